From an optimization exercise on the open Yosys and OpenROAD flow, aimed at small area; shortcuts taken in it are not production practice. RTL that was checked went through simulation tests only; none was proved equivalent to the original. Runs are listed by start time; runs that overlapped did not see each other's results, and the first one shown may already differ from the original design. Some runs may be left out. An edit can pass the tests and still lose a function that they never use. Only the layout flow was run in runs 3 to 6, 10 to 13 and 17; the RTL was not checked for function there. Power and IR drop assume default switching activity.

File: design/flow/run.sh
#!/bin/bash
# synth_recipe.tcl (not shown) runs the flow's synth.tcl, then flattens the netlist and writes it again
# the make line also repeats each setting of config.mk as NAME=value (left out here)
make -C /OpenROAD-flow-scripts/flow DESIGN_CONFIG=/design/flow/config.mk WORK_HOME=/design/flow/orfs CLKGATE_MAP_FILE= SYNTH_SCRIPT=/design/flow/synth_recipe.tcl finish
File: design/flow/config.mk
export PLATFORM = sky130hd
export DESIGN_NAME = mixer_multi_ramp
export DESIGN_NICKNAME = mixer_multi_ramp
export VERILOG_FILES = /design/flow/design.v
export SDC_FILE = /design/flow/constraint.sdc
export NUM_CORES = 4
export LEC_CHECK = 0
export CAP_MARGIN = 20
export CORE_MARGIN = 2
export CORE_UTILIZATION = 40
export SLEW_MARGIN = 20
File: design/flow/constraint.sdc
create_clock -name core_clock -period 10.0 [get_ports {clk}]
set_input_delay 2.0000 -clock core_clock [delete_from_list [all_inputs] [get_ports {clk}]]
set_output_delay 2.0000 -clock core_clock [all_outputs]
set_load 0.01 [all_outputs]
File: design/flow/design.v
module mixer_multi_ramp #(
  parameter int N_CH      = 4,
  parameter int W_SAMPLE  = 24,
  parameter int W_GAIN    = 8,
  parameter int W_OUT     = 24,
  parameter int RAMP_STEP = 4
) (
  input  logic                   clk,
  input  logic                   rst_n,
  input  logic                   bclk,
  input  logic                   lrclk,
  input  logic [N_CH-1:0]        in,
  input  logic [N_CH*W_GAIN-1:0] level,
  input  logic [N_CH-1:0]        mute,
  output logic                   out,
  output logic [W_OUT-1:0]       out_p,
  output logic                   out_valid,
  output logic                   sat
);
  localparam int W_CNT = $clog2(W_SAMPLE + 1);
  localparam int W_ACC = W_SAMPLE + W_GAIN + $clog2(N_CH) + 1;
  localparam int W_CH  = (N_CH > 1) ? $clog2(N_CH) : 1;
  localparam int W_PRD = W_SAMPLE + W_GAIN + 1;
  localparam logic [W_CNT-1:0]  CNT_FULL = W_CNT'(W_SAMPLE);
  localparam logic [W_CH-1:0]   LAST_CH  = W_CH'(N_CH - 1);
  localparam logic [W_GAIN:0]   STEP     = (W_GAIN + 1)'(RAMP_STEP);
  typedef enum logic [1:0] {IDLE, MAC, SAT, DONE} state_t;
  state_t state_reg, state_next;
  logic   start, mac_en;
  logic bclk_q, lrclk_q;
  logic bclk_rise, bclk_fall, lr_edge;
  logic pending_reg;
  logic [N_CH*W_SAMPLE-1:0] sample_flat;
  logic [N_CH*W_GAIN-1:0]   gain_flat;
  logic [W_SAMPLE-1:0]      cur_sample;
  logic [W_GAIN-1:0]        cur_gain;
  logic signed [W_PRD-1:0]  prod;
  logic [W_CH-1:0]          ch_reg;
  logic signed [W_ACC-1:0]  acc_reg;
  logic signed [W_ACC-1:0]  shifted;
  logic [W_ACC-W_OUT:0]     hi_bits;
  logic                     over;
  logic [W_OUT-1:0]         clip_val;
  logic [W_OUT-1:0]         res_reg;
  logic                     res_sat_reg;
  logic [W_OUT-1:0]         out_sr_reg;
  logic [W_OUT-1:0]         out_p_reg;
  logic                     out_valid_reg;
  logic                     sat_reg;
  assign bclk_rise = bclk & ~bclk_q;
  assign bclk_fall = ~bclk & bclk_q;
  assign lr_edge   = lrclk ^ lrclk_q;
  always_ff @(posedge clk) begin
    bclk_q  <= bclk;
    lrclk_q <= lrclk;
  end
  generate
    for (genvar gi = 0; gi < N_CH; gi++) begin : g_ch
      logic [W_SAMPLE-1:0] sr_reg, word_reg, sample_reg, just_word;
      logic [W_CNT-1:0]    cnt_reg;
      logic [W_GAIN-1:0]   gain_reg, tgt, gain_next;
      logic [W_GAIN:0]     diff, delta;
      logic                up;
      assign just_word = sr_reg << (CNT_FULL - cnt_reg);
      always_ff @(posedge clk) begin
        if (!rst_n) begin
          sr_reg     <= '0;
          cnt_reg    <= '0;
          word_reg   <= '0;
          sample_reg <= '0;
        end else begin
          if (lr_edge) begin
            sr_reg   <= '0;
            cnt_reg  <= '0;
            word_reg <= just_word;
          end else if (bclk_rise && (cnt_reg < CNT_FULL)) begin
            sr_reg  <= {sr_reg[W_SAMPLE-2:0], in[gi]};
            cnt_reg <= cnt_reg + 1'b1;
          end
          if (start) sample_reg <= lr_edge ? just_word : word_reg;
        end
      end
      assign tgt       = mute[gi] ? '0 : level[gi*W_GAIN +: W_GAIN];
      assign up        = (tgt > gain_reg);
      assign diff      = up ? ({1'b0, tgt} - {1'b0, gain_reg}) : ({1'b0, gain_reg} - {1'b0, tgt});
      assign delta     = (diff > STEP) ? STEP : diff;
      assign gain_next = up ? (gain_reg + delta[W_GAIN-1:0]) : (gain_reg - delta[W_GAIN-1:0]);
      always_ff @(posedge clk) begin
        if (!rst_n)               gain_reg <= '0;
        else if (state_reg == DONE) gain_reg <= gain_next;
      end
      assign sample_flat[gi*W_SAMPLE +: W_SAMPLE] = sample_reg;
      assign gain_flat[gi*W_GAIN +: W_GAIN]       = gain_reg;
    end
  endgenerate
  always_comb begin
    cur_sample = '0;
    cur_gain   = '0;
    for (int i = 0; i < N_CH; i++) begin
      if (ch_reg == W_CH'(i)) begin
        cur_sample = sample_flat[i*W_SAMPLE +: W_SAMPLE];
        cur_gain   = gain_flat[i*W_GAIN +: W_GAIN];
      end
    end
  end
  assign prod = $signed(cur_sample) * $signed({1'b0, cur_gain});
  assign shifted  = acc_reg >>> (W_GAIN - 1);
  assign hi_bits  = shifted[W_ACC-1:W_OUT-1];
  assign over     = ~((&hi_bits) | (~|hi_bits));
  assign clip_val = !over ? shifted[W_OUT-1:0] :
                    shifted[W_ACC-1] ? {1'b1, {(W_OUT-1){1'b0}}} : {1'b0, {(W_OUT-1){1'b1}}};
  always_comb begin
    state_next = state_reg;
    start      = 1'b0;
    mac_en     = 1'b0;
    case (state_reg)
      IDLE: begin
        if (lr_edge || pending_reg) begin
          start      = 1'b1;
          state_next = MAC;
        end
      end
      MAC: begin
        mac_en = 1'b1;
        if (ch_reg == LAST_CH) state_next = SAT;
      end
      SAT:     state_next = DONE;
      DONE:    state_next = IDLE;
      default: state_next = IDLE;
    endcase
  end
  always_ff @(posedge clk) begin
    if (!rst_n) begin
      state_reg     <= IDLE;
      pending_reg   <= 1'b0;
      ch_reg        <= '0;
      acc_reg       <= '0;
      res_reg       <= '0;
      res_sat_reg   <= 1'b0;
      out_sr_reg    <= '0;
      out_p_reg     <= '0;
      out_valid_reg <= 1'b0;
      sat_reg       <= 1'b0;
    end else begin
      state_reg   <= state_next;
      pending_reg <= start ? 1'b0 : (pending_reg | (lr_edge && (state_reg != IDLE)));
      if (start) begin
        acc_reg <= '0;
        ch_reg  <= '0;
      end else if (mac_en) begin
        acc_reg <= acc_reg + W_ACC'(prod);
        ch_reg  <= ch_reg + 1'b1;
      end
      if (state_reg == SAT) begin
        res_reg     <= clip_val;
        res_sat_reg <= over;
      end
      out_valid_reg <= (state_reg == DONE);
      if (state_reg == DONE) begin
        out_p_reg  <= res_reg;
        sat_reg    <= res_sat_reg;
        out_sr_reg <= res_reg;
      end else if (bclk_fall) begin
        out_sr_reg <= out_sr_reg << 1;
      end
    end
  end
  assign out       = out_sr_reg[W_OUT-1];
  assign out_p     = out_p_reg;
  assign out_valid = out_valid_reg;
  assign sat       = sat_reg;
endmodule
==> flow_summary.yaml, run 1 <==
cts:
  cts.repair.resized: 0
  cts_buffers: 53
  cts_tree: "built"
  clk_pin_slew_ns: 0.06
  htreeDepth: 2
  clk_path_buf_depth: 3
  clock_latency_ns: 0.64
  cts.sink_count: 457
  cts_hold_buf: 0
  clockRootBuffer: "clkbuf_16"
  cts_setup_buffers: 0
setup_path:
  endpoint_kind: "flop"
  cp-startpoint: "mute[1]"
  r2r_end: "acc_reg[30]$_SDFFE_PP0N_"
  r2r_cells: 23
  startpoint_type: "primary input"
  rrSetupSlack_ns: 2.12
  cp.required_ns: 10.54
  cp_max_fo: 15
  criticalPathCategory: "primary input to flop"
  critical-path-slowest-cell: "clkdlybuf4s50_1"
  slowest_delay_ns: 0.57
  worst_ep_arrival_time_ns: 8.50
  timing.rr.start: "ch_reg[0]$_SDFFE_PP0N_"
min_path:
  hold_class: "flop to flop"
  hold_path.startpoint: "g_ch[1].sr_reg[23]$_SDFFE_PP0P_"
  hold_path_end: "g_ch[1].sr_reg[23]$_SDFFE_PP0P_"
  min_path_cells: 2
logic_synthesis:
  synth_largest_area_cell: "dfxtp_1"
  synth.top_cells.by_area: "dfxtp_1 (27%), fa_1 (12%), nand2_1 (7.2%)"
  synth_edf_count: 0
  synthArstFlopShare: 0
  synthDistinctLibCells: 83
  synth-seq-cells: 457
  netlist_area_um2: 33400
  syn-num-nets: 4429
  syn_area_per_cell_um2: 8.33
  synth_flop_cell: "dfxtp_1"
  yosys_warnings: 1
  syn_inst: 4002
  synth_top_area_share: 0.274
  yosysSeqAreaShare: 0.274
routing:
  vias_per_cell: 5.29
  route.vias.total: 26700
  firstDrtPassIters: 5
  drt_wl_total_um: 80900
  remaining_drc_errors: 0
  drt-initial-drc-count: 1667
  wl_per_cell_um: 16.0
  detail-route-antenna-nets: 0
global_route:
  grt_usage: 0.189
  overflow: 0
  grt_max_degree: 110
  grt_pass1_vias: 25900
  antenna_found_initial: 0
  grt_pass1_wl_um: 135000
timing:
  setup-tns-final_ns: 0
  fmax_mhz: 126
  skew_ns: 0.0405
  fin_crit_ns: 7.96
  relSlewSlack: 0.261
  finalCritPeriodShare: 0.796
  tightestPinTransition_ns: 1.11
  maxSlewViolCount: 0
  rsz0062_at_grt: "no"
  hold_viol: 0
  finalSetupViolations: 0
floorplan:
  start_util: 0.405
  fp.dieH_um: 293
  die_area_um2: 85700
  ios: 71
  core_um2: 82400
  core.rowCount: 105
  dieWidth_um: 293
finish:
  fin_nets: 4355
  drive_gt1_frac: 0.0582
  fin_area_um2: 36900
  synthToLayoutAreaGrowth_pct: 10.5
outcome:
  status: "finished clean"
pwr:
  power.total_w: 0.00641
  leakage_nw: 16.2
  power_per_cell_area_nw_per_um2: 174
  peakVddDrop_mv: 0.141
job:
  drv_cap: 0
placed_design:
  io_buffers: 70
  gp_congestion: 0.890
  dp_hpwl_um: 60100
  place_area_um2: 34900
[area by class of cell]
cell class	count	area [um^2]
Timing Repair Buffer	113	1040
Clock inverter	26	385
Multi-Input combinational cell	2965	22200
Tap cell	1070	1340
Sequential cell	457	9150
Clock buffer	73	1480
Antenna cell	1	2.50
Fill cell	8137	45500
Inverter	338	1270
[synth_stat cells (all sizes together), types with 8 or more instances]
| cell type | instances |
|---|---|
| clkbuf | 189 |
| a211oi | 42 |
| a21boi | 10 |
| a21o | 65 |
| nand2b | 73 |
| nand4 | 15 |
| and3 | 21 |
| mux2 | 19 |
| nor2 | 302 |
| o211ai | 33 |
| nand3 | 59 |
| dfxtp | 457 |
| a221oi | 11 |
| xor2 | 44 |
| o211a | 59 |
| mux4 | 38 |
| nor3 | 24 |
| nand2 | 636 |
| buf | 53 |
| nand3b | 8 |
| o22a | 98 |
| a21oi | 358 |
| a22o | 15 |
| xnor2 | 55 |
| a31oi | 11 |
| nor3b | 10 |
| and2 | 15 |
| o21bai | 11 |
| nor2b | 105 |
| inv | 337 |
| ha | 188 |
| a32o | 21 |
| o221ai | 10 |
| mux2i | 174 |
| o21ai | 157 |
| fa | 195 |
[cells in the final DEF (no fill, tap or decap), types with 21 or more instances in the layout]
cell type	count
nor2b_1	103
nand2_1	635
nor3_1	24
a21o_1	65
a32o_1	21
nor2_1	300
o22a_1	98
clkdlybuf4s50_1	69
clkbuf_16	53
xor2_1	37
mux2i_1	174
inv_1	337
xnor2_1	55
dfxtp_1	456
o211ai_1	33
nand2b_1	72
ha_1	182
a211oi_1	42
o21ai_0	135
nand3_1	58
o211a_1	59
fa_1	195
buf_4	43
and3_1	21
mux4_2	38
a21oi_1	355
[cells by family after synthesis]
logic type / count (synthesis) / synth area share
XOR/XNOR: 99 / 0.0260
multiplexers: 231 / 0.0843
AO/OA/AOI/OAI: 958 / 0.190
buffers and inverters: 580 / 0.0656
adder cells (fa/ha/maj): 383 / 0.188
flip-flops: 457 / 0.274
AND/OR/NAND/NOR: 1294 / 0.172
[metal layers]
layer  GRT usage  part of all wire  vias up
met3      0.0211             0.034       68
li1            -                 -    13500
met4      0.0344             0.014        0
met2       0.310              0.45      390
met1       0.271              0.50    12700
met5           0                 0        -
[critical path: cells and delay by family]
family	cells	cell delay, ns
AO/OA/AOI/OAI	14	3.30
AND/OR/NAND/NOR	5	1.18
adder cells (fa/ha/maj)	3	0.96
buffers and inverters	2	0.62
multiplexers	2	0.43
[stage by stage]
step,hold slack (ns),std cells,worst slack (ns),util
finish,0.454,5043,2.04,0.447
detailed placement,0.448,4942,1.53,0.424
global placement,0.443,4942,1.63,0.424
CTS,0.456,5041,2.07,0.446
floorplan,0.433,4002,2.84,-
global route,0.482,5042,1.32,0.447
[worst max path at each step]
stage / to / cells after the start
after floorplan: g_ch[1].gain_reg[7]$_SDFFE_PN0P_ / 27
after global placement: g_ch[1].gain_reg[7]$_SDFFE_PN0P_ / 26
after detailed placement: g_ch[1].gain_reg[7]$_SDFFE_PN0P_ / 26
after CTS: acc_reg[33]$_SDFFE_PP0N_ / 22
after global routing: g_ch[1].gain_reg[7]$_SDFFE_PN0P_ / 26
final: g_ch[1].gain_reg[7]$_SDFFE_PN0P_ / 26
[power by group]
| part | internal, W | total, W | switching [W] |
|---|---|---|---|
| Sequential | 0.00206 | 0.00224 | 0.000178 |
| Clock | 0.00121 | 0.00204 | 0.000838 |
| Combinational | 0.000799 | 0.00213 | 0.00133 |
| Total | 0.00406 | 0.00641 | 0.00235 |
==> inputs of run 2 (changes only) <==
==> design/flow/design.v (replaced) <==
module mixer_multi_ramp (
  input  logic        clk,
  input  logic        rst_n,
  input  logic        bclk,
  input  logic        lrclk,
  input  logic [3:0]  in,
  input  logic [31:0] level,
  input  logic [3:0]  mute,
  output logic        out,
  output logic [23:0] out_p,
  output logic        out_valid,
  output logic        sat
);
  logic        bclk_q, lrclk_q;
  logic        rise, fall, tog;
  logic        busy, act;
  logic [4:0]  cnt;
  logic [33:0] acc;
  logic [7:0]  g [4];
  logic [9:0]  bsum;
  logic        first, full, res_en, rot_en, done;
  logic [1:0]  ch;
  logic [7:0]  tgt, gnew;
  logic [8:0]  d;
  logic        over;
  logic [23:0] res;
  logic        out_q;
  logic        sbit;
  assign rise = bclk & ~bclk_q;
  assign fall = ~bclk & bclk_q;
  assign tog  = lrclk ^ lrclk_q;
  assign act  = tog | busy;
  always_ff @(posedge clk) begin
    bclk_q  <= bclk;
    lrclk_q <= lrclk;
  end
  assign full   = cnt[4] & cnt[3];
  assign first  = (cnt == 5'd0);
  assign res_en = act & (cnt == 5'd24);
  assign rot_en = act & full & ~cnt[2];
  assign done   = act & cnt[2] & full;
  assign ch     = cnt[1:0];
  always_ff @(posedge clk) begin
    if (!rst_n) begin
      cnt  <= '0;
      busy <= 1'b0;
    end else begin
      if (tog) busy <= 1'b1;
      else if (done) busy <= 1'b0;
      if (done) cnt <= '0;
      else if (act | (rise & ~full)) cnt <= cnt + 5'd1;
    end
  end
  always_comb begin
    bsum = '0;
    for (int c = 0; c < 4; c++) if (in[c] & bclk) bsum = bsum + {2'b0, g[c]};
  end
  always_ff @(posedge clk) begin
    if ((rise | act) & ~full) acc <= first ? -{24'b0, bsum} : {acc[32:0], 1'b0} + {24'b0, bsum};
  end
  assign tgt  = mute[ch] ? 8'd0 : level[ch*8 +: 8];
  assign d    = {1'b0, tgt} - {1'b0, g[0]};
  always_comb begin
    if (!d[8] && d[7:0] > 8'd4)      gnew = g[0] + 8'd4;
    else if (d[8] && d[7:0] < 8'd252) gnew = g[0] - 8'd4;
    else                              gnew = tgt;
  end
  always_ff @(posedge clk) begin
    if (!rst_n) begin
      for (int c = 0; c < 4; c++) g[c] <= '0;
    end else if (rot_en) begin
      g[0] <= g[1];
      g[1] <= g[2];
      g[2] <= g[3];
      g[3] <= gnew;
    end
  end
  assign over = ~((&acc[33:30]) | ~(|acc[33:30]));
  assign res  = over ? {acc[33], {23{~acc[33]}}} : acc[30:7];
  always_comb begin
    sbit = 1'b0;
    for (int k = 0; k < 24; k++) if (cnt == 5'(k)) sbit = out_p[23-k];
  end
  always_ff @(posedge clk) begin
    if (!rst_n) begin
      out_p     <= '0;
      sat       <= 1'b0;
      out_valid <= 1'b0;
      out_q     <= 1'b0;
    end else begin
      out_valid <= res_en;
      if (res_en) begin
        out_p <= res;
        sat   <= over;
      end
      if (res_en)    out_q <= res[23];
      else if (fall) out_q <= sbit;
    end
  end
  assign out = out_q;
endmodule
==> run 2 against run 1 <==
First-iteration DRC count decreased by 72%. Synthesized cell count is 76% lower. Clock power is 81% lower. Critical endpoint is now acc[33]$_DFFE_PP_. Largest power group unchanged. Highest routed layer unchanged.
==> flow_summary.yaml, run 2 <==
logic_synthesis:
  yosys_warnings: 2
  synth_edf_count: 34
  syn_inst: 946
  yosys-top-cells-count: "nand2_1 (101), dfxtp_1 (67), nor2_1 (56)"
  syn_area_per_cell_um2: 8.48
  synth_largest_area_cell: "dfxtp_1"
  yosysMostFrequentCell: "nand2_1"
  syn-num-nets: 1044
  synth-compound-area-share: 0.230
  synthAdderAreaFrac: 0.0889
  netlist_area_um2: 8020
  synth_xor_area_frac: 0.0574
  synthArstFlopShare: 0
  synthMuxAreaShare: 0.0413
  synthDistinctLibCells: 82
  yosysSeqAreaShare: 0.294
  synth-seq-cells: 101
  synth.top_cells.by_area: "dfxtp_1 (17%), edfxtp_1 (13%), ha_1 (7.6%)"
  synth_flop_cell: "dfxtp_1"
  synth_simple_gate_area_frac: 0.245
  synth_top_area_share: 0.167
  synth_comb_area_leader: "simple AND/OR/NAND/NOR gates"
cts:
  cts.sink_count: 101
  cts.repair.resized: 0
  cts_setup_buffers: 0
  clock_latency_ns: 0.36
  htreeDepth: 3
  cts_hold_buf: 0
  cts_tree: "built"
  cts_buffers: 9
  clk_path_buf_depth: 2
  clockRootBuffer: "clkbuf_16"
  clk_pin_slew_ns: 0.09
floorplan:
  core.rowCount: 51
  die_area_um2: 21200
  core_um2: 19600
  fp.dieH_um: 146
  ios: 71
  dieWidth_um: 146
  start_util: 0.410
routing:
  route.vias.total: 7166
  drt-initial-drc-count: 473
  remaining_drc_errors: 0
  vias_per_cell: 5.71
  drt_wl_total_um: 22800
  firstDrtPassIters: 4
  detail-route-antenna-nets: 0
  wl_per_cell_um: 18.1
setup_path:
  critical_path_buf_inv_count: 2
  critPathTopFamily: "compound AO/OA/AOI/OAI gates"
  rrSetupSlack_ns: 3.26
  endpoint_kind: "flop"
  slowest_delay_ns: 0.64
  r2r_cells: 25
  cp.depth: 26
  critical-path-slowest-cell: "clkdlybuf4s50_1"
  crit_path_frequent_cell: "ha_1"
  worst_ep_arrival_time_ns: 8.73
  cp.required_ns: 10.12
  cp-startpoint: "in[0]"
  cp_max_fo: 16
  criticalPathCategory: "primary input to flop"
  timing.rr.start: "g[0][1]$_SDFFE_PN0P_"
  startpoint_type: "primary input"
  cp-endpoint: "acc[33]$_DFFE_PP_"
  r2r_end: "acc[33]$_DFFE_PP_"
timing:
  finalSetupViolations: 0
  fmax_mhz: 116
  skew_ns: 0.0181
  hold_viol: 0
  tightestPinTransition_ns: 1.04
  relSlewSlack: 0.303
  rsz0062_at_grt: "no"
  maxSlewViolCount: 0
  finalCritPeriodShare: 0.861
  setup-tns-final_ns: 0
  fin_crit_ns: 8.61
finish:
  num_antenna_cells: 0
  num-fill-cells: 1986
  drive_gt1_frac: 0.0626
  synthToLayoutAreaGrowth_pct: 15.8
  fin_area_um2: 9290
  fin_nets: 1084
  final_cell_mix: "nand2_1 (100), clkdlybuf4s50_1 (69), dfxtp_1 (67)"
  largest_register: "acc"
  largest_reg_flops: 34
  layout_commonest_cell: "nand2_1"
job:
  drv_cap: 0
outcome:
  status: "finished clean"
placed_design:
  gp_congestion: 0.859
  dp_hpwl_um: 16600
  io_buffers: 70
  place_area_um2: 8950
global_route:
  grt_usage: 0.217
  grt_pass1_wl_um: 37300
  grt_pass1_vias: 6815
  overflow: 0
  grt_max_degree: 61
  antenna_found_initial: 0
pwr:
  leakage_nw: 3.43
  peakVddDrop_mv: 0.107
  power_per_cell_area_nw_per_um2: 145
min_path:
  hold_class: "flop to flop"
==> run 2: tightest hold or removal path: stages (launching register included) <==
cell      delay, ns
dfxtp_1        0.33
nand2_1        0.05
a21boi_0       0.06
==> run 2: routing by layer <==
layer  GRT usage  up-vias  part of all wire  wire length [um]
li1            -     3579                 -                 -
met1       0.320     3375              0.50             11400
met4      0.0559        0             0.017               378
met5           0        -                 0                 0
met3      0.0401       23             0.054              1230
met2       0.324      189              0.43              9790
==> run 2: final cells by class <==
type | instances | area [um^2] | area share
Multi-Input combinational cell | 758 | 5360 | 0.578
Sequential cell | 101 | 2360 | 0.254
Timing Repair Buffer | 79 | 763 | 0.0822
Tap cell | 265 | 332 | 0.0357
Clock buffer | 9 | 225 | 0.0242
Inverter | 37 | 139 | 0.0150
Clock inverter | 7 | 103 | 0.0110
==> run 2: report_power, final <==
group	internal [W]	switching [W]
registers	0.000485	0.0000576
clock network	0.000204	0.000183
logic	0.000182	0.000236
==> run 2: stage by stage <==
| step | cells | hold WS (ns) | setup WS [ns] | utilization | total power, W |
|---|---|---|---|---|---|
| after floorplan | 946 | 0.455 | 2.06 | - | 0.000848 |
| after global placement | 1240 | 0.474 | 0.855 | 0.457 | 0.000962 |
| after detailed placement | 1240 | 0.479 | 0.806 | 0.457 | 0.000965 |
| after CTS | 1256 | 0.490 | 1.18 | 0.474 | 0.00135 |
| after global routing | 1256 | 0.511 | 0.852 | 0.474 | 0.00142 |
| final | 1256 | 0.488 | 1.39 | 0.474 | 0.00135 |
==> run 2: worst min path at each step <==
stage,cells after the start,to,slack (ns),start
6_report,2,g[0][7]$_SDFFE_PN0P_,0.49,g[1][7]$_SDFFE_PN0P_
5_1_grt,2,g[1][7]$_SDFFE_PN0P_,0.51,g[1][7]$_SDFFE_PN0P_
4_1_cts,2,g[0][7]$_SDFFE_PN0P_,0.49,g[1][7]$_SDFFE_PN0P_
3_5_place_dp,2,g[0][7]$_SDFFE_PN0P_,0.48,g[1][7]$_SDFFE_PN0P_
3_3_place_gp,2,g[0][7]$_SDFFE_PN0P_,0.47,g[1][7]$_SDFFE_PN0P_
2_1_floorplan,2,g[2][0]$_SDFFE_PN0P_,0.46,g[3][0]$_SDFFE_PN0P_
==> run 2: cells by family (layout without fill, tap and decap cells) <==
kind of cell | Yosys count | in the layout
XOR/XNOR | 51 | 51
adder cells (fa/ha/maj) | 54 | 54
AO/OA/AOI/OAI | 264 | 264
AND/OR/NAND/NOR | 369 | 369
buffers and inverters | 87 | 132
flip-flops | 101 | 101
multiplexers | 20 | 20
==> inputs of run 3 (changes only) <==
--- a/design/flow/design.v
+++ b/design/flow/design.v
@@ -14,8 +14,10 @@
   logic        bclk_q, lrclk_q;
   logic        rise, fall, tog;
   logic        busy, act;
-  logic [4:0]  cnt;
-  logic [33:0] acc;
+  logic [5:0]  cnt;
+  logic [30:0] acc;
+  logic [32:0] wide;
+  logic        sticky, ovf;
   logic [7:0]  g [4];
   logic [9:0]  bsum;
   logic        first, full, res_en, rot_en, done;
@@ -34,11 +36,11 @@
     bclk_q  <= bclk;
     lrclk_q <= lrclk;
   end
-  assign full   = cnt[4] & cnt[3];
-  assign first  = (cnt == 5'd0);
-  assign res_en = act & (cnt == 5'd24);
-  assign rot_en = act & full & ~cnt[2];
-  assign done   = act & cnt[2] & full;
+  assign full   = cnt[5] | (cnt[4] & cnt[3]);
+  assign first  = (cnt == 6'd0);
+  assign res_en = act & (cnt == 6'd24);
+  assign rot_en = act & full;
+  assign done   = act & (cnt == 6'd39);
   assign ch     = cnt[1:0];
   always_ff @(posedge clk) begin
     if (!rst_n) begin
@@ -48,23 +50,28 @@
       if (tog) busy <= 1'b1;
       else if (done) busy <= 1'b0;
       if (done) cnt <= '0;
-      else if (act | (rise & ~full)) cnt <= cnt + 5'd1;
+      else if (act | (rise & ~full)) cnt <= cnt + 6'd1;
     end
   end
   always_comb begin
     bsum = '0;
     for (int c = 0; c < 4; c++) if (in[c] & bclk) bsum = bsum + {2'b0, g[c]};
   end
+  assign wide = {acc[30], acc, 1'b0} + {23'b0, bsum};
+  assign ovf  = (wide[32] != wide[31]) | (wide[31] != wide[30]);
   always_ff @(posedge clk) begin
-    if ((rise | act) & ~full) acc <= first ? -{24'b0, bsum} : {acc[32:0], 1'b0} + {24'b0, bsum};
+    if ((rise | act) & ~full) begin
+      if (first) begin
+        acc    <= -{21'b0, bsum};
+        sticky <= 1'b0;
+      end else if (!sticky) begin
+        if (ovf) sticky <= 1'b1;
+        else     acc    <= wide[30:0];
+      end
+    end
   end
   assign tgt  = mute[ch] ? 8'd0 : level[ch*8 +: 8];
-  assign d    = {1'b0, tgt} - {1'b0, g[0]};
-  always_comb begin
-    if (!d[8] && d[7:0] > 8'd4)      gnew = g[0] + 8'd4;
-    else if (d[8] && d[7:0] < 8'd252) gnew = g[0] - 8'd4;
-    else                              gnew = tgt;
-  end
+  assign gnew = (tgt > g[0]) ? g[0] + 8'd1 : (tgt < g[0]) ? g[0] - 8'd1 : g[0];
   always_ff @(posedge clk) begin
     if (!rst_n) begin
       for (int c = 0; c < 4; c++) g[c] <= '0;
@@ -75,11 +82,11 @@
       g[3] <= gnew;
     end
   end
-  assign over = ~((&acc[33:30]) | ~(|acc[33:30]));
-  assign res  = over ? {acc[33], {23{~acc[33]}}} : acc[30:7];
+  assign over = sticky;
+  assign res  = over ? {acc[30], {23{~acc[30]}}} : acc[30:7];
   always_comb begin
     sbit = 1'b0;
-    for (int k = 0; k < 24; k++) if (cnt == 5'(k)) sbit = out_p[23-k];
+    for (int k = 0; k < 24; k++) if (cnt == 6'(k)) sbit = out_p[23-k];
   end
   always_ff @(posedge clk) begin
     if (!rst_n) begin
==> design/flow/flow/run.sh (new file) <==
#!/bin/bash
# Own layout flow: the standard ORFS flow, with two changes:
#  - synthesis maps adders with ABC instead of the platform's full/half-adder cells, using an
#    area-oriented ABC script (flow/area.abc); registers are mapped exactly as in the standard
#    synthesis (dfflibmap runs before ABC and is untouched);
#  - the port buffers that placement inserts are the smallest buffer, buf_1.
set -euo pipefail
here=$(pwd)
sed "s#^  log_cmd abc {\*}\$abc_args\$#  log_cmd abc -script $here/flow/area.abc {*}\$lib_args {*}\$lib_dont_use_args#" \
  "$FLOW_HOME/scripts/synth.tcl" > "$here/synth_mod.tcl"
grep -q "flow/area.abc" "$here/synth_mod.tcl"
sed "s#source \$::env(SCRIPTS_DIR)/synth.tcl#source $here/synth_mod.tcl#" synth_recipe.tcl > "$here/own_synth.tcl"
grep -q "synth_mod.tcl" "$here/own_synth.tcl"
sed "s#SYNTH_SCRIPT=[^ ]*#SYNTH_SCRIPT=$here/own_synth.tcl ADDER_MAP_FILE=#" standard.sh > "$here/own_standard.sh"
grep -q "own_synth.tcl" "$here/own_standard.sh"
export BUFFER_PORTS_ARGS="-buffer_cell sky130_fd_sc_hd__buf_1"
bash "$here/own_standard.sh" > "$here/own_flow.log" 2>&1
==> design/flow/flow/area.abc (new file) <==
strash; &get -n; &deepsyn -T 30; &put; &get -n; &dch -f; &nf -p -R 1000; &put
==> design/flow/standard.sh (new file) <==
#!/bin/bash
# synth_recipe.tcl (not shown) runs the flow's synth.tcl, then flattens the netlist and writes it again
# the make line also repeats each setting of config.mk as NAME=value (left out here)
make -C /OpenROAD-flow-scripts/flow DESIGN_CONFIG=/design/flow/config.mk WORK_HOME=/design/flow/orfs CLKGATE_MAP_FILE= SYNTH_SCRIPT=/design/flow/synth_recipe.tcl "${@:-finish}"
removed: design/flow/run.sh
==> run 3 against run 2 <==
Still clean on timing, DRC and antenna. Maximum frequency is 10% lower. Sequential cell count decreased by 1. Global-route usage shrank 1.3 points. Die area shrank 33%. Final cell count is 30% lower. Sequential share of layout area is 11 points higher. Synthesized cell count shrank 37%. Highest routed layer unchanged.
==> flow_summary.yaml, run 3 <==
logic_synthesis:
  yosys_warnings: 2
  synth_edf_count: 32
  syn_inst: 595
  syn-num-nets: 639
  synthArstFlopShare: 0
  synth-seq-cells: 100
  yosysSeqAreaShare: 0.435
  synth_top_area_share: 0.255
  synthDistinctLibCells: 44
  yosysMostFrequentCell: "nand2_1"
  synth_flop_cell: "dfxtp_1"
  syn_area_per_cell_um2: 8.98
  synth_largest_area_cell: "dfxtp_1"
  netlist_area_um2: 5340
  synth.top_cells.by_area: "dfxtp_1 (25%), edfxtp_1 (18%), nand2_1 (5.5%)"
  yosys-top-cells-count: "nand2_1 (78), dfxtp_1 (68), nor2_1 (59)"
timing:
  finalCritPeriodShare: 0.958
  hold_slack_ns: 0.446
  relSlewSlack: 0.379
  fmax_mhz: 104
  finalSetupViolations: 0
  hold_viol: 0
  skew_ns: 0.00901
  maxSlewViolCount: 0
  tightestPinTransition_ns: 0.930
  fin_crit_ns: 9.58
  setup-tns-final_ns: 0
pwr:
  power_per_cell_area_nw_per_um2: 171
  leakage_nw: 2.36
  power.total_w: 0.00110
  peakVddDrop_mv: 0.0751
placed_design:
  io_buffers: 70
  place_area_um2: 6000
  dp_hpwl_um: 10700
  gp_congestion: 0.837
setup_path:
  slowest_delay_ns: 0.40
  timing.rr.start: "g[0][0]$_SDFFE_PN0P_"
  rrSetupSlack_ns: 1.84
  startpoint_type: "primary input"
  r2r_end: "acc[7]$_DFFE_PP_"
  r2r_cells: 45
  crit_path_frequent_cell: "nor2_1"
  cp_max_fo: 11
  criticalPathCategory: "primary input to flop"
  cp.required_ns: 10.07
  worst_ep_arrival_time_ns: 9.64
  endpoint_kind: "flop"
  critical-path-slowest-cell: "or3_1"
routing:
  detail-route-antenna-nets: 0
  remaining_drc_errors: 0
  drt_wl_total_um: 14700
  vias_per_cell: 5.68
  wl_per_cell_um: 16.7
  firstDrtPassIters: 5
  route.vias.total: 5000
  drt-initial-drc-count: 424
cts:
  cts.sink_count: 100
  cts_hold_buf: 0
  clk_path_buf_depth: 2
  clockRootBuffer: "clkbuf_16"
  cts_buffers: 9
  cts_tree: "built"
  clk_pin_slew_ns: 0.07
  htreeDepth: 3
  clock_latency_ns: 0.35
finish:
  utilization: 0.490
  synthToLayoutAreaGrowth_pct: 20.4
  regArea_um2: 2320
  fin_area_um2: 6430
  multi_input_area_um2: 3090
  drive_gt1_frac: 0.0881
  largest_reg_flops: 32
  fin_nets: 743
  num-fill-cells: 1264
  largest_register: "g"
  num_antenna_cells: 0
  final_cell_mix: "nand2_1 (78), buf_1 (69), dfxtp_1 (68)"
  layout_commonest_cell: "nand2_1"
min_path:
  min_path_cells: 2
  hold_class: "flop to flop"
  hold_path_end: "sat$_SDFFE_PN0P_"
  hold_path.startpoint: "sat$_SDFFE_PN0P_"
floorplan:
  die_area_um2: 14300
  start_util: 0.407
  ios: 71
  core_um2: 13100
  fp.dieH_um: 120
  core.rowCount: 42
  dieWidth_um: 120
global_route:
  overflow: 0
  grt_usage: 0.204
  grt_max_degree: 34
  grt_pass1_vias: 4591
  antenna_found_initial: 0
  grt_pass1_wl_um: 23200
outcome:
  status: "finished clean"
job:
  drv_cap: 0
## run 3: changes by cell type after synthesis, moves of 24 or more
cell,previous run,this run
ha_1,49,0
clkbuf_1,42,0
inv_1,36,0
nor2b_1,48,13
a22o_1,0,28
a221oi_1,26,2
## run 3: cell families (layout without fill, tap and decap cells)
group | count (synthesis) | after routing | share of synthesized area
AO/OA/AOI/OAI | 201 | 201 | 0.266
XOR/XNOR | 49 | 49 | 0.0803
adder cells (fa/ha/maj) | 3 | 3 | 0.00562
buffers and inverters | 7 | 116 | 0.00492
flip-flops | 100 | 100 | 0.435
multiplexers | 2 | 2 | 0.00375
AND/OR/NAND/NOR | 233 | 233 | 0.205
## run 3: report_power, final
group,switching (W),internal [W],total [W]
logic,0.000113,0.0000801,0.000193
registers,0.0000599,0.000497,0.000556
clock network,0.000162,0.000188,0.000350
total,0.000335,0.000765,0.00110
## run 3: worst max-delay path: cells and delay by family
kind	cells	cell delay [ns]
AO/OA/AOI/OAI	12	1.61
XOR/XNOR	3	0.43
adder cells (fa/ha/maj)	1	0.38
buffers and inverters	6	0.76
multiplexers	1	0.26
AND/OR/NAND/NOR	23	4.22
## run 3: worst max path at each step
stage	from	endpoint	slack (ns)	depth (start not counted)
floorplan	in[0]	acc[0]$_DFFE_PP_	0.13	41
global placement	bclk	acc[4]$_DFFE_PP_	0.08	46
detailed placement	bclk	acc[5]$_DFFE_PP_	-0.22	44
CTS	bclk	acc[0]$_DFFE_PP_	0.10	44
global route	in[0]	acc[7]$_DFFE_PP_	-0.1	47
finish	in[0]	acc[7]$_DFFE_PP_	0.42	46
## run 3: layout make-up
type	count	area share
Clock buffer	10	0.0389
Sequential cell	100	0.361
Timing Repair Buffer	93	0.0731
Multi-Input combinational cell	488	0.480
Clock inverter	6	0.00856
Tap cell	176	0.0342
Inverter	7	0.00408
## run 3: per-stage QoR
step / setup slack (ns) / cells
2_1_floorplan: 0.134 / 595
3_3_place_gp: 0.0770 / 860
3_5_place_dp: -0.218 / 860
4_1_cts: 0.104 / 876
5_1_grt: -0.0995 / 880
6_report: 0.424 / 880
## run 3: repair_timing
item	4_1_cts	5_1_grt
endpoints found under the setup margin	0	35
hold endpoints to repair	0	0
setup buffers	0	3
resized for setup	0	28
## run 3: routing by layer
metal | vias to the layer above | track usage | wire length [um]
li1 | 2472 | - | -
met1 | 2366 | 0.281 | 6990
met2 | 142 | 0.325 | 6710
met3 | 20 | 0.0295 | 720
met4 | 0 | 0.0787 | 291
met5 | - | 0 | 0
==> inputs of run 4 (changes only) <==
--- a/design/flow/design.v
+++ b/design/flow/design.v
@@ -21,7 +21,7 @@
   logic [7:0]  g [4];
   logic [9:0]  bsum;
   logic        first, full, res_en, rot_en, done;
-  logic [1:0]  ch;
+  logic [1:0]  ch, ph;
   logic [7:0]  tgt, gnew;
   logic [8:0]  d;
   logic        over;
@@ -35,13 +35,14 @@
   always_ff @(posedge clk) begin
     bclk_q  <= bclk;
     lrclk_q <= lrclk;
+    ph      <= ph + 2'd1;
   end
   assign full   = cnt[5] | (cnt[4] & cnt[3]);
   assign first  = (cnt == 6'd0);
   assign res_en = act & (cnt == 6'd24);
   assign rot_en = act & full;
   assign done   = act & (cnt == 6'd39);
-  assign ch     = cnt[1:0];
+  assign ch     = ph;
   always_ff @(posedge clk) begin
     if (!rst_n) begin
       cnt  <= '0;
@@ -55,7 +56,7 @@
   end
   always_comb begin
     bsum = '0;
-    for (int c = 0; c < 4; c++) if (in[c] & bclk) bsum = bsum + {2'b0, g[c]};
+    for (int i = 0; i < 4; i++) if (in[2'(i) + ph] & bclk) bsum = bsum + {2'b0, g[i]};
   end
   assign wide = {acc[30], acc, 1'b0} + {23'b0, bsum};
   assign ovf  = (wide[32] != wide[31]) | (wide[31] != wide[30]);
@@ -75,11 +76,11 @@
   always_ff @(posedge clk) begin
     if (!rst_n) begin
       for (int c = 0; c < 4; c++) g[c] <= '0;
-    end else if (rot_en) begin
+    end else begin
       g[0] <= g[1];
       g[1] <= g[2];
       g[2] <= g[3];
-      g[3] <= gnew;
+      g[3] <= rot_en ? gnew : g[0];
     end
   end
   assign over = sticky;
@@ -92,10 +93,8 @@
     if (!rst_n) begin
       out_p     <= '0;
       sat       <= 1'b0;
-      out_valid <= 1'b0;
       out_q     <= 1'b0;
     end else begin
-      out_valid <= res_en;
       if (res_en) begin
         out_p <= res;
         sat   <= over;
@@ -104,5 +103,6 @@
       else if (fall) out_q <= sbit;
     end
   end
-  assign out = out_q;
+  assign out       = out_q;
+  assign out_valid = busy & (cnt == 6'd25);
 endmodule
==> run 4 against run 3 <==
Worst setup slack improved by 0.22 ns. Area after synthesis fell by 2.0%. Still clean on timing, DRC and antenna. Largest power group unchanged. Sequential share of layout area rose by 0.59 points. Routed wire length fell by 9.7%. Synthesized cell count fell by 3.9%. Critical path type unchanged. Sequential cell count rose by 1. Largest cell class unchanged. Utilization rose by 1.2 points. Final cell count fell by 2.2%. Combinational power rose by 5%. Total power rose by 5.9%. Worst hold slack improved by 0.0071 ns.
==> flow_summary.yaml, run 4 <==
finish:
  fin_area_um2: 6390
  fin_nets: 728
  drive_gt1_frac: 0.0885
  largest_register: "g"
  synthToLayoutAreaGrowth_pct: 22.0
  final_cell_mix: "buf_1 (70), dfxtp_1 (69), nand2_1 (66)"
  largest_reg_flops: 32
  layout_commonest_cell: "buf_1"
  utilization: 0.502
  num_antenna_cells: 0
  num-fill-cells: 1265
timing:
  maxSlewViolCount: 0
  relSlewSlack: 0.499
  fin_crit_ns: 9.35
  hold_viol: 0
  fmax_mhz: 107
  finalCritPeriodShare: 0.935
  skew_ns: 0.00798
  tightestPinTransition_ns: 0.745
  finalSetupViolations: 0
placed_design:
  io_buffers: 70
  dp_hpwl_um: 9430
  place_area_um2: 5940
  gp_congestion: 0.809
logic_synthesis:
  yosys_warnings: 2
  yosysSeqAreaShare: 0.448
  syn_area_per_cell_um2: 9.15
  synth_top_area_share: 0.264
  synth_simple_gate_area_frac: 0.210
  synthArstFlopShare: 0
  yosys-top-cells-count: "dfxtp_1 (69), nand2_1 (66), a21oi_1 (63)"
  synth_xor_area_frac: 0.0971
  synth-compound-area-share: 0.211
  netlist_area_um2: 5230
  synth.top_cells.by_area: "dfxtp_1 (26%), edfxtp_1 (18%), a21oi_1 (6.0%)"
  synthDistinctLibCells: 40
  synthMuxAreaShare: 0.0143
  synthAdderAreaFrac: 0.0153
  synth_flop_cell: "dfxtp_1"
  synth-seq-cells: 101
  synth_comb_area_leader: "compound AO/OA/AOI/OAI gates"
  synth_largest_area_cell: "dfxtp_1"
  syn_inst: 572
  synth_edf_count: 32
  syn-num-nets: 616
  yosysMostFrequentCell: "dfxtp_1"
floorplan:
  fp.dieH_um: 118
  ios: 71
  die_area_um2: 14000
  start_util: 0.411
  dieWidth_um: 118
  core_um2: 12700
  core.rowCount: 41
cts:
  clk_pin_slew_ns: 0.07
  clk_path_buf_depth: 2
  cts_tree: "built"
  cts_buffers: 9
  clock_latency_ns: 0.35
  htreeDepth: 3
  clockRootBuffer: "clkbuf_16"
  cts.sink_count: 101
setup_path:
  cp_max_fo: 14
  cp.required_ns: 10.07
  endpoint_kind: "flop"
  critical-path-slowest-cell: "maj3_1"
  startpoint_type: "primary input"
  slowest_delay_ns: 0.40
  crit_path_frequent_cell: "nor2_1"
  worst_ep_arrival_time_ns: 9.42
  criticalPathCategory: "primary input to flop"
outcome:
  status: "finished clean"
routing:
  route.vias.total: 4646
  wl_per_cell_um: 15.4
  drt_wl_total_um: 13300
  vias_per_cell: 5.40
  detail-route-antenna-nets: 0
  firstDrtPassIters: 6
  remaining_drc_errors: 0
  drt-initial-drc-count: 396
global_route:
  grt_max_degree: 35
  grt_usage: 0.189
  overflow: 0
  grt_pass1_wl_um: 21500
  antenna_found_initial: 0
  grt_pass1_vias: 4367
pwr:
  clkPwrFrac: 0.346
  power_per_cell_area_nw_per_um2: 182
  internal-power_w: 0.000837
  power_frac_seq: 0.481
  swShare: 0.282
  power.net_switching_w: 0.000328
  combPwrFrac: 0.173
  peakVddDrop_mv: 0.104
  leakage_nw: 2.28
job:
  drv_cap: 0
min_path:
  hold_class: "flop to flop"
[run 4: area by class of cell]
cell class                      instances  area, um^2  share of cell area
Clock buffer                            9         225              0.0353
Inverter                                6        22.5             0.00353
Tap cell                              172         215              0.0337
Clock inverter                          7         114              0.0178
Multi-Input combinational cell        466        2950               0.463
Sequential cell                       101        2340               0.367
Timing Repair Buffer                  100         513              0.0803
[run 4: layer usage]
layer,track usage,vias to the layer above,routed length [um]
met5,0,-,0
met4,0.0580,0,151
met3,0.0347,10,464
met2,0.308,82,6340
met1,0.256,2217,6320
li1,-,2337,-
[run 4: final timing paths]
path                          from               end  slack (ns)  cells after the start
hold reg to reg   sat$_SDFFE_PN0P_  sat$_SDFFE_PN0P_        0.45                      2
setup / recovery              bclk  acc[2]$_DFFE_PP_        0.65                     47
hold / removal    sat$_SDFFE_PN0P_  sat$_SDFFE_PN0P_        0.45                      2
setup reg to reg     ph[0]$_DFF_P_  acc[2]$_DFFE_PP_        1.62                     46
[run 4: kinds of logic (layout without fill, tap and decap cells)]
group | after synthesis | after routing
AOI/OAI and AO/OA | 167 | 167
xor gates and xnor gates | 58 | 58
adders and majority gates | 8 | 8
buffers and inverters | 6 | 122
DFF | 101 | 101
muxes | 5 | 5
and+or+nand+nor | 227 | 228
[run 4: critical path, delay by kind of cell]
| kind | cells | cell delay (ns) |
|---|---|---|
| buf+inv | 3 | 0.49 |
| compound gates | 7 | 1.01 |
| xor+xnor | 3 | 0.53 |
| fa+ha+maj | 5 | 1.87 |
| simple gates | 29 | 3.47 |
[run 4: power groups by stage]
stage / logic, W / clock network (W) / registers, W
floorplan: 0.000132 / 0 / 0.000551
finish: 0.000202 / 0.000403 / 0.000561
global route: 0.000225 / 0.000425 / 0.000569
CTS: 0.000178 / 0.000409 / 0.000562
global placement: 0.000171 / 0 / 0.000568
detailed placement: 0.000176 / 0 / 0.000570
[run 4: stage by stage]
step	cells	setup TNS [ns]	hold slack (ns)	total power (W)	setup WS [ns]
detailed placement	840	-5.72	0.444	0.000746	-0.187
global placement	840	0	0.437	0.000739	0.0175
global route	861	-1.17	0.492	0.00122	-0.0417
floorplan	572	0	0.446	0.000683	0.0516
CTS	856	0	0.455	0.00115	0.159
finish	861	0	0.453	0.00117	0.648
[run 4: repair_timing]
action | in CTS | in global routing
hold buffers | 0 | 0
setup endpoints to repair | 0 | 32
setup buffers | 0 | 4
gates resized for setup | 0 | 13
==> inputs of run 5 (changes only) <==
--- a/design/flow/design.v
+++ b/design/flow/design.v
@@ -74,14 +74,10 @@
   assign tgt  = mute[ch] ? 8'd0 : level[ch*8 +: 8];
   assign gnew = (tgt > g[0]) ? g[0] + 8'd1 : (tgt < g[0]) ? g[0] - 8'd1 : g[0];
   always_ff @(posedge clk) begin
-    if (!rst_n) begin
-      for (int c = 0; c < 4; c++) g[c] <= '0;
-    end else begin
-      g[0] <= g[1];
-      g[1] <= g[2];
-      g[2] <= g[3];
-      g[3] <= rot_en ? gnew : g[0];
-    end
+    g[0] <= g[1];
+    g[1] <= rst_n ? g[2] : 8'd0;
+    g[2] <= g[3];
+    g[3] <= !rst_n ? 8'd0 : rot_en ? gnew : g[0];
   end
   assign over = sticky;
   assign res  = over ? {acc[30], {23{~acc[30]}}} : acc[30:7];
--- a/design/flow/config.mk
+++ b/design/flow/config.mk
@@ -7,5 +7,7 @@
 export LEC_CHECK = 0
 export CAP_MARGIN = 20
 export CORE_MARGIN = 2
-export CORE_UTILIZATION = 40
+export CORE_UTILIZATION = 65
+export CTS_BUF_LIST = sky130_fd_sc_hd__clkbuf_8
+export GPL_TIMING_DRIVEN = 0
 export SLEW_MARGIN = 20
==> run 5 against run 4 <==
Clock-buffer cell count did not move. Final cell count fell by 11%. Routed wire length rose by 1.7%. Combinational power fell by 6%. Worst hold slack got worse by 0.080 ns. Clock skew rose by 0.011 ns. Critical path type unchanged. Global-route usage rose by 12 points. Clock power fell by 38%. Area after synthesis fell by 2.0%. Largest cell class unchanged. Sequential share of layout area rose by 1.4 points. Register-to-register slack got worse by 0.53 ns. First-iteration DRC count rose by 2.5%.
==> flow_summary.yaml, run 5 <==
timing:
  hold_viol: 0
  finalSetupViolations: 0
  fin_crit_ns: 9.72
  fmax_mhz: 103
  skew_ns: 0.0188
  maxSlewViolCount: 0
  tightestPinTransition_ns: 0.897
  finalCritPeriodShare: 0.972
  relSlewSlack: 0.401
routing:
  remaining_drc_errors: 0
  route.vias.total: 4863
  drt_wl_total_um: 13500
  detail-route-antenna-nets: 0
  drt-initial-drc-count: 406
  wl_per_cell_um: 17.6
  vias_per_cell: 6.33
  firstDrtPassIters: 5
outcome:
  status: "finished clean"
finish:
  largest_reg_flops: 32
  num-fill-cells: 517
  num_antenna_cells: 0
  fin_nets: 705
  utilization: 0.800
  largest_register: "g"
  final_cell_mix: "dfxtp_1 (69), buf_1 (69), nand2_1 (64)"
  drive_gt1_frac: 0.132
  synthToLayoutAreaGrowth_pct: 19.9
  fin_cells: 768
min_path:
  min_path_cells: 0
  hold_path.startpoint: "g[1][3]$_SDFF_PN0_"
  hold_class: "flop to flop"
  hold_path_end: "g[0][3]$_DFF_P_"
logic_synthesis:
  synth_simple_gate_area_frac: 0.185
  netlist_area_um2: 5130
  syn_inst: 561
  synth-seq-cells: 101
  synth_top_area_share: 0.269
  synth_xor_area_frac: 0.0802
  synthAdderAreaFrac: 0.0176
  syn_area_per_cell_um2: 9.15
  yosysSeqAreaShare: 0.456
  synth-compound-area-share: 0.248
  synth_edf_count: 32
  synthDistinctLibCells: 43
  synth_comb_area_leader: "compound AO/OA/AOI/OAI gates"
  synthMuxAreaShare: 0.00610
  yosys_warnings: 2
  synth_flop_cell: "dfxtp_1"
  syn-num-nets: 605
  synth_largest_area_cell: "dfxtp_1"
  yosysMostFrequentCell: "dfxtp_1"
  synthArstFlopShare: 0
  yosys-top-cells-count: "dfxtp_1 (69), nand2_1 (65), nor2_1 (56)"
  synth.top_cells.by_area: "dfxtp_1 (27%), edfxtp_1 (19%), o21ai_0 (5.4%)"
placed_design:
  dp_hpwl_um: 9160
  io_buffers: 70
  dp.cells: 737
  gp_congestion: 0.929
setup_path:
  r2r_cells: 46
  r2r_end: "acc[12]$_DFFE_PP_"
  cp.required_ns: 10.14
  slowest_delay_ns: 0.40
  endpoint_kind: "flop"
  criticalPathCategory: "primary input to flop"
  timing.rr.start: "ph[0]$_DFF_P_"
  critical-path-slowest-cell: "maj3_1"
  crit_path_frequent_cell: "nor2_1"
  rrSetupSlack_ns: 1.09
  cp_max_fo: 14
  worst_ep_arrival_time_ns: 9.86
  startpoint_type: "primary input"
floorplan:
  die_area_um2: 8620
  start_util: 0.667
  ios: 71
  core_um2: 7690
  fp.dieH_um: 92.9
  core.rowCount: 32
  dieWidth_um: 92.9
job:
  drv_cap: 0
cts:
  htreeDepth: 3
  clockRootBuffer: "clkbuf_8"
  clk_path_buf_depth: 2
  cts.sink_count: 101
  clk_pin_slew_ns: 0.10
  cts_buffers: 9
  cts_tree: "built"
  clock_latency_ns: 0.38
pwr:
  leakage_nw: 2.20
  peakVddDrop_mv: 0.107
  power_per_cell_area_nw_per_um2: 162
global_route:
  grt_usage: 0.306
  overflow: 0
  grt_pass1_wl_um: 20900
  antenna_found_initial: 0
  grt_max_degree: 24
  grt_pass1_vias: 4544
## run 5: cell count changes after synthesis, sizes merged, moves of 4 or more
cell,before,now
a22oi,1,11
nor2,47,56
a21oi,63,36
nand3,27,14
o21ai,31,55
o31ai,0,6
a31oi,1,7
xnor2,35,27
clkinv,6,10
and2,34,15
## run 5: worst max-delay path by stage
stage / startpoint / end / slack, ns / cells after the start
6_report: bclk / acc[12]$_DFFE_PP_ / 0.28 / 46
3_3_place_gp: bclk / acc[0]$_DFFE_PP_ / -1.38 / 42
4_1_cts: bclk / acc[20]$_DFFE_PP_ / 0.05 / 48
2_1_floorplan: bclk / acc[0]$_DFFE_PP_ / 0.10 / 40
5_1_grt: bclk / acc[20]$_DFFE_PP_ / -0.20 / 47
3_5_place_dp: bclk / acc[4]$_DFFE_PP_ / -1.64 / 42
## run 5: kinds of logic after synthesis
logic type	Yosys count
buffers and inverters	10
muxes	3
AOI/OAI and AO/OA	189
and+or+nand+nor	202
xor gates and xnor gates	47
DFF	101
adders and majority gates	9
## run 5: power breakdown
group / switching (W) / internal, W
Clock: 0.000154 / 0.0000951
Combinational: 0.000108 / 0.0000828
Sequential: 0.0000573 / 0.000501
Total: 0.000318 / 0.000679
## run 5: repair_timing
action                                 CTS  global route
setup buffers                            9             5
gates resized for setup                 19            52
setup endpoints to repair               34            35
pin swaps                                3            12
gates cloned                             1             0
hold buffers                             0             0
endpoints found under the hold margin    0             0
## run 5: stage by stage
stage / setup slack, ns / total power (W) / area [um^2] / setup TNS (ns) / hold slack [ns]
floorplan: 0.104 / 0.000647 / 5150 / 0 / 0.344
global placement: -1.38 / 0.000689 / 5540 / -44.08 / 0.347
detailed placement: -1.64 / 0.000704 / 5590 / -53.81 / 0.354
CTS: 0.0485 / 0.000981 / 5940 / 0 / 0.368
global route: -0.196 / 0.00104 / 6150 / -5.65 / 0.378
finish: 0.281 / 0.000997 / 6150 / 0 / 0.373
## run 5: critical path: cells and delay by family
kind / cells / cell delay [ns]
AND/OR/NAND/NOR: 27 / 4.03
adder cells (fa/ha/maj): 4 / 1.39
AO/OA/AOI/OAI: 8 / 1.23
buffers and inverters: 4 / 0.60
XOR/XNOR: 3 / 0.58
## run 5: final cells by class
class	count	area [um^2]	area share
Sequential cell	101	2340	0.381
Clock inverter	7	58.8	0.00956
Clock buffer	9	124	0.0201
Multi-Input combinational cell	451	3010	0.490
Tap cell	102	128	0.0207
Timing Repair Buffer	88	447	0.0726
Inverter	10	37.5	0.00610
## run 5: per-layer routing
layer  vias up  share of wire  wire length, um  track usage
li1       2323              -                -            -
met1      2325           0.42             5670        0.393
met2       185           0.49             6590        0.517
met3        30          0.072              969       0.0529
met4         0          0.020              270        0.116
met5         -              0                0            0
==> inputs of run 6 (changes only) <==
--- a/design/flow/config.mk
+++ b/design/flow/config.mk
@@ -9,5 +9,6 @@
 export CORE_MARGIN = 2
 export CORE_UTILIZATION = 65
 export CTS_BUF_LIST = sky130_fd_sc_hd__clkbuf_8
+export CTS_CLUSTER_SIZE = 25
 export GPL_TIMING_DRIVEN = 0
 export SLEW_MARGIN = 20
==> run 6 against run 5 <==
Via count unchanged. Worst setup slack stayed put. Highest routed layer unchanged. Largest cell class unchanged. Worst hold slack is the same.
==> flow_summary.yaml, run 6 <==
setup_path:
  worst_ep_arrival_time_ns: 9.86
  cp.required_ns: 10.14
  rrSetupSlack_ns: 1.09
  startpoint_type: "primary input"
  criticalPathCategory: "primary input to flop"
  critical-path-slowest-cell: "maj3_1"
  r2r_cells: 46
  endpoint_kind: "flop"
  critPathTopFamily: "simple AND/OR/NAND/NOR gates"
  cp_max_fo: 14
  critical_path_buf_inv_count: 4
  crit_path_frequent_cell: "nor2_1"
  r2r_end: "acc[12]$_DFFE_PP_"
  slowest_delay_ns: 0.40
  timing.rr.start: "ph[0]$_DFF_P_"
logic_synthesis:
  syn_area_per_cell_um2: 9.15
  synth_simple_gate_area_frac: 0.185
  syn_inst: 561
  synthArstFlopShare: 0
  synth_edf_count: 32
  yosysMostFrequentCell: "dfxtp_1"
  netlist_area_um2: 5130
  yosysSeqAreaShare: 0.456
  synth-seq-cells: 101
  synthAdderAreaFrac: 0.0176
  synth-compound-area-share: 0.248
  syn-num-nets: 605
  synthMuxAreaShare: 0.00610
  yosys_warnings: 2
  synth_largest_area_cell: "dfxtp_1"
  synth_comb_area_leader: "compound AO/OA/AOI/OAI gates"
  yosys-top-cells-count: "dfxtp_1 (69), nand2_1 (65), nor2_1 (56)"
  synth.top_cells.by_area: "dfxtp_1 (27%), edfxtp_1 (19%), o21ai_0 (5.4%)"
  synthDistinctLibCells: 43
  synth_top_area_share: 0.269
  synth_flop_cell: "dfxtp_1"
  synth_xor_area_frac: 0.0802
min_path:
  min_path_cells: 0
  hold_path_end: "g[0][3]$_DFF_P_"
  hold_class: "flop to flop"
  hold_path.startpoint: "g[1][3]$_SDFF_PN0_"
timing:
  fin_crit_ns: 9.72
  hold_viol: 0
  setup_ws_ns: 0.281
  hold_slack_ns: 0.373
  maxSlewViolCount: 0
  tightestPinTransition_ns: 0.897
  skew_ns: 0.0188
  relSlewSlack: 0.401
  fmax_mhz: 103
  finalSetupViolations: 0
  finalCritPeriodShare: 0.972
floorplan:
  die_area_um2: 8620
  dieWidth_um: 92.9
  core_um2: 7690
  core.rowCount: 32
  ios: 71
  fp.dieH_um: 92.9
  start_util: 0.667
finish:
  largest_register: "g"
  drive_gt1_frac: 0.132
  fin_area_um2: 6150
  largest_reg_flops: 32
  fin_cells: 768
  synthToLayoutAreaGrowth_pct: 19.9
  final_cell_mix: "dfxtp_1 (69), buf_1 (69), nand2_1 (64)"
  num_antenna_cells: 0
  fin_nets: 705
  num-fill-cells: 517
placed_design:
  place_ws_ns: -1.64
  dp_hpwl_um: 9160
  gp_congestion: 0.929
  dp.cells: 737
  place_area_um2: 5590
  io_buffers: 70
cts:
  clockRootBuffer: "clkbuf_8"
  clock_latency_ns: 0.38
  cts.sink_count: 101
  cts_buffers: 9
  clk_pin_slew_ns: 0.10
  cts_hold_buf: 0
  cts_tree: "built"
  clk_path_buf_depth: 2
  htreeDepth: 3
pwr:
  leakage_nw: 2.20
  power.total_w: 0.000997
  peakVddDrop_mv: 0.107
  power_per_cell_area_nw_per_um2: 162
routing:
  drt-initial-drc-count: 406
  route.vias.total: 4863
  remaining_drc_errors: 0
  detail-route-antenna-nets: 0
  drt_wl_total_um: 13500
  wl_per_cell_um: 17.6
  firstDrtPassIters: 5
  vias_per_cell: 6.33
global_route:
  grt_usage: 0.306
  grt_pass1_wl_um: 20900
  antenna_found_initial: 0
  grt_pass1_vias: 4544
  overflow: 0
  grt_max_degree: 24
outcome:
  status: "finished clean"
job:
  drv_cap: 0
## run 6: kinds of logic (layout without fill, tap and decap cells)
family / Yosys count / in the layout
AOI/OAI and AO/OA: 189 / 189
xor gates and xnor gates: 47 / 47
adders and majority gates: 9 / 9
buffers and inverters: 10 / 114
DFF: 101 / 101
muxes: 3 / 3
and+or+nand+nor: 202 / 203
## run 6: where the power goes
group	switching (W)	total, W	internal, W
Clock	0.000154	0.000249	0.0000951
Combinational	0.000108	0.000190	0.0000828
Sequential	0.0000573	0.000558	0.000501
Total	0.000318	0.000997	0.000679
## run 6: worst reg2reg max path: cells and delay by family (launching register included)
kind,cells,cell delay [ns]
AO/OA/AOI/OAI,7,1.06
buffers and inverters,4,0.66
adder cells (fa/ha/maj),4,1.40
XOR/XNOR,3,0.59
flip-flops,1,0.52
AND/OR/NAND/NOR,28,4.45
## run 6: per-layer routing
metal  up-vias  part of all wire  GRT usage
li1       2323                 -          -
met1      2325              0.42      0.393
met2       185              0.49      0.517
met3        30             0.072     0.0529
met4         0             0.020      0.116
met5         -                 0          0
## run 6: repair_timing
| action | CTS | global route |
|---|---|---|
| endpoints found under the setup margin | 34 | 35 |
| pin swaps | 3 | 12 |
| gates cloned | 1 | 0 |
| setup buffers | 9 | 5 |
| resized for setup | 19 | 52 |
## run 6: final cells by class
cell class,instances,area [um^2],share of cell area
clock buffer,9,124,0.0201
clock inverter,7,58.8,0.00956
inverter,10,37.5,0.00610
multi-input combinational,451,3010,0.490
sequential,101,2340,0.381
tap,102,128,0.0207
timing repair buffer,88,447,0.0726
## run 6: worst max-delay path by stage
stage / from / end / slack (ns) / cells after the start
final: bclk / acc[12]$_DFFE_PP_ / 0.28 / 46
after global routing: bclk / acc[20]$_DFFE_PP_ / -0.20 / 47
after CTS: bclk / acc[20]$_DFFE_PP_ / 0.05 / 48
after detailed placement: bclk / acc[4]$_DFFE_PP_ / -1.64 / 42
after global placement: bclk / acc[0]$_DFFE_PP_ / -1.38 / 42
after floorplan: bclk / acc[0]$_DFFE_PP_ / 0.10 / 40
## run 6: per-stage QoR
step	utilization	TNS, ns
6_report	0.800	0
3_3_place_gp	0.720	-44.08
3_5_place_dp	0.727	-53.81
5_1_grt	0.800	-5.65
2_1_floorplan	-	0
4_1_cts	0.772	0
==> inputs of run 7 (changes only) <==
--- a/design/flow/design.v
+++ b/design/flow/design.v
@@ -11,8 +11,10 @@
   output logic        out_valid,
   output logic        sat
 );
-  logic        bclk_q, lrclk_q;
-  logic        rise, fall, tog;
+  logic        bclk_q, bclk_qq, lrclk_q;
+  logic [3:0]  in_q;
+  logic        rise_d;
+  logic        fall, tog;
   logic        busy, act;
   logic [5:0]  cnt;
   logic [30:0] acc;
@@ -28,12 +30,14 @@
   logic [23:0] res;
   logic        out_q;
   logic        sbit;
-  assign rise = bclk & ~bclk_q;
   assign fall = ~bclk & bclk_q;
   assign tog  = lrclk ^ lrclk_q;
   assign act  = tog | busy;
+  assign rise_d = bclk_q & ~bclk_qq;
   always_ff @(posedge clk) begin
     bclk_q  <= bclk;
+    bclk_qq <= bclk_q;
+    in_q    <= in;
     lrclk_q <= lrclk;
     ph      <= ph + 2'd1;
   end
@@ -51,17 +55,17 @@
       if (tog) busy <= 1'b1;
       else if (done) busy <= 1'b0;
       if (done) cnt <= '0;
-      else if (act | (rise & ~full)) cnt <= cnt + 6'd1;
+      else if (act | (rise_d & ~full)) cnt <= cnt + 6'd1;
     end
   end
   always_comb begin
     bsum = '0;
-    for (int i = 0; i < 4; i++) if (in[2'(i) + ph] & bclk) bsum = bsum + {2'b0, g[i]};
+    for (int i = 0; i < 4; i++) if (in_q[2'(i) + ph] & bclk_q) bsum = bsum + {2'b0, g[i]};
   end
   assign wide = {acc[30], acc, 1'b0} + {23'b0, bsum};
   assign ovf  = (wide[32] != wide[31]) | (wide[31] != wide[30]);
   always_ff @(posedge clk) begin
-    if ((rise | act) & ~full) begin
+    if ((rise_d | act) & ~full) begin
       if (first) begin
         acc    <= -{21'b0, bsum};
         sticky <= 1'b0;
--- a/design/flow/config.mk
+++ b/design/flow/config.mk
@@ -9,6 +9,5 @@
 export CORE_MARGIN = 2
 export CORE_UTILIZATION = 65
 export CTS_BUF_LIST = sky130_fd_sc_hd__clkbuf_8
-export CTS_CLUSTER_SIZE = 25
 export GPL_TIMING_DRIVEN = 0
 export SLEW_MARGIN = 20
==> run 7 against run 6 <==
Still clean on timing, DRC and antenna. Combinational power about the same. Worst hold slack lost 0.00065 ns. Maximum frequency grew 6.7%. Final cell count grew 3.9%. Register-to-register slack lost 0.20 ns. Utilization is 4.8 points lower. Design area fell by 1.0%. Via count is 1.5% lower. Clock power up 11%. Die area increased by 3.7%. Synthesized cell count increased by 5.9%. Area after synthesis up 3.8%. Highest routed layer unchanged.
==> flow_summary.yaml, run 7 <==
outcome:
  status: "finished clean"
setup_path:
  endpoint_kind: "flop"
  cp_max_fo: 18
  startpoint_type: "flop"
  cp.required_ns: 10.08
  critical-path-slowest-cell: "dfxtp_1"
  cp-startpoint: "ph[0]$_DFF_P_"
  worst_ep_arrival_time_ns: 9.20
  critPathTopFamily: "simple AND/OR/NAND/NOR gates"
  slowest_delay_ns: 0.45
  criticalPathCategory: "flop to flop"
  critical_path_buf_inv_count: 3
  timing.rr.start: "ph[0]$_DFF_P_"
finish:
  fin_cells: 798
  fin_nets: 732
  layout_commonest_cell: "nand2_1"
  drive_gt1_frac: 0.0606
  synthToLayoutAreaGrowth_pct: 14.3
  largest_register: "g"
  fin_area_um2: 6090
  num_antenna_cells: 0
  num-fill-cells: 607
  regArea_um2: 2440
  multi_input_area_um2: 2920
  final_cell_mix: "nand2_1 (83), dfxtp_1 (72), buf_1 (70)"
  largest_reg_flops: 32
cts:
  htreeDepth: 3
  clk_path_buf_depth: 2
  cts_buffers: 9
  cts.sink_count: 106
  clk_pin_slew_ns: 0.10
  cts_hold_buf: 0
  clock_latency_ns: 0.37
  clockRootBuffer: "clkbuf_8"
  cts_tree: "built"
timing:
  skew_ns: 0.0147
  finalCritPeriodShare: 0.911
  hold_viol: 0
  relSlewSlack: 0.373
  fin_crit_ns: 9.11
  tightestPinTransition_ns: 0.934
  fmax_mhz: 110
  maxSlewViolCount: 0
  setup-tns-final_ns: 0
  finalSetupViolations: 0
pwr:
  peakVddDrop_mv: 0.113
  power.total_w: 0.00105
  power_per_cell_area_nw_per_um2: 173
  leakage_nw: 2.22
min_path:
  hold_class: "flop to flop"
  hold_path.startpoint: "g[1][7]$_SDFF_PN0_"
floorplan:
  die_area_um2: 8940
  fp.dieH_um: 94.5
  dieWidth_um: 94.5
  start_util: 0.658
  ios: 71
  core.rowCount: 33
  core_um2: 8090
routing:
  detail-route-antenna-nets: 0
  firstDrtPassIters: 8
  remaining_drc_errors: 0
  vias_per_cell: 6.00
  drt-initial-drc-count: 290
  wl_per_cell_um: 15.3
  drt_wl_total_um: 12200
  route.vias.total: 4788
global_route:
  grt_max_degree: 27
  grt_pass1_vias: 4234
  grt_pass1_wl_um: 19500
  overflow: 0
  antenna_found_initial: 0
  grt_usage: 0.272
placed_design:
  dp_hpwl_um: 8920
  place_area_um2: 5800
  dp.cells: 776
  io_buffers: 70
  gp_congestion: 0.868
logic_synthesis:
  yosysSeqAreaShare: 0.458
  synthDistinctLibCells: 43
  synth_flop_cell: "dfxtp_1"
  yosysMostFrequentCell: "nand2_1"
  synthArstFlopShare: 0
  syn_area_per_cell_um2: 8.97
  yosys_warnings: 2
  synth.top_cells.by_area: "dfxtp_1 (28%), edfxtp_1 (18%), nand2_1 (5.8%)"
  yosys-top-cells-count: "nand2_1 (83), dfxtp_1 (74), nor2_1 (61)"
  syn-num-nets: 638
  netlist_area_um2: 5330
  synth_edf_count: 32
  synth_top_area_share: 0.278
  synth_largest_area_cell: "dfxtp_1"
  syn_inst: 594
  synth-seq-cells: 106
job:
  drv_cap: 0
==> run 7: cell types whose count changed after synthesis, sizes merged, moves of 5 or more <==
cell / delta
a21oi: +14
nand2: +18
dfxtp: +5
nand2b: +8
nor2: +5
o21ai: -21
nand3: +5
or3: +5
a31oi: -6
nor2b: +5
maj3: -7
o31ai: -6
==> run 7: through the flow <==
| stage | setup slack (ns) | hold slack, ns | util |
|---|---|---|---|
| after detailed placement | -0.238 | 0.359 | 0.716 |
| after floorplan | 0.669 | 0.344 | - |
| after global placement | -1.14 | 0.353 | 0.708 |
| after CTS | 0.105 | 0.374 | 0.745 |
| after global routing | -0.0270 | 0.377 | 0.752 |
| final | 0.888 | 0.373 | 0.752 |
==> run 7: kinds of logic after synthesis <==
kind of cell / Yosys count / share of synthesized area
buf+inv: 6 / 0.00423
flops: 106 / 0.458
compound gates: 175 / 0.224
simple gates: 253 / 0.224
fa+ha+maj: 2 / 0.00376
xor+xnor: 52 / 0.0855
==> run 7: path summary, 6_finish.rpt <==
path | to | slack (ns) | cells past startpoint
min | g[0][7]$_DFF_P_ | 0.37 | 0
max | acc[9]$_DFFE_PP_ | 0.89 | 46
min reg2reg | g[0][7]$_DFF_P_ | 0.37 | 0
max reg2reg | acc[9]$_DFFE_PP_ | 0.89 | 46
==> run 7: repair_timing <==
item                                    4_1_cts  5_1_grt
endpoints found under the setup margin       31       34
pin swaps                                     2        2
setup buffers                                 3        2
resized for setup                             0       13
==> run 7: cell type report <==
type	instances	share of cell area
multi-input cells	482	0.479
clock buffers	9	0.0203
repair buffers	83	0.0592
flip-flops and latches	106	0.402
inverters	6	0.00370
well taps	105	0.0216
clock inverters	7	0.0144
==> run 7: layer usage <==
| layer | vias up | part of all wire | track usage | routed length, um |
|---|---|---|---|---|
| met3 | 8 | 0.068 | 0.0511 | 834 |
| met2 | 165 | 0.45 | 0.435 | 5550 |
| met5 | - | 0 | 0 | 0 |
| met4 | 0 | 0.0064 | 0.0531 | 78 |
| met1 | 2236 | 0.47 | 0.388 | 5750 |
| li1 | 2379 | - | - | - |
==> run 7: power breakdown <==
group / internal [W] / switching [W]
sequential: 0.000529 / 0.0000529
combinational: 0.0000805 / 0.000111
clock: 0.000121 / 0.000156
==> inputs of run 8 (changes only) <==
--- a/design/flow/flow/run.sh
+++ b/design/flow/flow/run.sh
@@ -3,7 +3,8 @@
 #  - synthesis maps adders with ABC instead of the platform's full/half-adder cells, using an
 #    area-oriented ABC script (flow/area.abc); registers are mapped exactly as in the standard
 #    synthesis (dfflibmap runs before ABC and is untouched);
-#  - the port buffers that placement inserts are the smallest buffer, buf_1.
+#  - the port buffers that placement inserts are the smallest buffer, buf_1;
+#  - clock tree synthesis uses clkbuf_8 and adds no dummy load cells.
 set -euo pipefail
 here=$(pwd)
 sed "s#^  log_cmd abc {\*}\$abc_args\$#  log_cmd abc -script $here/flow/area.abc {*}\$lib_args {*}\$lib_dont_use_args#" \
@@ -14,4 +15,5 @@
 sed "s#SYNTH_SCRIPT=[^ ]*#SYNTH_SCRIPT=$here/own_synth.tcl ADDER_MAP_FILE=#" standard.sh > "$here/own_standard.sh"
 grep -q "own_synth.tcl" "$here/own_standard.sh"
 export BUFFER_PORTS_ARGS="-buffer_cell sky130_fd_sc_hd__buf_1"
+export CTS_ARGS="-sink_clustering_enable -repair_clock_nets -dont_use_dummy_load -buf_list sky130_fd_sc_hd__clkbuf_8"
 bash "$here/own_standard.sh" > "$here/own_flow.log" 2>&1
--- a/design/flow/config.mk
+++ b/design/flow/config.mk
@@ -8,6 +8,5 @@
 export CAP_MARGIN = 20
 export CORE_MARGIN = 2
 export CORE_UTILIZATION = 65
-export CTS_BUF_LIST = sky130_fd_sc_hd__clkbuf_8
 export GPL_TIMING_DRIVEN = 0
 export SLEW_MARGIN = 20
==> run 8 against run 7 <==
Still clean. Critical path depth decreased by 1. First-iteration DRC count up 20%. Utilization is 1.1 points lower. Non-clock buffer count is 1 lower. Maximum frequency fell by 0.39%. Routed wire length up 0.45%. Sequential power about the same. Final cell count down 1.0%. Register-to-register slack worse by 0.04 ns. Sequential cell count is the same. Largest power group unchanged. Highest routed layer unchanged.
==> flow_summary.yaml, run 8 <==
outcome:
  status: "finished clean"
global_route:
  grt_usage: 0.271
  grt_pass1_vias: 4187
  overflow: 0
  grt_max_degree: 27
  antenna_found_initial: 0
  grt_pass1_wl_um: 19400
finish:
  fin_cells: 790
  regArea_um2: 2440
  fin_nets: 731
  largest_reg_flops: 32
  drive_gt1_frac: 0.0496
  num-fill-cells: 615
  layout_commonest_cell: "nand2_1"
  largest_register: "g"
  multi_input_area_um2: 2920
  synthToLayoutAreaGrowth_pct: 12.6
  final_cell_mix: "nand2_1 (83), dfxtp_1 (73), buf_1 (70)"
  num_antenna_cells: 0
placed_design:
  io_buffers: 70
  gp_congestion: 0.868
  dp_hpwl_um: 8920
  dp.cells: 776
logic_synthesis:
  yosys-top-cells-count: "nand2_1 (83), dfxtp_1 (74), nor2_1 (61)"
  yosysSeqAreaShare: 0.458
  yosysMostFrequentCell: "nand2_1"
  syn_inst: 594
  yosys_warnings: 2
  synth_comb_area_leader: "simple AND/OR/NAND/NOR gates"
  synth_largest_area_cell: "dfxtp_1"
  syn_area_per_cell_um2: 8.97
  synthArstFlopShare: 0
  synth_simple_gate_area_frac: 0.224
  syn-num-nets: 638
  synth_xor_area_frac: 0.0855
  synth_top_area_share: 0.278
  synthDistinctLibCells: 43
  synth-compound-area-share: 0.224
  synthAdderAreaFrac: 0.00376
  synth_flop_cell: "dfxtp_1"
  synth_edf_count: 32
  synth.top_cells.by_area: "dfxtp_1 (28%), edfxtp_1 (18%), nand2_1 (5.8%)"
  synthMuxAreaShare: 0
  netlist_area_um2: 5330
  synth-seq-cells: 106
cts:
  htreeDepth: 3
  clockRootBuffer: "clkbuf_8"
  clk_path_buf_depth: 2
  cts_buffers: 9
  clock_latency_ns: 0.37
  cts_hold_buf: 0
  cts.sink_count: 106
  clk_pin_slew_ns: 0.08
  cts_tree: "built"
setup_path:
  cp_max_fo: 18
  startpoint_type: "flop"
  slowest_delay_ns: 0.43
  worst_ep_arrival_time_ns: 9.22
  critical-path-slowest-cell: "dfxtp_1"
  criticalPathCategory: "flop to flop"
  endpoint_kind: "flop"
  cp.required_ns: 10.07
pwr:
  leakage_nw: 2.18
  internal-power_w: 0.000692
  peakVddDrop_mv: 0.122
  swShare: 0.297
  clkPwrFrac: 0.212
  power_per_cell_area_nw_per_um2: 164
  power_frac_seq: 0.593
  combPwrFrac: 0.196
  power.net_switching_w: 0.000292
floorplan:
  core_um2: 8090
  ios: 71
  dieWidth_um: 94.5
  start_util: 0.658
  fp.dieH_um: 94.5
  core.rowCount: 33
  die_area_um2: 8940
timing:
  setup-tns-final_ns: 0
  relSlewSlack: 0.371
  finalSetupViolations: 0
  tightestPinTransition_ns: 0.936
  hold_viol: 0
  fmax_mhz: 109
  fin_crit_ns: 9.15
  hold_slack_ns: 0.359
  skew_ns: 0.0401
  finalCritPeriodShare: 0.915
  maxSlewViolCount: 0
routing:
  detail-route-antenna-nets: 0
  remaining_drc_errors: 0
  drt_wl_total_um: 12300
  vias_per_cell: 6.05
  wl_per_cell_um: 15.5
  drt-initial-drc-count: 347
  firstDrtPassIters: 5
  route.vias.total: 4779
min_path:
  hold_class: "flop to flop"
job:
  drv_cap: 0
[run 8: timing repair]
item,in CTS,in global routing
setup endpoints to repair,31,34
pin swaps,2,2
setup buffers,2,2
gates resized for setup,0,11
hold endpoints to repair,0,0
[run 8: logic make-up after synthesis]
group,Yosys count
simple gates,253
xor+xnor,52
buf+inv,6
compound gates,175
fa+ha+maj,2
flops,106
[run 8: metal layers]
| metal | GRT usage | part of all wire | up-vias |
|---|---|---|---|
| met5 | 0 | 0 | - |
| met2 | 0.438 | 0.46 | 168 |
| met4 | 0.0399 | 0.0057 | 0 |
| li1 | - | - | 2372 |
| met1 | 0.390 | 0.47 | 2231 |
| met3 | 0.0495 | 0.068 | 8 |
[run 8: power groups by stage]
stage	combinational, W	clock (W)	sequential (W)
final	0.000193	0.000208	0.000583
after global routing	0.000216	0.000224	0.000591
after CTS	0.000191	0.000211	0.000581
after detailed placement	0.000180	0	0.000592
after global placement	0.000167	0	0.000589
after floorplan	0.000132	0	0.000577
[run 8: final timing paths]
path                                          from               end  slack (ns)  depth (start not counted)
worst min-delay path            g[1][7]$_SDFF_PN0_   g[0][7]$_DFF_P_        0.36                          0
worst min register to register  g[1][7]$_SDFF_PN0_   g[0][7]$_DFF_P_        0.36                          0
worst max register to register       ph[1]$_DFF_P_  acc[9]$_DFFE_PP_        0.85                         45
worst max-delay path                 ph[1]$_DFF_P_  acc[9]$_DFFE_PP_        0.85                         45
[run 8: area by class of cell]
class | instances | area share
clock buffers | 9 | 0.0206
multi-input cells | 482 | 0.486
inverters | 6 | 0.00375
well taps | 105 | 0.0219
flip-flops and latches | 106 | 0.407
repair buffers | 82 | 0.0603
[run 8: worst max-delay path, delay by kind of cell (launching register included)]
kind	cells	cell delay, ns
AND/OR/NAND/NOR	28	4.94
XOR/XNOR	3	0.64
AO/OA/AOI/OAI	9	1.67
buffers and inverters	4	0.80
flip-flops	1	0.43
adder cells (fa/ha/maj)	1	0.37
[run 8: per-stage QoR]
stage / total power (W) / utilization / instance area, um^2 / worst slack, ns
6_report: 0.000984 / 0.741 / 6000 / 0.852
5_1_grt: 0.00103 / 0.741 / 6000 / -0.0844
4_1_cts: 0.000983 / 0.735 / 5950 / 0.123
3_5_place_dp: 0.000772 / 0.716 / 5800 / -0.238
3_3_place_gp: 0.000755 / 0.708 / 5730 / -1.14
2_1_floorplan: 0.000710 / - / 5330 / 0.669
==> inputs of run 9 (changes only) <==
==> design/flow/flow/run.sh (replaced) <==
#!/bin/bash
# Own layout flow: the standard ORFS flow (standard.sh), with these changes:
#  - synthesis maps adders with ABC instead of the platform's full/half-adder cells, using an
#    area-oriented ABC script (flow/area.abc). It runs once for each of four ABC random seeds,
#    in parallel, and the flow continues from the run with the smallest cell area. Registers
#    are mapped exactly as in the standard synthesis (dfflibmap runs before ABC, untouched);
#  - the port buffers that placement inserts are the smallest buffer, buf_1;
#  - clock tree synthesis uses clkbuf_8 and adds no dummy load cells.
# Each synthesis run logs to synth_<seed>.log and the rest of the flow to own_flow.log (ORFS's
# own per-step logs are under orfs/logs/).
set -euo pipefail
here=$(pwd)
seeds="1 2 3 4"
for s in $seeds; do
  sed "s/SEED/$s/" flow/area.abc > "$here/area_$s.abc"
  sed "s#^  log_cmd abc {\*}\$abc_args\$#  log_cmd abc -script $here/area_$s.abc {*}\$lib_args {*}\$lib_dont_use_args#" \
    "$FLOW_HOME/scripts/synth.tcl" > "$here/synth_mod_$s.tcl"
  grep -q "area_$s.abc" "$here/synth_mod_$s.tcl"
  sed "s#source \$::env(SCRIPTS_DIR)/synth.tcl#source $here/synth_mod_$s.tcl#" synth_recipe.tcl > "$here/own_synth_$s.tcl"
  grep -q "synth_mod_$s.tcl" "$here/own_synth_$s.tcl"
  sed -e "s#SYNTH_SCRIPT=[^ ]*#SYNTH_SCRIPT=$here/own_synth_$s.tcl ADDER_MAP_FILE=#" \
      -e "s#WORK_HOME=[^ ]*#WORK_HOME=$here/syn_$s#" standard.sh > "$here/own_standard_$s.sh"
  grep -q "own_synth_$s.tcl" "$here/own_standard_$s.sh"
  bash "$here/own_standard_$s.sh" synth > "$here/synth_$s.log" 2>&1 &
done
wait
best=""
best_area=""
for s in $seeds; do
  a=$(awk '/Chip area/ {print $NF}' "$here/syn_$s/reports/sky130hd/mixer_multi_ramp/base/synth_stat.txt")
  echo "seed $s: synthesis cell area $a" >> "$here/own_flow.log"
  if [[ -z "$best" ]] || awk -v a="$a" -v b="$best_area" 'BEGIN { exit !(a < b) }'; then
    best=$s
    best_area=$a
  fi
done
echo "using seed $best" >> "$here/own_flow.log"
rm -rf "$here/orfs"
mv "$here/syn_$best" "$here/orfs"
sed -e "s#SYNTH_SCRIPT=[^ ]*#SYNTH_SCRIPT=$here/own_synth_$best.tcl ADDER_MAP_FILE=#" standard.sh > "$here/own_standard.sh"
grep -q "own_synth_$best.tcl" "$here/own_standard.sh"
export BUFFER_PORTS_ARGS="-buffer_cell sky130_fd_sc_hd__buf_1"
export CTS_ARGS="-sink_clustering_enable -repair_clock_nets -dont_use_dummy_load -buf_list sky130_fd_sc_hd__clkbuf_8"
bash "$here/own_standard.sh" >> "$here/own_flow.log" 2>&1
==> design/flow/flow/area.abc (replaced) <==
strash; &get -n; &deepsyn -T 60 -S SEED; &put; &get -n; &dch -f; &nf -p -R 1000; &put
==> run 9 against run 8 <==
Routed wire length decreased by 0.23%. Clock power increased by 3%. Sequential cell count unchanged. Global-route usage is 1.4 points higher. Still clean on timing, DRC and antenna. Synthesized cell count decreased by 4.7%. First-iteration DRC count shrank 9.5%. Sequential power shrank 0.7%. Utilization rose by 2.0 points. Die area down 2.0%. Clock skew down 0.0042 ns. Critical endpoint is now acc[0]$_DFFE_PP_. Critical path depth fell by 1. Largest cell class unchanged.
==> flow_summary.yaml, run 9 <==
outcome:
  status: "finished clean"
global_route:
  grt_usage: 0.284
  grt_max_degree: 26
  antenna_found_initial: 0
  overflow: 0
  grt_pass1_wl_um: 19900
  grt_pass1_vias: 4352
timing:
  fmax_mhz: 108
  hold_slack_ns: 0.355
  fin_crit_ns: 9.25
  setup-tns-final_ns: 0
  finalCritPeriodShare: 0.925
  relSlewSlack: 0.315
  hold_viol: 0
  maxSlewViolCount: 0
  skew_ns: 0.0359
  tightestPinTransition_ns: 1.02
  finalSetupViolations: 0
routing:
  firstDrtPassIters: 5
  vias_per_cell: 6.13
  wl_per_cell_um: 16.2
  drt-initial-drc-count: 314
  detail-route-antenna-nets: 0
  remaining_drc_errors: 0
  route.vias.total: 4635
  drt_wl_total_um: 12200
logic_synthesis:
  yosysSeqAreaShare: 0.468
  synth.top_cells.by_area: "dfxtp_1 (28%), edfxtp_1 (18%), a21oi_1 (5.7%)"
  syn-num-nets: 610
  synthArstFlopShare: 0
  synth_edf_count: 32
  syn_area_per_cell_um2: 9.22
  yosys_warnings: 2
  syn_inst: 566
  synth_largest_area_cell: "dfxtp_1"
  synthDistinctLibCells: 39
  yosysMostFrequentCell: "dfxtp_1"
  synth-seq-cells: 106
  synth_flop_cell: "dfxtp_1"
  synth_top_area_share: 0.284
  netlist_area_um2: 5220
  yosys-top-cells-count: "dfxtp_1 (74), nand2_1 (65), a21oi_1 (59)"
pwr:
  clkPwrFrac: 0.217
  leakage_nw: 2.12
  internal-power_w: 0.000687
  peakVddDrop_mv: 0.123
  power.net_switching_w: 0.000299
  power.total_w: 0.000986
  swShare: 0.303
  combPwrFrac: 0.196
  power_per_cell_area_nw_per_um2: 167
  power_frac_seq: 0.587
finish:
  fin_nets: 700
  num-fill-cells: 597
  synthToLayoutAreaGrowth_pct: 13.4
  num_antenna_cells: 0
  utilization: 0.762
  largest_reg_flops: 32
  layout_commonest_cell: "dfxtp_1"
  drive_gt1_frac: 0.0612
  largest_register: "g"
  fin_area_um2: 5920
  final_cell_mix: "dfxtp_1 (71), buf_1 (70), nand2_1 (65)"
setup_path:
  timing.rr.start: "ph[0]$_DFF_P_"
  critical_path_buf_inv_count: 2
  endpoint_kind: "flop"
  rrSetupSlack_ns: 0.75
  critical-path-slowest-cell: "dfxtp_2"
  critPathTopFamily: "simple AND/OR/NAND/NOR gates"
  worst_ep_arrival_time_ns: 9.36
  slowest_delay_ns: 0.42
  cp-startpoint: "ph[0]$_DFF_P_"
  cp.required_ns: 10.10
  cp_max_fo: 21
  startpoint_type: "flop"
  criticalPathCategory: "flop to flop"
placed_design:
  io_buffers: 70
  gp_congestion: 0.834
  place_area_um2: 5690
  dp_hpwl_um: 8750
job:
  drv_cap: 0
floorplan:
  fp.dieH_um: 93.6
  start_util: 0.672
  core.rowCount: 32
  ios: 71
  die_area_um2: 8760
  dieWidth_um: 93.6
  core_um2: 7770
cts:
  cts.sink_count: 106
  cts_hold_buf: 0
  clk_pin_slew_ns: 0.09
  clockRootBuffer: "clkbuf_8"
  cts_buffers: 9
  htreeDepth: 3
  cts_tree: "built"
  clk_path_buf_depth: 2
  clock_latency_ns: 0.38
min_path:
  hold_path.startpoint: "g[3][1]$_SDFF_PN0_"
  hold_class: "flop to flop"
## run 9: power by group through the flow
stage / Sequential (W) / Clock (W) / Combinational [W]
finish: 0.000579 / 0.000214 / 0.000193
global route: 0.000589 / 0.000226 / 0.000217
CTS: 0.000578 / 0.000213 / 0.000188
detailed placement: 0.000588 / 0 / 0.000184
global placement: 0.000585 / 0 / 0.000164
floorplan: 0.000575 / 0 / 0.000129
## run 9: final cells by class
type | count | area (um^2) | area share
Multi-Input combinational cell | 453 | 2820 | 0.477
Sequential cell | 106 | 2450 | 0.414
Timing Repair Buffer | 79 | 369 | 0.0624
Tap cell | 102 | 128 | 0.0216
Clock buffer | 9 | 124 | 0.0209
Inverter | 7 | 26.3 | 0.00444
## run 9: worst paths after layout
check | endpoint | depth (start not counted)
setup / recovery | acc[0]$_DFFE_PP_ | 44
hold / removal | g[2][1]$_DFF_P_ | 0
hold reg to reg | g[2][1]$_DFF_P_ | 0
setup reg to reg | acc[0]$_DFFE_PP_ | 44
## run 9: metrics by stage
| stage | worst slack (ns) | std cells |
|---|---|---|
| 2_1_floorplan | 0.136 | 566 |
| 3_3_place_gp | -1.56 | 738 |
| 3_5_place_dp | -0.299 | 742 |
| 4_1_cts | 0.0890 | 752 |
| 5_1_grt | -0.125 | 756 |
| 6_report | 0.745 | 756 |
## run 9: repair_timing
item                       4_1_cts  5_1_grt
setup buffers                    1        4
setup endpoints to repair       31       36
resized for setup                4       22
pin swaps                        0        2
## run 9: logic make-up after synthesis
group | synth area share
AOI/OAI and AO/OA | 0.222
xor gates and xnor gates | 0.0940
adders and majority gates | 0.00960
buffers and inverters | 0.00504
DFF | 0.468
muxes | 0.00384
and+or+nand+nor | 0.197
## run 9: layer usage
metal | GRT usage | wire [um] | vias to the layer above
met5 | 0 | 0 | -
met4 | 0.0978 | 183 | 0
met3 | 0.0403 | 779 | 20
met2 | 0.459 | 5620 | 152
met1 | 0.394 | 5660 | 2196
li1 | - | - | 2267
## run 9: worst register-to-register path, delay by kind of cell (launching register included)
family                   cells  cell delay, ns
AO/OA/AOI/OAI               12            1.99
flip-flops                   1            0.42
adder cells (fa/ha/maj)      4            1.44
AND/OR/NAND/NOR             21            3.81
buffers and inverters        2            0.35
XOR/XNOR                     5            1.01
==> inputs of run 10 (changes only) <==
--- a/design/flow/design.v
+++ b/design/flow/design.v
@@ -12,7 +12,6 @@
   output logic        sat
 );
   logic        bclk_q, bclk_qq, lrclk_q;
-  logic [3:0]  in_q;
   logic        rise_d;
   logic        fall, tog;
   logic        busy, act;
@@ -37,7 +36,6 @@
   always_ff @(posedge clk) begin
     bclk_q  <= bclk;
     bclk_qq <= bclk_q;
-    in_q    <= in;
     lrclk_q <= lrclk;
     ph      <= ph + 2'd1;
   end
@@ -60,7 +58,7 @@
   end
   always_comb begin
     bsum = '0;
-    for (int i = 0; i < 4; i++) if (in_q[2'(i) + ph] & bclk_q) bsum = bsum + {2'b0, g[i]};
+    for (int i = 0; i < 4; i++) if (in[2'(i) + ph] & bclk_q) bsum = bsum + {2'b0, g[i]};
   end
   assign wide = {acc[30], acc, 1'b0} + {23'b0, bsum};
   assign ovf  = (wide[32] != wide[31]) | (wide[31] != wide[30]);
==> run 10 against run 9 <==
Clock skew decreased by 0.0089 ns. Critical path depth down 3. Total power rose by 1.3%. Sequential cell count fell by 4. Utilization increased by 0.57 points. Combinational power grew 8%. Critical endpoint is now acc[12]$_DFFE_PP_. Highest routed layer unchanged. Sequential power rose by 0.7%. Worst setup slack got worse by 0.32 ns.
==> flow_summary.yaml, run 10 <==
outcome:
  status: "finished clean"
setup_path:
  timing.rr.start: "ph[1]$_DFF_P_"
  r2r_end: "acc[12]$_DFFE_PP_"
  slowest_delay_ns: 0.41
  critical-path-slowest-cell: "maj3_1"
  endpoint_kind: "flop"
  r2r_cells: 40
  critPathTopFamily: "simple AND/OR/NAND/NOR gates"
  cp.required_ns: 10.08
  cp_max_fo: 6
  critical_path_buf_inv_count: 3
  cp.depth: 41
  criticalPathCategory: "primary input to flop"
  startpoint_type: "primary input"
  rrSetupSlack_ns: 1.55
  worst_ep_arrival_time_ns: 9.65
placed_design:
  dp.cells: 728
  place_area_um2: 5580
  place_ws_ns: -1.23
  dp_hpwl_um: 8610
  gp_congestion: 0.908
  io_buffers: 70
logic_synthesis:
  synth_flop_cell: "dfxtp_1"
  yosysMostFrequentCell: "nand2_1"
  synth_largest_area_cell: "dfxtp_1"
  synth-seq-cells: 102
  yosysSeqAreaShare: 0.460
  synth_top_area_share: 0.273
  yosys-top-cells-count: "nand2_1 (74), dfxtp_1 (70), a21oi_1 (45)"
  synth.top_cells.by_area: "dfxtp_1 (27%), edfxtp_1 (19%), nand2_1 (5.4%)"
  syn_area_per_cell_um2: 9.28
  synthArstFlopShare: 0
  synth_edf_count: 32
  netlist_area_um2: 5140
  synthDistinctLibCells: 40
  syn-num-nets: 598
  syn_inst: 554
  yosys_warnings: 2
finish:
  num_antenna_cells: 0
  fin_cells: 749
  synthToLayoutAreaGrowth_pct: 14.8
  final_cell_mix: "nand2_1 (73), dfxtp_1 (70), buf_1 (70)"
  largest_reg_flops: 32
  layout_commonest_cell: "nand2_1"
  fin_nets: 693
  drive_gt1_frac: 0.0804
  fin_area_um2: 5900
  largest_register: "g"
min_path:
  min_path_cells: 0
  hold_class: "flop to flop"
  hold_path_end: "g[0][7]$_DFF_P_"
  hold_path.startpoint: "g[1][7]$_SDFF_PN0_"
pwr:
  peakVddDrop_mv: 0.113
  power_per_cell_area_nw_per_um2: 169
  leakage_nw: 2.17
global_route:
  grt_usage: 0.295
  grt_pass1_wl_um: 20300
  grt_max_degree: 34
  overflow: 0
  grt_pass1_vias: 4449
  antenna_found_initial: 0
timing:
  hold_viol: 0
  finalCritPeriodShare: 0.958
  maxSlewViolCount: 0
  tightestPinTransition_ns: 0.952
  relSlewSlack: 0.365
  hold_slack_ns: 0.343
  fmax_mhz: 104
  fin_crit_ns: 9.58
  skew_ns: 0.0270
  finalSetupViolations: 0
  setup_ws_ns: 0.423
floorplan:
  dieWidth_um: 92.9
  fp.dieH_um: 92.9
  core.rowCount: 32
  die_area_um2: 8640
  core_um2: 7690
  start_util: 0.669
  ios: 71
routing:
  vias_per_cell: 6.23
  wl_per_cell_um: 16.6
  drt_wl_total_um: 12500
  drt-initial-drc-count: 410
  detail-route-antenna-nets: 0
  remaining_drc_errors: 0
  route.vias.total: 4670
  firstDrtPassIters: 7
cts:
  clock_latency_ns: 0.37
  cts_tree: "built"
  clk_path_buf_depth: 2
  htreeDepth: 3
  clk_pin_slew_ns: 0.08
  clockRootBuffer: "clkbuf_8"
  cts_buffers: 9
  cts.sink_count: 102
job:
  drv_cap: 0
run 10: changes by cell type after synthesis, moves of 6 or more:
cell,delta
a21oi_1,-14
nand2_1,+9
nand3_1,-6
nor2_1,-6
nor2b_1,-6
o31ai_1,+12
run 10: worst max path at each step:
stage,endpoint,from
floorplan,acc[0]$_DFFE_PP_,in[3]
global placement,acc[0]$_DFFE_PP_,in[0]
detailed placement,acc[0]$_DFFE_PP_,in[0]
CTS,acc[6]$_DFFE_PP_,in[0]
global route,acc[5]$_DFFE_PP_,in[0]
finish,acc[12]$_DFFE_PP_,in[0]
run 10: metrics by stage:
step / setup TNS [ns] / utilization / total power (W)
after floorplan: 0 / - / 0.000702
after global placement: -30.70 / 0.721 / 0.000751
after detailed placement: -38.82 / 0.725 / 0.000764
after CTS: 0 / 0.758 / 0.000990
after global routing: -0.100 / 0.767 / 0.00105
final: 0 / 0.767 / 0.000998
run 10: cells by family after synthesis:
| logic type | Yosys count | synth area share |
|---|---|---|
| AOI/OAI and AO/OA | 174 | 0.228 |
| xor gates and xnor gates | 51 | 0.0869 |
| adders and majority gates | 8 | 0.0156 |
| buffers and inverters | 6 | 0.00438 |
| DFF | 102 | 0.460 |
| muxes | 6 | 0.0129 |
| and+or+nand+nor | 207 | 0.192 |
run 10: area by class of cell:
cell class | instances | area [um^2]
inverter | 6 | 22.5
tap | 102 | 128
sequential | 102 | 2360
clock buffer | 9 | 124
fill | 560 | 1790
timing repair buffer | 83 | 384
multi-input combinational | 447 | 2880
run 10: power by group:
group	switching, W	leakage (nW)	internal, W
clock network	0.000125	0.0647	0.0000811
registers	0.0000639	0.889	0.000519
logic	0.000121	1.21	0.0000882
total	0.000310	2.17	0.000688
run 10: what timing repair did:
| item | in CTS | in global routing |
|---|---|---|
| hold endpoints to repair | 0 | 0 |
| setup buffers | 8 | 3 |
| pin swaps | 3 | 2 |
| cloned | 1 | 0 |
| resized for setup | 15 | 24 |
| endpoints found under the setup margin | 32 | 34 |
| hold buffers | 0 | 0 |
run 10: routing by layer:
metal	vias up	part of all wire	track usage
met4	0	0.029	0.116
met1	2192	0.41	0.359
met3	40	0.060	0.0659
li1	2261	-	-
met2	177	0.50	0.509
met5	-	0	0
==> inputs of run 11 (changes only) <==
--- a/design/flow/design.v
+++ b/design/flow/design.v
@@ -22,9 +22,8 @@
   logic [7:0]  g [4];
   logic [9:0]  bsum;
   logic        first, full, res_en, rot_en, done;
-  logic [1:0]  ch, ph;
+  logic [1:0]  ph;
   logic [7:0]  tgt, gnew;
-  logic [8:0]  d;
   logic        over;
   logic [23:0] res;
   logic        out_q;
@@ -44,7 +43,6 @@
   assign res_en = act & (cnt == 6'd24);
   assign rot_en = act & full;
   assign done   = act & (cnt == 6'd39);
-  assign ch     = ph;
   always_ff @(posedge clk) begin
     if (!rst_n) begin
       cnt  <= '0;
@@ -73,7 +71,7 @@
       end
     end
   end
-  assign tgt  = mute[ch] ? 8'd0 : level[ch*8 +: 8];
+  assign tgt  = mute[ph] ? 8'd0 : level[ph*8 +: 8];
   assign gnew = (tgt > g[0]) ? g[0] + 8'd1 : (tgt < g[0]) ? g[0] - 8'd1 : g[0];
   always_ff @(posedge clk) begin
     g[0] <= g[1];
@@ -89,9 +87,9 @@
   end
   always_ff @(posedge clk) begin
     if (!rst_n) begin
-      out_p     <= '0;
-      sat       <= 1'b0;
-      out_q     <= 1'b0;
+      out_p <= '0;
+      sat   <= 1'b0;
+      out_q <= 1'b0;
     end else begin
       if (res_en) begin
         out_p <= res;
--- a/design/flow/config.mk
+++ b/design/flow/config.mk
@@ -8,5 +8,5 @@
 export CAP_MARGIN = 20
 export CORE_MARGIN = 2
 export CORE_UTILIZATION = 65
-export GPL_TIMING_DRIVEN = 0
+export GPL_TIMING_DRIVEN = 1
 export SLEW_MARGIN = 20
==> run 11 against run 10 <==
Sequential power fell by 3%. Total power fell by 1.9%. Clock-buffer cell count did not move. Critical path depth rose by 6. Final cell count rose by 3.9%. Non-clock buffer count rose by 16. Clock power barely moved. Die area rose by 1.1%. Area after synthesis rose by 1.1%. Clock skew rose by 0.0093 ns. First-iteration DRC count fell by 18%.
==> flow_summary.yaml, run 11 <==
finish:
  num_antenna_cells: 0
  synthToLayoutAreaGrowth_pct: 16.4
  final_cell_mix: "nand2_1 (84), dfxtp_1 (70), buf_1 (70)"
  drive_gt1_frac: 0.0814
  layout_commonest_cell: "nand2_1"
  fin_nets: 722
  largest_register: "g"
  largest_reg_flops: 32
setup_path:
  slowest_delay_ns: 0.40
  cp_max_fo: 16
  startpoint_type: "primary input"
  endpoint_kind: "flop"
  criticalPathCategory: "primary input to flop"
  critPathTopFamily: "simple AND/OR/NAND/NOR gates"
  worst_ep_arrival_time_ns: 9.40
  critical_path_buf_inv_count: 3
  cp.required_ns: 10.11
  critical-path-slowest-cell: "maj3_1"
logic_synthesis:
  synth_top_area_share: 0.270
  syn-num-nets: 611
  netlist_area_um2: 5200
  synth-seq-cells: 102
  synth_largest_area_cell: "dfxtp_1"
  syn_area_per_cell_um2: 9.17
  synth.top_cells.by_area: "dfxtp_1 (27%), edfxtp_1 (18%), nand2_1 (6.1%)"
  syn_inst: 567
  synth_flop_cell: "dfxtp_1"
  yosysMostFrequentCell: "nand2_1"
  synth_edf_count: 32
  synthArstFlopShare: 0
  yosys_warnings: 2
  synthDistinctLibCells: 38
  yosysSeqAreaShare: 0.454
  yosys-top-cells-count: "nand2_1 (84), dfxtp_1 (70), a21oi_1 (56)"
routing:
  detail-route-antenna-nets: 0
  wl_per_cell_um: 16.1
  remaining_drc_errors: 0
  drt_wl_total_um: 12500
  route.vias.total: 4741
  firstDrtPassIters: 7
  drt-initial-drc-count: 335
  vias_per_cell: 6.09
timing:
  setup-tns-final_ns: 0
  finalSetupViolations: 0
  hold_viol: 0
  relSlewSlack: 0.390
  maxSlewViolCount: 0
  tightestPinTransition_ns: 0.913
  fmax_mhz: 108
  skew_ns: 0.0363
  hold_slack_ns: 0.373
  fin_crit_ns: 9.29
  finalCritPeriodShare: 0.929
pwr:
  power.total_w: 0.000979
  peakVddDrop_mv: 0.102
  leakage_nw: 2.17
  power_per_cell_area_nw_per_um2: 162
floorplan:
  core.rowCount: 32
  start_util: 0.673
  fp.dieH_um: 93.4
  core_um2: 7730
  dieWidth_um: 93.4
  ios: 71
  die_area_um2: 8730
global_route:
  grt_usage: 0.294
  grt_pass1_wl_um: 20400
  overflow: 0
  grt_pass1_vias: 4373
  antenna_found_initial: 0
  grt_max_degree: 27
placed_design:
  dp_hpwl_um: 9060
  io_buffers: 70
  gp_congestion: 0.830
min_path:
  hold_class: "flop to flop"
job:
  drv_cap: 0
cts:
  cts_tree: "built"
  clk_pin_slew_ns: 0.07
  cts.sink_count: 102
  clk_path_buf_depth: 2
  cts_buffers: 9
  cts_hold_buf: 0
  clock_latency_ns: 0.38
  clockRootBuffer: "clkbuf_8"
  htreeDepth: 3
outcome:
  status: "finished clean"
## run 11: changes by cell type after synthesis, moves of 6 or more
cell / change
nand3_1: +11
or2_0: +6
nor2b_1: +7
nand2_1: +10
o31ai_1: -12
nor2_1: -6
a31oi_1: -6
a21oi_1: +11
o21ai_0: -12
## run 11: where the power goes
part	leakage (nW)	switching (W)	internal, W
sequential	0.892	0.0000559	0.000509
clock	0.0647	0.000127	0.0000812
combinational	1.21	0.000114	0.0000924
total	2.17	0.000296	0.000683
## run 11: worst paths after layout
path                           start                end  slack [ns]  cells past startpoint
hold / removal    g[3][2]$_SDFF_PN0_    g[2][2]$_DFF_P_        0.37                      0
hold reg to reg   g[3][2]$_SDFF_PN0_    g[2][2]$_DFF_P_        0.37                      0
setup / recovery               in[1]  acc[29]$_DFFE_PP_        0.71                     47
setup reg to reg       ph[1]$_DFF_P_  acc[29]$_DFFE_PP_        1.79                     47
## run 11: cell families (layout without fill, tap and decap cells)
family | after synthesis | after routing | synth area share
AO/OA/AOI/OAI | 160 | 160 | 0.207
AND/OR/NAND/NOR | 230 | 231 | 0.211
multiplexers | 9 | 9 | 0.0224
flip-flops | 102 | 102 | 0.454
XOR/XNOR | 55 | 55 | 0.0927
adder cells (fa/ha/maj) | 4 | 4 | 0.00770
buffers and inverters | 7 | 115 | 0.00506
## run 11: through the flow
step | area [um^2] | util | setup slack [ns] | instances
after global placement | 5790 | 0.749 | 0.281 | 764
after global routing | 6050 | 0.783 | -0.0386 | 778
after detailed placement | 5790 | 0.749 | -0.389 | 764
after floorplan | 5210 | - | 0.00446 | 567
final | 6050 | 0.783 | 0.707 | 778
after CTS | 5930 | 0.767 | 0.0133 | 774
## run 11: repair_timing
action,4_1_cts,5_1_grt
endpoints found under the setup margin,31,36
setup buffers,0,4
resized for setup,1,22
pin swaps,0,4
gates cloned,1,0
## run 11: area by class of cell
type / count / area (um^2)
multi-input combinational: 459 / 2910
sequential: 102 / 2360
fill: 549 / 1670
timing repair buffer: 99 / 505
tap: 102 / 128
clock buffer: 9 / 124
inverter: 7 / 26.3
## run 11: layer usage
metal	track usage	up-vias	share of wire
met4	0.0907	0	0.012
met2	0.543	135	0.53
met3	0.0427	17	0.037
li1	-	2307	-
met1	0.351	2282	0.42
met5	0	-	0
==> inputs of run 12 (changes only) <==
==> design/flow/config.mk (replaced) <==
export PLATFORM = sky130hd
export DESIGN_NAME = mixer_multi_ramp
export DESIGN_NICKNAME = mixer_multi_ramp
export VERILOG_FILES = /design/flow/design.v
export SDC_FILE = /design/flow/constraint.sdc
export NUM_CORES = 4
export LEC_CHECK = 0
export CAP_MARGIN = 0
export CORE_MARGIN = 2
export CORE_UTILIZATION = 65
export GPL_TIMING_DRIVEN = 0
export SLEW_MARGIN = 0
==> run 12 against run 11 <==
Combinational power about the same. Routed wire length down 0.94%. Die area unchanged. Sequential share of layout area down 0.22 points. Final cell count down 1.5%. Largest cell class unchanged. First-iteration DRC count up 11%. Total power about the same. Critical path type unchanged. Critical endpoint is now acc[28]$_DFFE_PP_.
==> flow_summary.yaml, run 12 <==
logic_synthesis:
  synth_largest_area_cell: "dfxtp_1"
  synth-seq-cells: 102
  synth.top_cells.by_area: "dfxtp_1 (27%), edfxtp_1 (18%), nand2_1 (6.1%)"
  syn_area_per_cell_um2: 9.17
  netlist_area_um2: 5200
  syn-num-nets: 611
  synthDistinctLibCells: 38
  yosys_warnings: 2
  syn_inst: 567
  synth_edf_count: 32
  yosysMostFrequentCell: "nand2_1"
  yosys-top-cells-count: "nand2_1 (84), dfxtp_1 (70), a21oi_1 (56)"
  yosysSeqAreaShare: 0.454
  synth_flop_cell: "dfxtp_1"
  synth_top_area_share: 0.270
  synthArstFlopShare: 0
cts:
  clk_pin_slew_ns: 0.09
  cts_hold_buf: 0
  clock_latency_ns: 0.36
  cts_tree: "built"
  htreeDepth: 3
  clockRootBuffer: "clkbuf_8"
  clk_path_buf_depth: 2
  cts.sink_count: 102
  cts_buffers: 9
pwr:
  power.total_w: 0.000978
  power_per_cell_area_nw_per_um2: 161
  leakage_nw: 2.13
  peakVddDrop_mv: 0.0909
timing:
  fmax_mhz: 103
  fin_crit_ns: 9.68
  skew_ns: 0.0290
  tightestPinTransition_ns: 1.26
  hold_viol: 0
  finalSetupViolations: 0
  relSlewSlack: 0.151
  finalCritPeriodShare: 0.968
  maxSlewViolCount: 0
finish:
  utilization: 0.788
  fin_area_um2: 6090
  largest_register: "g"
  drive_gt1_frac: 0.104
  synthToLayoutAreaGrowth_pct: 17.1
  fin_cells: 766
  largest_reg_flops: 32
  num_antenna_cells: 0
  fin_nets: 710
  layout_commonest_cell: "nand2_1"
  final_cell_mix: "nand2_1 (84), dfxtp_1 (70), buf_1 (70)"
  num-fill-cells: 521
routing:
  vias_per_cell: 6.04
  remaining_drc_errors: 0
  wl_per_cell_um: 16.2
  route.vias.total: 4626
  drt_wl_total_um: 12400
  detail-route-antenna-nets: 0
  drt-initial-drc-count: 373
  firstDrtPassIters: 5
placed_design:
  dp_hpwl_um: 8460
  place_area_um2: 5610
  dp.cells: 739
  io_buffers: 70
  gp_congestion: 0.827
global_route:
  grt_pass1_wl_um: 19200
  overflow: 0
  grt_usage: 0.279
  grt_pass1_vias: 4155
  grt_max_degree: 27
  antenna_found_initial: 0
floorplan:
  ios: 71
  start_util: 0.673
  fp.dieH_um: 93.4
  core.rowCount: 32
  core_um2: 7730
  dieWidth_um: 93.4
  die_area_um2: 8730
setup_path:
  startpoint_type: "primary input"
  critical-path-slowest-cell: "maj3_1"
  cp.required_ns: 10.10
  rrSetupSlack_ns: 1.40
  worst_ep_arrival_time_ns: 9.78
  endpoint_kind: "flop"
  r2r_end: "acc[28]$_DFFE_PP_"
  criticalPathCategory: "primary input to flop"
  r2r_cells: 44
  cp_max_fo: 16
  timing.rr.start: "ph[1]$_DFF_P_"
  slowest_delay_ns: 0.43
min_path:
  hold_path.startpoint: "g[3][5]$_SDFF_PN0_"
  hold_path_end: "g[2][5]$_DFF_P_"
  min_path_cells: 0
  hold_class: "flop to flop"
outcome:
  status: "finished clean"
job:
  drv_cap: 0
==> run 12: worst max path at each step <==
| stage | startpoint | endpoint | depth (start not counted) |
|---|---|---|---|
| after global routing | in[3] | acc[29]$_DFFE_PP_ | 44 |
| after floorplan | in[3] | acc[0]$_DFFE_PP_ | 44 |
| final | in[3] | acc[28]$_DFFE_PP_ | 44 |
| after global placement | in[1] | acc[0]$_DFFE_PP_ | 46 |
| after CTS | in[1] | acc[28]$_DFFE_PP_ | 47 |
| after detailed placement | in[1] | acc[0]$_DFFE_PP_ | 46 |
==> run 12: metrics by stage <==
stage          hold slack (ns)  setup TNS [ns]  setup slack, ns
2_1_floorplan            0.344               0          0.00446
3_3_place_gp             0.350          -43.63            -1.35
3_5_place_dp             0.354          -56.86            -1.71
4_1_cts                  0.371               0           0.0221
5_1_grt                  0.381           -3.28           -0.132
6_report                 0.370               0            0.322
==> run 12: layer usage <==
layer | track usage | vias up | routed length (um)
met5 | 0 | - | 0
met4 | 0.0882 | 0 | 124
met1 | 0.344 | 2191 | 5230
li1 | - | 2278 | -
met3 | 0.0403 | 13 | 583
met2 | 0.500 | 144 | 6450
==> run 12: area by class of cell <==
| type | count | area [um^2] | share of cell area |
|---|---|---|---|
| well taps | 102 | 128 | 0.0210 |
| inverters | 7 | 26.3 | 0.00432 |
| clock buffers | 9 | 124 | 0.0203 |
| flip-flops and latches | 102 | 2360 | 0.388 |
| repair buffers | 87 | 403 | 0.0662 |
| multi-input cells | 459 | 3050 | 0.500 |
==> run 12: cells by family (layout without fill, tap and decap cells) <==
logic type,Yosys count,count (layout),share of synthesized area
muxes,9,9,0.0224
DFF,102,102,0.454
and+or+nand+nor,230,231,0.211
AOI/OAI and AO/OA,160,160,0.207
xor gates and xnor gates,55,55,0.0927
adders and majority gates,4,4,0.00770
buffers and inverters,7,103,0.00506
==> run 12: where the power goes <==
group          switching (W)  internal [W]
sequential         0.0000588      0.000509
clock               0.000124     0.0000812
combinational       0.000114     0.0000902
==> run 12: timing repair <==
action / in CTS / in global routing
resized for setup: 20 / 34
pin swaps: 1 / 10
setup buffers: 4 / 13
setup endpoints to repair: 37 / 37
gates cloned: 1 / 0
==> run 12: critical path, delay by kind of cell <==
kind            cells  cell delay [ns]
compound gates     11             1.97
xor+xnor            2             0.35
fa+ha+maj           3             1.07
buf+inv             2             0.33
mux                 2             0.31
simple gates       24             3.73
==> inputs of run 13 (changes only) <==
--- a/design/flow/design.v
+++ b/design/flow/design.v
@@ -12,6 +12,7 @@
   output logic        sat
 );
   logic        bclk_q, bclk_qq, lrclk_q;
+  logic [3:0]  in_q;
   logic        rise_d;
   logic        fall, tog;
   logic        busy, act;
@@ -21,6 +22,7 @@
   logic        sticky, ovf;
   logic [7:0]  g [4];
   logic [9:0]  bsum;
+  logic [7:0]  term [4];
   logic        first, full, res_en, rot_en, done;
   logic [1:0]  ph;
   logic [7:0]  tgt, gnew;
@@ -35,6 +37,7 @@
   always_ff @(posedge clk) begin
     bclk_q  <= bclk;
     bclk_qq <= bclk_q;
+    in_q    <= in;
     lrclk_q <= lrclk;
     ph      <= ph + 2'd1;
   end
@@ -55,9 +58,9 @@
     end
   end
   always_comb begin
-    bsum = '0;
-    for (int i = 0; i < 4; i++) if (in[2'(i) + ph] & bclk_q) bsum = bsum + {2'b0, g[i]};
+    for (int i = 0; i < 4; i++) term[i] = (in_q[2'(i) + ph] & bclk_q) ? g[i] : 8'd0;
   end
+  assign bsum = ({2'b0, term[0]} + {2'b0, term[1]}) + ({2'b0, term[2]} + {2'b0, term[3]});
   assign wide = {acc[30], acc, 1'b0} + {23'b0, bsum};
   assign ovf  = (wide[32] != wide[31]) | (wide[31] != wide[30]);
   always_ff @(posedge clk) begin
@@ -66,8 +69,8 @@
         acc    <= -{21'b0, bsum};
         sticky <= 1'b0;
       end else if (!sticky) begin
-        if (ovf) sticky <= 1'b1;
-        else     acc    <= wide[30:0];
+        acc    <= wide[30:0];
+        sticky <= ovf;
       end
     end
   end
@@ -80,7 +83,7 @@
     g[3] <= !rst_n ? 8'd0 : rot_en ? gnew : g[0];
   end
   assign over = sticky;
-  assign res  = over ? {acc[30], {23{~acc[30]}}} : acc[30:7];
+  assign res  = over ? {~acc[30], {23{acc[30]}}} : acc[30:7];
   always_comb begin
     sbit = 1'b0;
     for (int k = 0; k < 24; k++) if (cnt == 6'(k)) sbit = out_p[23-k];
--- a/design/flow/config.mk
+++ b/design/flow/config.mk
@@ -5,8 +5,8 @@
 export SDC_FILE = /design/flow/constraint.sdc
 export NUM_CORES = 4
 export LEC_CHECK = 0
-export CAP_MARGIN = 0
+export CAP_MARGIN = 20
 export CORE_MARGIN = 2
 export CORE_UTILIZATION = 65
 export GPL_TIMING_DRIVEN = 0
-export SLEW_MARGIN = 0
+export SLEW_MARGIN = 20
==> run 13 against run 12 <==
Largest cell class unchanged. Still clean on timing, DRC and antenna. Design area is 5.0% lower. Sequential share of layout area is 3.4 points higher. Area after synthesis is 0.34% higher.
==> flow_summary.yaml, run 13 <==
logic_synthesis:
  yosysSeqAreaShare: 0.468
  synth_flop_cell: "dfxtp_1"
  yosys-top-cells-count: "nand2_1 (78), dfxtp_1 (74), nor2_1 (43)"
  syn_inst: 549
  synthArstFlopShare: 0
  synth_largest_area_cell: "dfxtp_1"
  syn_area_per_cell_um2: 9.50
  yosys_warnings: 3
  netlist_area_um2: 5220
  yosysMostFrequentCell: "nand2_1"
  syn-num-nets: 593
  synth_edf_count: 32
  synthDistinctLibCells: 41
  synth_top_area_share: 0.284
  synth.top_cells.by_area: "dfxtp_1 (28%), edfxtp_1 (18%), nand2_1 (5.6%)"
  synth-seq-cells: 106
finish:
  num_antenna_cells: 0
  drive_gt1_frac: 0.0223
  largest_reg_flops: 32
  layout_commonest_cell: "nand2_1"
  final_cell_mix: "nand2_1 (78), dfxtp_1 (74), buf_1 (70)"
  fin_area_um2: 5780
  fin_nets: 675
  largest_register: "g"
  synthToLayoutAreaGrowth_pct: 10.9
global_route:
  overflow: 0
  antenna_found_initial: 0
  grt_max_degree: 27
  grt_pass1_wl_um: 20400
  grt_pass1_vias: 4440
  grt_usage: 0.291
routing:
  vias_per_cell: 6.12
  detail-route-antenna-nets: 0
  remaining_drc_errors: 0
  wl_per_cell_um: 16.3
  drt_wl_total_um: 11900
  route.vias.total: 4476
  drt-initial-drc-count: 274
  firstDrtPassIters: 5
pwr:
  leakage_nw: 2.05
  peakVddDrop_mv: 0.0767
  power_per_cell_area_nw_per_um2: 152
  internal-power_w: 0.000634
  combPwrFrac: 0.141
  power.net_switching_w: 0.000244
  clkPwrFrac: 0.241
  swShare: 0.278
  power_frac_seq: 0.618
min_path:
  min_path_cells: 0
  hold_class: "flop to flop"
timing:
  fmax_mhz: 113
  tightestPinTransition_ns: 0.950
  finalCritPeriodShare: 0.888
  fin_crit_ns: 8.88
  setup_ws_ns: 1.12
  maxSlewViolCount: 0
  hold_viol: 0
  skew_ns: 0.0309
  relSlewSlack: 0.367
  finalSetupViolations: 0
  setup-tns-final_ns: 0
  rsz0062_at_grt: "no"
cts:
  clk_pin_slew_ns: 0.10
  clock_latency_ns: 0.37
  clockRootBuffer: "clkbuf_8"
  htreeDepth: 3
  cts_buffers: 9
  cts_hold_buf: 0
  cts_tree: "built"
  cts.sink_count: 106
  clk_path_buf_depth: 2
setup_path:
  crit_path_frequent_cell: "and2_0"
  cp.required_ns: 10.07
  critical-path-slowest-cell: "dfxtp_1"
  cp_max_fo: 9
  worst_ep_arrival_time_ns: 8.95
  startpoint_type: "flop"
  criticalPathCategory: "flop to flop"
  endpoint_kind: "flop"
  slowest_delay_ns: 0.57
  r2r_cells: 39
floorplan:
  die_area_um2: 8760
  core_um2: 7770
  dieWidth_um: 93.6
  fp.dieH_um: 93.6
  core.rowCount: 32
  start_util: 0.672
  ios: 71
placed_design:
  dp_hpwl_um: 8620
  io_buffers: 70
  place_area_um2: 5650
  gp_congestion: 0.831
  place_ws_ns: 0.905
job:
  drv_cap: 0
outcome:
  status: "finished clean"
-- run 13: cell types whose count changed after synthesis, moves of 7 or more --
cell	previous run	this run
a21oi_1	56	30
and3_1	3	10
maj3_1	4	13
nand3_1	26	12
nor2b_1	19	9
o21ai_0	28	36
o31ai_1	0	9
or2_0	9	1
-- run 13: per-stage QoR --
stage                     utilization  std cells  hold WS [ns]  power, W
after detailed placement        0.727        722         0.336  0.000675
after global placement          0.722        721         0.336  0.000661
final                           0.745        731         0.348  0.000878
after floorplan                     -        549         0.331  0.000624
after CTS                       0.743        731         0.348  0.000876
after global routing            0.745        731         0.355  0.000917
-- run 13: cell type report --
cell class                      count  area [um^2]
Sequential cell                   106         2440
Multi-Input combinational cell    438         2780
Tap cell                          102          128
Fill cell                         628         1980
Timing Repair Buffer               71          290
Clock buffer                        9          124
Inverter                            5         18.8
-- run 13: path summary, 6_finish.rpt --
check                          start                    to  slack (ns)
setup / recovery       ph[1]$_DFF_P_  sticky$_SDFFCE_PN0P_        1.12
hold / removal    g[1][7]$_SDFF_PN0_       g[0][7]$_DFF_P_        0.35
setup reg to reg       ph[1]$_DFF_P_  sticky$_SDFFCE_PN0P_        1.12
hold reg to reg   g[1][7]$_SDFF_PN0_       g[0][7]$_DFF_P_        0.35
-- run 13: logic make-up after synthesis --
logic type | synth area share
buffers and inverters | 0.00360
flip-flops | 0.468
XOR/XNOR | 0.101
adder cells (fa/ha/maj) | 0.0249
multiplexers | 0.00960
AO/OA/AOI/OAI | 0.204
AND/OR/NAND/NOR | 0.189
-- run 13: power by group through the flow --
stage	Combinational, W	Sequential, W	Clock [W]
5_1_grt	0.000139	0.000550	0.000228
3_5_place_dp	0.000123	0.000551	0
2_1_floorplan	0.0000817	0.000542	0
3_3_place_gp	0.000110	0.000551	0
4_1_cts	0.000124	0.000542	0.000211
6_report	0.000124	0.000543	0.000211
-- run 13: per-layer routing --
layer	vias up	GRT usage	part of all wire
met5	-	0	0
met2	123	0.513	0.51
met4	0	0.100	0.013
li1	2202	-	-
met3	16	0.0427	0.044
met1	2135	0.366	0.43
-- run 13: critical path: cells and delay by family (launching register included) --
kind                       cells  cell delay, ns
adders and majority gates      3            1.22
xor gates and xnor gates       1            0.30
and+or+nand+nor               27            4.89
DFF                            1            0.57
muxes                          1            0.17
AOI/OAI and AO/OA              7            1.43
-- run 13: what timing repair did --
action                                  4_1_cts  5_1_grt
setup buffers                                 0        0
endpoints found under the setup margin        0        1
gates resized for setup                       0        2
==> inputs of run 14 (changes only) <==
--- a/design/flow/design.v
+++ b/design/flow/design.v
@@ -12,7 +12,6 @@
   output logic        sat
 );
   logic        bclk_q, bclk_qq, lrclk_q;
-  logic [3:0]  in_q;
   logic        rise_d;
   logic        fall, tog;
   logic        busy, act;
@@ -37,7 +36,6 @@
   always_ff @(posedge clk) begin
     bclk_q  <= bclk;
     bclk_qq <= bclk_q;
-    in_q    <= in;
     lrclk_q <= lrclk;
     ph      <= ph + 2'd1;
   end
@@ -58,7 +56,7 @@
     end
   end
   always_comb begin
-    for (int i = 0; i < 4; i++) term[i] = (in_q[2'(i) + ph] & bclk_q) ? g[i] : 8'd0;
+    for (int i = 0; i < 4; i++) term[i] = (in[2'(i) + ph] & bclk_q) ? g[i] : 8'd0;
   end
   assign bsum = ({2'b0, term[0]} + {2'b0, term[1]}) + ({2'b0, term[2]} + {2'b0, term[3]});
   assign wide = {acc[30], acc, 1'b0} + {23'b0, bsum};
==> run 14 against run 13 <==
Total power increased by 0.83%. Area after synthesis fell by 2.1%. Clock-buffer cell count is the same. First-iteration DRC count shrank 12%. Sequential cell count shrank 4. Routed wire length fell by 6.9%. Register-to-register slack gained 0.41 ns. Final cell count down 2.5%. Synthesized cell count is 3.5% lower. Global-route usage down 2.4 points. Design area fell by 0.61%. Via count shrank 3.8%. Critical endpoint unchanged. Largest power group unchanged.
==> flow_summary.yaml, run 14 <==
outcome:
  status: "finished clean"
logic_synthesis:
  yosysMostFrequentCell: "dfxtp_1"
  syn_inst: 530
  synth_xor_area_frac: 0.120
  synth_simple_gate_area_frac: 0.170
  synth_largest_area_cell: "dfxtp_1"
  synthAdderAreaFrac: 0.0333
  synth_top_area_share: 0.274
  yosysSeqAreaShare: 0.462
  synth-seq-cells: 102
  synthMuxAreaShare: 0.00784
  yosys_warnings: 3
  synthArstFlopShare: 0
  synth-compound-area-share: 0.201
  synth.top_cells.by_area: "dfxtp_1 (27%), edfxtp_1 (19%), xor2_1 (6.5%)"
  synthDistinctLibCells: 37
  yosys-top-cells-count: "dfxtp_1 (70), nand2_1 (68), xor2_1 (38)"
  netlist_area_um2: 5110
  synth_edf_count: 32
  synth_comb_area_leader: "compound AO/OA/AOI/OAI gates"
  syn_area_per_cell_um2: 9.64
  synth_flop_cell: "dfxtp_1"
  syn-num-nets: 574
setup_path:
  cp-startpoint: "in[0]"
  cp_max_fo: 8
  r2r_cells: 33
  worst_ep_arrival_time_ns: 9.31
  cp.required_ns: 10.06
  r2r_end: "sticky$_SDFFCE_PN0P_"
  critical-path-slowest-cell: "maj3_1"
  rrSetupSlack_ns: 1.53
  timing.rr.start: "ph[1]$_DFF_P_"
  criticalPathCategory: "primary input to flop"
  startpoint_type: "primary input"
  crit_path_frequent_cell: "maj3_1"
  endpoint_kind: "flop"
  slowest_delay_ns: 0.44
finish:
  regArea_um2: 2360
  largest_register: "g"
  synthToLayoutAreaGrowth_pct: 12.5
  num-fill-cells: 588
  final_cell_mix: "dfxtp_1 (70), buf_1 (70), nand2_1 (68)"
  num_antenna_cells: 0
  drive_gt1_frac: 0.0344
  largest_reg_flops: 32
  fin_nets: 657
  multi_input_area_um2: 2810
  fin_area_um2: 5750
  utilization: 0.748
global_route:
  grt_pass1_wl_um: 18500
  overflow: 0
  antenna_found_initial: 0
  grt_max_degree: 28
  grt_usage: 0.268
  grt_pass1_vias: 4097
timing:
  finalCritPeriodShare: 0.925
  hold_viol: 0
  fmax_mhz: 108
  tightestPinTransition_ns: 0.987
  relSlewSlack: 0.342
  finalSetupViolations: 0
  fin_crit_ns: 9.25
  maxSlewViolCount: 0
  skew_ns: 0.0367
  rsz0062_at_grt: "no"
  hold_slack_ns: 0.353
floorplan:
  die_area_um2: 8580
  ios: 71
  start_util: 0.665
  fp.dieH_um: 92.7
  core.rowCount: 32
  core_um2: 7690
  dieWidth_um: 92.7
min_path:
  hold_class: "flop to flop"
  min_path_cells: 0
  hold_path.startpoint: "g[1][3]$_SDFF_PN0_"
  hold_path_end: "g[0][3]$_DFF_P_"
cts:
  cts_buffers: 9
  cts.sink_count: 102
  htreeDepth: 3
  cts_setup_buffers: 0
  clockRootBuffer: "clkbuf_8"
  cts_tree: "built"
  clk_path_buf_depth: 2
  clock_latency_ns: 0.37
  clk_pin_slew_ns: 0.08
placed_design:
  dp_hpwl_um: 8240
  io_buffers: 70
  place_area_um2: 5570
  gp_congestion: 0.813
routing:
  firstDrtPassIters: 5
  detail-route-antenna-nets: 0
  wl_per_cell_um: 15.5
  drt_wl_total_um: 11100
  route.vias.total: 4306
  drt-initial-drc-count: 240
  vias_per_cell: 6.04
  remaining_drc_errors: 0
pwr:
  power_per_cell_area_nw_per_um2: 154
  power.total_w: 0.000886
  peakVddDrop_mv: 0.0897
  leakage_nw: 1.94
job:
  drv_cap: 0
==> run 14: cell families after synthesis <==
family	count (synthesis)
muxes	4
xor gates and xnor gates	70
buffers and inverters	7
DFF	102
and+or+nand+nor	181
adders and majority gates	17
AOI/OAI and AO/OA	149
==> run 14: layout make-up <==
cell class | count | share of cell area
clock buffers | 9 | 0.0215
inverters | 7 | 0.00457
multi-input cells | 421 | 0.488
flip-flops and latches | 102 | 0.411
well taps | 102 | 0.0222
repair buffers | 72 | 0.0524
==> run 14: power by group <==
group / internal, W / switching [W]
sequential: 0.000497 / 0.0000466
combinational: 0.0000577 / 0.0000834
clock: 0.0000810 / 0.000120
==> run 14: metal layers <==
layer | routed length (um) | track usage | share of wire
met1 | 4910 | 0.336 | 0.44
met2 | 5490 | 0.473 | 0.50
met3 | 480 | 0.0382 | 0.043
met4 | 192 | 0.0919 | 0.017
met5 | 0 | 0 | 0
==> run 14: worst max-delay path, delay by kind of cell <==
family / cells / cell delay (ns)
AND/OR/NAND/NOR: 15 / 3.12
adder cells (fa/ha/maj): 4 / 1.49
AO/OA/AOI/OAI: 9 / 1.48
XOR/XNOR: 4 / 0.77
multiplexers: 1 / 0.34
buffers and inverters: 1 / 0.12
==> run 14: repair_timing <==
item                                    CTS  global route
hold buffers                              0             0
resized for setup                         0            10
endpoints found under the setup margin    0             4
endpoints found under the hold margin     0             0
==> run 14: worst max path at each step <==
stage,end,slack (ns),cells after the start
floorplan,sticky$_SDFFCE_PN0P_,1.11,34
global placement,acc[30]$_DFFE_PP_,0.05,34
detailed placement,sticky$_SDFFCE_PN0P_,-0.13,34
CTS,sticky$_SDFFCE_PN0P_,0.20,34
global route,sticky$_SDFFCE_PN0P_,0.04,34
finish,sticky$_SDFFCE_PN0P_,0.75,34
==> run 14: per-stage QoR <==
stage	TNS, ns	worst slack, ns	std cells
after CTS	0	0.201	713
after global routing	0	0.0421	713
after detailed placement	-0.168	-0.130	704
after floorplan	0	1.11	530
after global placement	0	0.0530	702
final	0	0.747	713
==> inputs of run 15 (changes only) <==
--- a/design/flow/config.mk
+++ b/design/flow/config.mk
@@ -7,6 +7,6 @@
 export LEC_CHECK = 0
 export CAP_MARGIN = 20
 export CORE_MARGIN = 2
-export CORE_UTILIZATION = 65
+export CORE_UTILIZATION = 70
 export GPL_TIMING_DRIVEN = 0
 export SLEW_MARGIN = 20
==> run 15 against run 14 <==
Sequential cell count stayed put. Synthesized cell count stayed put. Via count increased by 2.0%. Clock skew grew 0.0012 ns. Total power rose by 0.50%. Worst setup slack worse by 0.014 ns. First-iteration DRC count is 1.3% higher. Clock power grew 2%. Final cell count down 0.56%. Routed wire length is 2.2% higher. Clock-buffer cell count is the same. Critical path depth stayed put. Critical endpoint unchanged. Largest power group unchanged.
==> flow_summary.yaml, run 15 <==
pwr:
  peakVddDrop_mv: 0.0808
  leakage_nw: 1.94
  power.total_w: 0.000890
  power_per_cell_area_nw_per_um2: 155
floorplan:
  core_um2: 7180
  start_util: 0.712
  fp.dieH_um: 89.4
  die_area_um2: 8000
  dieWidth_um: 89.4
  ios: 71
  core.rowCount: 31
global_route:
  grt_max_degree: 28
  antenna_found_initial: 0
  grt_pass1_vias: 4011
  overflow: 0
  grt_usage: 0.292
  grt_pass1_wl_um: 18100
cts:
  cts_buffers: 9
  clockRootBuffer: "clkbuf_8"
  clk_path_buf_depth: 2
  htreeDepth: 3
  cts.sink_count: 102
  clock_latency_ns: 0.38
  cts_tree: "built"
  clk_pin_slew_ns: 0.08
timing:
  finalCritPeriodShare: 0.927
  skew_ns: 0.0379
  hold_viol: 0
  maxSlewViolCount: 0
  rsz0062_at_grt: "no"
  fmax_mhz: 108
  fin_crit_ns: 9.27
  setup-tns-final_ns: 0
  relSlewSlack: 0.362
  finalSetupViolations: 0
  tightestPinTransition_ns: 0.956
logic_synthesis:
  synth-seq-cells: 102
  synth_edf_count: 32
  syn_inst: 530
  synth_largest_area_cell: "dfxtp_1"
  yosys_warnings: 3
  synth_flop_cell: "dfxtp_1"
  netlist_area_um2: 5110
  yosysMostFrequentCell: "dfxtp_1"
  synth.top_cells.by_area: "dfxtp_1 (27%), edfxtp_1 (19%), xor2_1 (6.5%)"
  yosys-top-cells-count: "dfxtp_1 (70), nand2_1 (68), xor2_1 (38)"
  synth_top_area_share: 0.274
  synthDistinctLibCells: 37
  synthArstFlopShare: 0
  yosysSeqAreaShare: 0.462
  syn_area_per_cell_um2: 9.64
  syn-num-nets: 574
placed_design:
  dp.cells: 700
  place_area_um2: 5560
  gp_congestion: 0.843
  dp_hpwl_um: 8330
  io_buffers: 70
finish:
  largest_register: "g"
  final_cell_mix: "dfxtp_1 (70), buf_1 (70), nand2_1 (68)"
  fin_nets: 656
  fin_area_um2: 5730
  num_antenna_cells: 0
  fin_cells: 709
  num-fill-cells: 527
  synthToLayoutAreaGrowth_pct: 12.2
  largest_reg_flops: 32
  drive_gt1_frac: 0.0328
setup_path:
  critical_path_buf_inv_count: 1
  worst_ep_arrival_time_ns: 9.33
  cp_max_fo: 8
  endpoint_kind: "flop"
  startpoint_type: "primary input"
  criticalPathCategory: "primary input to flop"
  crit_path_frequent_cell: "maj3_1"
  cp.required_ns: 10.07
  slowest_delay_ns: 0.44
  critical-path-slowest-cell: "maj3_1"
  critPathTopFamily: "simple AND/OR/NAND/NOR gates"
routing:
  remaining_drc_errors: 0
  detail-route-antenna-nets: 0
  drt_wl_total_um: 11300
  vias_per_cell: 6.20
  drt-initial-drc-count: 243
  route.vias.total: 4393
  wl_per_cell_um: 16.0
  firstDrtPassIters: 6
outcome:
  status: "finished clean"
min_path:
  hold_class: "flop to flop"
job:
  drv_cap: 0
## run 15: cell counts after synthesis
No cell type changed its count.
## run 15: timing repair
| action | 4_1_cts | 5_1_grt |
|---|---|---|
| setup buffers | 0 | 0 |
| hold buffers | 0 | 0 |
| setup endpoints to repair | 0 | 6 |
| gates resized for setup | 0 | 11 |
## run 15: final timing paths
path | slack [ns] | endpoint | from | cells after the start
worst max-delay path | 0.73 | sticky$_SDFFCE_PN0P_ | in[2] | 34
worst min-delay path | 0.35 | g[0][2]$_DFF_P_ | g[1][2]$_SDFF_PN0_ | 0
worst max register to register | 1.54 | sticky$_SDFFCE_PN0P_ | ph[1]$_DFF_P_ | 35
worst min register to register | 0.35 | g[0][2]$_DFF_P_ | g[1][2]$_SDFF_PN0_ | 0
## run 15: logic make-up after synthesis
group,count (synthesis),synth area share
AO/OA/AOI/OAI,149,0.201
XOR/XNOR,70,0.120
adder cells (fa/ha/maj),17,0.0333
buffers and inverters,7,0.00514
flip-flops,102,0.462
multiplexers,4,0.00784
AND/OR/NAND/NOR,181,0.170
## run 15: per-stage QoR
stage | hold WS (ns) | util | setup WS (ns)
finish | 0.348 | 0.799 | 0.733
global route | 0.356 | 0.799 | 0.0268
CTS | 0.347 | 0.791 | 0.203
detailed placement | 0.339 | 0.774 | -0.110
global placement | 0.334 | 0.766 | 0.102
floorplan | 0.331 | - | 1.11
## run 15: worst register-to-register path: cells and delay by family (launching register included)
kind                     cells  cell delay (ns)
AND/OR/NAND/NOR             20             3.73
adder cells (fa/ha/maj)      4             1.58
XOR/XNOR                     5             1.08
AO/OA/AOI/OAI                5             0.77
flip-flops                   1             0.57
multiplexers                 1             0.45
## run 15: layout make-up
type / count / area [um^2] / share of cell area
timing repair buffer: 71 / 290 / 0.0506
sequential: 102 / 2360 / 0.412
clock buffer: 9 / 124 / 0.0216
multi-input combinational: 421 / 2810 / 0.490
inverter: 7 / 26.3 / 0.00458
tap: 99 / 124 / 0.0216
## run 15: per-layer routing
metal | vias up | GRT usage | share of wire
met5 | - | 0 | 0
met4 | 0 | 0.0950 | 0.017
met3 | 20 | 0.0425 | 0.048
met2 | 128 | 0.542 | 0.51
met1 | 2105 | 0.345 | 0.42
li1 | 2140 | - | -
## run 15: power breakdown
part	switching (W)	total [W]	leakage, nW	internal, W
Sequential	0.0000474	0.000544	0.894	0.000497
Combinational	0.0000846	0.000141	0.979	0.0000564
Clock	0.000124	0.000205	0.0647	0.0000811
==> inputs of run 16 (changes only) <==
--- a/design/flow/config.mk
+++ b/design/flow/config.mk
@@ -7,6 +7,6 @@
 export LEC_CHECK = 0
 export CAP_MARGIN = 20
 export CORE_MARGIN = 2
-export CORE_UTILIZATION = 70
+export CORE_UTILIZATION = 74
 export GPL_TIMING_DRIVEN = 0
 export SLEW_MARGIN = 20
==> run 16 against run 15 <==
Routed wire length increased by 7.5%. Utilization is 5.6 points higher. Non-clock buffer count increased by 4. First-iteration DRC count grew 100%. Largest cell class unchanged. Critical endpoint unchanged. Sequential share of layout area decreased by 0.081 points. Via count increased by 1.7%. Critical path depth fell by 1. Global-route usage rose by 4.0 points.
==> flow_summary.yaml, run 16 <==
min_path:
  hold_class: "flop to flop"
logic_synthesis:
  syn_inst: 530
  yosysSeqAreaShare: 0.462
  yosys_warnings: 3
  syn_area_per_cell_um2: 9.64
  netlist_area_um2: 5110
  synth-seq-cells: 102
  syn-num-nets: 574
  synthDistinctLibCells: 37
  synth_flop_cell: "dfxtp_1"
  yosysMostFrequentCell: "dfxtp_1"
  synthArstFlopShare: 0
  yosys-top-cells-count: "dfxtp_1 (70), nand2_1 (68), xor2_1 (38)"
  synth.top_cells.by_area: "dfxtp_1 (27%), edfxtp_1 (19%), xor2_1 (6.5%)"
  synth_edf_count: 32
  synth_largest_area_cell: "dfxtp_1"
  synth_top_area_share: 0.274
timing:
  relSlewSlack: 0.338
  hold_viol: 0
  finalCritPeriodShare: 0.948
  setup-tns-final_ns: 0
  skew_ns: 0.0376
  fin_crit_ns: 9.48
  fmax_mhz: 106
  maxSlewViolCount: 0
  finalSetupViolations: 0
  setup_ws_ns: 0.521
  tightestPinTransition_ns: 0.993
  rsz0062_at_grt: "no"
setup_path:
  endpoint_kind: "flop"
  startpoint_type: "primary input"
  crit_path_frequent_cell: "maj3_1"
  slowest_delay_ns: 0.45
  critPathTopFamily: "simple AND/OR/NAND/NOR gates"
  critical-path-slowest-cell: "maj3_1"
  cp_max_fo: 8
  cp.required_ns: 10.07
  worst_ep_arrival_time_ns: 9.55
  criticalPathCategory: "primary input to flop"
  critical_path_buf_inv_count: 3
cts:
  cts_hold_buf: 0
  clock_latency_ns: 0.39
  clk_pin_slew_ns: 0.07
  cts_tree: "built"
  htreeDepth: 3
  clockRootBuffer: "clkbuf_8"
  cts.sink_count: 102
  cts_buffers: 9
  clk_path_buf_depth: 2
finish:
  fin_nets: 660
  largest_reg_flops: 32
  drive_gt1_frac: 0.0423
  synthToLayoutAreaGrowth_pct: 12.5
  largest_register: "g"
  final_cell_mix: "dfxtp_1 (70), buf_1 (70), nand2_1 (68)"
  num_antenna_cells: 0
  fin_area_um2: 5750
  fin_cells: 694
pwr:
  power.total_w: 0.000900
  power_per_cell_area_nw_per_um2: 157
  leakage_nw: 1.96
  peakVddDrop_mv: 0.112
floorplan:
  die_area_um2: 7580
  dieWidth_um: 87.1
  core_um2: 6720
  ios: 71
  start_util: 0.760
  core.rowCount: 30
  fp.dieH_um: 87.1
routing:
  detail-route-antenna-nets: 0
  drt-initial-drc-count: 495
  firstDrtPassIters: 5
  route.vias.total: 4469
  vias_per_cell: 6.44
  remaining_drc_errors: 0
  wl_per_cell_um: 17.5
  drt_wl_total_um: 12200
placed_design:
  gp_congestion: 0.819
  place_area_um2: 5530
  dp_hpwl_um: 8570
  io_buffers: 70
  dp.cells: 681
  place_ws_ns: -0.340
global_route:
  grt_usage: 0.332
  grt_pass1_wl_um: 19800
  grt_max_degree: 28
  antenna_found_initial: 0
  overflow: 0
  grt_pass1_vias: 4264
job:
  drv_cap: 0
outcome:
  status: "finished clean"
[run 16: cell count changes in the layout (fill, tap and decap cells not counted), sizes merged]
| cell | before | now |
|---|---|---|
| buf | 71 | 75 |
[run 16: cell families (layout without fill, tap and decap cells)]
kind of cell,after synthesis,count (layout),synth area share
compound gates,149,149,0.201
simple gates,181,181,0.170
flops,102,102,0.462
xor+xnor,70,70,0.120
buf+inv,7,91,0.00514
mux,4,4,0.00784
fa+ha+maj,17,17,0.0333
[run 16: worst paths after layout]
kind	from	to	slack, ns	cells past startpoint
min reg2reg	g[1][5]$_SDFF_PN0_	g[0][5]$_DFF_P_	0.35	0
max	in[3]	sticky$_SDFFCE_PN0P_	0.52	33
max reg2reg	ph[1]$_DFF_P_	sticky$_SDFFCE_PN0P_	1.33	32
min	g[1][5]$_SDFF_PN0_	g[0][5]$_DFF_P_	0.35	0
[run 16: power by group]
group	switching (W)	internal, W
combinational	0.0000878	0.0000573
sequential	0.0000528	0.000497
clock	0.000124	0.0000809
[run 16: final cells by class]
cell class | count | area (um^2)
Clock buffer | 9 | 124
Tap cell | 80 | 100
Timing Repair Buffer | 75 | 320
Multi-Input combinational cell | 421 | 2810
Inverter | 7 | 26.3
Sequential cell | 102 | 2360
Fill cell | 388 | 973
[run 16: timing repair]
action	CTS	global route
setup buffers	0	4
cloned	0	0
resized for setup	1	13
setup endpoints to repair	1	6
[run 16: metrics by stage]
step	utilization	hold WS, ns
after detailed placement	0.823	0.338
after global placement	0.814	0.333
after global routing	0.855	0.362
after floorplan	-	0.331
final	0.855	0.351
after CTS	0.842	0.351
[run 16: metal layers]
metal	vias to the layer above	wire, um	global-route usage
met5	-	0	0
met4	0	292	0.105
met3	32	779	0.0730
met2	203	6330	0.592
met1	2089	4760	0.398
li1	2145	-	-
==> inputs of run 17 (changes only) <==
--- a/design/flow/design.v
+++ b/design/flow/design.v
@@ -11,8 +11,8 @@
   output logic        out_valid,
   output logic        sat
 );
-  logic        bclk_q, bclk_qq, lrclk_q;
-  logic        rise_d;
+  logic        bclk_q, lrclk_q;
+  logic        rise;
   logic        fall, tog;
   logic        busy, act;
   logic [5:0]  cnt;
@@ -32,10 +32,9 @@
   assign fall = ~bclk & bclk_q;
   assign tog  = lrclk ^ lrclk_q;
   assign act  = tog | busy;
-  assign rise_d = bclk_q & ~bclk_qq;
+  assign rise = bclk & ~bclk_q;
   always_ff @(posedge clk) begin
     bclk_q  <= bclk;
-    bclk_qq <= bclk_q;
     lrclk_q <= lrclk;
     ph      <= ph + 2'd1;
   end
@@ -52,17 +51,17 @@
       if (tog) busy <= 1'b1;
       else if (done) busy <= 1'b0;
       if (done) cnt <= '0;
-      else if (act | (rise_d & ~full)) cnt <= cnt + 6'd1;
+      else if (act | (rise & ~full)) cnt <= cnt + 6'd1;
     end
   end
   always_comb begin
-    for (int i = 0; i < 4; i++) term[i] = (in[2'(i) + ph] & bclk_q) ? g[i] : 8'd0;
+    for (int i = 0; i < 4; i++) term[i] = (in[2'(i) + ph] & bclk) ? g[i] : 8'd0;
   end
   assign bsum = ({2'b0, term[0]} + {2'b0, term[1]}) + ({2'b0, term[2]} + {2'b0, term[3]});
   assign wide = {acc[30], acc, 1'b0} + {23'b0, bsum};
   assign ovf  = (wide[32] != wide[31]) | (wide[31] != wide[30]);
   always_ff @(posedge clk) begin
-    if ((rise_d | act) & ~full) begin
+    if ((rise | act) & ~full) begin
       if (first) begin
         acc    <= -{21'b0, bsum};
         sticky <= 1'b0;
--- a/design/flow/config.mk
+++ b/design/flow/config.mk
@@ -7,6 +7,6 @@
 export LEC_CHECK = 0
 export CAP_MARGIN = 20
 export CORE_MARGIN = 2
-export CORE_UTILIZATION = 74
+export CORE_UTILIZATION = 65
 export GPL_TIMING_DRIVEN = 0
 export SLEW_MARGIN = 20
==> run 17 against run 16 <==
Sequential power decreased by 4.5%. Combinational power shrank about 10%. Routed wire length fell by 1.2%. Global-route usage fell by 5.0 points. Critical path type unchanged. Sequential cell count down 1. Register-to-register slack better by 0.16 ns.
==> flow_summary.yaml, run 17 <==
pwr:
  peakVddDrop_mv: 0.0729
  leakage_nw: 2.04
  power_per_cell_area_nw_per_um2: 148
setup_path:
  critical-path-slowest-cell: "maj3_1"
  criticalPathCategory: "primary input to flop"
  startpoint_type: "primary input"
  slowest_delay_ns: 0.42
  worst_ep_arrival_time_ns: 9.67
  endpoint_kind: "flop"
  crit_path_frequent_cell: "maj3_1"
  cp.required_ns: 10.06
  cp_max_fo: 8
  rrSetupSlack_ns: 1.49
routing:
  detail-route-antenna-nets: 0
  firstDrtPassIters: 5
  wl_per_cell_um: 16.6
  drt_wl_total_um: 12000
  remaining_drc_errors: 0
  route.vias.total: 4498
  drt-initial-drc-count: 363
  vias_per_cell: 6.21
job:
  drv_cap: 0
cts:
  clk_pin_slew_ns: 0.09
  clockRootBuffer: "clkbuf_8"
  htreeDepth: 3
  cts_buffers: 9
  cts_tree: "built"
  cts.sink_count: 101
  clk_path_buf_depth: 2
  cts_hold_buf: 0
  clock_latency_ns: 0.37
logic_synthesis:
  syn-num-nets: 578
  synth_flop_cell: "dfxtp_1"
  syn_area_per_cell_um2: 9.55
  yosysSeqAreaShare: 0.459
  synthDistinctLibCells: 39
  synth.top_cells.by_area: "dfxtp_1 (27%), edfxtp_1 (19%), xnor2_1 (6.4%)"
  synth-seq-cells: 101
  synthArstFlopShare: 0
  synth_top_area_share: 0.271
  synth_largest_area_cell: "dfxtp_1"
  syn_inst: 534
  yosys_warnings: 3
  synth_edf_count: 32
  yosysMostFrequentCell: "dfxtp_1"
  yosys-top-cells-count: "dfxtp_1 (69), nand2_1 (65), nor2_1 (41)"
  netlist_area_um2: 5100
timing:
  maxSlewViolCount: 0
  skew_ns: 0.0263
  hold_viol: 0
  tightestPinTransition_ns: 0.970
  finalSetupViolations: 0
  hold_slack_ns: 0.338
  finalCritPeriodShare: 0.961
  fin_crit_ns: 9.61
  relSlewSlack: 0.353
  fmax_mhz: 104
placed_design:
  place_area_um2: 5540
  dp_hpwl_um: 8550
  io_buffers: 70
  gp_congestion: 0.838
  dp.cells: 707
finish:
  fin_cells: 724
  regArea_um2: 2340
  synthToLayoutAreaGrowth_pct: 13.5
  num-fill-cells: 558
  fin_nets: 668
  num_antenna_cells: 0
  drive_gt1_frac: 0.0579
  multi_input_area_um2: 2820
  largest_reg_flops: 32
  final_cell_mix: "dfxtp_1 (69), buf_1 (69), nand2_1 (63)"
  largest_register: "g"
  fin_area_um2: 5790
floorplan:
  ios: 71
  die_area_um2: 8570
  dieWidth_um: 92.6
  core_um2: 7650
  fp.dieH_um: 92.6
  start_util: 0.667
  core.rowCount: 32
outcome:
  status: "finished clean"
global_route:
  grt_max_degree: 28
  antenna_found_initial: 0
  grt_pass1_wl_um: 19500
  grt_usage: 0.283
  grt_pass1_vias: 4324
  overflow: 0
min_path:
  hold_class: "flop to flop"
## run 17: cell types whose count changed after synthesis, sizes merged, moves of 5 or more
cell,previous run,this run
xnor2,32,37
a22oi,10,5
xor2,38,26
o22ai,4,13
nor2,34,41
## run 17: layout make-up
| cell class | count | share of cell area |
|---|---|---|
| multi-input cells | 427 | 0.487 |
| flip-flops and latches | 101 | 0.405 |
| repair buffers | 79 | 0.0608 |
| well taps | 102 | 0.0221 |
| clock buffers | 9 | 0.0214 |
| inverters | 6 | 0.00389 |
## run 17: report_power, final
| group | switching, W | internal (W) |
|---|---|---|
| Combinational | 0.0000743 | 0.0000554 |
| Sequential | 0.0000449 | 0.000480 |
| Clock | 0.000123 | 0.0000810 |
| Total | 0.000242 | 0.000617 |
## run 17: cells by family (layout without fill, tap and decap cells)
group | count (synthesis) | in the layout | synth area share
AO/OA/AOI/OAI | 154 | 154 | 0.207
XOR/XNOR | 63 | 63 | 0.108
adder cells (fa/ha/maj) | 17 | 17 | 0.0334
buffers and inverters | 6 | 94 | 0.00442
flip-flops | 101 | 101 | 0.459
multiplexers | 7 | 7 | 0.0140
AND/OR/NAND/NOR | 186 | 186 | 0.174
## run 17: metrics by stage
| stage | worst slack, ns | util | setup TNS [ns] | power [W] |
|---|---|---|---|---|
| floorplan | 0.737 | - | 0 | 0.000608 |
| global placement | -0.311 | 0.718 | -0.731 | 0.000645 |
| detailed placement | -0.632 | 0.724 | -2.39 | 0.000659 |
| CTS | 0.0387 | 0.744 | 0 | 0.000857 |
| global route | -0.0670 | 0.757 | -0.0670 | 0.000896 |
| finish | 0.391 | 0.757 | 0 | 0.000859 |
## run 17: what timing repair did
item                       CTS  global route
setup endpoints to repair    4             7
gates resized for setup      4            16
pin swaps                    0             4
setup buffers                0             8
## run 17: worst paths after layout
check,from,end,depth (start not counted)
max reg2reg,ph[1]$_DFF_P_,sticky$_SDFFCE_PN0P_,33
min,g[1][4]$_SDFF_PN0_,g[0][4]$_DFF_P_,0
max,in[0],sticky$_SDFFCE_PN0P_,34
min reg2reg,g[1][4]$_SDFF_PN0_,g[0][4]$_DFF_P_,0
## run 17: worst max-delay path, delay by kind of cell
kind            cells  cell delay [ns]
simple gates       20             3.97
fa+ha+maj           5             2.06
compound gates      5             0.74
xor+xnor            2             0.44
mux                 1             0.33
buf+inv             1             0.11
## run 17: per-layer routing
layer / share of wire / GRT usage / vias to the layer above
met2: 0.52 / 0.526 / 140
met1: 0.41 / 0.330 / 2146
li1: - / - / 2193
met5: 0 / 0 / -
met3: 0.045 / 0.0504 / 19
met4: 0.019 / 0.0858 / 0
==> inputs of run 18 (changes only) <==
--- a/design/flow/design.v
+++ b/design/flow/design.v
@@ -11,8 +11,8 @@
   output logic        out_valid,
   output logic        sat
 );
-  logic        bclk_q, lrclk_q;
-  logic        rise;
+  logic        bclk_q, bclk_qq, lrclk_q;
+  logic        rise_d;
   logic        fall, tog;
   logic        busy, act;
   logic [5:0]  cnt;
@@ -32,11 +32,12 @@
   assign fall = ~bclk & bclk_q;
   assign tog  = lrclk ^ lrclk_q;
   assign act  = tog | busy;
-  assign rise = bclk & ~bclk_q;
+  assign rise_d = bclk_q & ~bclk_qq;
   always_ff @(posedge clk) begin
     bclk_q  <= bclk;
+    bclk_qq <= bclk_q;
     lrclk_q <= lrclk;
-    ph      <= ph + 2'd1;
+    ph      <= rst_n ? ph + 2'd1 : 2'd0;
   end
   assign full   = cnt[5] | (cnt[4] & cnt[3]);
   assign first  = (cnt == 6'd0);
@@ -51,17 +52,17 @@
       if (tog) busy <= 1'b1;
       else if (done) busy <= 1'b0;
       if (done) cnt <= '0;
-      else if (act | (rise & ~full)) cnt <= cnt + 6'd1;
+      else if (act | (rise_d & ~full)) cnt <= cnt + 6'd1;
     end
   end
   always_comb begin
-    for (int i = 0; i < 4; i++) term[i] = (in[2'(i) + ph] & bclk) ? g[i] : 8'd0;
+    for (int i = 0; i < 4; i++) term[i] = (in[2'(i) + ph] & bclk_q) ? g[i] : 8'd0;
   end
   assign bsum = ({2'b0, term[0]} + {2'b0, term[1]}) + ({2'b0, term[2]} + {2'b0, term[3]});
   assign wide = {acc[30], acc, 1'b0} + {23'b0, bsum};
   assign ovf  = (wide[32] != wide[31]) | (wide[31] != wide[30]);
   always_ff @(posedge clk) begin
-    if ((rise | act) & ~full) begin
+    if ((rise_d | act) & ~full) begin
       if (first) begin
         acc    <= -{21'b0, bsum};
         sticky <= 1'b0;
==> run 18 against run 17 <==
Sequential power up 11%. Design area grew 0.84%. Still clean on timing, DRC and antenna. Total power grew 15%. Sequential cell count up 1.
==> flow_summary.yaml, run 18 <==
cts:
  cts_hold_buf: 0
  clock_latency_ns: 0.37
  cts.sink_count: 102
  cts_buffers: 9
  cts_tree: "built"
  clk_path_buf_depth: 2
  htreeDepth: 3
  clockRootBuffer: "clkbuf_8"
  clk_pin_slew_ns: 0.09
min_path:
  hold_class: "flop to flop"
  min_path_cells: 0
setup_path:
  r2r_cells: 32
  criticalPathCategory: "primary input to flop"
  critical-path-slowest-cell: "maj3_1"
  critPathTopFamily: "adder cells"
  cp.required_ns: 10.07
  slowest_delay_ns: 0.44
  worst_ep_arrival_time_ns: 9.52
  crit_path_frequent_cell: "maj3_1"
  cp_max_fo: 8
  endpoint_kind: "flop"
  critical_path_buf_inv_count: 3
  startpoint_type: "primary input"
  cp.depth: 32
routing:
  wl_per_cell_um: 16.7
  route.vias.total: 4529
  drt_wl_total_um: 12100
  remaining_drc_errors: 0
  firstDrtPassIters: 7
  detail-route-antenna-nets: 0
  vias_per_cell: 6.25
  drt-initial-drc-count: 197
timing:
  fmax_mhz: 106
  relSlewSlack: 0.340
  maxSlewViolCount: 0
  finalSetupViolations: 0
  fin_crit_ns: 9.45
  hold_viol: 0
  tightestPinTransition_ns: 0.990
  skew_ns: 0.0423
  finalCritPeriodShare: 0.945
logic_synthesis:
  synth_flop_cell: "dfxtp_1"
  yosys_warnings: 3
  syn_inst: 535
  syn_area_per_cell_um2: 9.57
  synth-seq-cells: 102
  synth.top_cells.by_area: "dfxtp_1 (27%), edfxtp_1 (19%), xnor2_1 (7.5%)"
  yosysMostFrequentCell: "dfxtp_1"
  syn-num-nets: 579
  yosys-top-cells-count: "dfxtp_1 (70), nand2_1 (69), nor2_1 (44), xnor2_1 (44), o21ai_0 (42)"
  synth_edf_count: 32
  synth_largest_area_cell: "dfxtp_1"
  synth_top_area_share: 0.274
  synthDistinctLibCells: 43
  netlist_area_um2: 5120
  yosysSeqAreaShare: 0.462
  synthArstFlopShare: 0
floorplan:
  dieWidth_um: 92.7
  fp.dieH_um: 92.7
  die_area_um2: 8600
  start_util: 0.666
  core_um2: 7690
  core.rowCount: 32
  ios: 71
finish:
  utilization: 0.759
  synthToLayoutAreaGrowth_pct: 14.0
  fin_nets: 669
  largest_reg_flops: 32
  drive_gt1_frac: 0.0514
  fin_area_um2: 5840
  largest_register: "g"
  num-fill-cells: 580
  final_cell_mix: "dfxtp_1 (70), buf_1 (70), nand2_1 (69)"
  fin_cells: 725
  num_antenna_cells: 0
global_route:
  grt_usage: 0.289
  antenna_found_initial: 0
  grt_pass1_wl_um: 19900
  overflow: 0
  grt_pass1_vias: 4429
  grt_max_degree: 29
pwr:
  peakVddDrop_mv: 0.0984
  power.total_w: 0.000985
  power_per_cell_area_nw_per_um2: 169
  leakage_nw: 1.99
placed_design:
  dp_hpwl_um: 8720
  dp.cells: 712
  gp_congestion: 0.896
  io_buffers: 70
  place_area_um2: 5600
job:
  drv_cap: 0
outcome:
  status: "finished clean"
==> run 18: routing by layer <==
metal  routed length (um)  vias to the layer above  part of all wire  global-route usage
met2                 6420                      141              0.53               0.529
met1                 4870                     2196              0.40               0.332
met4                  230                        0             0.019               0.109
met3                  581                       29             0.048              0.0586
li1                     -                     2163                 -                   -
met5                    0                        -                 0                   0
==> run 18: path summary, 6_finish.rpt <==
kind | slack (ns) | end | from
worst min-delay path | 0.35 | g[0][7]$_DFF_P_ | g[1][7]$_SDFF_PN0_
worst min register to register | 0.35 | g[0][7]$_DFF_P_ | g[1][7]$_SDFF_PN0_
worst max-delay path | 0.55 | sticky$_SDFFCE_PN0P_ | in[3]
worst max register to register | 1.66 | sticky$_SDFFCE_PN0P_ | ph[0]$_SDFF_PN0_
==> run 18: cell families (layout without fill, tap and decap cells) <==
family / Yosys count / in the layout / share of synthesized area
fa+ha+maj: 18 / 18 / 0.0352
flops: 102 / 102 / 0.461
compound gates: 152 / 152 / 0.200
buf+inv: 4 / 92 / 0.00293
mux: 6 / 6 / 0.0122
simple gates: 180 / 180 / 0.163
xor+xnor: 73 / 73 / 0.125
==> run 18: metrics by stage <==
stage | setup TNS, ns | worst slack, ns | hold slack [ns]
finish | 0 | 0.553 | 0.352
global route | -0.0516 | -0.0516 | 0.350
CTS | 0 | 0.204 | 0.351
detailed placement | -0.139 | -0.137 | 0.338
global placement | 0 | 0.142 | 0.333
floorplan | 0 | 1.20 | 0.331
==> run 18: layout make-up <==
class | count | area, um^2 | area share
multi-input combinational | 429 | 2840 | 0.487
sequential | 102 | 2360 | 0.405
timing repair buffer | 79 | 365 | 0.0626
inverter | 4 | 15.0 | 0.00257
tap | 102 | 128 | 0.0219
clock buffer | 9 | 124 | 0.0212
==> run 18: power breakdown <==
part | switching (W) | internal (W) | leakage, nW
Clock | 0.000123 | 0.0000811 | 0.0647
Sequential | 0.0000661 | 0.000515 | 0.899
Combinational | 0.000117 | 0.0000831 | 1.03
==> run 18: what timing repair did <==
item | CTS | global route
hold endpoints to repair | 0 | 0
setup endpoints to repair | 0 | 7
setup buffers | 0 | 4
gates resized for setup | 0 | 13
==> inputs of run 19 (changes only) <==
--- a/design/flow/config.mk
+++ b/design/flow/config.mk
@@ -7,6 +7,6 @@
 export LEC_CHECK = 0
 export CAP_MARGIN = 20
 export CORE_MARGIN = 2
-export CORE_UTILIZATION = 65
+export CORE_UTILIZATION = 70
 export GPL_TIMING_DRIVEN = 0
 export SLEW_MARGIN = 20
==> run 19 against run 18 <==
Via count decreased by 2.1%. Maximum frequency about the same. Final cell count decreased by 1.2%. Design area decreased by 1.7%. Clock-buffer cell count unchanged. Sequential share of layout area increased by 0.71 points. Die area decreased by 6.8%. Combinational power decreased by 4%. Critical endpoint unchanged. Largest cell class unchanged.
==> flow_summary.yaml, run 19 <==
logic_synthesis:
  synth_edf_count: 32
  syn-num-nets: 579
  yosys-top-cells-count: "dfxtp_1 (70), nand2_1 (69), nor2_1 (44), xnor2_1 (44), o21ai_0 (42)"
  syn_inst: 535
  synth-seq-cells: 102
  synth_flop_cell: "dfxtp_1"
  netlist_area_um2: 5120
  synth_top_area_share: 0.274
  synth_largest_area_cell: "dfxtp_1"
  synthDistinctLibCells: 43
  syn_area_per_cell_um2: 9.57
  yosysMostFrequentCell: "dfxtp_1"
  yosysSeqAreaShare: 0.462
  synthArstFlopShare: 0
  synth.top_cells.by_area: "dfxtp_1 (27%), edfxtp_1 (19%), xnor2_1 (7.5%)"
  yosys_warnings: 3
setup_path:
  cp.depth: 32
  critical_path_buf_inv_count: 2
  timing.rr.start: "ph[0]$_SDFF_PN0_"
  cp.required_ns: 10.07
  endpoint_kind: "flop"
  r2r_end: "sticky$_SDFFCE_PN0P_"
  cp-endpoint: "sticky$_SDFFCE_PN0P_"
  rrSetupSlack_ns: 1.71
  cp_max_fo: 10
  cp-startpoint: "in[2]"
  slowest_delay_ns: 0.79
  critPathTopFamily: "simple AND/OR/NAND/NOR gates"
  critical-path-slowest-cell: "o22ai_1"
  startpoint_type: "primary input"
  worst_ep_arrival_time_ns: 9.53
  r2r_cells: 31
  criticalPathCategory: "primary input to flop"
pwr:
  peakVddDrop_mv: 0.0819
  power_per_cell_area_nw_per_um2: 171
  leakage_nw: 1.95
  power.total_w: 0.000982
floorplan:
  die_area_um2: 8010
  core.rowCount: 31
  core_um2: 7180
  fp.dieH_um: 89.5
  start_util: 0.713
  ios: 71
  dieWidth_um: 89.5
placed_design:
  dp.cells: 707
  dp_hpwl_um: 8370
  place_ws_ns: -0.0316
  gp_congestion: 0.901
  io_buffers: 70
timing:
  hold_viol: 0
  relSlewSlack: 0.345
  finalSetupViolations: 0
  fin_crit_ns: 9.45
  tightestPinTransition_ns: 0.982
  fmax_mhz: 106
  maxSlewViolCount: 0
  finalCritPeriodShare: 0.945
  setup_ws_ns: 0.549
  hold_slack_ns: 0.345
  skew_ns: 0.0316
routing:
  drt-initial-drc-count: 251
  wl_per_cell_um: 16.6
  detail-route-antenna-nets: 0
  drt_wl_total_um: 11900
  route.vias.total: 4435
  firstDrtPassIters: 6
  remaining_drc_errors: 0
  vias_per_cell: 6.19
finish:
  final_cell_mix: "dfxtp_1 (70), buf_1 (70), nand2_1 (69)"
  drive_gt1_frac: 0.0324
  largest_register: "g"
  num_antenna_cells: 0
  utilization: 0.799
  largest_reg_flops: 32
  synthToLayoutAreaGrowth_pct: 12.1
  fin_nets: 663
  num-fill-cells: 509
  fin_cells: 716
global_route:
  antenna_found_initial: 0
  grt_usage: 0.296
  grt_max_degree: 29
  grt_pass1_wl_um: 18400
  grt_pass1_vias: 3977
  overflow: 0
outcome:
  status: "finished clean"
cts:
  cts.sink_count: 102
  clk_pin_slew_ns: 0.09
  clk_path_buf_depth: 2
  clockRootBuffer: "clkbuf_8"
  cts_buffers: 9
  clock_latency_ns: 0.37
  htreeDepth: 3
  cts_tree: "built"
job:
  drv_cap: 0
min_path:
  hold_class: "flop to flop"
==> run 19: cell counts after synthesis <==
No cell type changed its count.
==> run 19: cells by family after synthesis <==
family / synth area share
buffers and inverters: 0.00293
adders and majority gates: 0.0352
muxes: 0.0122
AOI/OAI and AO/OA: 0.200
and+or+nand+nor: 0.163
xor gates and xnor gates: 0.125
DFF: 0.461
==> run 19: per-layer routing <==
layer,global-route usage,share of wire,up-vias
met5,0,0,-
met4,0.0801,0.013,0
met3,0.0554,0.050,18
met2,0.531,0.52,141
met1,0.365,0.42,2134
li1,-,-,2142
==> run 19: power breakdown <==
group | leakage [nW] | internal [W] | total (W) | switching (W)
Sequential | 0.899 | 0.000515 | 0.000581 | 0.0000665
Clock | 0.0647 | 0.0000812 | 0.000208 | 0.000127
Combinational | 0.983 | 0.0000793 | 0.000193 | 0.000114
Total | 1.95 | 0.000675 | 0.000982 | 0.000307
==> run 19: worst min-delay path by stage <==
| stage | startpoint | end | slack [ns] | cells after the start |
|---|---|---|---|---|
| floorplan | g[1][0]$_SDFF_PN0_ | g[0][0]$_DFF_P_ | 0.33 | 0 |
| global placement | g[1][2]$_SDFF_PN0_ | g[0][2]$_DFF_P_ | 0.33 | 0 |
| detailed placement | g[1][5]$_SDFF_PN0_ | g[0][5]$_DFF_P_ | 0.33 | 0 |
| CTS | g[1][7]$_SDFF_PN0_ | g[0][7]$_DFF_P_ | 0.34 | 0 |
| global route | g[1][7]$_SDFF_PN0_ | g[0][7]$_DFF_P_ | 0.34 | 0 |
| finish | g[1][7]$_SDFF_PN0_ | g[0][7]$_DFF_P_ | 0.35 | 0 |
==> run 19: through the flow <==
| step | instance area, um^2 | TNS [ns] |
|---|---|---|
| floorplan | 5120 | 0 |
| global placement | 5510 | 0 |
| detailed placement | 5580 | -0.0316 |
| CTS | 5700 | 0 |
| global route | 5740 | -0.136 |
| finish | 5740 | 0 |
==> run 19: repair_timing <==
action	4_1_cts	5_1_grt
gates resized for setup	0	5
setup buffers	0	0
setup endpoints to repair	0	6
endpoints found under the hold margin	0	0
hold buffers	0	0
==> run 19: final cells by class <==
type / count / area [um^2] / share of cell area
Clock buffer: 9 / 124 / 0.0216
Inverter: 4 / 15.0 / 0.00262
Multi-Input combinational cell: 429 / 2800 / 0.488
Sequential cell: 102 / 2360 / 0.412
Tap cell: 99 / 124 / 0.0216
Timing Repair Buffer: 73 / 313 / 0.0545
==> run 19: worst reg2reg max path: cells and delay by family, from the launching register on <==
kind / cells / cell delay [ns]
mux: 1 / 0.23
fa+ha+maj: 5 / 2.05
xor+xnor: 2 / 0.44
flops: 1 / 0.55
buf+inv: 1 / 0.12
simple gates: 15 / 2.98
compound gates: 7 / 1.64

## what the ideal ports hide
How much do the figures lean on ideal ports? The routed layouts below were timed once more, with nothing changed but the port constraints. Step 1, drivers: a clkbuf_16 drives clk and a buf_2 each remaining input, both assumed. Step 2, shift: input delay + t, output delay - t, t = (earliest + latest rising clock arrival at the registers) / 2. This alone moves slack from input paths to output paths. Three values: ideal, step 1, step 2; two values: the first two.
run | t, ns | slack for setup (ns) | hold WS [ns] | worst setup path after step 2
run 1 | 0.688 | 2.041 / 2.082 / 1.394 | 0.454 / 0.454 / 0.454 | input to register
run 2 | 0.401 | 1.387 / 1.409 / 1.007 | 0.488 / 0.488 / 0.488 | input to register
run 3 | 0.388 | 0.424 / 0.445 / 0.057 | 0.446 / 0.446 / 0.446 | input to register
run 4 | 0.391 | 0.648 / 0.660 / 0.269 | 0.453 / 0.453 / 0.453 | input to register
run 5 | 0.406 | 0.281 / 0.292 / -0.115 | 0.373 / 0.373 / 0.373 | input to register
run 6 | 0.406 | 0.281 / 0.292 / -0.115 | 0.373 / 0.373 / 0.373 | input to register
run 7 | 0.397 | 0.888 / 0.888 / 0.888 | 0.373 / 0.373 / 0.373 | register to register
run 8 | 0.383 | 0.852 / 0.852 / 0.852 | 0.359 / 0.359 / 0.359 | register to register
run 9 | 0.390 | 0.745 / 0.745 / 0.745 | 0.355 / 0.355 / 0.355 | register to register
run 10 | 0.389 | 0.423 / 0.438 / 0.050 | 0.343 / 0.343 / 0.343 | input to register
run 11 | 0.390 | 0.707 / 0.715 / 0.325 | 0.373 / 0.373 / 0.373 | input to register
run 12 | 0.383 | 0.322 / 0.324 / -0.059 | 0.370 / 0.370 / 0.370 | input to register
run 13 | 0.389 | 1.116 / 1.116 / 1.116 | 0.348 / 0.348 / 0.348 | register to register
run 14 | 0.380 | 0.747 / 0.757 / 0.378 | 0.353 / 0.353 / 0.353 | input to register
run 15 | 0.389 | 0.733 / 0.736 / 0.347 | 0.348 / 0.348 / 0.348 | input to register
run 16 | 0.400 | 0.521 / 0.521 / 0.121 | 0.351 / 0.351 / 0.351 | input to register
run 17 | 0.387 | 0.391 / 0.403 / 0.016 | 0.338 / 0.338 / 0.338 | input to register
run 18 | 0.385 | 0.553 / 0.560 / 0.175 | 0.352 / 0.352 / 0.352 | input to register
run 19 | 0.395 | 0.549 / 0.560 / 0.165 | 0.345 / 0.345 / 0.345 | input to register
Met with ideal ports but missed after step 2: setup timing in run 5, run 6 and run 12. For run 1, which loses most, drivers alone change the setup slack by +0.041 ns; drivers and shift together by -0.647 ns.
